What follows belongs to an exercise in optimizing a design on an open flow for small area, a short achievable clock period and few clock cycles per item; a production flow would make more cautious choices.
Function was checked by simulation only, so behaviour that the tests miss may differ from the original.
The runs stand in the order in which they began. Some may have run side by side, so a run need not build on the results above it, and the first need not be the original design.
The series may have gaps, and a smaller design here may also do less where the tests do not look.

==> design.v <==
module encrypt_out (
  input  logic         clk,
  input  logic         rst,
  input  logic         start,
  input  logic [127:0] plain_text,
  input  logic [127:0] key,
  output logic [127:0] encrypt,
  output logic         done,
  output logic         busy
);
  typedef enum logic {IDLE, RUN} state_t;
  localparam logic [63:0] Q0_T0 = 64'h817D6F320B59ECA4;
  localparam logic [63:0] Q0_T1 = 64'hECB81235F4A6709D;
  localparam logic [63:0] Q0_T2 = 64'hBA5E6D90C8F32471;
  localparam logic [63:0] Q0_T3 = 64'hD7F4126E9B3085CA;
  localparam logic [63:0] Q1_T0 = 64'h28BDF76E31940AC5;
  localparam logic [63:0] Q1_T1 = 64'h1E2B4C376DA5F908;
  localparam logic [63:0] Q1_T2 = 64'h4C75169A0ED82B3F;
  localparam logic [63:0] Q1_T3 = 64'hB951C3DE647F208A;
  localparam logic [255:0] RS_M = {
    64'h01A455875A58DB9E,
    64'hA45682F31EC668E5,
    64'h02A1FCC147AE3D19,
    64'hA455875A58DB9E03
  };
  function automatic logic [3:0] nib(
    input logic [63:0] t,
    input logic [3:0]  i
  );
    nib = t[{~i, 2'b00} +: 4];
  endfunction
  function automatic logic [7:0] qperm(
    input logic       sel,
    input logic [7:0] x
  );
    logic [63:0] t0, t1, t2, t3;
    logic [3:0]  a0, b0, a1, b1, a2, b2;
    logic [3:0]  a3, b3, a4, b4;
    t0 = sel ? Q1_T0 : Q0_T0;
    t1 = sel ? Q1_T1 : Q0_T1;
    t2 = sel ? Q1_T2 : Q0_T2;
    t3 = sel ? Q1_T3 : Q0_T3;
    a0 = x[7:4];
    b0 = x[3:0];
    a1 = a0 ^ b0;
    b1 = a0 ^ {b0[0], b0[3:1]} ^ {a0[0], 3'b000};
    a2 = nib(t0, a1);
    b2 = nib(t1, b1);
    a3 = a2 ^ b2;
    b3 = a2 ^ {b2[0], b2[3:1]} ^ {a2[0], 3'b000};
    a4 = nib(t2, a3);
    b4 = nib(t3, b3);
    qperm = {b4, a4};
  endfunction
  function automatic logic [7:0] gmul(
    input logic [7:0] a,
    input logic [7:0] b,
    input logic [7:0] p
  );
    logic [7:0] r, x;
    r = '0;
    x = a;
    for (int i = 0; i < 8; i++) begin
      if (b[i]) r = r ^ x;
      x = {x[6:0], 1'b0} ^ (x[7] ? p : 8'h00);
    end
    gmul = r;
  endfunction
  function automatic logic [7:0] mef(input logic [7:0] x);
    mef = gmul(8'hEF, x, 8'h69);
  endfunction
  function automatic logic [7:0] m5b(input logic [7:0] x);
    m5b = gmul(8'h5B, x, 8'h69);
  endfunction
  function automatic logic [31:0] mds(input logic [31:0] y);
    logic [7:0] y0, y1, y2, y3;
    logic [7:0] z0, z1, z2, z3;
    y0 = y[7:0];
    y1 = y[15:8];
    y2 = y[23:16];
    y3 = y[31:24];
    z0 = y0 ^ mef(y1) ^ m5b(y2) ^ m5b(y3);
    z1 = m5b(y0) ^ mef(y1) ^ mef(y2) ^ y3;
    z2 = mef(y0) ^ m5b(y1) ^ y2 ^ mef(y3);
    z3 = mef(y0) ^ y1 ^ mef(y2) ^ m5b(y3);
    mds = {z3, z2, z1, z0};
  endfunction
  function automatic logic [31:0] hfun(
    input logic [31:0] x,
    input logic [31:0] l0,
    input logic [31:0] l1
  );
    logic [7:0] y0, y1, y2, y3;
    y0 = qperm(1'b0, x[7:0]) ^ l1[7:0];
    y0 = qperm(1'b1, qperm(1'b0, y0) ^ l0[7:0]);
    y1 = qperm(1'b1, x[15:8]) ^ l1[15:8];
    y1 = qperm(1'b0, qperm(1'b0, y1) ^ l0[15:8]);
    y2 = qperm(1'b0, x[23:16]) ^ l1[23:16];
    y2 = qperm(1'b1, qperm(1'b1, y2) ^ l0[23:16]);
    y3 = qperm(1'b1, x[31:24]) ^ l1[31:24];
    y3 = qperm(1'b0, qperm(1'b1, y3) ^ l0[31:24]);
    hfun = mds({y3, y2, y1, y0});
  endfunction
  function automatic logic [31:0] rs(input logic [63:0] m);
    logic [31:0] s;
    logic [7:0]  acc;
    s = '0;
    for (int r = 0; r < 4; r++) begin
      acc = '0;
      for (int j = 0; j < 8; j++) begin
        acc = acc ^ gmul(RS_M[255 - 8 * (8 * r + j) -: 8],
                         m[63 - 8 * j -: 8], 8'h4D);
      end
      s[8 * r +: 8] = acc;
    end
    rs = s;
  endfunction
  function automatic logic [31:0] bsw(input logic [31:0] x);
    bsw = {x[7:0], x[15:8], x[23:16], x[31:24]};
  endfunction
  function automatic logic [31:0] rol8(input logic [31:0] x);
    rol8 = {x[23:0], x[31:24]};
  endfunction
  function automatic logic [63:0] pair(
    input logic [4:0]  idx,
    input logic [31:0] m0,
    input logic [31:0] m1,
    input logic [31:0] m2,
    input logic [31:0] m3
  );
    logic [7:0]  e, o;
    logic [31:0] a, b, s;
    e = {2'b00, idx, 1'b0};
    o = {2'b00, idx, 1'b1};
    a = hfun({4{e}}, m0, m2);
    b = rol8(hfun({4{o}}, m1, m3));
    s = a + {b[30:0], 1'b0};
    pair = {a + b, {s[22:0], s[31:23]}};
  endfunction
  state_t       state, state_nx;
  logic         load, step, last;
  logic [3:0]   rnd;
  logic [127:0] key_q, key_src;
  logic [31:0]  s0, s1, s0_in, s1_in;
  logic [31:0]  w0, w1, w2, w3;
  logic [31:0]  wk4, wk5, wk6, wk7;
  logic [31:0]  m0, m1, m2, m3;
  logic [31:0]  p0, p1, p2, p3;
  logic [4:0]   idx_a, idx_b;
  logic [63:0]  ka, kb;
  logic [31:0]  t0, t1, f0, f1, n0, n1;
  logic [31:0]  c0, c1, c2, c3;
  assign key_src = (state == IDLE) ? key : key_q;
  assign m0 = bsw(key_src[127:96]);
  assign m1 = bsw(key_src[95:64]);
  assign m2 = bsw(key_src[63:32]);
  assign m3 = bsw(key_src[31:0]);
  assign p0 = bsw(plain_text[127:96]);
  assign p1 = bsw(plain_text[95:64]);
  assign p2 = bsw(plain_text[63:32]);
  assign p3 = bsw(plain_text[31:0]);
  assign idx_a = (state == IDLE) ? 5'd0
               : {1'b0, rnd} + 5'd4;
  assign idx_b = (state == IDLE) ? 5'd1
               : ((rnd == 4'd0) ? 5'd2 : 5'd3);
  assign ka = pair(idx_a, m0, m1, m2, m3);
  assign kb = pair(idx_b, m0, m1, m2, m3);
  assign s0_in = rs(key[127:64]);
  assign s1_in = rs(key[63:0]);
  assign t0 = hfun(w0, s1, s0);
  assign t1 = hfun(rol8(w1), s1, s0);
  assign f0 = t0 + t1 + ka[63:32];
  assign f1 = t0 + {t1[30:0], 1'b0} + ka[31:0];
  assign n0 = {f0[0] ^ w2[0], (w2[31:1] ^ f0[31:1])};
  assign n1 = {w3[30:0], w3[31]} ^ f1;
  assign c0 = w0 ^ wk4;
  assign c1 = w1 ^ wk5;
  assign c2 = n0 ^ wk6;
  assign c3 = n1 ^ wk7;
  always_ff @(posedge clk or posedge rst) begin
    if (rst) state <= IDLE;
    else     state <= state_nx;
  end
  always_comb begin
    state_nx = state;
    load     = 1'b0;
    step     = 1'b0;
    last     = 1'b0;
    unique case (state)
      IDLE: begin
        if (start) begin
          load     = 1'b1;
          state_nx = RUN;
        end
      end
      RUN: begin
        step = 1'b1;
        if (rnd == 4'd15) begin
          last     = 1'b1;
          state_nx = IDLE;
        end
      end
    endcase
  end
  always_ff @(posedge clk or posedge rst) begin
    if (rst) begin
      encrypt <= '0;
      done    <= 1'b0;
      busy    <= 1'b0;
      rnd     <= '0;
      key_q   <= '0;
      s0      <= '0;
      s1      <= '0;
      w0      <= '0;
      w1      <= '0;
      w2      <= '0;
      w3      <= '0;
      wk4     <= '0;
      wk5     <= '0;
      wk6     <= '0;
      wk7     <= '0;
    end else begin
      done <= last;
      if (load) begin
        key_q <= key;
        s0    <= s0_in;
        s1    <= s1_in;
        w0    <= p0 ^ ka[63:32];
        w1    <= p1 ^ ka[31:0];
        w2    <= p2 ^ kb[63:32];
        w3    <= p3 ^ kb[31:0];
        busy  <= 1'b1;
        rnd   <= '0;
      end
      if (step) begin
        w0  <= n0;
        w1  <= n1;
        w2  <= w0;
        w3  <= w1;
        rnd <= rnd + 4'd1;
        if (rnd == 4'd0) {wk4, wk5} <= kb;
        if (rnd == 4'd1) {wk6, wk7} <= kb;
      end
      if (last) begin
        encrypt <= {bsw(c0), bsw(c1), bsw(c2), bsw(c3)};
        busy    <= 1'b0;
      end
    end
  end
endmodule
==> run.sh <==
#!/bin/bash
# synth_recipe.tcl (not shown) runs the flow's synth.tcl, then flattens the netlist and writes it again
# the make line also repeats each setting of config.mk as NAME=value (left out here)
make -C /OpenROAD-flow-scripts/flow DESIGN_CONFIG=/design/flow/config.mk WORK_HOME=/design/flow/orfs CLKGATE_MAP_FILE= SYNTH_SCRIPT=/design/flow/synth_recipe.tcl finish
==> config.mk <==
export PLATFORM = sky130hd
export DESIGN_NAME = encrypt_out
export DESIGN_NICKNAME = encrypt_out
export VERILOG_FILES = /design/flow/design.v
export SDC_FILE = /design/flow/constraint.sdc
export NUM_CORES = 4
export LEC_CHECK = 0
export CAP_MARGIN = 20
export CORE_MARGIN = 2
export CORE_UTILIZATION = 40
export SLEW_MARGIN = 20
==> constraint.sdc <==
create_clock -name core_clock -period 24.0 [get_ports {clk}]
set_input_delay 4.8000 -clock core_clock [delete_from_list [all_inputs] [get_ports {clk}]]
set_output_delay 4.8000 -clock core_clock [all_outputs]
set_load 0.01 [all_outputs]
==> results of run 1 <==
stage by stage:
| step | area (µm²) | util | worst slack (ns) |
|---|---|---|---|
| 2_1_floorplan | 105000 | - | 2.19 |
| 3_3_place_gp | 113000 | 0.432 | 0.681 |
| 3_5_place_dp | 113000 | 0.432 | 0.428 |
| 4_1_cts | 116000 | 0.443 | 1.11 |
| 5_1_grt | 116000 | 0.443 | 0.0580 |
| 6_report | 116000 | 0.443 | 1.23 |
cells in the mapped netlist, drive strengths merged (93+ instances only):
cell type	instances	area (µm²)
a211oi	100	826
a21o	140	1050
a21oi	633	3190
buf	104	669
clkbuf	322	1210
dfrtp	583	14600
ha	1028	12900
inv	885	3320
mux2i	507	5320
mux4	117	2640
nand2	1274	4790
nand3	146	731
nor2	560	2110
nor3	143	756
o211ai	93	728
o21ai	868	4370
xnor2	2529	22800
xor2	1155	10400
cell families after synthesis:
family,count (synthesis)
buffers and inverters,1313
adders and majority gates,1102
xor gates and xnor gates,3768
AOI/OAI and AO/OA,2470
DFF,583
and+or+nand+nor,2580
muxes,711
worst max-delay path: cells and delay by family:
family	cells	cell delay, ns
AO/OA/AOI/OAI	44	8.98
AND/OR/NAND/NOR	8	1.38
adder cells (fa/ha/maj)	8	2.56
XOR/XNOR	11	3.19
multiplexers	4	0.92
buffers and inverters	8	1.48
worst max-delay path by stage:
| stage | endpoint | slack, ns | cells after the start |
|---|---|---|---|
| global route | encrypt[7] | 0.06 | 94 |
| global placement | encrypt[7] | 0.68 | 83 |
| detailed placement | encrypt[7] | 0.43 | 83 |
| finish | encrypt[7] | 1.23 | 83 |
| floorplan | encrypt[7] | 2.19 | 109 |
| CTS | encrypt[7] | 1.11 | 83 |
final cells by class:
class                      count  share of cell area
antenna                       16            0.000345
clock buffer                 102              0.0187
clock inverter                44             0.00599
inverter                     887              0.0288
multi-input combinational  10600               0.736
sequential                   583               0.126
tap                         3515              0.0379
timing repair buffer         580              0.0463
repair_timing:
action | in CTS | in global routing
hold buffers | 0 | 0
setup endpoints to repair | 0 | 2
resized for setup | 0 | 3
metal layers:
metal	global-route usage	share of wire	routed length (µm)
met1	0.358	0.43	161000
met2	0.433	0.44	166000
met3	0.0431	0.072	27000
met4	0.144	0.061	23000
met5	0	0.00054	204
==> results list, run 1 <==
* Post-synthesis xor/xnor area fraction: 0.334
* Wirelength per Cell: 23.0 µm
* Cell count of the worst hold path: 2
- In the final layout, flip-flops and latches occupy 14600 µm².
- For the pin with the worst max-slew slack, the measured transition is 1.17 ns.
- Worst Hold Margin: 0.474 ns
* Most common library cell in the layout ignoring fill and taps: sky130_fd_sc_hd__xnor2_1
- # Post-CTS Setup Buffers: 0
* Share of synthesized area spent on multiplexers: 0.0850
* Max-cap violation count: 0
- The first TritonRoute pass finished after 6 iterations.
* Post-synth top flop: sky130_fd_sc_hd__dfrtp_1
* Setup TNS Final: 0 ns
* Buffer type at the clock tree root: sky130_fd_sc_hd__clkbuf_16
- In this run the critical register-to-register path is launched from rnd[2].
* Start-to-end type of the worst setup path: input pin to register
* Maximum number of pins on one net before global-route repair: 249
* Die Wd: 517 µm
* Largest registers ranked by flip-flop count: encrypt (128), key_q (128)
- Most common cell type on the critical path: sky130_fd_sc_hd__a21o_1
- Post-placement cell count: 16200
- Detailed placement finished with a half-perimeter wire length of about 320 mm.
- Adder-cell area share of the yosys netlist: 0.136
- Area added between synthesis and finish: 10.4%
- The detailed router finished its first iteration with 8277 violations.
- The critical path starts at key[36].
* CTS HTree Levels: 3
- At the later pin of the worst-skew pair, clock insertion delay measures 0.80 ns.
* Async set-or-reset flop fraction in the synthesized netlist: 1.00
- CTS tree: done
- In this run the tightest slew margin relative to its limit is 0.214.
* Final cycle utilization of the critical path: 0.949
* Overall die height: 517 µm
- The die covers 267000 µm².
- Total GRT Usage: 0.274
- Minimum setup slack among reg-to-reg paths: 1.39 ns
- Post-synth EDFFs: 0
- Worst reg-to-reg path cell count: 94
- At the end of the flow, the number of nets in the layout was 14100.
- The detailed router placed 87900 vias in this run.
* Total CTS buffers: 79
* Fin. Hold Viols: 0
* Combinational family with the most area after synthesis: XOR/XNOR gates
- Summed over all layers, the routed wires come to 377 mm.
- The largest individual stage delay along the critical path comes from the cell sky130_fd_sc_hd__a21boi_0.
* Initial Util: 0.401
- Final critical delay including setup and external delays: approximately 23 ns
* Global-route wire length before repair: roughly 540 mm
- Filler Cell Count: 26300
* Clock-pin transition on the worst setup and hold timing paths: 0.05 ns
- The largest single stage delay on the critical path is 0.69 ns.
- Input and output buffers added on the ports amount to 388.
* Multi-input gate area in the final layout: 85500 µm²
* Simple-gate share of the synthesized area: 0.109
* Compound-cell area share of the yosys netlist: 0.149
- Critical path startpoint category: input pin
- Floorplan Core Area: 262000 µm²
- End point of the worst hold path: key_q[6]
* Data arrival, critical path: 23.36 ns
- Vias in the first global route: 81600
- Fraction of final layout cells with drive strength greater than 1: 0.0691
- Unrepaired setup endpoints after global routing: no
- Average via count per standard cell: 5.37
- Setup violators final: 0
* Worst hold start: key_q[6]
- Based on the critical path, the design can be clocked at up to 43.9 MHz.
- The run finished with no timing, DRC or antenna violations.
* Endpoint type of the worst setup path: register
- Counting distinct cell types in the post-synthesis netlist gives 130.
- Clock skew after layout: 0.0784 ns
- Counting every sink on the clock net gives 583.
* Boundary Pins: 389
- Once detail routing completed, the nets flagged for antenna violations numbered 0.
- Number of max-slew violations in the final report: 0
- Routability congestion estimate: 1.02
- Counting flops and latches in the post-synthesis netlist gives 583.
* Endpoint of the worst register-to-register path: encrypt[7]
* Data required time of the critical path: 24.59 ns
- For this run, the number of Yosys warnings is 1.
* Number of antenna violations at the first check in global routing: 52
- Worst Hold Class: register to register
* Synthesized area divided by synthesized cell count: 8.40 µm²
- Buffers from clock root to sink, at most: 3
* Part of the Yosys area used for sequential elements: 0.139
- The cell area that synthesis handed to floorplanning was 105000 µm².
- In the routed design, unresolved DRC markers number 0.
- Number of standard cells in the final layout excluding fillers: 16400
- After global routing the overflow that remains totals 0.
- Synthesis produced 12500 cells.
- Most used cells in the layout excluding fill and tap cells: sky130_fd_sc_hd__xnor2_1 (2450), sky130_fd_sc_hd__nand2_1 (1271), sky130_fd_sc_hd__xor2_1 (1115)
- After floorplanning, the core was divided into around 190 placement rows.
- Along the worst path, the maximum fanout reaches 10.
Testbench counts, summed over its fixed seeds: cycles 5,440, blocks 320.
Power of run 1 is left out: the tool's default activity adds up to more than one toggle a clock period on the data nets, which glitch-free logic cannot reach.
==> run 2: changes to the inputs <==
==> design.v (replaced) <==
module encrypt_out (
  input  logic         clk,
  input  logic         rst,
  input  logic         start,
  input  logic [127:0] plain_text,
  input  logic [127:0] key,
  output logic [127:0] encrypt,
  output logic         done,
  output logic         busy
);
  localparam logic [63:0] Q0_T0 = 64'h817D6F320B59ECA4;
  localparam logic [63:0] Q0_T1 = 64'hECB81235F4A6709D;
  localparam logic [63:0] Q0_T2 = 64'hBA5E6D90C8F32471;
  localparam logic [63:0] Q0_T3 = 64'hD7F4126E9B3085CA;
  localparam logic [63:0] Q1_T0 = 64'h28BDF76E31940AC5;
  localparam logic [63:0] Q1_T1 = 64'h1E2B4C376DA5F908;
  localparam logic [63:0] Q1_T2 = 64'h4C75169A0ED82B3F;
  localparam logic [63:0] Q1_T3 = 64'hB951C3DE647F208A;
  function automatic logic [3:0] nib(
    input logic [63:0] t,
    input logic [3:0]  i
  );
    nib = t[{~i, 2'b00} +: 4];
  endfunction
  function automatic logic [7:0] qperm(
    input logic       sel,
    input logic [7:0] x
  );
    logic [63:0] t0, t1, t2, t3;
    logic [3:0]  a0, b0, a1, b1, a2, b2;
    logic [3:0]  a3, b3, a4, b4;
    t0 = sel ? Q1_T0 : Q0_T0;
    t1 = sel ? Q1_T1 : Q0_T1;
    t2 = sel ? Q1_T2 : Q0_T2;
    t3 = sel ? Q1_T3 : Q0_T3;
    a0 = x[7:4];
    b0 = x[3:0];
    a1 = a0 ^ b0;
    b1 = a0 ^ {b0[0], b0[3:1]} ^ {a0[0], 3'b000};
    a2 = nib(t0, a1);
    b2 = nib(t1, b1);
    a3 = a2 ^ b2;
    b3 = a2 ^ {b2[0], b2[3:1]} ^ {a2[0], 3'b000};
    a4 = nib(t2, a3);
    b4 = nib(t3, b3);
    qperm = {b4, a4};
  endfunction
  function automatic logic [7:0] lf1(input logic [7:0] x);
    lf1 = {1'b0, x[7:1]} ^ (x[0] ? 8'hB4 : 8'h00);
  endfunction
  function automatic logic [7:0] lf2(input logic [7:0] x);
    lf2 = {2'b00, x[7:2]} ^ (x[1] ? 8'hB4 : 8'h00) ^ (x[0] ? 8'h5A : 8'h00);
  endfunction
  function automatic logic [7:0] m5b(input logic [7:0] x);
    m5b = x ^ lf2(x);
  endfunction
  function automatic logic [7:0] mef(input logic [7:0] x);
    mef = x ^ lf1(x) ^ lf2(x);
  endfunction
  function automatic logic [31:0] mds(input logic [31:0] y);
    logic [7:0] y0, y1, y2, y3;
    y0 = y[7:0];
    y1 = y[15:8];
    y2 = y[23:16];
    y3 = y[31:24];
    mds = {mef(y0) ^ y1 ^ mef(y2) ^ m5b(y3),
           mef(y0) ^ m5b(y1) ^ y2 ^ mef(y3),
           m5b(y0) ^ mef(y1) ^ mef(y2) ^ y3,
           y0 ^ mef(y1) ^ m5b(y2) ^ m5b(y3)};
  endfunction
  function automatic logic [31:0] hpost(
    input logic [31:0] y,
    input logic [31:0] l0,
    input logic [31:0] l1
  );
    logic [7:0] y0, y1, y2, y3;
    y0 = qperm(1'b1, qperm(1'b0, y[7:0]   ^ l1[7:0])   ^ l0[7:0]);
    y1 = qperm(1'b0, qperm(1'b0, y[15:8]  ^ l1[15:8])  ^ l0[15:8]);
    y2 = qperm(1'b1, qperm(1'b1, y[23:16] ^ l1[23:16]) ^ l0[23:16]);
    y3 = qperm(1'b0, qperm(1'b1, y[31:24] ^ l1[31:24]) ^ l0[31:24]);
    hpost = mds({y3, y2, y1, y0});
  endfunction
  function automatic logic [31:0] hfun(
    input logic [31:0] x,
    input logic [31:0] l0,
    input logic [31:0] l1
  );
    hfun = hpost({qperm(1'b1, x[31:24]), qperm(1'b0, x[23:16]),
                  qperm(1'b1, x[15:8]),  qperm(1'b0, x[7:0])}, l0, l1);
  endfunction
  function automatic logic [31:0] add32(
    input logic [31:0] a,
    input logic [31:0] b
  );
    logic [31:0] p, g, pp, gg;
    p  = a ^ b;
    gg = a & b;
    pp = p;
    for (int d = 1; d < 32; d = d * 2) begin
      for (int i = 31; i >= d; i--) begin
        gg[i] = gg[i] | (pp[i] & gg[i - d]);
        pp[i] = pp[i] & pp[i - d];
      end
    end
    add32 = p ^ {gg[30:0], 1'b0};
  endfunction
  function automatic logic [31:0] add3(
    input logic [31:0] a,
    input logic [31:0] b,
    input logic [31:0] c
  );
    logic [31:0] s, k;
    s = a ^ b ^ c;
    k = (a & b) | (a & c) | (b & c);
    add3 = add32(s, {k[30:0], 1'b0});
  endfunction
  function automatic logic [31:0] rsrem(input logic [31:0] r);
    logic [7:0] b, g2, g3;
    b  = r[31:24];
    g2 = {b[6:0], 1'b0} ^ (b[7] ? 8'h4D : 8'h00);
    g3 = {1'b0, b[7:1]} ^ (b[0] ? 8'hA6 : 8'h00) ^ g2;
    rsrem = {r[23:0], 8'h00} ^ {g3, g2, g3, b};
  endfunction
  function automatic logic [31:0] rs(
    input logic [31:0] me,
    input logic [31:0] mo
  );
    logic [31:0] r;
    r = mo;
    for (int j = 0; j < 4; j++) r = rsrem(r);
    r = r ^ me;
    for (int j = 0; j < 4; j++) r = rsrem(r);
    rs = r;
  endfunction
  function automatic logic [31:0] bsw(input logic [31:0] x);
    bsw = {x[7:0], x[15:8], x[23:16], x[31:24]};
  endfunction
  function automatic logic [31:0] rol8(input logic [31:0] x);
    rol8 = {x[23:0], x[31:24]};
  endfunction
  function automatic logic [31:0] qidx(input logic [4:0] i);
    logic [7:0] e, o;
    e = {2'b00, i, 1'b0};
    o = {2'b00, i, 1'b1};
    qidx = {qperm(1'b1, o), qperm(1'b0, o), qperm(1'b1, e), qperm(1'b0, e)};
  endfunction
  function automatic logic [4:0] kidx(input logic [4:0] s);
    if (s == 5'd0)       kidx = 5'd0;
    else if (s == 5'd17) kidx = 5'd2;
    else                 kidx = s + 5'd3;
  endfunction
  logic [4:0]  cnt;
  logic        last, wht, rnd;
  logic [31:0] m0, m1, m2, m3;
  logic [31:0] s0, s1;
  logic [31:0] w0, w1, w2, w3;
  logic [31:0] qe;
  assign wht  = busy && (cnt == 5'd0);
  assign last = busy && (cnt == 5'd17);
  assign rnd  = busy && !wht && !last;
  logic [31:0] ka, kb, kbr, ke, ko, kos;
  assign ka  = hpost({qe[15:8],  qe[7:0],   qe[15:8],  qe[7:0]},   m0, m2);
  assign kb  = hpost({qe[31:24], qe[23:16], qe[31:24], qe[23:16]}, m1, m3);
  assign kbr = rol8(kb);
  assign ke  = add32(ka, kbr);
  assign kos = add32(ka, {kbr[30:0], 1'b0});
  assign ko  = {kos[22:0], kos[31:23]};
  logic        km;
  logic [7:0]  ea, eb;
  logic [31:0] xa, xb, la0, la1, lb0, lb1, ta, tb;
  logic [31:0] f0, f1, n0, n1;
  logic [31:0] tbr, re, ros, ro;
  assign km  = !rnd;
  assign ea  = {5'b00000, !wht, 2'b10};
  assign eb  = {5'b00000, !wht, 2'b11};
  assign xa  = km ? {4{ea}} : w0;
  assign xb  = km ? {4{eb}} : rol8(w1);
  assign la0 = km ? m0 : s1;
  assign la1 = km ? m2 : s0;
  assign lb0 = km ? m1 : s1;
  assign lb1 = km ? m3 : s0;
  assign ta  = hfun(xa, la0, la1);
  assign tb  = hfun(xb, lb0, lb1);
  assign f0 = add3(ta, tb, ke);
  assign f1 = add3(ta, {tb[30:0], 1'b0}, ko);
  assign n0 = {f0[0] ^ w2[0], (w2[31:1] ^ f0[31:1])};
  assign n1 = {w3[30:0], w3[31]} ^ f1;
  assign tbr = rol8(tb);
  assign re  = add32(ta, tbr);
  assign ros = add32(ta, {tbr[30:0], 1'b0});
  assign ro  = {ros[22:0], ros[31:23]};
  always_ff @(posedge clk or posedge rst) begin
    if (rst) begin
      busy <= 1'b0;
      done <= 1'b0;
      cnt  <= '0;
    end else begin
      done <= last;
      if (!busy) begin
        busy <= start;
        cnt  <= '0;
      end else begin
        cnt <= cnt + 5'd1;
        if (last) busy <= 1'b0;
      end
    end
  end
  always_ff @(posedge clk) begin
    qe <= qidx(kidx(busy ? cnt + 5'd1 : 5'd0));
    if (!busy) begin
      m0 <= bsw(key[127:96]);
      m1 <= bsw(key[95:64]);
      m2 <= bsw(key[63:32]);
      m3 <= bsw(key[31:0]);
      w0 <= bsw(plain_text[127:96]);
      w1 <= bsw(plain_text[95:64]);
      w2 <= bsw(plain_text[63:32]);
      w3 <= bsw(plain_text[31:0]);
    end else if (wht) begin
      s0 <= rs(m0, m1);
      s1 <= rs(m2, m3);
      w0 <= w0 ^ ke;
      w1 <= w1 ^ ko;
      w2 <= w2 ^ re;
      w3 <= w3 ^ ro;
    end else if (rnd) begin
      w0 <= n0;
      w1 <= n1;
      w2 <= w0;
      w3 <= w1;
    end
    if (last)
      encrypt <= {bsw(w2 ^ ke), bsw(w3 ^ ko), bsw(w0 ^ re), bsw(w1 ^ ro)};
  end
endmodule
==> run 2 against run 1 <==
Compared with the run above: non-clock buffer count is 86 lower; die area is 19% lower; final area is 19% lower; worst setup slack better by 2.1 ns; sequential cell count is 96 lower.
==> results list, run 2 <==
- Clock-pin transition on the worst setup and hold timing paths: about 0.070 ns
- The worst setup path is of the register to register kind.
- Post-cts resize count: 0
- Setup TNS Final: 0 ns
- Using the TritonRoute via totals, the vias-per-cell ratio works out to 5.65.
- The detailed router placed 71600 vias in this run.
* Simple-gate share of the synthesized area: 0.106
* Synth top area share: 0.193
- Hold buffers post-CTS: 0
- Critical path startpoint category: register
* Data required time of the critical path: approximately 24 ns
* Adder-cell area share of the yosys netlist: 0.132
- NumNets Final: 10900
* Buffers from clock root to sink, at most: 3
- STA classifies the critical path endpoint as a register.
* Biggest area consumer among synthesized cells: sky130_fd_sc_hd__xnor2_1
* Half-perimeter wire length after detailed placement: 265 mm
- The count of pins over their slew limit is 0.
- Clock skew after layout: 0.0739 ns
- Yosys instantiated no cell more often than sky130_fd_sc_hd__xnor2_1.
- Floorplan Core Area: about 210000 µm²
* Cell count after synthesis: between 9000 and 10000
- Unrepaired setup endpoints after global routing: no
* Synthesized area divided by synthesized cell count: 8.97 µm²
* Total GRT Usage: 0.278
- Synthesis inferred 487 register bits.
* CTS HTree Levels: 2
- Result of the run: complete, no violations
* Number of library cell types mapped by synthesis: around 170
* CTS sink cnt: 487
* Vias in the first global route: 67900
- The commonest cells after synthesis are sky130_fd_sc_hd__xnor2_1 (1878), sky130_fd_sc_hd__ha_1 (821), sky130_fd_sc_hd__xor2_1 (757).
- Initial Util: 0.402
- Most common cell type on the critical path: sky130_fd_sc_hd__a21o_1
* Delay of the slowest cell on the worst path: between 0.7 and 0.8 ns
- The register with the most flip-flops in the layout has 128 of them.
* Post-synth top flop: sky130_fd_sc_hd__edfxtp_1
* Routability congestion estimate: 1.04
- Dividing the final minimum period by the clock period gives 0.861.
- In this run the worst hold path is classified as register to register.
- Number of synthesis warnings: 1
* # Post-CTS Setup Buffers: 0
- Timing would allow up to approximately 48 MHz.
- Of the synthesized area, sequential elements account for 0.167.
* Area added between synthesis and finish: 10.3%
* Max-Slew Margin vs Limit: 0.154
* Overall die area: between 200000 and 250000 µm²
- Largest driver fanout on the critical path: 117
* Overall die height: 466 µm
* Wirelength per Cell: 24.8 µm
- Share of synthesized area spent on multiplexers: 0.0773
- Worst-Margin Slew: 1.23 ns
- Fin. Hold Viols: 0
- DRC Markers: 0
- Entering global routing, the biggest net connects 118 pins.
- The cell area that synthesis handed to floorplanning was 85200 µm².
- For this run, the detailed router's first-pass iteration total came to 6.
- In the layout the commonest cells are sky130_fd_sc_hd__xnor2_1 (1862), sky130_fd_sc_hd__ha_1 (821), sky130_fd_sc_hd__xor2_1 (754).
- Buffer type at the clock tree root: sky130_fd_sc_hd__clkbuf_16
- Later-pin clock latency in the skew report: 0.75 ns
- The layout has 20600 filler cells.
- At the worst endpoint, the arrival time is 21.13 ns.
- The synthesized-area fraction occupied by ao, oa, aoi and oai cells came to 0.156.
* Total congestion overflow: 0
- Fraction of final layout cells with drive strength greater than 1: 0.0675
- Count of routing violations after the opening detailed-route iteration: 6785
- Of the total synthesized cell area, the portion taken by XOR and XNOR cells is 0.311.
- 389 I/O pins were placed.
- Most common library cell in the layout ignoring fill and taps: sky130_fd_sc_hd__xnor2_1
* Antenna viol nets, final: 0
- Die Wd: 466 µm
- Post-synth EDFFs: approximately 450
- The floorplan has 169 rows.
- For the finished layout, the period the worst path requires is 20.66 ns.
- On the critical path, the stage with the largest delay is an instance of sky130_fd_sc_hd__o311ai_1.
- Total routed wirelength: about 310 mm
* Number of antenna violations at the first check in global routing: 7
- Number of I/O port buffers: around 390
- Counting flops with an async set or reset pin after synthesis yields a share of 0.0144.
* CTS tree: done
- Total CTS buffers: 58
- Across the run, the number of max-cap violations was 0.
- Setup violations remaining at the end of the flow were counted as 0.
* Combinational family with the most area after synthesis: XOR/XNOR gates
* Top cells by area, synth: sky130_fd_sc_hd__xnor2_1 (19%), sky130_fd_sc_hd__edfxtp_1 (16%), sky130_fd_sc_hd__ha_1 (12%), sky130_fd_sc_hd__xor2_1 (7.8%), sky130_fd_sc_hd__mux2i_1 (4.8%)
- Global-route wire length before repair: 452 mm
* Biggest register: encrypt
- Worst Hold Margin: 0.650 ns
run 2: cell count changes in the layout (fill, tap and decap cells not counted), sizes merged, moves of 192 or more:
cell / change
xnor2: -609
o21ai: -485
dfrtp: -576
ha: -207
edfxtp: +448
inv: -192
xor2: -364
nand2: -775
run 2: final cells by class:
cell class	instances	area [µm²]	share of cell area
multi-input cells	8059	67000	0.712
flip-flops and latches	487	14300	0.152
repair buffers	494	4690	0.0499
well taps	2821	3530	0.0375
inverters	687	2610	0.0277
clock buffers	67	1500	0.0159
clock inverters	39	474	0.00504
diodes	2	5.00	0.0000532
run 2: final timing paths:
check | startpoint | endpoint | slack (ns) | cells past startpoint
max | cnt[0] | w0[30] | 3.34 | 81
min | w3[15] | encrypt[87] | 0.65 | 1
max reg2reg | cnt[0] | w0[30] | 3.34 | 81
min reg2reg | w3[15] | encrypt[87] | 0.65 | 1
max in group asynchronous | rst | busy | 19.31 | 2
min in group asynchronous | rst | busy | 4.36 | 2
run 2: through the flow:
step / utilization / cell area (µm²) / worst slack, ns / std cells
3_5_place_dp: 0.434 / 92000 / 3.53 / 12500
2_1_floorplan: - / 85200 / 4.80 / 9499
5_1_grt: 0.444 / 94000 / 2.18 / 12700
4_1_cts: 0.444 / 94000 / 3.44 / 12700
6_report: 0.444 / 94000 / 3.34 / 12700
3_3_place_gp: 0.434 / 92000 / 3.66 / 12500
run 2: kinds of logic (layout without fill, tap and decap cells):
group           after synthesis  count (layout)
xor+xnor                   2802            2802
compound gates             1946            1946
simple gates               1846            1846
buf+inv                     953            1287
fa+ha+maj                   897             897
mux                         568             568
flops                       487             487
other cells                   0               2
run 2: layer usage:
metal	vias to the layer above	part of all wire	GRT usage
li1	33600	-	-
met1	34700	0.43	0.371
met2	2798	0.44	0.440
met3	490	0.064	0.0298
met4	2	0.066	0.154
met5	-	0.000041	0
run 2: critical path, delay by kind of cell (launching register included):
| family | cells | cell delay (ns) |
|---|---|---|
| xor gates and xnor gates | 10 | 3.90 |
| muxes | 1 | 0.30 |
| and+or+nand+nor | 12 | 2.84 |
| adders and majority gates | 8 | 2.36 |
| AOI/OAI and AO/OA | 42 | 9.00 |
| DFF | 1 | 0.42 |
| buffers and inverters | 8 | 1.43 |
Testbench counts for the RTL of run 2, summed over its fixed seeds: cycles 6,080, blocks 320.
Power of run 2 is left out for the same reason.
==> run 3: changes to the inputs <==
==> design.v (replaced) <==
module tf_tab #(parameter logic [63:0] T = 64'h0) (
  input  logic [3:0] x,
  output logic [3:0] y
);
  assign y = T[{~x, 2'b00} +: 4];
endmodule
module tf_qp #(
  parameter logic [63:0] T0 = 64'h0,
  parameter logic [63:0] T1 = 64'h0,
  parameter logic [63:0] T2 = 64'h0,
  parameter logic [63:0] T3 = 64'h0
) (
  input  logic [7:0] x,
  output logic [7:0] y
);
  logic [3:0] a0, b0, a1, b1, a2, b2, a3, b3, a4, b4;
  assign a0 = x[7:4];
  assign b0 = x[3:0];
  assign a1 = a0 ^ b0;
  assign b1 = a0 ^ {b0[0], b0[3:1]} ^ {a0[0], 3'b000};
  tf_tab #(.T(T0)) u0 (.x(a1), .y(a2));
  tf_tab #(.T(T1)) u1 (.x(b1), .y(b2));
  assign a3 = a2 ^ b2;
  assign b3 = a2 ^ {b2[0], b2[3:1]} ^ {a2[0], 3'b000};
  tf_tab #(.T(T2)) u2 (.x(a3), .y(a4));
  tf_tab #(.T(T3)) u3 (.x(b3), .y(b4));
  assign y = {b4, a4};
endmodule
module tf_q0 (input logic [7:0] x, output logic [7:0] y);
  tf_qp #(.T0(64'h817D6F320B59ECA4), .T1(64'hECB81235F4A6709D),
          .T2(64'hBA5E6D90C8F32471), .T3(64'hD7F4126E9B3085CA)) u (.x(x), .y(y));
endmodule
module tf_q1 (input logic [7:0] x, output logic [7:0] y);
  tf_qp #(.T0(64'h28BDF76E31940AC5), .T1(64'h1E2B4C376DA5F908),
          .T2(64'h4C75169A0ED82B3F), .T3(64'hB951C3DE647F208A)) u (.x(x), .y(y));
endmodule
module tf_mds (input logic [31:0] y, output logic [31:0] z);
  function automatic logic [7:0] lf1(input logic [7:0] x);
    lf1 = {1'b0, x[7:1]} ^ (x[0] ? 8'hB4 : 8'h00);
  endfunction
  function automatic logic [7:0] lf2(input logic [7:0] x);
    lf2 = {2'b00, x[7:2]} ^ (x[1] ? 8'hB4 : 8'h00) ^ (x[0] ? 8'h5A : 8'h00);
  endfunction
  function automatic logic [7:0] m5b(input logic [7:0] x);
    m5b = x ^ lf2(x);
  endfunction
  function automatic logic [7:0] mef(input logic [7:0] x);
    mef = x ^ lf1(x) ^ lf2(x);
  endfunction
  function automatic logic [31:0] mds(input logic [31:0] y);
    logic [7:0] y0, y1, y2, y3;
    y0 = y[7:0];
    y1 = y[15:8];
    y2 = y[23:16];
    y3 = y[31:24];
    mds = {mef(y0) ^ y1 ^ mef(y2) ^ m5b(y3),
           mef(y0) ^ m5b(y1) ^ y2 ^ mef(y3),
           m5b(y0) ^ mef(y1) ^ mef(y2) ^ y3,
           y0 ^ mef(y1) ^ m5b(y2) ^ m5b(y3)};
  endfunction
  logic [7:0] y0, y1, y2, y3;
  assign y0 = y[7:0];
  assign y1 = y[15:8];
  assign y2 = y[23:16];
  assign y3 = y[31:24];
  assign z = {mef(y0) ^ y1 ^ mef(y2) ^ m5b(y3),
              mef(y0) ^ m5b(y1) ^ y2 ^ mef(y3),
              m5b(y0) ^ mef(y1) ^ mef(y2) ^ y3,
              y0 ^ mef(y1) ^ m5b(y2) ^ m5b(y3)};
endmodule
module tf_hmid (
  input  logic [31:0] y,
  input  logic [31:0] l1,
  output logic [31:0] v
);
  logic [31:0] u;
  assign u = y ^ l1;
  tf_q0 ua0 (.x(u[7:0]),   .y(v[7:0]));
  tf_q0 ua1 (.x(u[15:8]),  .y(v[15:8]));
  tf_q1 ua2 (.x(u[23:16]), .y(v[23:16]));
  tf_q1 ua3 (.x(u[31:24]), .y(v[31:24]));
endmodule
module tf_hlast (
  input  logic [31:0] v,
  input  logic [31:0] l0,
  output logic [31:0] z
);
  logic [31:0] vv, r;
  assign vv = v ^ l0;
  tf_q1 ub0 (.x(vv[7:0]),   .y(r[7:0]));
  tf_q0 ub1 (.x(vv[15:8]),  .y(r[15:8]));
  tf_q1 ub2 (.x(vv[23:16]), .y(r[23:16]));
  tf_q0 ub3 (.x(vv[31:24]), .y(r[31:24]));
  tf_mds um (.y(r), .z(z));
endmodule
module tf_hfun (
  input  logic [31:0] x,
  input  logic [31:0] l0,
  input  logic [31:0] l1,
  output logic [31:0] z
);
  logic [31:0] y;
  tf_q0 u0 (.x(x[7:0]),   .y(y[7:0]));
  tf_q1 u1 (.x(x[15:8]),  .y(y[15:8]));
  tf_q0 u2 (.x(x[23:16]), .y(y[23:16]));
  tf_q1 u3 (.x(x[31:24]), .y(y[31:24]));
  logic [31:0] v;
  tf_hmid  um (.y(y), .l1(l1), .v(v));
  tf_hlast ul (.v(v), .l0(l0), .z(z));
endmodule
module tf_pg (
  input  logic [31:0] a,
  input  logic [31:0] b,
  output logic [31:0] p,
  output logic [31:0] g
);
  assign p = a ^ b;
  assign g = a & b;
endmodule
module tf_sklvl #(parameter int K = 0) (
  input  logic [31:0] gi,
  input  logic [31:0] pi,
  output logic [31:0] go,
  output logic [31:0] po
);
  always_comb begin
    go = gi;
    po = pi;
    for (int i = 0; i < 32; i++) begin
      if (((i >> K) & 1) == 1) begin
        go[i] = gi[i] | (pi[i] & gi[((i >> K) << K) - 1]);
        if ((i >> (K + 1)) != 0)
          po[i] = pi[i] & pi[((i >> K) << K) - 1];
        else
          po[i] = 1'b0;
      end
    end
  end
endmodule
module tf_addf (
  input  logic [31:0] a,
  input  logic [31:0] b,
  output logic [31:0] s
);
  logic [31:0] p, g0, g1, p1, g2, p2, g3, p3, g4, p4, g5, p5;
  tf_pg u0 (.a(a), .b(b), .p(p), .g(g0));
  tf_sklvl #(.K(0)) u1 (.gi(g0), .pi(p),  .go(g1), .po(p1));
  tf_sklvl #(.K(1)) u2 (.gi(g1), .pi(p1), .go(g2), .po(p2));
  tf_sklvl #(.K(2)) u3 (.gi(g2), .pi(p2), .go(g3), .po(p3));
  tf_sklvl #(.K(3)) u4 (.gi(g3), .pi(p3), .go(g4), .po(p4));
  tf_sklvl #(.K(4)) u5 (.gi(g4), .pi(p4), .go(g5), .po(p5));
  assign s = p ^ {g5[30:0], 1'b0};
endmodule
module tf_adds (
  input  logic [31:0] a,
  input  logic [31:0] b,
  output logic [31:0] s
);
  logic [31:0] p, pp, gg;
  always_comb begin
    p  = a ^ b;
    gg = a & b;
    pp = p;
    for (int d = 1; d < 32; d = d * 2) begin
      for (int i = 31; i >= d; i--) begin
        gg[i] = gg[i] | (pp[i] & gg[i - d]);
        pp[i] = pp[i] & pp[i - d];
      end
    end
    s = p ^ {gg[30:0], 1'b0};
  end
endmodule
module tf_add3 (
  input  logic [31:0] a,
  input  logic [31:0] b,
  input  logic [31:0] c,
  output logic [31:0] s
);
  logic [31:0] x, k;
  assign x = a ^ b ^ c;
  assign k = (a & b) | (a & c) | (b & c);
  tf_addf ua (.a(x), .b({k[30:0], 1'b0}), .s(s));
endmodule
module encrypt_out (
  input  logic         clk,
  input  logic         rst,
  input  logic         start,
  input  logic [127:0] plain_text,
  input  logic [127:0] key,
  output logic [127:0] encrypt,
  output logic         done,
  output logic         busy
);
  localparam logic [63:0] Q0_T0 = 64'h817D6F320B59ECA4;
  localparam logic [63:0] Q0_T1 = 64'hECB81235F4A6709D;
  localparam logic [63:0] Q0_T2 = 64'hBA5E6D90C8F32471;
  localparam logic [63:0] Q0_T3 = 64'hD7F4126E9B3085CA;
  localparam logic [63:0] Q1_T0 = 64'h28BDF76E31940AC5;
  localparam logic [63:0] Q1_T1 = 64'h1E2B4C376DA5F908;
  localparam logic [63:0] Q1_T2 = 64'h4C75169A0ED82B3F;
  localparam logic [63:0] Q1_T3 = 64'hB951C3DE647F208A;
  function automatic logic [3:0] nib(
    input logic [63:0] t,
    input logic [3:0]  i
  );
    nib = t[{~i, 2'b00} +: 4];
  endfunction
  function automatic logic [7:0] qperm(
    input logic       sel,
    input logic [7:0] x
  );
    logic [63:0] t0, t1, t2, t3;
    logic [3:0]  a0, b0, a1, b1, a2, b2;
    logic [3:0]  a3, b3, a4, b4;
    t0 = sel ? Q1_T0 : Q0_T0;
    t1 = sel ? Q1_T1 : Q0_T1;
    t2 = sel ? Q1_T2 : Q0_T2;
    t3 = sel ? Q1_T3 : Q0_T3;
    a0 = x[7:4];
    b0 = x[3:0];
    a1 = a0 ^ b0;
    b1 = a0 ^ {b0[0], b0[3:1]} ^ {a0[0], 3'b000};
    a2 = nib(t0, a1);
    b2 = nib(t1, b1);
    a3 = a2 ^ b2;
    b3 = a2 ^ {b2[0], b2[3:1]} ^ {a2[0], 3'b000};
    a4 = nib(t2, a3);
    b4 = nib(t3, b3);
    qperm = {b4, a4};
  endfunction
  function automatic logic [31:0] rsrem(input logic [31:0] r);
    logic [7:0] b, g2, g3;
    b  = r[31:24];
    g2 = {b[6:0], 1'b0} ^ (b[7] ? 8'h4D : 8'h00);
    g3 = {1'b0, b[7:1]} ^ (b[0] ? 8'hA6 : 8'h00) ^ g2;
    rsrem = {r[23:0], 8'h00} ^ {g3, g2, g3, b};
  endfunction
  function automatic logic [31:0] rs(
    input logic [31:0] me,
    input logic [31:0] mo
  );
    logic [31:0] r;
    r = mo;
    for (int j = 0; j < 4; j++) r = rsrem(r);
    r = r ^ me;
    for (int j = 0; j < 4; j++) r = rsrem(r);
    rs = r;
  endfunction
  function automatic logic [31:0] bsw(input logic [31:0] x);
    bsw = {x[7:0], x[15:8], x[23:16], x[31:24]};
  endfunction
  function automatic logic [31:0] rol8(input logic [31:0] x);
    rol8 = {x[23:0], x[31:24]};
  endfunction
  function automatic logic [31:0] qidx(input logic [4:0] i);
    logic [7:0] e, o;
    e = {2'b00, i, 1'b0};
    o = {2'b00, i, 1'b1};
    qidx = {qperm(1'b1, o), qperm(1'b0, o), qperm(1'b1, e), qperm(1'b0, e)};
  endfunction
  function automatic logic [4:0] kidx(input logic [4:0] s);
    if (s == 5'd0)       kidx = 5'd0;
    else if (s == 5'd17) kidx = 5'd3;
    else                 kidx = s + 5'd3;
  endfunction
  logic [4:0]  cnt;
  logic        last, wht, rnd, r15, kmq;
  logic [31:0] m0, m1, m2, m3;
  logic [31:0] s0, s1;
  logic [31:0] w0, w1, w2, w3;
  assign wht  = busy && (cnt == 5'd0);
  assign last = busy && (cnt == 5'd17);
  assign r15  = busy && (cnt == 5'd16);
  assign rnd  = busy && !wht && !last;
  logic [4:0]  nidx;
  logic [31:0] qn, mm2, mm3, na2, nb2;
  logic [31:0] ka2, kb2;
  assign nidx = busy ? kidx(cnt + 5'd1) : 5'd0;
  assign qn   = qidx(nidx);
  assign mm2  = busy ? m2 : bsw(key[63:32]);
  assign mm3  = busy ? m3 : bsw(key[31:0]);
  tf_hmid ukma (.y({qn[15:8],  qn[7:0],   qn[15:8],  qn[7:0]}),   .l1(mm2), .v(na2));
  tf_hmid ukmb (.y({qn[31:24], qn[23:16], qn[31:24], qn[23:16]}), .l1(mm3), .v(nb2));
  logic [31:0] ka, kb, kbr, ke, ko, kos;
  tf_hlast ukla (.v(ka2), .l0(m0), .z(ka));
  tf_hlast uklb (.v(kb2), .l0(m1), .z(kb));
  assign kbr = rol8(kb);
  tf_adds uke (.a(ka), .b(kbr), .s(ke));
  tf_adds uko (.a(ka), .b({kbr[30:0], 1'b0}), .s(kos));
  assign ko  = {kos[22:0], kos[31:23]};
  logic [31:0] la0, la1, lb0, lb1, ta, tb;
  logic [31:0] f0, f1, n0, n1;
  logic [31:0] re, ro;
  assign la0 = kmq ? m0 : s1;
  assign la1 = kmq ? m2 : s0;
  assign lb0 = kmq ? m1 : s1;
  assign lb1 = kmq ? m3 : s0;
  tf_hfun uta (.x(w0),       .l0(la0), .l1(la1), .z(ta));
  tf_hfun utb (.x(rol8(w1)), .l0(lb0), .l1(lb1), .z(tb));
  logic [31:0] tbm, kem, kom;
  assign tbm = kmq ? rol8(tb) : tb;
  assign kem = kmq ? 32'd0 : ke;
  assign kom = kmq ? 32'd0 : ko;
  tf_add3 uf0 (.a(ta), .b(tbm), .c(kem), .s(f0));
  tf_add3 uf1 (.a(ta), .b({tbm[30:0], 1'b0}), .c(kom), .s(f1));
  assign n0 = {f0[0] ^ w2[0], (w2[31:1] ^ f0[31:1])};
  assign n1 = {w3[30:0], w3[31]} ^ f1;
  assign re = f0;
  assign ro = {f1[22:0], f1[31:23]};
  logic [31:0] x0, x1, x2, x3;
  assign x0 = s0 ^ ke;
  assign x1 = s1 ^ ko;
  assign x2 = w2 ^ re;
  assign x3 = w3 ^ ro;
  always_ff @(posedge clk or posedge rst) begin
    if (rst) begin
      busy <= 1'b0;
      done <= 1'b0;
      cnt  <= '0;
    end else begin
      done <= last;
      if (!busy) begin
        busy <= start;
        cnt  <= '0;
      end else begin
        cnt <= cnt + 5'd1;
        if (last) busy <= 1'b0;
      end
    end
  end
  always_ff @(posedge clk) begin
    ka2 <= na2;
    kb2 <= nb2;
    kmq <= !busy || (cnt == 5'd16) || (cnt == 5'd17);
    if (!busy) begin
      m0 <= bsw(key[127:96]);
      m1 <= bsw(key[95:64]);
      m2 <= bsw(key[63:32]);
      m3 <= bsw(key[31:0]);
      s0 <= bsw(plain_text[127:96]);
      s1 <= bsw(plain_text[95:64]);
      w0 <= {4{8'h02}};
      w1 <= {4{8'h03}};
      w2 <= bsw(plain_text[63:32]);
      w3 <= bsw(plain_text[31:0]);
    end else if (wht) begin
      s0 <= rs(m0, m1);
      s1 <= rs(m2, m3);
      w0 <= x0;
      w1 <= x1;
      w2 <= x2;
      w3 <= x3;
    end else if (rnd) begin
      w0 <= n0;
      w1 <= n1;
      w2 <= w0;
      w3 <= w1;
      if (r15) begin
        s0 <= n0;
        s1 <= n1;
        w0 <= {4{8'h04}};
        w1 <= {4{8'h05}};
      end
    end
    if (last)
      encrypt <= {bsw(x2), bsw(x3), bsw(x0), bsw(x1)};
  end
endmodule
==> flow/run.sh (new file) <==
#!/bin/bash
# The standard ORFS layout, with one change to synthesis: Yosys does not
# extract half/full adders into the platform's ha/fa cells (ADDER_MAP_FILE
# empty), so ABC maps the whole datapath, adders included, itself.
# make's output goes to flow.log here; each ORFS step also keeps its own log
# under orfs/logs/.
set -euo pipefail
cd "$(dirname "$0")/.."
bash standard.sh ADDER_MAP_FILE= finish > flow.log 2>&1
==> standard.sh (new file) <==
#!/bin/bash
# synth_recipe.tcl (not shown) runs the flow's synth.tcl, then flattens the netlist and writes it again
# the make line also repeats each setting of config.mk as NAME=value (left out here)
make -C /OpenROAD-flow-scripts/flow DESIGN_CONFIG=/design/flow/config.mk WORK_HOME=/design/flow/orfs CLKGATE_MAP_FILE= SYNTH_SCRIPT=/design/flow/synth_recipe.tcl "${@:-finish}"
--- a/config.mk
+++ b/config.mk
@@ -9,3 +9,5 @@
 export CORE_MARGIN = 2
 export CORE_UTILIZATION = 40
 export SLEW_MARGIN = 20
+export SYNTH_HIERARCHICAL = 1
+export SYNTH_MINIMUM_KEEP_SIZE = 0
removed: run.sh
==> run 3 against run 2 <==
Compared with the run above: wire length up 0.37%; final cell count is 15% lower; worst setup slack improved by 6.1 ns; critical path type unchanged; highest routed layer unchanged.
==> results list, run 3 <==
- Once the clock tree was built, the setup fixing pass inserted 0 buffers.
- Setup violators final: 0
- The first TritonRoute pass finished after 6 iterations.
- The worst pin sits at a relative slew slack of 0.112.
- CTS tree: done
- FF-to-FF Start: w0[16]
- Final critical delay including setup and external delays: roughly 15 ns
- Via count: 62200
- The detail route stage leaves a number of antenna-violating nets equal to 0.
* Post-cts resize count: 0
* Fraction of final layout cells with drive strength greater than 1: 0.0959
- The floorplan step set the die height to 437 µm.
- Die Wd: 437 µm
- Synthesized area divided by synthesized cell count: about 9 µm²
* Final cycle utilization of the critical path: 0.606
- Data on the critical path arrives at its endpoint at 15.06 ns.
- After technology mapping, the gate count stands at 8224.
* Largest driver fanout on the critical path: 16
- The worst hold path was traced through 2 stages.
- Routability congestion estimate: roughly 1.1
- Later-pin clock latency in the skew report: 0.75 ns
* Global routing usage on met3: 0.0651
- Unrepaired setup endpoints after global routing: no
- Clock-pin transition on the worst setup and hold timing paths: ~0.070 ns
* Worst Hold Margin: just under 0.6 ns
- Hold buffers post-CTS: 0
* Vias in the first global route: slightly below 60000
- Endpoint type of the worst setup path: register
- In this run the critical register-to-register path is captured at w3[8].
* Count of routing violations after the opening detailed-route iteration: 7629
* Minimum setup slack among reg-to-reg paths: 9.47 ns
* Maximum number of pins on one net before global-route repair: 145
- Global-route wire length before repair: around 430 mm
- Worst-Margin Slew: about 1.3 ns
- TritonCTS created 57 clock buffers.
* Max FFs per register: 128
- Buffer type at the clock tree root: sky130_fd_sc_hd__clkbuf_16
* CTS sink cnt: 520
* Worst hold start: w1[21]
* Setup TNS Final: 0 ns
* Wirelength per Cell: 29.3 µm
* Most common cell type on the critical path: sky130_fd_sc_hd__xor2_1
* Area of the mapped netlist: around 75000 µm²
- The worst hold path belongs to the class register to register.
* End point of the worst hold path: w1[21]
* Fin. Hold Viols: 0
* Delay of the slowest cell on the worst path: 0.97 ns
* Number of max-slew violations in the final report: 0
- Number of I/O port buffers: 388
- Start-to-end type of the worst setup path: register to register
- Critical path startpoint category: register
- GRT busiest layer: met2
* Floorplan Core Area: around 190000 µm²
* Met1 GRT Util: 0.402
* Number of synthesis warnings: 14
- Fmax: 68.8 MHz
- Row cnt: between 150 and 200
* Area added between synthesis and finish: 8.48%
- Layout Utilization: 0.435
- For the worst flop-to-flop path, the logic depth is 35.
- The library cell used most frequently in the layout, excluding fill and tap cells, is sky130_fd_sc_hd__xor2_1.
- The register with the most flip-flops in the final layout is encrypt.
* Overall die area: approximately 190000 µm²
- Dividing the detail-routed via count by the number of cells gives 5.78.
* Half-perimeter wire length after detailed placement: 265 mm
- Summed over all layers, the routed wires come to between 300 and 400 mm.
- Initial Util: 0.401
* Clock skew after layout: 0.0976 ns
- Data required time of the critical path: 24.53 ns
- For this run, global-route usage on met2 was measured as 0.494.
- NumNets Final: 8457
* CTS HTree Levels: 2
- DRC Markers: 0
* Number of antenna violations at the first check in global routing: 28
* Worst Setup SP: w0[16]
- just under 400 I/O pins were placed.
- Max-cap violation count: 0
- The top cell types in the final layout, fill and taps aside, are sky130_fd_sc_hd__xor2_1 (1383), sky130_fd_sc_hd__nand2_1 (766), sky130_fd_sc_hd__xnor2_1 (737).
- The flow ran to the end and the layout has no timing, DRC or antenna violations.
* Cell type of the slowest stage on the worst timing path: sky130_fd_sc_hd__xor2_1
- In this run the deepest clock path goes through 3 buffers.
- After global routing the overflow that remains totals 0.
- Across every metal layer, demand over resource in global routing totals 0.316.
## run 3: stage by stage
stage	setup WS [ns]	area [µm²]	cells
after floorplan	13.44	75100	8230
after global placement	10.40	79400	10600
after detailed placement	10.34	79400	10600
after CTS	10.16	81400	10700
after global routing	9.15	81400	10700
final	9.47	81500	10800
## run 3: layer usage
layer / up-vias / wire (µm)
li1: 28100 / -
met1: 30500 / 126000
met2: 2879 / 140000
met3: 617 / 26700
met4: 20 / 21200
met5: - / 132
## run 3: worst max path at each step
stage              to  slack [ns]
2_1_floorplan  s0[28]       13.44
3_3_place_gp   s1[25]       10.40
3_5_place_dp   s1[25]       10.34
4_1_cts         w3[8]       10.16
5_1_grt        s1[25]        9.15
6_report        w3[8]        9.47
## run 3: critical path, delay by kind of cell (launching register included)
kind / cells / cell delay, ns
mux: 1 / 0.20
simple gates: 7 / 1.40
xor+xnor: 16 / 8.38
flops: 1 / 0.63
compound gates: 11 / 3.65
## run 3: area by class of cell
type	count	area [µm²]
Tap cell	2495	3120
Clock inverter	29	378
Clock buffer	79	1600
Antenna cell	18	45.0
Multi-Input combinational cell	7005	57500
Fill cell	18200	106000
Inverter	123	474
Timing Repair Buffer	491	4680
Sequential cell	520	13700
Testbench counts for the RTL of run 3, summed over its fixed seeds: cycles 6,080, blocks 320.
Power of run 3 is left out for the same reason.
==> run 4: changes to the inputs <==
==> run.sh (new file) <==
#!/bin/bash
# synth_recipe.tcl (not shown) runs the flow's synth.tcl, then flattens the netlist and writes it again
# the make line also repeats each setting of config.mk as NAME=value (left out here)
make -C /OpenROAD-flow-scripts/flow DESIGN_CONFIG=/design/flow/config.mk WORK_HOME=/design/flow/orfs CLKGATE_MAP_FILE= SYNTH_SCRIPT=/design/flow/synth_recipe.tcl finish
removed: flow/run.sh
removed: standard.sh
==> run 4 against run 3 <==
Compared with the run above: still clean on timing, DRC and antenna; register-to-register slack got worse by 1.5 ns; first-iteration DRC count fell by 8.4%; clock skew shrank 0.045 ns; worst setup slack got worse by 1.5 ns; worst hold slack got worse by 0.028 ns; final area increased by 15%; count of clock-buffer cells in the layout rose by 4; die area is 17% higher; critical path depth is 13 higher; core utilization down 0.69 points; area after synthesis rose by 17%; wire length grew 6.9%; critical endpoint unchanged.
==> results list, run 4 <==
* Post-cts resize count: 0
* Data arrival, critical path: 16.57 ns
* Wirelength per Cell: roughly 28 µm
* Buffer type at the clock tree root: sky130_fd_sc_hd__clkbuf_16
- The run finished with no timing, DRC or antenna violations.
* Setup violators final: 0
* CTS sink cnt: 520
- Of the cells placed in the final design, the portion with a size suffix greater than 1 is 0.0855.
- After detailed routing, the number of vias per cell comes to about 5.6.
* Half-perimeter wire length after detailed placement: approximately 290 mm
* Buffers from clock root to sink, at most: 3
- For met2 alone, demand over resource in global routing was 0.440.
- Later-pin clock latency in the skew report: 0.74 ns
* Critical path startpoint category: register
* Worst Hold Class: register to register
* Most used cells in the layout excluding fill and tap cells: sky130_fd_sc_hd__xor2_1 (1306), sky130_fd_sc_hd__ha_1 (950), sky130_fd_sc_hd__inv_1 (668)
- For this block, the routed nets add up to ~340 mm of wire.
- Number of I/O port buffers: 388
- Max-cap violation count: 0
- The register with the most flip-flops in the layout has 128 of them.
* Met1 GRT Util: 0.364
- Die Wd: 473 µm
- Floorplan Core Area: 219000 µm²
* Boundary Pins: 389
- The worst setup path is captured at a register.
- Number of antenna violations at the first check in global routing: 27
- Area added between synthesis and finish: 6.56%
* Cell type of the slowest stage on the worst timing path: sky130_fd_sc_hd__o31ai_1
- Unrepaired setup endpoints after global routing: no
- For the worst setup path, the data required time is 24.55 ns.
- Most common library cell in the layout ignoring fill and taps: sky130_fd_sc_hd__xor2_1
- After global routing, the most crowded layer is met2.
* Overall die height: 473 µm
* Via count: 67800
- The setup path with the least slack is of type register to register.
- Worst hold start: w0[19]
* Number of synthesis warnings: 14
- DRC Markers: 0
- Total CTS buffers: 66
- Vias in the first global route: 64500
- The worst path needs between 15 and 20 ns of the cycle, external delays included.
* Family with the most delay on the worst path: XOR/XNOR gates
* Antenna viol nets, final: 0
- The count of pins over their slew limit is 0.
* Routability congestion estimate: 1.04
* FF-to-FF Start: w0[18]
- Fmax: 62.4 MHz
- Maximum number of pins on one net before global-route repair: 97
* First-pass iteration count of the detailed router: 8
* NumNets Final: 10400
- Buffers inserted to repair hold after CTS numbered 0.
- After floorplanning, the core was divided into approximately 170 placement rows.
* Global-route wire length before repair: 469 mm
- Clock skew after layout: around 0.053 ns
* CTS tree: done
- Total congestion overflow: 0
- Global routing usage on met3: 0.0704
* Overall die area: 224000 µm²
- Counting every instance in the synthesized netlist gives 9260.
- The cell area that synthesis handed to floorplanning was roughly 90000 µm².
- Delay of the slowest cell on the worst path: 0.90 ns
- In the finished design, the share of the clock period the worst path needs comes to 0.668.
- After the first detailed-routing iteration, the DRC count stood at 6988.
* Fin. Hold Viols: 0
- Worst-Margin Slew: 1.36 ns
* # Post-CTS Setup Buffers: 0
* Count of buffering cells on the critical path with inverters included: 9
- CTS built an H-tree with a depth of 3.
- The cell that appears most often on the critical path is sky130_fd_sc_hd__xor2_1.
* Initial Util: 0.402
- Total GRT Usage: 0.291
- Once layout is complete, the utilization of the core stands at 0.428.
* Synthesized area divided by synthesized cell count: ~9.5 µm²
- Clock-pin slew was measured on the worst setup and hold paths at 0.07 ns.
* Max-Slew Margin vs Limit: 0.0881
- Setup TNS Final: 0 ns
* Largest driver fanout on the critical path: 16
- Worst Setup SP: w0[18]
- Biggest register: encrypt
run 4: per-layer routing:
layer / up-vias / part of all wire
met5: - / 0.0017
li1: 30800 / -
met2: 3000 / 0.43
met3: 662 / 0.084
met1: 33300 / 0.40
met4: 21 / 0.077
run 4: stage by stage:
stage | instances | hold slack [ns] | instance area [µm²] | setup WS [ns]
floorplan | 9261 | 0.486 | 88200 | 11.85
global placement | 11900 | 0.532 | 91500 | 8.72
detailed placement | 11900 | 0.528 | 91500 | 8.52
CTS | 12000 | 0.541 | 93800 | 8.47
global route | 12000 | 0.563 | 93900 | 7.56
finish | 12100 | 0.549 | 93900 | 7.98
run 4: final timing paths:
path	end	slack [ns]	cells past startpoint
max	w3[8]	7.98	48
min	w0[19]	0.55	2
max reg2reg	w3[8]	7.98	48
min reg2reg	w0[19]	0.55	2
max in group asynchronous	busy	19.41	2
min in group asynchronous	cnt[2]	4.33	2
run 4: worst reg2reg max path, delay by kind of cell (launching register included):
family / cells / cell delay [ns]
AOI/OAI and AO/OA: 9 / 3.11
xor gates and xnor gates: 13 / 6.40
adders and majority gates: 8 / 2.47
buffers and inverters: 9 / 1.19
DFF: 1 / 0.41
muxes: 5 / 1.66
and+or+nand+nor: 4 / 0.59
run 4: cell type report:
class | count | area, µm²
antenna | 31 | 77.6
clock buffer | 83 | 1820
clock inverter | 38 | 499
fill | 21000 | 125000
inverter | 690 | 2600
multi-input combinational | 7363 | 67200
sequential | 520 | 13700
tap | 2871 | 3590
timing repair buffer | 465 | 4470
Power of run 4 is left out for the same reason.
==> run 5: changes to the inputs <==
--- a/design.v
+++ b/design.v
@@ -117,39 +117,75 @@
   assign p = a ^ b;
   assign g = a & b;
 endmodule
-module tf_sklvl #(parameter int K = 0) (
-  input  logic [31:0] gi,
-  input  logic [31:0] pi,
-  output logic [31:0] go,
-  output logic [31:0] po
+module tf_gcell #(parameter int N = 16) (
+  input  logic [N-1:0] gh,
+  input  logic [N-1:0] ph,
+  input  logic [N-1:0] gl,
+  output logic [N-1:0] go
 );
-  always_comb begin
-    go = gi;
-    po = pi;
-    for (int i = 0; i < 32; i++) begin
-      if (((i >> K) & 1) == 1) begin
-        go[i] = gi[i] | (pi[i] & gi[((i >> K) << K) - 1]);
-        if ((i >> (K + 1)) != 0)
-          po[i] = pi[i] & pi[((i >> K) << K) - 1];
-        else
-          po[i] = 1'b0;
+  assign go = gh | (ph & gl);
+endmodule
+module tf_pcell #(parameter int N = 16) (
+  input  logic [N-1:0] ph,
+  input  logic [N-1:0] pl,
+  output logic [N-1:0] po
+);
+  assign po = ph & pl;
+endmodule
+module tf_skl (
+  input  logic [31:0] p,
+  input  logic [31:0] g0,
+  output logic [31:0] cy
+);
+  logic [31:0] g [6], pg [6];
+  logic [15:0] gh [5], ph [5], gl [5], pl [5], go [5], po [5];
+  assign g[0]  = g0;
+  assign pg[0] = p;
+  for (genvar k = 0; k < 5; k++) begin : lvl
+    for (genvar j = 0; j < 16; j++) begin : sel
+      localparam int I = ((j >> k) << (k + 1)) | (1 << k) | (j & ((1 << k) - 1));
+      localparam int L = ((I >> k) << k) - 1;
+      assign gh[k][j] = g[k][I];
+      assign ph[k][j] = pg[k][I];
+      assign gl[k][j] = g[k][L];
+      assign pl[k][j] = pg[k][L];
+    end
+    tf_gcell #(.N(16)) ug (.gh(gh[k]), .ph(ph[k]), .gl(gl[k]), .go(go[k]));
+    if (k < 4) begin : pc
+      logic [15 - (1 << k):0] pout;
+      tf_pcell #(.N(16 - (1 << k))) up (.ph(ph[k][15:(1 << k)]),
+                                        .pl(pl[k][15:(1 << k)]), .po(pout));
+      assign po[k] = {pout, {(1 << k){1'b0}}};
+    end else begin : npc
+      assign po[k] = '0;
+    end
+    for (genvar i = 0; i < 32; i++) begin : upd
+      if (((i >> k) & 1) == 1) begin : u
+        localparam int J = ((i >> (k + 1)) << k) | (i & ((1 << k) - 1));
+        assign g[k + 1][i]  = go[k][J];
+        assign pg[k + 1][i] = po[k][J];
+      end else begin : c
+        assign g[k + 1][i]  = g[k][i];
+        assign pg[k + 1][i] = pg[k][i];
       end
     end
   end
+  assign cy = {g[5][30:0], 1'b0};
 endmodule
-module tf_addf (
+module tf_xor (
   input  logic [31:0] a,
   input  logic [31:0] b,
-  output logic [31:0] s
+  output logic [31:0] y
 );
-  logic [31:0] p, g0, g1, p1, g2, p2, g3, p3, g4, p4, g5, p5;
-  tf_pg u0 (.a(a), .b(b), .p(p), .g(g0));
-  tf_sklvl #(.K(0)) u1 (.gi(g0), .pi(p),  .go(g1), .po(p1));
-  tf_sklvl #(.K(1)) u2 (.gi(g1), .pi(p1), .go(g2), .po(p2));
-  tf_sklvl #(.K(2)) u3 (.gi(g2), .pi(p2), .go(g3), .po(p3));
-  tf_sklvl #(.K(3)) u4 (.gi(g3), .pi(p3), .go(g4), .po(p4));
-  tf_sklvl #(.K(4)) u5 (.gi(g4), .pi(p4), .go(g5), .po(p5));
-  assign s = p ^ {g5[30:0], 1'b0};
+  assign y = a ^ b;
+endmodule
+module tf_mux (
+  input  logic        sel,
+  input  logic [31:0] a,
+  input  logic [31:0] b,
+  output logic [31:0] y
+);
+  assign y = sel ? a : b;
 endmodule
 module tf_adds (
   input  logic [31:0] a,
@@ -174,12 +210,35 @@
   input  logic [31:0] a,
   input  logic [31:0] b,
   input  logic [31:0] c,
-  output logic [31:0] s
+  input  logic [31:0] xa,
+  input  logic [31:0] xb,
+  output logic [31:0] sa,
+  output logic [31:0] sb
 );
-  logic [31:0] x, k;
+  logic [31:0] x, k, p, g, cy, pa, pb;
   assign x = a ^ b ^ c;
   assign k = (a & b) | (a & c) | (b & c);
-  tf_addf ua (.a(x), .b({k[30:0], 1'b0}), .s(s));
+  tf_pg  u0 (.a(x), .b({k[30:0], 1'b0}), .p(p), .g(g));
+  tf_skl u1 (.p(p), .g0(g), .cy(cy));
+  assign pa = p ^ xa;
+  assign pb = p ^ xb;
+  tf_xor ua (.a(pa), .b(cy), .y(sa));
+  tf_xor ub (.a(pb), .b(cy), .y(sb));
+endmodule
+module tf_add3a (
+  input  logic [31:0] a,
+  input  logic [31:0] b,
+  input  logic [31:0] c,
+  input  logic [31:0] xa,
+  output logic [31:0] sa
+);
+  logic [31:0] x, k, p, g, cy, pa;
+  assign x = a ^ b ^ c;
+  assign k = (a & b) | (a & c) | (b & c);
+  tf_pg  u0 (.a(x), .b({k[30:0], 1'b0}), .p(p), .g(g));
+  tf_skl u1 (.p(p), .g0(g), .cy(cy));
+  assign pa = p ^ xa;
+  tf_xor ua (.a(pa), .b(cy), .y(sa));
 endmodule
 module encrypt_out (
   input  logic         clk,
@@ -268,10 +327,6 @@
   logic [31:0] m0, m1, m2, m3;
   logic [31:0] s0, s1;
   logic [31:0] w0, w1, w2, w3;
-  assign wht  = busy && (cnt == 5'd0);
-  assign last = busy && (cnt == 5'd17);
-  assign r15  = busy && (cnt == 5'd16);
-  assign rnd  = busy && !wht && !last;
   logic [4:0]  nidx;
   logic [31:0] qn, mm2, mm3, na2, nb2;
   logic [31:0] ka2, kb2;
@@ -290,7 +345,6 @@
   assign ko  = {kos[22:0], kos[31:23]};
   logic [31:0] la0, la1, lb0, lb1, ta, tb;
   logic [31:0] f0, f1, n0, n1;
-  logic [31:0] re, ro;
   assign la0 = kmq ? m0 : s1;
   assign la1 = kmq ? m2 : s0;
   assign lb0 = kmq ? m1 : s1;
@@ -301,24 +355,31 @@
   assign tbm = kmq ? rol8(tb) : tb;
   assign kem = kmq ? 32'd0 : ke;
   assign kom = kmq ? 32'd0 : ko;
-  tf_add3 uf0 (.a(ta), .b(tbm), .c(kem), .s(f0));
-  tf_add3 uf1 (.a(ta), .b({tbm[30:0], 1'b0}), .c(kom), .s(f1));
-  assign n0 = {f0[0] ^ w2[0], (w2[31:1] ^ f0[31:1])};
-  assign n1 = {w3[30:0], w3[31]} ^ f1;
-  assign re = f0;
-  assign ro = {f1[22:0], f1[31:23]};
-  logic [31:0] x0, x1, x2, x3;
+  logic [31:0] x2, x3, x3r;
+  tf_add3a uf0 (.a(ta), .b(tbm), .c(kem), .xa(w2), .sa(x2));
+  tf_add3  uf1 (.a(ta), .b({tbm[30:0], 1'b0}), .c(kom),
+                .xa({w3[30:0], w3[31]}), .xb({w3[8:0], w3[31:9]}),
+                .sa(n1), .sb(x3r));
+  assign n0 = {x2[0], x2[31:1]};
+  assign x3 = {x3r[22:0], x3r[31:23]};
+  logic [31:0] x0, x1;
   assign x0 = s0 ^ ke;
   assign x1 = s1 ^ ko;
-  assign x2 = w2 ^ re;
-  assign x3 = w3 ^ ro;
   always_ff @(posedge clk or posedge rst) begin
     if (rst) begin
       busy <= 1'b0;
       done <= 1'b0;
       cnt  <= '0;
+      wht  <= 1'b0;
+      rnd  <= 1'b0;
+      r15  <= 1'b0;
+      last <= 1'b0;
     end else begin
       done <= last;
+      wht  <= !busy && start;
+      rnd  <= wht || (rnd && !r15);
+      r15  <= busy && (cnt == 5'd15);
+      last <= r15;
       if (!busy) begin
         busy <= start;
         cnt  <= '0;
@@ -328,6 +389,46 @@
       end
     end
   end
+  logic        selr, selw;
+  logic [31:0] w0o, w1o, w2o, w3o, s0o, s1o;
+  logic [31:0] w0d, w1d, w2d, w3d, s0d, s1d;
+  assign selr = rnd && !r15;
+  assign selw = wht;
+  always_comb begin
+    w0o = w0;
+    w1o = w1;
+    w2o = w2;
+    w3o = w3;
+    s0o = s0;
+    s1o = s1;
+    if (!busy) begin
+      w0o = {4{8'h02}};
+      w1o = {4{8'h03}};
+      w2o = bsw(plain_text[63:32]);
+      w3o = bsw(plain_text[31:0]);
+      s0o = bsw(plain_text[127:96]);
+      s1o = bsw(plain_text[95:64]);
+    end else if (wht) begin
+      w0o = x0;
+      w1o = x1;
+      s0o = rs(m0, m1);
+      s1o = rs(m2, m3);
+    end else if (r15) begin
+      w0o = {4{8'h04}};
+      w1o = {4{8'h05}};
+      w2o = w0;
+      w3o = w1;
+    end else if (rnd) begin
+      w2o = w0;
+      w3o = w1;
+    end
+  end
+  tf_mux um0 (.sel(selr), .a(n0), .b(w0o), .y(w0d));
+  tf_mux um1 (.sel(selr), .a(n1), .b(w1o), .y(w1d));
+  tf_mux um2 (.sel(selw), .a(x2), .b(w2o), .y(w2d));
+  tf_mux um3 (.sel(selw), .a(x3), .b(w3o), .y(w3d));
+  tf_mux um4 (.sel(r15),  .a(n0), .b(s0o), .y(s0d));
+  tf_mux um5 (.sel(r15),  .a(n1), .b(s1o), .y(s1d));
   always_ff @(posedge clk) begin
     ka2 <= na2;
     kb2 <= nb2;
@@ -337,31 +438,13 @@
       m1 <= bsw(key[95:64]);
       m2 <= bsw(key[63:32]);
       m3 <= bsw(key[31:0]);
-      s0 <= bsw(plain_text[127:96]);
-      s1 <= bsw(plain_text[95:64]);
-      w0 <= {4{8'h02}};
-      w1 <= {4{8'h03}};
-      w2 <= bsw(plain_text[63:32]);
-      w3 <= bsw(plain_text[31:0]);
-    end else if (wht) begin
-      s0 <= rs(m0, m1);
-      s1 <= rs(m2, m3);
-      w0 <= x0;
-      w1 <= x1;
-      w2 <= x2;
-      w3 <= x3;
-    end else if (rnd) begin
-      w0 <= n0;
-      w1 <= n1;
-      w2 <= w0;
-      w3 <= w1;
-      if (r15) begin
-        s0 <= n0;
-        s1 <= n1;
-        w0 <= {4{8'h04}};
-        w1 <= {4{8'h05}};
-      end
     end
+    w0 <= w0d;
+    w1 <= w1d;
+    w2 <= w2d;
+    w3 <= w3d;
+    s0 <= s0d;
+    s1 <= s1d;
     if (last)
       encrypt <= {bsw(x2), bsw(x3), bsw(x0), bsw(x1)};
   end
==> flow/run.sh (new file) <==
#!/bin/bash
# The standard ORFS layout (standard.sh), at the design's clock period
# and constraints, with two changes to how it is made:
#  - synthesis does not extract half/full adders into the platform's ha/fa
#    cells (ADDER_MAP_FILE empty), so ABC maps the adders with the rest;
#  - repair_timing aims for 12 ns of setup slack (SETUP_SLACK_MARGIN), so it
#    sizes and buffers the round's paths although they already meet 24 ns.
# make's output goes to flow.log here; each ORFS step also keeps its own log
# under orfs/logs/.
set -euo pipefail
cd "$(dirname "$0")/.."
bash standard.sh ADDER_MAP_FILE= SETUP_SLACK_MARGIN=12 finish > flow.log 2>&1
==> standard.sh (new file) <==
#!/bin/bash
# synth_recipe.tcl (not shown) runs the flow's synth.tcl, then flattens the netlist and writes it again
# the make line also repeats each setting of config.mk as NAME=value (left out here)
make -C /OpenROAD-flow-scripts/flow DESIGN_CONFIG=/design/flow/config.mk WORK_HOME=/design/flow/orfs CLKGATE_MAP_FILE= SYNTH_SCRIPT=/design/flow/synth_recipe.tcl "${@:-finish}"
removed: run.sh
==> run 5 against run 4 <==
Compared with the run above: final area fell by 8.8%; non-clock buffer count rose by 58; area after synthesis fell by 15%; clock skew rose by 0.016 ns; sequential share of layout area barely moved; critical path depth fell by 14; global-route usage rose by 2.7 points; maximum frequency rose by 36%; via count fell by 8.0%; worst hold slack got worse by 0.027 ns; register-to-register slack improved by 4.2 ns; highest routed layer unchanged.
==> results list, run 5 <==
- Result of the run: complete, no violations
* First-pass iteration count of the detailed router: 7
- For this run the aggregate overflow at the end of global routing stands at 0.
- TritonCTS created 60 clock buffers.
* Maximum number of pins on one net before global-route repair: 94
* Data arrival, critical path: around 12 ns
- In this run the worst path has a maximum fanout of 9.
- The via count of the first global-routing pass is roughly 58000.
- Wirelength per Cell: 29.2 µm
- Critical path startpoint category: register
- In this run the tool buffered the top-level ports with a little under 400 buffer cells.
- The critical path is of the register to register type.
* Antenna viol nets, final: 0
- Once layout is done, the placed cells without fillers occupy 85700 µm².
- Family with the most delay on the worst path: XOR/XNOR gates
- Final critical delay including setup and external delays: 11.82 ns
- Detailed placement finished with a half-perimeter wire length of between 200 and 300 mm.
- After detailed routing, the number of vias per cell comes to a little under 6.
- For the pin with the worst max-slew slack, the measured transition is 1.35 ns.
* Endpoint type of the worst setup path: register
- Clock skew after layout: 0.0687 ns
- Biggest register: encrypt
- The region available for standard cell placement spans between 150000 and 200000 µm².
- The cell area that synthesis handed to floorplanning was 74700 µm².
- Overall die area: 190000 µm²
- Unrepaired setup endpoints after global routing: yes
* Number of antenna violations at the first check in global routing: 9
- The detailed router placed 62300 vias in this run.
- Of the available clock period, the critical path in the final layout requires 0.492.
- After detailed routing, the number of remaining DRC violations is 0.
* Buffer type at the clock tree root: sky130_fd_sc_hd__clkbuf_16
- The clock passes through at most 3 buffers.
- The tree built by TritonCTS fans out to 524 sinks.
- Data required time of the critical path: 24.63 ns
* Cell type of the slowest stage on the worst timing path: sky130_fd_sc_hd__dfxtp_1
- The number of hold violations in the final report came to 0.
- Setup TNS Final: 0 ns
- Leaving out fill and tap cells, the most frequent cells in the layout are sky130_fd_sc_hd__xor2_1 (1132), sky130_fd_sc_hd__xnor2_1 (681), sky130_fd_sc_hd__nand2_1 (642).
- Synthesized area divided by synthesized cell count: 9.31 µm²
- From left edge to right edge, the die measures approximately 440 µm.
- Count of buffering cells on the critical path with inverters included: 0
- Clock-pin transition on the worst setup and hold timing paths: 0.07 ns
- The most numerous cell type found on the critical path is sky130_fd_sc_hd__xor3_1.
- Total GRT Usage: 0.317
- Number of synthesis warnings: 25
* Fraction of final layout cells with drive strength greater than 1: 0.161
* Delay of the slowest cell on the worst path: roughly 0.63 ns
- Counting every instance in the synthesized netlist gives around 8000.
* Area added between synthesis and finish: 14.8%
- Row cnt: 158
* Worst Hold Class: register to register
* Initial Util: 0.403
- The register with the most flip-flops in the layout has 128 of them.
* Overall die height: between 400 and 500 µm
* NumNets Final: 8540
- For this block, the initial DRC count from the detailed router was 7193.
- The tool flagged a number of max-cap violations equal to 0.
- Total routed wirelength: 316 mm
* Setup violators final: 0
- The count of pins over their slew limit is 0.
- The first global-routing pass estimated 434 mm of wire.
- The H-tree was split into 2 levels.
- At the end of routability-driven placement, the weighted congestion stood at 1.04.
- Hold buffers post-CTS: 0
- Later-pin clock latency in the skew report: 0.74 ns
- Fmax: 84.6 MHz
- TritonCTS built the clock tree.
- Boundary Pins: 389
* Most common library cell in the layout ignoring fill and taps: sky130_fd_sc_hd__xor2_1
- In this run the tightest slew margin relative to its limit is 0.0979.
- Standard cell area after detailed placement: a little over 80000 µm²
==> run 5: per-layer routing <==
metal / track usage / vias to the layer above / wire length, µm / part of all wire
met5: 0 / - / 13 / 0.000041
met3: 0.0529 / 567 / 24700 / 0.078
li1: - / 28100 / - / -
met2: 0.504 / 2724 / 142000 / 0.45
met1: 0.410 / 30900 / 128000 / 0.41
met4: 0.174 / 2 / 20700 / 0.065
==> run 5: final cells by class <==
class	count	area, µm²
Clock buffer	87	1740
Tap cell	2480	3100
Multi-Input combinational cell	7083	62800
Sequential cell	524	12500
Timing Repair Buffer	523	4920
Inverter	89	339
Fill cell	17700	99700
Antenna cell	4	10.0
Clock inverter	27	337
==> run 5: final timing paths <==
path	start	to	slack, ns	cells after the start
worst max-delay path	w1[27]	s0[13]	12.18	34
worst min-delay path	m3[31]	m3[31]	0.52	1
worst max register to register	w1[27]	s0[13]	12.18	34
worst min register to register	m3[31]	m3[31]	0.52	1
max in group asynchronous	rst	cnt[1]	18.97	2
min in group asynchronous	rst	done	4.49	2
==> run 5: timing repair <==
| item | CTS | global route |
|---|---|---|
| endpoints found under the setup margin | 196 | 224 |
| pin swaps | 6 | 21 |
| setup buffers | 12 | 23 |
| gates resized for setup | 64 | 362 |
==> run 5: through the flow <==
stage / setup slack, ns / std cells / hold slack [ns] / utilization
after CTS: 12.00 / 10800 / 0.524 / 0.448
after detailed placement: 11.24 / 10700 / 0.509 / 0.434
after floorplan: 13.92 / 8028 / 0.498 / -
final: 12.18 / 10800 / 0.522 / 0.462
after global routing: 11.93 / 10800 / 0.553 / 0.462
after global placement: 11.44 / 10700 / 0.499 / 0.434
Testbench counts for the RTL of run 5, summed over its fixed seeds: cycles 6,080, blocks 320.
Power of run 5 is left out for the same reason.
==> run 6: changes to the inputs <==
==> flow/run.sh (replaced) <==
#!/bin/bash
# The standard ORFS layout (standard.sh), at the design's clock period
# and constraints, with two changes to how it is made:
#  - synthesis does not extract half/full adders into the platform's ha/fa
#    cells (ADDER_MAP_FILE empty), so ABC maps the adders with the rest;
#  - repair_timing aims for 13.5 ns of setup slack (SETUP_SLACK_MARGIN), so it
#    sizes and buffers the round's paths although they already meet 24 ns.
# make's output goes to flow.log here; each ORFS step also keeps its own log
# under orfs/logs/.
set -euo pipefail
cd "$(dirname "$0")/.."
bash standard.sh ADDER_MAP_FILE= SETUP_SLACK_MARGIN=13.5 finish > flow.log 2>&1
--- a/config.mk
+++ b/config.mk
@@ -7,7 +7,7 @@
 export LEC_CHECK = 0
 export CAP_MARGIN = 20
 export CORE_MARGIN = 2
-export CORE_UTILIZATION = 40
+export CORE_UTILIZATION = 55
 export SLEW_MARGIN = 20
 export SYNTH_HIERARCHICAL = 1
 export SYNTH_MINIMUM_KEEP_SIZE = 0
==> run 6 against run 5 <==
Compared with the run above: final area rose by 11%; register-to-register slack improved by 1.1 ns; synthesized cell count did not move; core utilization rose by 24 points; wire length fell by 0.24%; still clean on timing, DRC and antenna; sequential cell count did not move; maximum frequency rose by 10%; final cell count fell by 2.8%; count of clock-buffer cells in the layout fell by 5; die area fell by 27%; worst setup slack improved by 1.1 ns; first-iteration DRC count rose by 8.7%.
==> results list, run 6 <==
* Unrepaired setup endpoints after global routing: yes
* Data arrival, critical path: about 11 ns
* Fin. Hold Viols: 0
- Setup TNS Final: 0 ns
* Count of routing violations after the opening detailed-route iteration: 7816
- CTS HTree Levels: 3
* Row cnt: 135
- Critical path startpoint category: register
- Delay of the slowest cell on the worst path: 0.53 ns
* Number of max-slew violations in the final report: 0
- On the critical path, the stage with the largest delay is an instance of sky130_fd_sc_hd__xor3_2.
- Vias in the first global route: 59000
* Half-perimeter wire length after detailed placement: 248 mm
- Once detail routing completed, the nets flagged for antenna violations numbered 0.
* Largest driver fanout on the critical path: 7
* Clock-pin transition on the worst setup and hold timing paths: 0.06 ns
* Max-cap violation count: 0
- Leaving out fill and tap cells, the most frequent cells in the layout are sky130_fd_sc_hd__xor2_1 (847), sky130_fd_sc_hd__nand2_1 (633), sky130_fd_sc_hd__xnor2_1 (624).
* Start-to-end type of the worst setup path: register to register
* DRC Markers: 0
- The sequential cells in the finished layout cover a total of around 13000 µm².
- Derived from the worst setup path, the maximum achievable clock frequency is 93.1 MHz.
* Via count: between 60000 and 70000
- In the final layout, the multi-input gates occupy around 70000 µm².
- Overall die area: approximately 140000 µm²
* Max FFs per register: 128
- Area added between synthesis and finish: 27.4%
- Once layout is done, the placed cells without fillers occupy 95100 µm².
- Final cycle utilization of the critical path: 0.448
- Boundary Pins: 389
* Total routed wirelength: 315 mm
- Most common cell type on the critical path: sky130_fd_sc_hd__xor3_2
- Global-route wire length before repair: 425 mm
- Standard cell area after detailed placement: 79500 µm²
- Endpoint type of the worst setup path: register
* Final critical delay including setup and external delays: approximately 11 ns
- Wirelength per Cell: 29.9 µm
- The min-delay analysis places its worst path in the category register to register.
* Die Wd: 372 µm
- TritonCTS built the clock tree.
* Total GRT Usage: 0.431
- Entering global routing, the biggest net connects 145 pins.
* Data required time of the critical path: 24.58 ns
* Biggest register: encrypt
- Later-pin clock latency in the skew report: 0.71 ns
- After technology mapping, the gate count stands at 8022.
- Area of the mapped netlist: 74700 µm²
* Worst-Margin Slew: 1.30 ns
- Setup violators final: 0
* CTS sink cnt: around 520
* Total CTS buffers: 66
- Result of the run: complete, no violations
- Average via count per standard cell: 6.24
* First-pass iteration count of the detailed router: 6
- The worst pin sits at a relative slew slack of 0.132.
- A synthesized cell averages 9.31 µm².
- Number of synthesis warnings: 25
- Input and output buffers added on the ports amount to around 390.
* Number of antenna violations at the first check in global routing: 26
- Leaving out fill and tap cells, the most frequent cell in the layout is sky130_fd_sc_hd__xor2_1.
- Layout Utilization: 0.704
* Floorplan Core Area: about 140000 µm²
* Buffer type at the clock tree root: sky130_fd_sc_hd__clkbuf_16
* Total congestion overflow: 0
- Fraction of final layout cells with drive strength greater than 1: 0.279
- The initial utilization of the core area, before any placement, comes to 0.552.
- For the final database, setup skew stands at roughly 0.054 ns.
* Overall die height: 372 µm
- NumNets Final: just under 9000
- Routability congestion estimate: 1.08
- The longest clock path from root to sink contains 3 buffers.
- After filler insertion, the fill cell instance count of the layout stands at 10100.
==> run 6: cell type report <==
class | count | area share
tap | 1781 | 0.0234
sequential | 524 | 0.133
multi-input combinational | 7089 | 0.730
clock buffer | 82 | 0.0184
clock inverter | 39 | 0.00585
timing repair buffer | 900 | 0.0855
antenna | 14 | 0.000368
inverter | 89 | 0.00357
==> run 6: worst paths after layout <==
| kind | start | to | slack (ns) | cells after the start |
|---|---|---|---|---|
| setup / recovery | w1[8] | s1[31] | 13.26 | 44 |
| hold / removal | m2[22] | m2[22] | 0.58 | 1 |
| setup reg to reg | w1[8] | s1[31] | 13.26 | 44 |
| hold reg to reg | m2[22] | m2[22] | 0.58 | 1 |
| max in group asynchronous | rst | cnt[0] | 18.89 | 2 |
| min in group asynchronous | rst | done | 4.54 | 2 |
==> run 6: timing repair <==
action	4_1_cts	5_1_grt
hold buffers	0	0
gates resized for setup	888	625
cloned	3	3
pin swaps	176	236
setup buffers	164	268
setup endpoints to repair	256	234
==> run 6: per-stage QoR <==
stage | instances | worst slack (ns) | hold slack [ns]
after global placement | 9945 | 11.49 | 0.569
after floorplan | 8028 | 13.92 | 0.498
after CTS | 10200 | 13.50 | 0.588
final | 10500 | 13.26 | 0.584
after global routing | 10500 | 12.99 | 0.622
after detailed placement | 9945 | 11.14 | 0.576
==> run 6: routing by layer <==
metal	routed length (µm)	GRT usage	part of all wire	vias to the layer above
li1	-	-	-	28800
met1	122000	0.568	0.39	32400
met2	133000	0.630	0.42	3647
met3	38200	0.129	0.12	775
met4	21700	0.237	0.069	28
met5	293	0	0.00093	-
==> run 6: worst max-delay path, delay by kind of cell, from the launching register on <==
family / cells / cell delay [ns]
mux: 4 / 1.05
flops: 1 / 0.47
buf+inv: 7 / 1.08
simple gates: 4 / 0.58
compound gates: 14 / 2.45
xor+xnor: 15 / 4.95
Power of run 6 is left out for the same reason.
==> run 7: changes to the inputs <==
==> flow/run.sh (replaced) <==
#!/bin/bash
# The standard ORFS layout (standard.sh), at the design's clock period
# and constraints, with two changes to how it is made:
#  - synthesis does not extract half/full adders into the platform's ha/fa
#    cells (ADDER_MAP_FILE empty), so ABC maps the adders with the rest;
#  - repair_timing aims for 13 ns of setup slack (SETUP_SLACK_MARGIN), so it
#    sizes and buffers the round's paths although they already meet 24 ns.
# make's output goes to flow.log here; each ORFS step also keeps its own log
# under orfs/logs/.
set -euo pipefail
cd "$(dirname "$0")/.."
bash standard.sh ADDER_MAP_FILE= SETUP_SLACK_MARGIN=13 finish > flow.log 2>&1
--- a/config.mk
+++ b/config.mk
@@ -7,7 +7,7 @@
 export LEC_CHECK = 0
 export CAP_MARGIN = 20
 export CORE_MARGIN = 2
-export CORE_UTILIZATION = 55
+export CORE_UTILIZATION = 40
 export SLEW_MARGIN = 20
 export SYNTH_HIERARCHICAL = 1
 export SYNTH_MINIMUM_KEEP_SIZE = 0
==> run 7 against run 6 <==
Compared with the run above: still clean on timing, DRC and antenna; clock skew grew 0.023 ns; die area increased by 37%; non-clock buffer count down 188; core utilization shrank 21 points; critical path depth down 9; highest routed layer unchanged.
==> results list, run 7 <==
* Most used cells in the layout excluding fill and tap cells: sky130_fd_sc_hd__xor2_1 (919), sky130_fd_sc_hd__xnor2_1 (653), sky130_fd_sc_hd__nand2_1 (638)
- The worst setup path is launched from a register.
* Fraction of final layout cells with drive strength greater than 1: 0.237
- In the routed layout, each cell is associated on average with a via count of 5.74.
- On the worst path, the slowest cell contributes a delay of 0.57 ns.
- Result of the run: complete, no violations
* Row cnt: 158
- The worst setup path is captured at a register.
- The clock arrives with 0.0772 ns of skew.
* Half-perimeter wire length after detailed placement: 263 mm
- CTS HTree Levels: 2
* Most common library cell in the layout ignoring fill and taps: sky130_fd_sc_hd__xor2_1
- After global routing the overflow that remains totals 0.
* Post-placement cell count: 10700
* First-pass iteration count of the detailed router: 7
- The count of pins over their slew limit is 0.
- After clock tree synthesis, the clock-pin slew on the worst setup and hold paths is ~0.070 ns.
* Routability congestion estimate: 1.04
* Max FFs per register: roughly 130
- The path with the worst hold slack has its endpoint at m3[31].
- Summing over every cut layer, the via total after detailed routing is 63200.
- Setup violations remaining at the end of the flow were counted as 0.
- Data required time of the critical path: 24.62 ns
- Max-cap violations in this run came to 0.
* Worst hold start: m3[31]
- Global Route met2 Usage: 0.509
- The multi-input combinational cells in the finished layout cover a total of 67500 µm².
* Worst Hold Class: register to register
- Together, buffers and inverters on the worst path number 1.
- Cell count of the worst hold path: 1
- Layout Utilization: 0.497
- At the pin with the least slew margin, the transition time is 1.32 ns.
- Later-pin clock latency in the skew report: 0.75 ns
* Met1 GRT Util: 0.417
* Final cycle utilization of the critical path: 0.456
- Vias in the first global route: just under 60000
- The core region is 185000 µm².
- After detailed routing, the number of remaining DRC violations is 0.
- Overall die area: 190000 µm²
- Data arrival, critical path: between 10 and 15 ns
- Setup TNS Final: 0 ns
- Buffers from clock root to sink, at most: 3
- For this block, the initial DRC count from the detailed router was 7292.
- GRT busiest layer: met2
* Largest driver fanout on the critical path: 8
* Number of synthesis warnings: 25
- Across all register-to-register paths, the minimum setup slack is roughly 13 ns.
* Antenna viol nets, final: 0
* Total GRT Usage: 0.321
- The first global-routing pass estimated 439 mm of wire.
* Die Wd: about 440 µm
- The worst pin sits at a relative slew slack of 0.118.
- CTS tree: done
* Number of I/O port buffers: 388
- The worst path needs 10.95 ns of the cycle, external delays included.
* Start-to-end type of the worst setup path: register to register
- Relative to the synthesized area, the layout overhead comes to 23.4%.
* Endpoint of the worst register-to-register path: w2[17]
- Worst reg-to-reg path cell count: 35
* Register area: between 10000 and 15000 µm²
* Unrepaired setup endpoints after global routing: no
- Fmax: 91.3 MHz
* Most common cell type on the critical path: sky130_fd_sc_hd__xor2_2
- Grouping stages by cell kind, the critical path spends the most delay in XOR/XNOR gates.
* FF-to-FF Start: w0[15]
* Number of antenna violations at the first check in global routing: 11
- Number of standard cells in the final layout excluding fillers: 11000
- Biggest register: encrypt
- Each instance of the synthesized netlist takes up on average 9.31 µm².
- Total CTS buffers: 60
- Entering global routing, the biggest net connects between 90 and 100 pins.
- CTS sink cnt: 524
* Fin. Hold Viols: 0
- During I/O placement, the number of pins put on the boundary was 389.
- The initial utilization of the core area, before any placement, comes to 0.403.
- The tree is rooted in a sky130_fd_sc_hd__clkbuf_16.
* Wirelength per Cell: roughly 29 µm
- Cell type of the slowest stage on the worst timing path: sky130_fd_sc_hd__xnor3_2
- The final layout contains roughly 8700 nets.
- Overall die height: approximately 440 µm
- Area of the mapped netlist: 74700 µm²
* Filler Cell Count: 17100
- After detailed routing, the total wire length is between 300 and 400 mm.
* Global routing usage on met3: 0.0509
- Synthesis produced approximately 8000 cells.
run 7: final cells by class:
type,count,share of cell area
antenna,7,0.000190
clock buffer,87,0.0189
clock inverter,27,0.00365
inverter,89,0.00368
multi-input combinational,7085,0.733
sequential,524,0.137
tap,2480,0.0337
timing repair buffer,712,0.0702
run 7: metrics by stage:
step	hold slack (ns)	instance area (µm²)	worst slack, ns
2_1_floorplan	0.498	74700	13.92
3_3_place_gp	0.499	80400	11.44
3_5_place_dp	0.509	80400	11.24
4_1_cts	0.524	86800	12.98
5_1_grt	0.553	92100	12.86
6_report	0.523	92100	13.05
run 7: how the worst max path moves through the flow:
stage | start | to | slack (ns) | depth (start not counted)
floorplan | w1[20] | s1[17] | 13.92 | 36
CTS | w1[30] | w2[25] | 12.98 | 38
detailed placement | w1[8] | w0[24] | 11.24 | 35
global placement | w1[12] | w0[20] | 11.44 | 35
global route | w1[26] | w2[17] | 12.86 | 38
finish | w0[15] | w2[17] | 13.05 | 35
run 7: timing repair:
action | in CTS | in global routing
setup buffers | 66 | 158
resized for setup | 590 | 583
pin swaps | 68 | 179
endpoints found under the hold margin | 0 | 0
endpoints found under the setup margin | 256 | 232
gates cloned | 1 | 1
hold buffers | 0 | 0
run 7: per-layer routing:
metal / wire length, µm / share of wire / up-vias
met5: 31 / 0.000096 / -
met4: 22000 / 0.068 / 4
met3: 25600 / 0.079 / 602
met2: 146000 / 0.45 / 2707
met1: 129000 / 0.40 / 31500
li1: - / - / 28400
Power of run 7 is left out for the same reason.
==> run 8: changes to the inputs <==
==> flow/run.sh (replaced) <==
#!/bin/bash
# The standard ORFS layout (standard.sh), at the design's clock period
# and constraints, with three changes to how it is made:
#  - synthesis does not extract half/full adders into the platform's ha/fa
#    cells (ADDER_MAP_FILE empty), so ABC maps the adders with the rest;
#  - the floorplan step removes the buffers ABC inserted (REMOVE_ABC_BUFFERS)
#    and leaves buffering to the placer's repair steps;
#  - repair_timing aims for 12.5 ns of setup slack (SETUP_SLACK_MARGIN), so it
#    sizes and buffers the round's paths although they already meet 24 ns.
# make's output goes to flow.log here; each ORFS step also keeps its own log
# under orfs/logs/.
set -euo pipefail
cd "$(dirname "$0")/.."
bash standard.sh ADDER_MAP_FILE= REMOVE_ABC_BUFFERS=1 SETUP_SLACK_MARGIN=12.5 finish > flow.log 2>&1
--- a/config.mk
+++ b/config.mk
@@ -5,9 +5,9 @@
 export SDC_FILE = /design/flow/constraint.sdc
 export NUM_CORES = 4
 export LEC_CHECK = 0
-export CAP_MARGIN = 20
+export CAP_MARGIN = 0
 export CORE_MARGIN = 2
 export CORE_UTILIZATION = 40
-export SLEW_MARGIN = 20
+export SLEW_MARGIN = 0
 export SYNTH_HIERARCHICAL = 1
 export SYNTH_MINIMUM_KEEP_SIZE = 0
==> run 8 against run 7 <==
Compared with the run above: still clean on timing, DRC and antenna; sequential share of layout area rose by 0.60 points; global-route usage down 0.75 points; worst hold slack gained 0.057 ns; count of clock-buffer cells in the layout up 6; register-to-register slack got worse by 0.38 ns; core utilization fell by 2.3 points; critical path depth fell by 2; synthesized cell count did not move; non-clock buffer count is 166 lower; final area decreased by 4.6%; critical endpoint is now encrypt[126].
==> results list, run 8 <==
* Final cycle utilization of the critical path: 0.472
* Crit path setup slack, layout: 12.66 ns
- The congestion estimate from routability-driven global placement came to 1.03.
* Cell count after synthesis: 8022
- The floorplan step defined a die boundary enclosing 190000 µm².
- The register with the most flip-flops in the layout has 128 of them.
* Number of synthesis warnings: 25
- Count of routing violations after the opening detailed-route iteration: 6499
- Clock-pin transition on the worst setup and hold timing paths: 0.07 ns
- Global-route wire length before repair: around 430 mm
- Entering global routing, the biggest net connects 79 pins.
* Fin. Hold Viols: 0
* Via count: between 60000 and 70000
- Once detailed placement completed, the half-perimeter wirelength came to around 250 mm.
* Average via count per standard cell: 5.79
- CTS HTree Levels: 3
* Synthesized area divided by synthesized cell count: 9.31 µm²
- Data required time of the critical path: between 20 and 25 ns
- Setup violations remaining at the end of the flow were counted as 0.
- The die is 436 µm wide.
- DRC Markers: 0
- Number of max-slew violations in the final report: 0
* Row cnt: 158
* Number of antenna violations at the first check in global routing: 19
- Worst slack at placement: 11.25 ns
* Total CTS buffers: 69
- Clock skew on the completed layout was measured at 0.0514 ns.
- The library cell used most frequently in the layout, excluding fill and tap cells, is sky130_fd_sc_hd__xor2_1.
* Start-to-end type of the worst setup path: register to register
- Clock tree synthesis selected as its root buffer the cell sky130_fd_sc_hd__clkbuf_16.
- In the final timing run, aggregate negative setup slack is 0 ns.
* Total GRT Usage: 0.314
- Biggest register: encrypt
- Max-Slew Margin vs Limit: 0.0768
- NumNets Final: around 8600
- CTS sink cnt: 524
- First-pass iteration count of the detailed router: 7
- Delay of the slowest cell on the worst path: 0.98 ns
* Later-pin clock latency in the skew report: 0.75 ns
- Wirelength per Cell: 28.7 µm
- Compared with the post-synthesis result, the final layout area differs by 17.6%.
- In this run the standard cell core region covers 185000 µm².
- Excluding fillers, the count of instances in the completed layout stands at 10900.
* Number of I/O port buffers: 388
- After detailed placement, the design holds a cell count of ~11000.
- The die is ~440 µm tall.
* Fraction of final layout cells with drive strength greater than 1: 0.186
* Most common cell type on the critical path: sky130_fd_sc_hd__xor3_2
* Hold buffers post-CTS: 0
- Total routed wirelength: 311 mm
- For this run, the top clock speed supported by timing is 88.2 MHz.
* Vias in the first global route: around 59000
* Buffers from clock root to sink, at most: 3
* Max-cap violation count: 0
- In this run the remaining antenna-violating nets after routing total 0.
* Worst Hold Class: register to register
* Final critical delay including setup and external delays: 11.34 ns
- Critical path startpoint category: register
- The slowest stage of the critical path is the sky130_fd_sc_hd__xor2_1 cell.
- Total congestion overflow: 0
* Result of the run: complete, no violations
- Boundary Pins: 389
- Worst-Margin Slew: 1.38 ns
- CTS tree: done
* Largest driver fanout on the critical path: 8
- Unrepaired setup endpoints after global routing: no
- Endpoint type of the worst setup path: register
- The top cell types in the final layout, fill and taps aside, are sky130_fd_sc_hd__xor2_1 (1046), sky130_fd_sc_hd__xnor2_1 (672), sky130_fd_sc_hd__nand2_1 (642).
* Data arrival, critical path: 11.67 ns
- Initial Util: 0.403
- In this run the cell area of the synthesized design comes to 74700 µm².
## run 8: metrics by stage
step	hold WS, ns	utilization	instance area (µm²)
floorplan	0.510	-	72500
detailed placement	0.562	0.433	80200
global placement	0.552	0.433	80200
finish	0.580	0.474	87800
CTS	0.580	0.454	84100
global route	0.601	0.474	87800
## run 8: cell type report
type	instances	area, µm²
fillers	17500	97600
multi-input cells	7083	64300
flip-flops and latches	524	12500
repair buffers	546	5140
well taps	2480	3100
clock buffers	93	1940
clock inverters	35	428
inverters	89	342
diodes	7	17.5
## run 8: layer usage
metal	global-route usage	vias up	part of all wire
met3	0.0607	591	0.084
met4	0.168	18	0.061
met2	0.489	2818	0.45
met1	0.409	31300	0.41
li1	-	28100	-
met5	0	-	0.00034
## run 8: worst max-delay path, delay by kind of cell (launching register included)
| kind | cells | cell delay (ns) |
|---|---|---|
| and+or+nand+nor | 5 | 1.05 |
| xor gates and xnor gates | 14 | 5.93 |
| muxes | 4 | 1.17 |
| DFF | 1 | 0.49 |
| AOI/OAI and AO/OA | 10 | 2.25 |
## run 8: repair_timing
action,in CTS,in global routing
resized for setup,200,490
setup buffers,23,51
endpoints found under the hold margin,0,0
pin swaps,14,52
endpoints found under the setup margin,230,231
## run 8: worst paths after layout
path / start / endpoint / slack (ns) / cells after the start
setup / recovery: w1[4] / encrypt[126] / 12.66 / 33
hold / removal: cnt[2] / cnt[2] / 0.58 / 2
setup reg to reg: w1[4] / encrypt[126] / 12.66 / 33
hold reg to reg: cnt[2] / cnt[2] / 0.58 / 2
max in group asynchronous: rst / r15 / 18.73 / 2
min in group asynchronous: rst / cnt[0] / 4.57 / 2
Power of run 8 is left out for the same reason.
==> run 9: changes to the inputs <==
--- a/config.mk
+++ b/config.mk
@@ -7,7 +7,7 @@
 export LEC_CHECK = 0
 export CAP_MARGIN = 0
 export CORE_MARGIN = 2
-export CORE_UTILIZATION = 40
+export CORE_UTILIZATION = 55
 export SLEW_MARGIN = 0
 export SYNTH_HIERARCHICAL = 1
 export SYNTH_MINIMUM_KEEP_SIZE = 0
==> run 9 against run 8 <==
Compared with the run above: clock skew decreased by 0.025 ns; die area is 27% lower; synthesized cell count stayed put; core utilization rose by 17 points; wire length down 4.6%; highest routed layer unchanged.
==> results list, run 9 <==
* Result of the run: complete, no violations
- In the global route stage, overall resource usage came out at 0.412.
- Later-pin clock latency in the skew report: 0.71 ns
- Wirelength per Cell: about 30 µm
- Max-cap violation count: 0
- Synthesized area divided by synthesized cell count: 9.31 µm²
* Max FFs per register: between 100 and 150
- At the worst endpoint, the arrival time is around 12 ns.
* Biggest register: encrypt
- Max-Slew Margin vs Limit: 0.126
- Clock-pin slew was measured on the worst setup and hold paths at 0.07 ns.
* Global-route wire length before repair: 410 mm
* Row cnt: 135
* Layout Utilization: 0.639
* Final critical delay including setup and external delays: 11.34 ns
- After detailed routing, the number of vias per cell comes to 6.19.
- Area of the mapped netlist: 74700 µm²
- The die is 372 µm wide.
- Maximum number of pins on one net before global-route repair: 160
- Largest driver fanout on the critical path: 8
- The final route contains about 63000 vias.
- Half-perimeter wire length after detailed placement: approximately 240 mm
- Setup repair after global routing could not meet its margin everywhere.
* Standard cell area after detailed placement: 79400 µm²
* Crit path setup slack, layout: 12.66 ns
- Worst slack at placement: 11.43 ns
- First-pass iteration count of the detailed router: 6
- The layout has 11300 filler cells.
- In the final layout, flip-flops and latches occupy roughly 13000 µm².
- Critical path startpoint category: register
* NumNets Final: 8554
- In this run, CTS created clock tree buffers numbering 60.
- Routability congestion estimate: 1.09
- Clock skew after layout: 0.0268 ns
- The path class of the tightest hold or removal check is register to register.
* Floorplan Core Area: around 140000 µm²
- Of the cells placed in the final design, the portion with a size suffix greater than 1 is 0.178.
- Delay of the slowest cell on the worst path: 0.61 ns
- Total routed wirelength: 297 mm
- In this run the deepest clock path goes through 3 buffers.
- STA classifies the critical path endpoint as a register.
* Most used cells in the layout excluding fill and tap cells: sky130_fd_sc_hd__xor2_1 (1062), sky130_fd_sc_hd__xnor2_1 (680), sky130_fd_sc_hd__nand2_1 (641)
* CTS HTree Levels: 2
- Setup violations remaining at the end of the flow were counted as 0.
- At the worst endpoint, the required time is 24.60 ns.
- For this configuration, the core starts out at a cell density of 0.552.
- For this run, the top clock speed supported by timing is 88.2 MHz.
- Most common cell type on the critical path: sky130_fd_sc_hd__a21o_1
* Worst-Margin Slew: around 1.3 ns
* Fin. Hold Viols: 0
* Boundary Pins: 389
* Number of antenna violations at the first check in global routing: 18
* Setup TNS Final: 0 ns
* Number of max-slew violations in the final report: 0
- Number of synthesis warnings: 25
* Final design instance area without fill: 86400 µm²
- Area added between synthesis and finish: 15.7%
* Count of routing violations after the opening detailed-route iteration: around 7400
- Antenna viol nets, final: 0
- Vias in the first global route: 57400
* Final cycle utilization of the critical path: 0.472
* Cell type of the slowest stage on the worst timing path: sky130_fd_sc_hd__xor3_1
* Buffer type at the clock tree root: sky130_fd_sc_hd__clkbuf_16
- Overall die area: 139000 µm²
* Overall die height: 372 µm
* Most common library cell in the layout ignoring fill and taps: sky130_fd_sc_hd__xor2_1
* Hold buffers post-CTS: 0
* DRC Markers: 0
- Summing all multi-input logic gate instances after layout gives 64100 µm².
- Synthesis produced a netlist whose cell count is about 8000.
- Number of I/O port buffers: 388
* CTS sink cnt: between 500 and 600
* Start-to-end type of the worst setup path: register to register
* Total congestion overflow: 0
- TritonCTS built the clock tree.
==> run 9: worst paths after layout <==
path	end	slack, ns	startpoint	depth (start not counted)
min in group asynchronous	done	4.47	rst	2
max in group asynchronous	r15	19.08	rst	2
worst min register to register	m2[29]	0.60	m2[29]	1
worst max register to register	w3[2]	12.66	w1[20]	37
worst min-delay path	m2[29]	0.60	m2[29]	1
worst max-delay path	w3[2]	12.66	w1[20]	37
==> run 9: timing repair <==
item	CTS	global route
cloned	0	0
setup buffers	18	40
endpoints found under the setup margin	216	239
pin swaps	10	44
hold endpoints to repair	0	0
gates resized for setup	187	447
==> run 9: routing by layer <==
| layer | global-route usage | up-vias | wire length, µm |
|---|---|---|---|
| li1 | - | 28100 | - |
| met1 | 0.540 | 30800 | 120000 |
| met2 | 0.622 | 3046 | 127000 |
| met3 | 0.105 | 668 | 30100 |
| met4 | 0.220 | 16 | 19800 |
| met5 | 0 | - | 116 |
==> run 9: area by class of cell <==
class                   count  area share
flip-flops and latches    524       0.145
clock buffers              75      0.0191
repair buffers            537      0.0589
well taps                1781      0.0258
inverters                  89     0.00393
diodes                      6    0.000174
multi-input cells        7083       0.742
clock inverters            39     0.00520
==> run 9: worst max-delay path, delay by kind of cell (launching register included) <==
kind	cells	cell delay (ns)
xor+xnor	14	5.48
compound gates	15	3.32
simple gates	4	0.98
mux	3	0.80
flops	1	0.44
buf+inv	1	0.16
==> run 9: metrics by stage <==
stage	hold slack [ns]	instances
global route	0.631	10100
global placement	0.562	9956
finish	0.604	10100
CTS	0.600	10100
floorplan	0.510	7696
detailed placement	0.583	9956
Power of run 9 is left out for the same reason.
==> run 10: changes to the inputs <==
--- a/design.v
+++ b/design.v
@@ -395,32 +395,18 @@
   assign selr = rnd && !r15;
   assign selw = wht;
   always_comb begin
-    w0o = w0;
-    w1o = w1;
-    w2o = w2;
-    w3o = w3;
+    w0o = busy ? (wht ? x0 : {4{8'h04}}) : {4{8'h02}};
+    w1o = busy ? (wht ? x1 : {4{8'h05}}) : {4{8'h03}};
+    w2o = busy ? w0 : bsw(plain_text[63:32]);
+    w3o = busy ? w1 : bsw(plain_text[31:0]);
     s0o = s0;
     s1o = s1;
     if (!busy) begin
-      w0o = {4{8'h02}};
-      w1o = {4{8'h03}};
-      w2o = bsw(plain_text[63:32]);
-      w3o = bsw(plain_text[31:0]);
       s0o = bsw(plain_text[127:96]);
       s1o = bsw(plain_text[95:64]);
     end else if (wht) begin
-      w0o = x0;
-      w1o = x1;
       s0o = rs(m0, m1);
       s1o = rs(m2, m3);
-    end else if (r15) begin
-      w0o = {4{8'h04}};
-      w1o = {4{8'h05}};
-      w2o = w0;
-      w3o = w1;
-    end else if (rnd) begin
-      w2o = w0;
-      w3o = w1;
     end
   end
   tf_mux um0 (.sel(selr), .a(n0), .b(w0o), .y(w0d));
--- a/config.mk
+++ b/config.mk
@@ -7,7 +7,7 @@
 export LEC_CHECK = 0
 export CAP_MARGIN = 0
 export CORE_MARGIN = 2
-export CORE_UTILIZATION = 55
+export CORE_UTILIZATION = 40
 export SLEW_MARGIN = 0
 export SYNTH_HIERARCHICAL = 1
 export SYNTH_MINIMUM_KEEP_SIZE = 0
==> run 10 against run 9 <==
Compared with the run above: the layout now fails its checks (max-capacitance violations, max-slew violations); final area is 0.34% lower; critical endpoint is now w2[20]; global-route usage decreased by 11 points; core utilization decreased by 17 points; final cell count rose by 5.1%; synthesized cell count is 2.5% lower; critical path depth is the same; area after synthesis down 1.5%; sequential share of layout area up 0.055 points; register-to-register slack gained 0.05 ns; via count is 3.6% lower; sequential cell count unchanged; worst hold slack lost 0.016 ns.
==> results list, run 10 <==
- Result of the run: finished with violations
- Layout Check Fails: max-capacitance violations, max-slew violations
* Max-Slew Margin vs Limit: -0.0135
- Setup TNS Final: 0 ns
* End point of the worst hold path: rnd
- Worst hold start: rnd
- STA puts the critical path data required time at 24.65 ns.
- The floorplan step defined a die boundary enclosing 187000 µm².
- The floorplan step set the die width to 433 µm.
* Number of antenna violations at the first check in global routing: 22
- Total CTS buffers: 67
- Summing over every cut layer, the via total after detailed routing is 60500.
* Max-cap violation count: 1
- In this run the deepest clock path goes through 3 buffers.
* Total GRT Usage: 0.303
- Of the available clock period, the critical path in the final layout requires 0.470.
- Setup violators final: 0
- CTS saw approximately 520 sinks.
* Area of the mapped netlist: 73600 µm²
* Standard cell area after detailed placement: 79100 µm²
- For this run, the number of Yosys warnings is 25.
* Minimum setup slack among reg-to-reg paths: 12.72 ns
* Global Route met2 Usage: 0.486
- At the pin with the least slew margin, the transition time is 1.51 ns.
* Delay of the slowest cell on the worst path: 0.59 ns
- Counting cells, the worst reg-to-reg path comes to 37.
- The first global-routing pass estimated around 410 mm of wire.
- The layout has 17100 filler cells.
- For met1 alone, demand over resource in global routing was 0.371.
- The count of pins over their slew limit came to 3.
* Final design instance area without fill: around 86000 µm²
* GRT busiest layer: met2
- Overall die height: roughly 430 µm
- The worst hold path was traced through 2 stages.
- Data arrives at the worst endpoint at roughly 12 ns.
* CTS HTree Levels: 3
* Global routing usage on met3: 0.0451
- The worst setup path is captured at a register.
* Maximum number of pins on one net before global-route repair: 144
- Derived from the worst setup path, the maximum achievable clock frequency is 88.6 MHz.
- The worst setup path is launched from a register.
- Biggest register: encrypt
- The clock reaches the later pin of the worst-skew pair after approximately 0.73 ns.
- Worst Hold Margin: roughly 0.59 ns
- Detailed placement finished with a half-perimeter wire length of 244 mm.
- CTS tree: done
- Of the cells placed in the final design, the portion with a size suffix greater than 1 is 0.189.
- Clock-pin transition on the worst setup and hold timing paths: ~0.06 ns
- The via count of the first global-routing pass came to about 57000.
* Wirelength per Cell: 27.8 µm
- Number of I/O port buffers: 388
- Average via count per standard cell: 5.68
* Most used cells in the layout excluding fill and tap cells: sky130_fd_sc_hd__xor2_1 (1075), sky130_fd_sc_hd__xnor2_1 (691), sky130_fd_sc_hd__nand2_1 (649)
- Of all nets on the critical path, the largest fanout is 16.
- The detailed router finished its first iteration with slightly above 6000 violations.
* Synthesized area divided by synthesized cell count: 9.40 µm²
- The worst register-to-register path begins at w1[12].
- Endpoint of the worst register-to-register path: w2[20]
- Pin placement for this block handled about 390 I/O pins.
- On the final layout, the worst clock skew is between 0.06 and 0.07 ns.
* Total routed wirelength: 296 mm
* Initial Util: 0.402
* Total congestion overflow: 0
- Setup repair after global routing left no endpoint under its margin.
* Antenna viol nets, final: 0
- After detailed routing, the number of remaining DRC violations is 0.
- Routability-driven placement finished with a final weighted congestion of between 1 and 1.5.
- Cell count after synthesis: 7825
- First-pass iteration count of the detailed router: 7
- Start-to-end type of the worst setup path: register to register
- At the end of the flow, the number of nets in the layout was 8386.
* Buffer type at the clock tree root: sky130_fd_sc_hd__clkbuf_16
- The floorplan has ~160 rows.
- Area added between synthesis and finish: 17.0%
- Floorplan Core Area: 183000 µm²
- The most numerous cell type found on the critical path is sky130_fd_sc_hd__xor3_2.
- Max FFs per register: 128
* Fin. Hold Viols: 0
* Most common library cell in the layout ignoring fill and taps: sky130_fd_sc_hd__xor2_1
- The worst hold path belongs to the class register to register.
- The slowest stage of the critical path is the sky130_fd_sc_hd__xor3_2 cell.
- Final critical delay including setup and external delays: ~11 ns
==> run 10: worst max-delay path by stage <==
stage	start	to	slack, ns	cells past startpoint
after floorplan	kmq	w1[17]	10.61	30
after global placement	w1[4]	s1[28]	11.70	36
after detailed placement	w1[4]	w1[28]	11.55	35
after CTS	w1[4]	w0[29]	12.50	36
after global routing	w1[30]	s0[22]	12.35	39
final	w1[12]	w2[20]	12.72	37
==> run 10: final cells by class <==
cell class	count	area, µm²	share of cell area
clock buffers	84	1780	0.0207
clock inverters	40	403	0.00468
diodes	6	15.0	0.000174
inverters	89	339	0.00394
repair buffers	530	4990	0.0580
well taps	2464	3080	0.0358
flip-flops and latches	524	12500	0.145
multi-input cells	6915	63000	0.731
==> run 10: worst max-delay path, delay by kind of cell, from the launching register on <==
family,cells,cell delay [ns]
xor+xnor,14,5.99
simple gates,8,1.47
flops,1,0.47
buf+inv,1,0.28
mux,4,1.13
compound gates,10,1.82
==> run 10: metrics by stage <==
stage / instances / setup WS (ns) / util
6_report: 10700 / 12.72 / 0.471
2_1_floorplan: 7528 / 10.61 / -
3_3_place_gp: 10500 / 11.70 / 0.433
5_1_grt: 10600 / 12.35 / 0.471
3_5_place_dp: 10500 / 11.55 / 0.433
4_1_cts: 10600 / 12.50 / 0.452
==> run 10: repair_timing <==
item | 4_1_cts | 5_1_grt
cloned | 0 | 0
resized for setup | 173 | 454
hold buffers | 0 | 0
pin swaps | 11 | 55
setup buffers | 17 | 52
endpoints found under the setup margin | 202 | 232
==> run 10: routing by layer <==
metal,wire length (µm),vias to the layer above
li1,-,27300
met1,115000,30000
met2,134000,2518
met3,21600,616
met4,25200,14
met5,91,-
Testbench counts for the RTL of run 10, summed over its fixed seeds: cycles 6,080, blocks 320.
Power of run 10 is left out for the same reason.
==> run 11: changes to the inputs <==
--- a/config.mk
+++ b/config.mk
@@ -8,6 +8,7 @@
 export CAP_MARGIN = 0
 export CORE_MARGIN = 2
 export CORE_UTILIZATION = 40
+export PLACE_DENSITY = 0.8
 export SLEW_MARGIN = 0
 export SYNTH_HIERARCHICAL = 1
 export SYNTH_MINIMUM_KEEP_SIZE = 0
==> run 11 against run 10 <==
Compared with the run above: now clean on timing, DRC and antenna; non-clock buffer count is 20 higher; area after synthesis stayed put; clock skew is 0.021 ns higher; core utilization is 0.21 points higher; worst setup slack better by 0.011 ns; die area stayed put; register-to-register slack hardly changed; maximum frequency hardly changed; worst hold slack worse by 0.066 ns; count of clock-buffer cells in the layout is 12 lower; final cell count is 0.14% higher; sequential cell count stayed put.
==> results list, run 11 <==
* Result of the run: complete, no violations
- For the pin with the worst max-slew slack, the measured transition is 1.38 ns.
* Met1 GRT Util: 0.397
- Fraction of final layout cells with drive strength greater than 1: 0.193
* Overall die height: ~430 µm
- The detailed router finished its first iteration with roughly 6400 violations.
* Antenna viol nets, final: 0
- The initial antenna violation count is 19.
* Total GRT Usage: 0.321
- Once detailed placement completed, the half-perimeter wirelength came to roughly 260 mm.
- Via count: 61500
- On the worst path, the slowest cell contributes a delay of 0.60 ns.
* Critical path startpoint category: register
* Cell count after synthesis: 7825
- Register area: between 10000 and 15000 µm²
* CTS tree: done
- In the finished design, the share of the clock period the worst path needs comes to 0.470.
- Fill cells in the final layout number 16900.
- The later pin in the worst-skew pair is clocked with a latency of 0.74 ns.
- Setup TNS Final: 0 ns
- Setup violations remaining at the end of the flow were counted as 0.
- Summing all multi-input logic gate instances after layout gives between 60000 and 70000 µm².
- Most common cell type on the critical path: sky130_fd_sc_hd__xor3_1
- Clock-pin transition on the worst setup and hold timing paths: 0.06 ns
* CTS sink cnt: 524
* Floorplan Core Area: 183000 µm²
* Initial Util: 0.402
* Hold buffers post-CTS: 0
- Unrepaired setup endpoints after global routing: yes
* Maximum number of pins on one net before global-route repair: 151
- The tightest min-delay check is of the register to register type.
* Wirelength per Cell: roughly 30 µm
- CTS HTree Levels: 2
- Routability congestion estimate: 1.04
- GRT busiest layer: met2
* Start-to-end type of the worst setup path: register to register
- The slowest stage of the critical path belongs to the cell sky130_fd_sc_hd__xor3_2.
- Max-cap violations in this run came to 0.
- Global routing usage on met3: 0.0573
* Total routed wirelength: 315 mm
- The number of hold violations in the final report was 0.
- The floorplan has 157 rows.
* Average via count per standard cell: just under 6
* Total congestion overflow: 0
- Final critical delay including setup and external delays: 11.27 ns
- Die Wd: 433 µm
- Number of I/O port buffers: between 300 and 400
- Global-route wire length before repair: 427 mm
- Relative to the synthesized area, the layout overhead comes to 17.5%.
- Clock skew after layout: 0.0840 ns
- Based on the critical path, the design can be clocked at up to 88.7 MHz.
* Buffer type at the clock tree root: sky130_fd_sc_hd__clkbuf_16
- A synthesized cell averages 9.40 µm².
- Vias in the first global route: ~58000
* Biggest register: encrypt
* Boundary Pins: 389
- The die covers 187000 µm².
- The final layout contains between 8000 and 9000 nets.
- No sink is reached through more buffers than the 3 on the longest clock path.
* Area of the mapped netlist: 73600 µm²
* Endpoint type of the worst setup path: register
- The first TritonRoute pass finished after 9 iterations.
* Largest driver fanout on the critical path: 8
- In the routed design, unresolved DRC markers number 0.
- Total CTS buffers: between 60 and 70
- The count of pins over their slew limit is 0.
- Measured against its own limit, the worst slew margin works out to 0.0728.
* Global Route met2 Usage: 0.504
* Number of synthesis warnings: 25
- At the worst endpoint, the required time is roughly 25 ns.
* Most common library cell in the layout ignoring fill and taps: sky130_fd_sc_hd__xor2_1
- Data on the critical path arrives at its endpoint at 11.94 ns.
* Max FFs per register: 128
* Most used cells in the layout excluding fill and tap cells: sky130_fd_sc_hd__xor2_1 (1068), sky130_fd_sc_hd__xnor2_1 (698), sky130_fd_sc_hd__nand2_1 (648)
==> run 11: critical path, delay by kind of cell, from the launching register on <==
| family | cells | cell delay (ns) |
|---|---|---|
| AOI/OAI and AO/OA | 8 | 2.19 |
| xor gates and xnor gates | 15 | 5.80 |
| buffers and inverters | 1 | 0.18 |
| DFF | 1 | 0.50 |
| muxes | 4 | 1.12 |
| and+or+nand+nor | 7 | 1.43 |
==> run 11: per-stage QoR <==
| step | worst slack [ns] | utilization | hold WS, ns | instance area, µm² | std cells |
|---|---|---|---|---|---|
| global route | 12.38 | 0.473 | 0.572 | 86400 | 10700 |
| CTS | 12.45 | 0.452 | 0.518 | 82700 | 10600 |
| detailed placement | 11.23 | 0.434 | 0.503 | 79300 | 10500 |
| floorplan | 10.61 | - | 0.510 | 71600 | 7528 |
| global placement | 11.26 | 0.434 | 0.498 | 79300 | 10500 |
| finish | 12.73 | 0.473 | 0.522 | 86500 | 10700 |
==> run 11: cell type report <==
class,instances,area share
multi-input combinational,6916,0.730
sequential,524,0.145
timing repair buffer,550,0.0594
tap,2464,0.0357
clock buffer,72,0.0190
clock inverter,43,0.00676
inverter,89,0.00392
antenna,9,0.000260
==> run 11: repair_timing <==
action / CTS / global route
gates cloned: 0 / 1
setup buffers: 15 / 55
resized for setup: 172 / 492
pin swaps: 11 / 53
endpoints found under the setup margin: 231 / 241
hold endpoints to repair: 0 / 0
==> run 11: worst paths after layout <==
kind                         from      to  slack [ns]  cells past startpoint
hold / removal             m3[29]  m3[29]        0.52                      1
max in group asynchronous     rst    busy       19.06                      2
min in group asynchronous     rst  cnt[3]        4.47                      2
setup / recovery           w0[12]  w0[16]       12.73                     35
setup reg to reg           w0[12]  w0[16]       12.73                     35
hold reg to reg            m3[29]  m3[29]        0.52                      1
==> run 11: metal layers <==
metal | up-vias | share of wire | routed length, µm
met5 | - | 0.00036 | 113
met4 | 14 | 0.087 | 27300
met3 | 723 | 0.080 | 25200
met2 | 2948 | 0.44 | 140000
met1 | 30400 | 0.39 | 123000
li1 | 27400 | - | -
Power of run 11 is left out for the same reason.
==> run 12: changes to the inputs <==
--- a/design.v
+++ b/design.v
@@ -213,7 +213,8 @@
   input  logic [31:0] xa,
   input  logic [31:0] xb,
   output logic [31:0] sa,
-  output logic [31:0] sb
+  output logic [31:0] sb,
+  output logic [31:0] sbe
 );
   logic [31:0] x, k, p, g, cy, pa, pb;
   assign x = a ^ b ^ c;
@@ -224,13 +225,15 @@
   assign pb = p ^ xb;
   tf_xor ua (.a(pa), .b(cy), .y(sa));
   tf_xor ub (.a(pb), .b(cy), .y(sb));
+  tf_xor ue (.a(pb), .b(cy), .y(sbe));
 endmodule
 module tf_add3a (
   input  logic [31:0] a,
   input  logic [31:0] b,
   input  logic [31:0] c,
   input  logic [31:0] xa,
-  output logic [31:0] sa
+  output logic [31:0] sa,
+  output logic [31:0] sae
 );
   logic [31:0] x, k, p, g, cy, pa;
   assign x = a ^ b ^ c;
@@ -239,6 +242,7 @@
   tf_skl u1 (.p(p), .g0(g), .cy(cy));
   assign pa = p ^ xa;
   tf_xor ua (.a(pa), .b(cy), .y(sa));
+  tf_xor ue (.a(pa), .b(cy), .y(sae));
 endmodule
 module encrypt_out (
   input  logic         clk,
@@ -355,13 +359,14 @@
   assign tbm = kmq ? rol8(tb) : tb;
   assign kem = kmq ? 32'd0 : ke;
   assign kom = kmq ? 32'd0 : ko;
-  logic [31:0] x2, x3, x3r;
-  tf_add3a uf0 (.a(ta), .b(tbm), .c(kem), .xa(w2), .sa(x2));
+  logic [31:0] x2, x3, x3r, x2e, x3e, x3re;
+  tf_add3a uf0 (.a(ta), .b(tbm), .c(kem), .xa(w2), .sa(x2), .sae(x2e));
   tf_add3  uf1 (.a(ta), .b({tbm[30:0], 1'b0}), .c(kom),
                 .xa({w3[30:0], w3[31]}), .xb({w3[8:0], w3[31:9]}),
-                .sa(n1), .sb(x3r));
-  assign n0 = {x2[0], x2[31:1]};
-  assign x3 = {x3r[22:0], x3r[31:23]};
+                .sa(n1), .sb(x3r), .sbe(x3re));
+  assign n0  = {x2[0], x2[31:1]};
+  assign x3  = {x3r[22:0], x3r[31:23]};
+  assign x3e = {x3re[22:0], x3re[31:23]};
   logic [31:0] x0, x1;
   assign x0 = s0 ^ ke;
   assign x1 = s1 ^ ko;
@@ -432,6 +437,6 @@
     s0 <= s0d;
     s1 <= s1d;
     if (last)
-      encrypt <= {bsw(x2), bsw(x3), bsw(x0), bsw(x1)};
+      encrypt <= {bsw(x2e), bsw(x3e), bsw(x0), bsw(x1)};
   end
 endmodule
==> config.mk (replaced) <==
export PLATFORM = sky130hd
export DESIGN_NAME = encrypt_out
export DESIGN_NICKNAME = encrypt_out
export VERILOG_FILES = /design/flow/design.v
export SDC_FILE = /design/flow/constraint.sdc
export NUM_CORES = 4
export LEC_CHECK = 0
export CAP_MARGIN = 10
export CORE_MARGIN = 2
export CORE_UTILIZATION = 55
export SLEW_MARGIN = 10
export SYNTH_HIERARCHICAL = 1
export SYNTH_MINIMUM_KEEP_SIZE = 0
==> run 12 against run 11 <==
Compared with the run above: final area decreased by 0.93%; maximum frequency shrank 0.37%; wire length fell by 6.3%; area after synthesis grew 0.76%; critical path depth rose by 1; register-to-register slack worse by 0.04 ns; synthesized cell count increased by 0.82%; still clean.
==> results list, run 12 <==
- CTS tree: done
- Wires add up to 295 mm.
- The tool flagged a number of max-cap violations equal to 0.
- Boundary Pins: 389
* Global-route wire length before repair: between 400 and 500 mm
- Routability-driven placement finished with a final weighted congestion of 1.08.
- The critical path in this run is classified as register to register.
- Wirelength per Cell: 29.5 µm
- Result of the run: complete, no violations
* Number of synthesis warnings: 25
* Fin. Hold Viols: 0
- The library cell used most frequently in the layout, excluding fill and tap cells, is sky130_fd_sc_hd__xor2_1.
- Endpoint type of the worst setup path: register
- The library cells used most frequently in the layout, excluding fill and tap cells, are sky130_fd_sc_hd__xor2_1 (1157), sky130_fd_sc_hd__xnor2_1 (687), sky130_fd_sc_hd__nand2_1 (650).
- Delay of the slowest cell on the worst path: 0.61 ns
- The register with the most flip-flops in the layout has ~130 of them.
- The sequential cells in the finished layout cover a total of 12500 µm².
* Filler Cell Count: 11200
* Half-perimeter wire length after detailed placement: ~240 mm
- For the pin with the worst max-slew slack, the measured transition is 1.36 ns.
- Number of max-slew violations in the final report: 0
- The initialized floorplan defines 134 standard-cell rows.
- Setup repair after global routing left no endpoint under its margin.
* Antenna viol nets, final: 0
- Final cycle utilization of the critical path: 0.471
- Critical path startpoint category: register
* Total GRT Usage: 0.411
- CTS HTree Levels: 3
* Biggest register: encrypt
- Among all stages on the critical path, the largest delay is contributed by sky130_fd_sc_hd__xor3_1.
- Count of routing violations after the opening detailed-route iteration: 7197
- For this run, the detailed router's first-pass iteration total came to 8.
* Standard cell area after detailed placement: slightly below 80000 µm²
* Clock-pin transition on the worst setup and hold timing paths: 0.06 ns
- Clock latency on the worst-skew pair, taken at its later pin, is 0.69 ns.
- Cell count of the worst hold path: 1
* Minimum setup slack among reg-to-reg paths: 12.69 ns
* Worst reg-to-reg path cell count: 36
* Setup TNS Final: 0 ns
- For this configuration, the core starts out at a cell density of 0.555.
* Floorplan Core Area: 134000 µm²
- On the final layout, the worst clock skew is 0.0371 ns.
- Setup violators final: 0
- Largest driver fanout on the critical path: 11
- Vias in the first global route: 56500
* Number of I/O port buffers: 388
* Via count: 61300
- At the worst endpoint, the arrival time is 11.88 ns.
- In the final design database the tool counted 8445 nets.
- CTS sink cnt: around 520
- In the final layout, the share of cells above drive strength 1 is 0.184.
* Average via count per standard cell: 6.12
* Total CTS buffers: 68
- The longest clock path from root to sink contains 3 buffers.
- Data required time of the critical path: 24.56 ns
- Overall die height: 371 µm
- Entering global routing, the biggest net connects 134 pins.
- The cell area that synthesis handed to floorplanning was 74100 µm².
* Synthesized area divided by synthesized cell count: 9.40 µm²
- The die covers between 100000 and 150000 µm².
- Final critical delay including setup and external delays: between 10 and 15 ns
- Hold buffers post-CTS: 0
- In this run the worst hold path is classified as register to register.
- Total congestion overflow: 0
- Fmax: 88.4 MHz
- After detailed routing, the number of remaining DRC violations is 0.
- Cell count after synthesis: 7889
- Buffer type at the clock tree root: sky130_fd_sc_hd__clkbuf_16
* Final design instance area without fill: roughly 86000 µm²
* Max-Slew Margin vs Limit: 0.0892
- Area added between synthesis and finish: 15.6%
- Die Wd: approximately 370 µm
* Number of antenna violations at the first check in global routing: 21
- Multi-input gate area in the final layout: 63400 µm²
==> run 12: worst paths after layout <==
| path | end | from |
|---|---|---|
| max | w2[24] | w0[0] |
| min | m3[4] | m3[4] |
| max reg2reg | w2[24] | w0[0] |
| min reg2reg | m3[4] | m3[4] |
| max in group asynchronous | last | rst |
| min in group asynchronous | done | rst |
==> run 12: cell type report <==
class,count,area share
inverter,89,0.00396
clock inverter,38,0.00500
multi-input combinational,6979,0.740
tap,1768,0.0258
clock buffer,85,0.0212
antenna,3,0.0000876
sequential,524,0.146
timing repair buffer,524,0.0583
==> run 12: layer usage <==
metal,track usage,part of all wire
met1,0.511,0.38
met4,0.293,0.088
met5,0,0.00035
met2,0.626,0.43
met3,0.0989,0.099
==> run 12: per-stage QoR <==
stage	cells	utilization	worst slack (ns)	hold slack, ns
3_3_place_gp	9815	0.590	11.68	0.559
6_report	10000	0.641	12.69	0.569
5_1_grt	10000	0.641	12.30	0.584
4_1_cts	9962	0.613	12.51	0.569
2_1_floorplan	7592	-	10.51	0.510
3_5_place_dp	9815	0.590	11.41	0.552
==> run 12: critical path, delay by kind of cell, from the launching register on <==
kind,cells,cell delay [ns]
XOR/XNOR,15,6.00
AO/OA/AOI/OAI,11,2.74
AND/OR/NAND/NOR,6,0.86
multiplexers,3,0.86
flip-flops,1,0.55
buffers and inverters,1,0.16
==> run 12: repair_timing <==
item,in CTS,in global routing
pin swaps,12,55
endpoints found under the setup margin,184,217
resized for setup,113,479
setup buffers,24,45
Testbench counts for the RTL of run 12, summed over its fixed seeds: cycles 6,080, blocks 320.
Power of run 12 is left out for the same reason.
==> run 13: changes to the inputs <==
--- a/design.v
+++ b/design.v
@@ -213,8 +213,7 @@
   input  logic [31:0] xa,
   input  logic [31:0] xb,
   output logic [31:0] sa,
-  output logic [31:0] sb,
-  output logic [31:0] sbe
+  output logic [31:0] sb
 );
   logic [31:0] x, k, p, g, cy, pa, pb;
   assign x = a ^ b ^ c;
@@ -225,15 +224,13 @@
   assign pb = p ^ xb;
   tf_xor ua (.a(pa), .b(cy), .y(sa));
   tf_xor ub (.a(pb), .b(cy), .y(sb));
-  tf_xor ue (.a(pb), .b(cy), .y(sbe));
 endmodule
 module tf_add3a (
   input  logic [31:0] a,
   input  logic [31:0] b,
   input  logic [31:0] c,
   input  logic [31:0] xa,
-  output logic [31:0] sa,
-  output logic [31:0] sae
+  output logic [31:0] sa
 );
   logic [31:0] x, k, p, g, cy, pa;
   assign x = a ^ b ^ c;
@@ -242,7 +239,6 @@
   tf_skl u1 (.p(p), .g0(g), .cy(cy));
   assign pa = p ^ xa;
   tf_xor ua (.a(pa), .b(cy), .y(sa));
-  tf_xor ue (.a(pa), .b(cy), .y(sae));
 endmodule
 module encrypt_out (
   input  logic         clk,
@@ -359,14 +355,13 @@
   assign tbm = kmq ? rol8(tb) : tb;
   assign kem = kmq ? 32'd0 : ke;
   assign kom = kmq ? 32'd0 : ko;
-  logic [31:0] x2, x3, x3r, x2e, x3e, x3re;
-  tf_add3a uf0 (.a(ta), .b(tbm), .c(kem), .xa(w2), .sa(x2), .sae(x2e));
+  logic [31:0] x2, x3, x3r;
+  tf_add3a uf0 (.a(ta), .b(tbm), .c(kem), .xa(w2), .sa(x2));
   tf_add3  uf1 (.a(ta), .b({tbm[30:0], 1'b0}), .c(kom),
                 .xa({w3[30:0], w3[31]}), .xb({w3[8:0], w3[31:9]}),
-                .sa(n1), .sb(x3r), .sbe(x3re));
-  assign n0  = {x2[0], x2[31:1]};
-  assign x3  = {x3r[22:0], x3r[31:23]};
-  assign x3e = {x3re[22:0], x3re[31:23]};
+                .sa(n1), .sb(x3r));
+  assign n0 = {x2[0], x2[31:1]};
+  assign x3 = {x3r[22:0], x3r[31:23]};
   logic [31:0] x0, x1;
   assign x0 = s0 ^ ke;
   assign x1 = s1 ^ ko;
@@ -437,6 +432,6 @@
     s0 <= s0d;
     s1 <= s1d;
     if (last)
-      encrypt <= {bsw(x2e), bsw(x3e), bsw(x0), bsw(x1)};
+      encrypt <= {bsw(x2), bsw(x3), bsw(x0), bsw(x1)};
   end
 endmodule
--- a/config.mk
+++ b/config.mk
@@ -7,7 +7,8 @@
 export LEC_CHECK = 0
 export CAP_MARGIN = 10
 export CORE_MARGIN = 2
-export CORE_UTILIZATION = 55
+export CORE_UTILIZATION = 40
+export PLACE_DENSITY = 0.85
 export SLEW_MARGIN = 10
 export SYNTH_HIERARCHICAL = 1
 export SYNTH_MINIMUM_KEEP_SIZE = 0
==> run 13 against run 12 <==
Compared with the run above: core utilization decreased by 17 points; critical path depth shrank 1; global-route usage decreased by 9.6 points; non-clock buffer count grew 25; via count rose by 2.5%; maximum frequency shrank 0.60%; sequential cell count is the same; area after synthesis down 0.76%; wire length grew 4.9%; die area rose by 36%; critical path type unchanged; critical endpoint is now w0[28]; largest cell class unchanged.
==> results list, run 13 <==
- The run finished with no timing, DRC or antenna violations.
- In this design, the critical path's most frequently occurring cell is sky130_fd_sc_hd__xor2_2.
- CTS HTree Levels: 3
- The first detailed-routing pass ran for 8 iterations.
- Final cycle utilization of the critical path: 0.474
- The tree is rooted in a sky130_fd_sc_hd__clkbuf_16.
* Most common library cell in the layout ignoring fill and taps: sky130_fd_sc_hd__xor2_1
* Standard cell area after detailed placement: between 70000 and 80000 µm²
- Buffers from clock root to sink, at most: 3
- Setup violations remaining at the end of the flow were counted as 0.
* Number of I/O port buffers: 388
* Global-route wire length before repair: 423 mm
* Hold buffers post-CTS: 0
- The initial antenna violation count was 17.
- The via count of the first global-routing pass is between 50000 and 60000.
* Number of max-slew violations in the final report: 0
- Setup repair after global routing left no endpoint under its margin.
* Total GRT Usage: 0.315
- In the routed design, unresolved DRC markers number 0.
- Clock-pin slew was measured on the worst setup and hold paths at 0.07 ns.
- Max FFs per register: 128
- Using the TritonRoute via totals, the vias-per-cell ratio works out to around 5.9.
- Total routed wirelength: 310 mm
* Family with the most delay on the worst path: XOR/XNOR gates
- Biggest register: encrypt
* Filler Cell Count: 16600
- Number of synthesis warnings: 25
- In this run the remaining antenna-violating nets after routing total 0.
- The largest single stage delay on the critical path is 0.63 ns.
* Endpoint type of the worst setup path: register
- Max-Slew Margin vs Limit: 0.0975
* Half-perimeter wire length after detailed placement: ~250 mm
- NumNets Final: 8407
- Synthesis handed over a netlist of 7825 instances.
* Maximum number of pins on one net before global-route repair: 82
- The number of buffers and inverters on the critical path is 1.
- The die is 433 µm wide.
- Fin. Hold Viols: 0
- Layout Utilization: 0.472
- After detailed routing, the average wire length per cell comes to 29.0 µm.
- Start-to-end type of the worst setup path: register to register
- Initial Util: 0.402
- Data arrival, critical path: 11.96 ns
- Routability congestion estimate: roughly 1.1
- Final design instance area without fill: ~86000 µm²
- The first routing iteration left 7758 violations.
- Cell type of the slowest stage on the worst timing path: sky130_fd_sc_hd__dfxtp_1
- Clock skew after layout: 0.0821 ns
- Later-pin clock latency in the skew report: around 0.75 ns
* Setup TNS Final: 0 ns
- The die covers 187000 µm².
- CTS sink cnt: 524
- Critical path startpoint category: register
* Data required time of the critical path: 24.58 ns
- Floorplan Core Area: 183000 µm²
- In this run the vertical extent of the chip is ~430 µm.
- The area growth from synthesis to layout is 17.4%.
- Total congestion overflow: 0
- Across all layers, the routed design uses 62800 vias.
- The worst path needs approximately 11 ns of the cycle, external delays included.
* Fraction of final layout cells with drive strength greater than 1: 0.189
- Worst-Margin Slew: 1.35 ns
* Area of the mapped netlist: 73600 µm²
- Along the worst path, the maximum fanout reaches 9.
* Worst Hold Class: register to register
- Total CTS buffers: 68
- Row cnt: between 150 and 200
* Most used cells in the layout excluding fill and tap cells: sky130_fd_sc_hd__xor2_1 (1087), sky130_fd_sc_hd__xnor2_1 (697), sky130_fd_sc_hd__nand2_1 (649)
- Max-cap violation count: 0
- Boundary Pins: 389
- Timing would allow up to 87.9 MHz.
- CTS tree: done
- A synthesized cell averages 9.40 µm².
## run 13: worst reg2reg max path, delay by kind of cell (launching register included)
family                     cells  cell delay [ns]
xor gates and xnor gates      14             5.24
DFF                            1             0.63
adders and majority gates      1             0.43
muxes                          2             0.67
buffers and inverters          1             0.17
AOI/OAI and AO/OA             12             3.24
and+or+nand+nor                5             0.90
## run 13: layout make-up
| cell class | count | area, µm² | area share |
|---|---|---|---|
| timing repair buffer | 549 | 5110 | 0.0592 |
| tap | 2464 | 3080 | 0.0357 |
| clock buffer | 93 | 2000 | 0.0232 |
| inverter | 89 | 339 | 0.00393 |
| multi-input combinational | 6916 | 62800 | 0.728 |
| clock inverter | 32 | 452 | 0.00523 |
| sequential | 524 | 12500 | 0.145 |
| antenna | 7 | 17.5 | 0.000203 |
## run 13: path summary, 6_finish.rpt
kind / from / end / slack, ns / cells after the start
max reg2reg: w1[14] / w0[28] / 12.62 / 35
min in group asynchronous: rst / cnt[0] / 4.47 / 2
max: w1[14] / w0[28] / 12.62 / 35
max in group asynchronous: rst / last / 19.05 / 2
min: m2[18] / m2[18] / 0.65 / 1
min reg2reg: m2[18] / m2[18] / 0.65 / 1
## run 13: metal layers
layer	global-route usage	wire length, µm	part of all wire
met5	0	77	0.00025
met4	0.288	34200	0.11
met3	0.0685	30700	0.099
met2	0.482	134000	0.43
met1	0.368	111000	0.36
## run 13: timing repair
action	in CTS	in global routing
gates resized for setup	193	416
setup buffers	14	57
gates cloned	0	1
setup endpoints to repair	228	228
pin swaps	9	52
## run 13: through the flow
step	instances	worst slack [ns]	hold WS, ns
after floorplan	7528	10.61	0.510
after global placement	10500	11.68	0.627
after detailed placement	10500	11.33	0.615
after CTS	10600	12.50	0.630
after global routing	10700	12.33	0.658
final	10700	12.62	0.646
Testbench counts for the RTL of run 13, summed over its fixed seeds: cycles 6,080, blocks 320.
Power of run 13 is left out for the same reason.
==> run 14: changes to the inputs <==
==> flow/run.sh (replaced) <==
#!/bin/bash
# The standard ORFS layout (standard.sh), at the design's clock period
# and constraints, with three changes to how it is made:
#  - synthesis does not extract half/full adders into the platform's ha/fa
#    cells (ADDER_MAP_FILE empty), so ABC maps the adders with the rest;
#  - the floorplan step removes the buffers ABC inserted (REMOVE_ABC_BUFFERS)
#    and leaves buffering to the placer's repair steps;
#  - repair_timing aims for 12.75 ns of setup slack (SETUP_SLACK_MARGIN), so it
#    sizes and buffers the round's paths although they already meet 24 ns.
# make's output goes to flow.log here; each ORFS step also keeps its own log
# under orfs/logs/.
set -euo pipefail
cd "$(dirname "$0")/.."
bash standard.sh ADDER_MAP_FILE= REMOVE_ABC_BUFFERS=1 SETUP_SLACK_MARGIN=12.75 finish > flow.log 2>&1
--- a/config.mk
+++ b/config.mk
@@ -5,10 +5,10 @@
 export SDC_FILE = /design/flow/constraint.sdc
 export NUM_CORES = 4
 export LEC_CHECK = 0
-export CAP_MARGIN = 10
+export CAP_MARGIN = 5
 export CORE_MARGIN = 2
 export CORE_UTILIZATION = 40
-export PLACE_DENSITY = 0.85
-export SLEW_MARGIN = 10
+export PLACE_DENSITY = 0.8
+export SLEW_MARGIN = 5
 export SYNTH_HIERARCHICAL = 1
 export SYNTH_MINIMUM_KEEP_SIZE = 0
==> run 14 against run 13 <==
Compared with the run above: sequential cell count unchanged; area after synthesis unchanged; worst hold slack got worse by 0.13 ns; critical endpoint is now w1[27]; core utilization increased by 0.97 points; clock skew about the same; register-to-register slack improved by 0.31 ns; global-route usage increased by 0.81 points; synthesized cell count unchanged; wire length increased by 2.3%.
==> results list, run 14 <==
- The count of pins over their slew limit was 0.
- Area added between synthesis and finish: 19.8%
- The initialized floorplan defines 157 standard-cell rows.
- A synthesized cell averages 9.40 µm².
- Boundary Pins: 389
- The number of cells on the worst reg-to-reg path is 36.
* Worst-Margin Slew: 1.32 ns
* Worst hold start: m3[29]
* Clock skew after layout: 0.0822 ns
- The HPWL after detailed placement is 260 mm.
- The library cells used most frequently in the layout, excluding fill and tap cells, are sky130_fd_sc_hd__xor2_1 (1020), sky130_fd_sc_hd__xnor2_1 (684), sky130_fd_sc_hd__nand2_1 (646).
* Endpoint of the worst register-to-register path: w1[27]
* Fin. Hold Viols: 0
- Initial Util: 0.402
- After technology mapping, the gate count stands at 7825.
- Total GRT Usage: 0.323
* Cell count of the worst hold path: 1
- After routing the design area is just under 90000 µm².
- The worst setup path is launched from a register.
* FF-to-FF Start: w0[7]
* Overall die height: 433 µm
- By instance count, the cell type seen most on the critical path is sky130_fd_sc_hd__xor3_2.
* Setup TNS Final: 0 ns
- NumNets Final: ~8500
* Total congestion overflow: 0
- Average via count per standard cell: 5.77
- Standard cell area after detailed placement: 79300 µm²
- Later-pin clock latency in the skew report: around 0.74 ns
- For this run, design rule violations remaining after detail routing come to 0.
* End point of the worst hold path: m3[29]
* Vias in the first global route: roughly 58000
- Setup repair after global routing could not meet its margin everywhere.
- The first global-routing pass estimated 429 mm of wire.
- CTS sink cnt: 524
- Floorplan Core Area: 183000 µm²
- Final critical delay including setup and external delays: 11.07 ns
- Yosys printed 25 warnings.
* Largest driver fanout on the critical path: 8
- Result of the run: complete, no violations
* Final cycle utilization of the critical path: 0.461
- Counting along the longest clock path gives a buffer depth of 3.
- Cell type of the slowest stage on the worst timing path: sky130_fd_sc_hd__o211ai_1
* Antenna viol nets, final: 0
- Number of antenna violations at the first check in global routing: 15
- Delay of the slowest cell on the worst path: 0.85 ns
- Input and output buffers added on the ports amount to approximately 390.
- Biggest register: encrypt
- Headroom to the max-slew limit came out at 0.111.
- From left edge to right edge, the die measures 433 µm.
- First-pass iteration count of the detailed router: 8
- Wirelength per Cell: 29.5 µm
* Maximum number of pins on one net before global-route repair: 151
- CTS HTree Levels: 2
* Start-to-end type of the worst setup path: register to register
- STA classifies the critical path endpoint as a register.
- Max-cap violations in this run came to 0.
- Most common library cell in the layout ignoring fill and taps: sky130_fd_sc_hd__xor2_1
* Overall die area: about 190000 µm²
- The setup check on the worst reg-to-reg path leaves a slack of between 10 and 15 ns.
- The routed design has 317 mm of wire.
- TritonCTS created 61 clock buffers.
- Count of routing violations after the opening detailed-route iteration: 6541
* Worst Hold Class: register to register
* Hold buffers post-CTS: 0
- Routability congestion estimate: about 1.0
- Data arrival, critical path: 11.70 ns
* CTS tree: done
- Setup violations remaining at the end of the flow were counted as 0.
- The tree is rooted in a sky130_fd_sc_hd__clkbuf_16.
- Clock-pin transition on the worst setup and hold timing paths: 0.07 ns
- Area of the mapped netlist: about 74000 µm²
* Fraction of final layout cells with drive strength greater than 1: 0.214
- Max FFs per register: 128
- Fmax: 90.3 MHz
- The routed layout has 62000 vias.
- Filler Cell Count: 16800
- STA puts the critical path data required time at approximately 25 ns.
run 14: layer usage:
metal	track usage	up-vias	part of all wire
met2	0.507	2946	0.45
li1	-	27500	-
met5	0	-	0.00027
met1	0.401	30800	0.39
met4	0.233	10	0.089
met3	0.0535	749	0.079
run 14: through the flow:
stage               utilization  setup WS, ns  std cells  hold slack, ns
floorplan                     -         10.61       7528           0.510
global placement          0.434         11.26      10500           0.498
detailed placement        0.434         11.23      10500           0.503
CTS                       0.459         12.70      10600           0.518
global route              0.482         12.63      10700           0.572
finish                    0.482         12.93      10700           0.519
run 14: worst max-delay path by stage:
stage | startpoint | endpoint | slack, ns | depth (start not counted)
final | w0[7] | w1[27] | 12.93 | 36
after global routing | w1[15] | w0[23] | 12.63 | 39
after CTS | w0[4] | w1[27] | 12.70 | 39
after detailed placement | w1[12] | w2[24] | 11.23 | 35
after global placement | w1[12] | w1[28] | 11.26 | 37
after floorplan | kmq | w1[17] | 10.61 | 30
run 14: what timing repair did:
action                                  4_1_cts  5_1_grt
pin swaps                                    17      101
endpoints found under the setup margin      242      241
resized for setup                           341      494
cloned                                        1        0
setup buffers                                30      110
endpoints found under the hold margin         0        0
run 14: layout make-up:
class,count,area [µm²],share of cell area
sequential,524,12500,0.142
antenna,10,25.0,0.000284
timing repair buffer,620,5680,0.0644
tap,2464,3080,0.0350
multi-input combinational,6916,64200,0.729
inverter,89,339,0.00385
clock inverter,43,584,0.00663
clock buffer,72,1640,0.0186
run 14: worst max-delay path, delay by kind of cell (launching register included):
kind | cells | cell delay (ns)
buffers and inverters | 1 | 0.21
XOR/XNOR | 15 | 5.90
flip-flops | 1 | 0.42
AND/OR/NAND/NOR | 7 | 1.05
AO/OA/AOI/OAI | 11 | 2.89
multiplexers | 2 | 0.43
Power of run 14 is left out for the same reason.
==> run 15: changes to the inputs <==
--- a/config.mk
+++ b/config.mk
@@ -8,6 +8,7 @@
 export CAP_MARGIN = 5
 export CORE_MARGIN = 2
 export CORE_UTILIZATION = 40
+export CTS_BUF_LIST = sky130_fd_sc_hd__clkbuf_4 sky130_fd_sc_hd__clkbuf_8
 export PLACE_DENSITY = 0.8
 export SLEW_MARGIN = 5
 export SYNTH_HIERARCHICAL = 1
==> run 15 against run 14 <==
Compared with the run above: critical path depth did not move; critical path type unchanged; final cell count rose by 0.54%; synthesized cell count did not move.
==> results list, run 15 <==
- Clock skew after layout: 0.0730 ns
- For the final routed database, the setup TNS stands at 0 ns.
* Max-cap violation count: 0
* Worst-Margin Slew: 1.39 ns
- Number of max-slew violations in the final report: 0
* Worst Hold Class: register to register
* Number of antenna violations at the first check in global routing: 13
* Routability congestion estimate: 1.04
- Boundary Pins: 389
- The multi-input combinational cells in the finished layout cover a total of ~64000 µm².
- The floorplan has 157 rows.
- Synthesis produced a netlist whose cell count is 7825.
* NumNets Final: 8498
* Data arrival, critical path: ~12 ns
- Data required time of the critical path: 24.75 ns
- Total routed wirelength: 318 mm
- Counting instances, the worst hold path has a depth of 1.
- Clock-pin transition on the worst setup and hold timing paths: 0.06 ns
- Count of buffering cells on the critical path with inverters included: 2
- Fraction of final layout cells with drive strength greater than 1: 0.221
- Across every metal layer, demand over resource in global routing totals 0.323.
- The count of nets left with antenna violations once routing finished came out at 0.
- The worst setup path is launched from a register.
- The register with the most flip-flops in the layout has 128 of them.
- In this run, post-CTS hold repair placed 0 buffers.
* Delay of the slowest cell on the worst path: between 0.8 and 0.9 ns
- In this run the tightest slew margin relative to its limit is 0.0645.
- Worst reg-to-reg path cell count: 36
- The synthesized netlist occupies a cell area of ~74000 µm².
- Synthesized area divided by synthesized cell count: 9.40 µm²
- Setup repair after global routing left no endpoint under its margin.
- Floorplan Core Area: roughly 180000 µm²
* CTS tree: done
- Largest driver fanout on the critical path: 8
- The floorplan step defined a die boundary enclosing 187000 µm².
- Final cycle utilization of the critical path: 0.463
- Cell type of the slowest stage on the worst timing path: sky130_fd_sc_hd__o211ai_1
* Fin. Hold Viols: 0
- First-pass iteration count of the detailed router: 6
- The clock passes through at most 3 buffers.
* Start-to-end type of the worst setup path: register to register
- Via count: roughly 62000
- Wirelength per Cell: just under 30 µm
- On the critical path the largest part of the delay comes from XOR/XNOR gates.
* Biggest register: encrypt
- In this run the horizontal extent of the chip is 433 µm.
- The library cells used most frequently in the layout, excluding fill and tap cells, are sky130_fd_sc_hd__xor2_1 (1015), sky130_fd_sc_hd__xnor2_1 (688), sky130_fd_sc_hd__nand2_1 (647).
- Vias in the first global route: just under 60000
* Overall die height: 433 µm
- DRC Markers: 0
- For this run, the top clock speed supported by timing is 89.9 MHz.
* CTS HTree Levels: 3
* Buffer type at the clock tree root: sky130_fd_sc_hd__clkbuf_8
- The HPWL after detailed placement is between 200 and 300 mm.
- Dividing the detail-routed via count by the number of cells gives around 5.7.
- The smallest clock period supported by the final layout is computed as around 11 ns.
- Number of stages on the worst setup path: 36
- Number of synthesis warnings: 25
- In this run, CTS created clock tree buffers numbering 97.
* CTS sink cnt: 524
- Entering global routing, the biggest net connects about 150 pins.
- Global-route wire length before repair: 429 mm
- Area added between synthesis and finish: 20.1%
- Total congestion overflow: 0
- The library cell used most frequently in the layout, excluding fill and tap cells, is sky130_fd_sc_hd__xor2_1.
- Number of I/O port buffers: 388
- In the final layout, flip-flops and latches occupy between 10000 and 15000 µm².
* Count of routing violations after the opening detailed-route iteration: 6357
- Setup violators final: 0
* Endpoint type of the worst setup path: register
- Clock latency on the worst-skew pair, taken at its later pin, is slightly below 0.9 ns.
- Filler Cell Count: 16800
- For this configuration, the core starts out at a cell density of 0.402.
- The flow ran to the end and the layout has no timing, DRC or antenna violations.
run 15: worst reg2reg max path, delay by kind of cell (launching register included):
kind	cells	cell delay (ns)
XOR/XNOR	14	5.08
buffers and inverters	2	0.37
flip-flops	1	0.46
AND/OR/NAND/NOR	6	1.34
AO/OA/AOI/OAI	9	2.35
multiplexers	5	1.38
run 15: timing repair:
item,4_1_cts,5_1_grt
pin swaps,22,108
endpoints found under the setup margin,242,244
resized for setup,321,539
gates cloned,0,2
setup buffers,27,103
run 15: layer usage:
metal / vias to the layer above / track usage / routed length, µm
met2: 2975 / 0.505 / 142000
met5: - / 0 / 92
met3: 737 / 0.0586 / 25400
li1: 27600 / - / -
met1: 30700 / 0.398 / 123000
met4: 12 / 0.239 / 27200
run 15: through the flow:
| stage | hold slack (ns) | instance area, µm² | worst slack, ns | util | cells |
|---|---|---|---|---|---|
| floorplan | 0.510 | 71600 | 10.61 | - | 7528 |
| global placement | 0.498 | 79300 | 11.26 | 0.434 | 10500 |
| detailed placement | 0.503 | 79300 | 11.23 | 0.434 | 10500 |
| CTS | 0.517 | 83800 | 12.76 | 0.458 | 10700 |
| global route | 0.572 | 88300 | 12.58 | 0.483 | 10800 |
| finish | 0.521 | 88300 | 12.88 | 0.483 | 10800 |
run 15: path summary, 6_finish.rpt:
kind                         from      to  slack (ns)
setup reg to reg            w0[4]  w1[27]       12.88
hold reg to reg            m3[29]  m3[29]        0.52
setup / recovery            w0[4]  w1[27]       12.88
min in group asynchronous     rst  cnt[3]        4.31
hold / removal             m3[29]  m3[29]        0.52
max in group asynchronous     rst    last       19.22
run 15: final cells by class:
class	count	area share
diodes	8	0.000227
multi-input cells	6916	0.730
repair buffers	611	0.0637
flip-flops and latches	524	0.142
well taps	2464	0.0349
clock buffers	147	0.0208
inverters	89	0.00384
clock inverters	37	0.00487
Power of run 15 is left out for the same reason.
==> run 16: changes to the inputs <==
==> flow/run.sh (replaced) <==
#!/bin/bash
# The standard ORFS layout (standard.sh), at the design's clock period
# and constraints, with three changes to how it is made:
#  - synthesis does not extract half/full adders into the platform's ha/fa
#    cells (ADDER_MAP_FILE empty), so ABC maps the adders with the rest;
#  - the floorplan step removes the buffers ABC inserted (REMOVE_ABC_BUFFERS)
#    and leaves buffering to the placer's repair steps;
#  - repair_timing aims for 13 ns of setup slack (SETUP_SLACK_MARGIN), so it
#    sizes and buffers the round's paths although they already meet 24 ns.
# make's output goes to flow.log here; each ORFS step also keeps its own log
# under orfs/logs/.
set -euo pipefail
cd "$(dirname "$0")/.."
bash standard.sh ADDER_MAP_FILE= REMOVE_ABC_BUFFERS=1 SETUP_SLACK_MARGIN=13 finish > flow.log 2>&1
--- a/config.mk
+++ b/config.mk
@@ -8,7 +8,6 @@
 export CAP_MARGIN = 5
 export CORE_MARGIN = 2
 export CORE_UTILIZATION = 40
-export CTS_BUF_LIST = sky130_fd_sc_hd__clkbuf_4 sky130_fd_sc_hd__clkbuf_8
 export PLACE_DENSITY = 0.8
 export SLEW_MARGIN = 5
 export SYNTH_HIERARCHICAL = 1
==> run 16 against run 15 <==
Compared with the run above: final cell count rose by 0.27%; non-clock buffer count is 99 higher; still clean; count of clock-buffer cells in the layout decreased by 75; highest routed layer unchanged; critical path type unchanged.
==> results list, run 16 <==
* Data required time of the critical path: 24.69 ns
- Largest driver fanout on the critical path: 150
- Dividing the detail-routed wire length by the instance count gives 29.5 µm.
- For this run, the share of the core covered by cells in the final layout is 0.494.
- Final cycle utilization of the critical path: 0.458
* Max FFs per register: approximately 130
* Routability congestion estimate: 1.04
- Count of routing violations after the opening detailed-route iteration: 6603
* Floorplan Core Area: roughly 180000 µm²
- Cell count after synthesis: 7825
- Fraction of final layout cells with drive strength greater than 1: 0.240
- The worst setup path is launched from a register.
- Clock-pin slew was measured on the worst setup and hold paths at around 0.070 ns.
- Fin. Hold Viols: 0
- Most used cells in the layout excluding fill and tap cells: sky130_fd_sc_hd__xor2_1 (963), sky130_fd_sc_hd__xnor2_1 (666), sky130_fd_sc_hd__nand2_1 (644)
- Area added between synthesis and finish: 22.8%
- Average via count per standard cell: between 5 and 6
- Hold buffers post-CTS: 0
* Number of synthesis warnings: 25
- The clock tree synthesis step divided the H-tree into 2 levels.
- The first global-routing pass estimated between 400 and 500 mm of wire.
- Via count: ~63000
* CTS sink cnt: 524
- The largest individual stage delay along the critical path comes from the cell sky130_fd_sc_hd__dfxtp_4.
- Clock skew after layout: between 0.08 and 0.09 ns
- Setup violators final: 0
- Biggest register: encrypt
* First-pass iteration count of the detailed router: 6
* Unrepaired setup endpoints after global routing: yes
- Input and output buffers added on the ports amount to between 300 and 400.
* Number of antenna violations at the first check in global routing: 14
- Row cnt: 157
- Counting I/O delays and the setup requirement, the final critical path takes 10.99 ns.
- The die covers 187000 µm².
- Boundary Pins: 389
- In this run the cell area of the synthesized design comes to 73600 µm².
* Die Wd: 433 µm
* NumNets Final: 8563
- Max-cap violation count: 0
- Most common cell type on the critical path: sky130_fd_sc_hd__xor2_1
- Most common library cell in the layout ignoring fill and taps: sky130_fd_sc_hd__xor2_1
- For this run the aggregate overflow at the end of global routing stands at 0.
- Later-pin clock latency in the skew report: 0.75 ns
- Start-to-end type of the worst setup path: register to register
- Entering global routing, the biggest net connects about 150 pins.
- At the pin with the least slew margin, the transition time is 1.32 ns.
- Once detail routing completed, the nets flagged for antenna violations numbered 0.
- In this run the vertical extent of the chip is ~430 µm.
- Synthesized area divided by synthesized cell count: roughly 9.4 µm²
- Setup TNS Final: 0 ns
- Buffers from clock root to sink, at most: 3
* Number of max-slew violations in the final report: 0
- The largest single stage delay on the critical path is just over 0.6 ns.
* Worst Hold Class: register to register
* CTS tree: done
* Vias in the first global route: 58300
- After detailed routing, the total wire length is around 320 mm.
* Initial Util: 0.402
- Total CTS buffers: 61
- For the worst setup path, the data arrival time is 11.68 ns.
- After legalization and detailed placement, the total HPWL measured 260 mm.
* DRC Markers: 0
- The run finished with no timing, DRC or antenna violations.
- Buffer type at the clock tree root: sky130_fd_sc_hd__clkbuf_16
- Max-Slew Margin vs Limit: 0.116
* Endpoint type of the worst setup path: register
- Fmax: a little over 90 MHz
- Total GRT Usage: 0.325
-- run 16: cell type report --
class                   count  area, µm²
multi-input cells        6918      65700
fillers                 16500      92500
diodes                      5       12.5
clock inverters            43        584
well taps                2464       3080
flip-flops and latches    524      12600
repair buffers            710       6440
clock buffers              72       1640
inverters                  89        339
-- run 16: metrics by stage --
step / hold WS (ns) / cell area [µm²] / instances / worst slack (ns)
after floorplan: 0.510 / 71600 / 7528 / 10.61
after global placement: 0.498 / 79300 / 10500 / 11.26
after detailed placement: 0.503 / 79300 / 10500 / 11.23
after CTS: 0.518 / 85000 / 10600 / 13.00
after global routing: 0.572 / 90300 / 10800 / 12.85
final: 0.523 / 90400 / 10800 / 13.01
-- run 16: critical path, delay by kind of cell (launching register included) --
family	cells	cell delay [ns]
flip-flops	1	0.61
multiplexers	1	0.21
AO/OA/AOI/OAI	7	1.77
buffers and inverters	3	1.10
XOR/XNOR	13	5.02
AND/OR/NAND/NOR	7	1.99
-- run 16: worst paths after layout --
kind | start | to | slack [ns] | depth (start not counted)
setup / recovery | kmq | w1[16] | 13.01 | 31
hold / removal | m3[29] | m3[29] | 0.52 | 1
setup reg to reg | kmq | w1[16] | 13.01 | 31
hold reg to reg | m3[29] | m3[29] | 0.52 | 1
max in group asynchronous | rst | busy | 19.06 | 2
min in group asynchronous | rst | cnt[3] | 4.47 | 2
-- run 16: what timing repair did --
item | CTS | global route
pin swaps | 54 | 170
endpoints found under the setup margin | 252 | 244
cloned | 1 | 2
setup buffers | 51 | 179
resized for setup | 495 | 563
-- run 16: layer usage --
| metal | vias up | global-route usage | wire (µm) |
|---|---|---|---|
| met3 | 783 | 0.0553 | 25700 |
| met4 | 16 | 0.246 | 28900 |
| met1 | 31000 | 0.402 | 123000 |
| met5 | - | 0 | 115 |
| met2 | 3034 | 0.505 | 142000 |
| li1 | 27700 | - | - |
Power of run 16 is left out for the same reason.
==> run 17: changes to the inputs <==
==> flow/run.sh (replaced) <==
#!/bin/bash
# The standard ORFS layout (standard.sh), at the design's clock period
# and constraints, with three changes to how it is made:
#  - synthesis does not extract half/full adders into the platform's ha/fa
#    cells (ADDER_MAP_FILE empty), so ABC maps the adders with the rest;
#  - the floorplan step removes the buffers ABC inserted (REMOVE_ABC_BUFFERS)
#    and leaves buffering to the placer's repair steps;
#  - repair_timing aims for 12.75 ns of setup slack (SETUP_SLACK_MARGIN), so it
#    sizes and buffers the round's paths although they already meet 24 ns.
# make's output goes to flow.log here; each ORFS step also keeps its own log
# under orfs/logs/.
set -euo pipefail
cd "$(dirname "$0")/.."
bash standard.sh ADDER_MAP_FILE= REMOVE_ABC_BUFFERS=1 SETUP_SLACK_MARGIN=12.75 finish > flow.log 2>&1
--- a/config.mk
+++ b/config.mk
@@ -7,7 +7,7 @@
 export LEC_CHECK = 0
 export CAP_MARGIN = 5
 export CORE_MARGIN = 2
-export CORE_UTILIZATION = 40
+export CORE_UTILIZATION = 55
 export PLACE_DENSITY = 0.8
 export SLEW_MARGIN = 5
 export SYNTH_HIERARCHICAL = 1
==> run 17 against run 16 <==
Compared with the run above: synthesized cell count is the same; worst setup slack lost 0.24 ns; wire length shrank 6.0%; non-clock buffer count shrank 98; count of clock-buffer cells in the layout shrank 2; maximum frequency shrank 2.1%; core utilization grew 16 points; critical path type unchanged; critical endpoint is now w0[27]; largest cell class unchanged.
==> results list, run 17 <==
- Result of the run: complete, no violations
- Wires add up to 300 mm.
- Once detailed placement completed, the half-perimeter wirelength came to 241 mm.
* Total congestion overflow: 0
* Max-cap violation count: 0
- Number of antenna violations at the first check in global routing: 19
* Critical path startpoint category: register
* Worst-Margin Slew: 1.26 ns
* Most used cells in the layout excluding fill and tap cells: sky130_fd_sc_hd__xor2_1 (998), sky130_fd_sc_hd__xnor2_1 (691), sky130_fd_sc_hd__nand2_1 (646)
- The initial utilization of the core area, before any placement, comes to 0.553.
- The worst pin sits at a relative slew slack of 0.156.
- Family with the most delay on the worst path: XOR/XNOR gates
- In this run, CTS created clock tree buffers numbering 60.
* Setup TNS Final: 0 ns
- In this run the count of I/O pins placed on the die edge is 389.
* Wirelength per Cell: 30.0 µm
* Most common library cell in the layout ignoring fill and taps: sky130_fd_sc_hd__xor2_1
* Filler Cell Count: between 10000 and 15000
- Global-route wire length before repair: 409 mm
- The worst register-to-register path has a setup slack of 12.77 ns.
- Later-pin clock latency in the skew report: 0.74 ns
* Setup violators final: 0
* Worst Hold Class: register to register
- Number of max-slew violations in the final report: 0
- In the global route stage, overall resource usage came out at 0.417.
- The critical path contains buffers and inverters numbering 2 combined.
- The floorplan step set the die height to 370 µm.
- TritonCTS built the clock tree.
- The area growth from synthesis to layout is 18.5%.
- Register area: ~13000 µm²
- Routability-driven placement finished with a final weighted congestion of 1.05.
- The worst setup path is captured at a register.
- In this design, the stage delay of the slowest critical-path cell is 0.58 ns.
- Hold buffers post-CTS: 0
- Layout Utilization: 0.655
- Unrepaired setup endpoints after global routing: no
- The initialized floorplan defines 134 standard-cell rows.
- The count of buffers added on input and output ports is 388.
* Fin. Hold Viols: 0
- First-pass iteration count of the detailed router: 8
- In the routed layout, each cell is associated on average with a via count of 6.25.
- In this run the standard cell core region covers 133000 µm².
- After technology mapping, the gate count stands at between 7000 and 8000.
* Area of the mapped netlist: 73600 µm²
- Data required time of the critical path: 24.58 ns
* Data arrival, critical path: 11.82 ns
- The average instance in the mapped netlist occupies 9.40 µm².
- Start-to-end type of the worst setup path: register to register
- Final cycle utilization of the critical path: 0.468
* CTS HTree Levels: 2
- Along the worst path, the maximum fanout reaches 8.
* Maximum number of pins on one net before global-route repair: 104
- The register with the most flip-flops in the layout has 128 of them.
* Clock-pin transition on the worst setup and hold timing paths: 0.06 ns
- Ranked by flip-flop count, first place goes to encrypt.
- CTS sink cnt: roughly 520
* Overall die area: 137000 µm²
- Clock skew after layout: 0.0621 ns
- Antenna viol nets, final: 0
* Fraction of final layout cells with drive strength greater than 1: 0.217
* Vias in the first global route: 57600
- DRC Markers: 0
- The Yosys step of the flow raised 25 warnings.
* NumNets Final: 8461
- The worst path in the final design needs a cycle of roughly 11 ns, including I/O delays and setup.
- Across all layers, the routed design uses 62700 vias.
* Buffers from clock root to sink, at most: 3
- The cell sitting at the root of the clock tree is a sky130_fd_sc_hd__clkbuf_16.
- Die Wd: 370 µm
- Fmax: 89.0 MHz
* Count of routing violations after the opening detailed-route iteration: slightly above 8000
- The slowest stage of the critical path is the sky130_fd_sc_hd__xor3_1 cell.
* Multi-input gate area in the final layout: ~64000 µm²
-- run 17: area by class of cell --
cell class,instances,share of cell area
diodes,3,0.0000861
clock buffers,70,0.0182
clock inverters,43,0.00571
inverters,89,0.00389
multi-input cells,6915,0.738
flip-flops and latches,524,0.144
well taps,1768,0.0254
repair buffers,612,0.0647
-- run 17: metal layers --
layer  share of wire  wire length [µm]  up-vias  track usage
li1                -                 -    27500            -
met2            0.42            127000     3521        0.617
met3            0.11             32800      780       0.0921
met5         0.00018                53        -            0
met4           0.075             22400        8        0.251
met1            0.39            118000    30900        0.557
-- run 17: what timing repair did --
action | in CTS | in global routing
endpoints found under the setup margin | 240 | 232
gates resized for setup | 325 | 527
setup buffers | 39 | 100
pin swaps | 30 | 99
-- run 17: stage by stage --
step | area (µm²) | setup WS, ns | cells | hold WS [ns]
floorplan | 71600 | 10.61 | 7528 | 0.510
global placement | 78400 | 11.42 | 9769 | 0.590
detailed placement | 78400 | 11.10 | 9769 | 0.595
CTS | 82800 | 12.75 | 9921 | 0.609
global route | 87200 | 12.55 | 10000 | 0.639
finish | 87200 | 12.77 | 10000 | 0.618
-- run 17: final timing paths --
| path | end | cells after the start | from |
|---|---|---|---|
| hold / removal | m3[2] | 1 | m3[2] |
| setup / recovery | w0[27] | 38 | w1[23] |
| min in group asynchronous | cnt[2] | 2 | rst |
| hold reg to reg | m3[2] | 1 | m3[2] |
| max in group asynchronous | busy | 2 | rst |
| setup reg to reg | w0[27] | 38 | w1[23] |
Power of run 17 is left out for the same reason.

==> re-timing with driven ports <==
Ports are ideal in the flow. The routed layouts listed here were re-timed in OpenROAD.
Step 1 sets driving cells, clkbuf_16 on the clock port and buf_2 on the other inputs (assumed; they add their load-dependent delay and slew).
Step 2, shift: input delay + t, output delay - t, t = (earliest + latest rising clock arrival at the registers) / 2. This alone moves slack from input paths to output paths.
Slacks: no drivers / after step 1 / after step 2; pairs: no drivers / after step 1.
| run | t (ns) | slack for setup (ns) | worst setup path at the end |
|---|---|---|---|
| run 1 | 0.853 | 1.230 / 1.301 / 0.448 | input to register |
| run 2 | 0.803 | 3.342 / 3.342 / 3.342 | register to register |
| run 3 | 0.784 | 9.465 / 9.465 / 9.465 | register to register |
| run 4 | 0.798 | 7.978 / 7.978 / 7.978 | register to register |
| run 5 | 0.792 | 12.184 / 12.184 / 12.184 | register to register |
| run 6 | 0.775 | 13.255 / 13.255 / 13.255 | register to register |
| run 7 | 0.800 | 13.046 / 13.046 / 13.046 | register to register |
| run 8 | 0.813 | 12.664 / 12.664 / 12.664 | register to register |
| run 9 | 0.794 | 12.664 / 12.664 / 12.664 | register to register |
| run 10 | 0.783 | 12.719 / 12.719 / 12.719 | register to register |
| run 11 | 0.781 | 12.730 / 12.730 / 12.730 | register to register |
| run 12 | 0.754 | 12.687 / 12.687 / 12.687 | register to register |
| run 13 | 0.793 | 12.619 / 12.619 / 12.619 | register to register |
| run 14 | 0.783 | 12.929 / 12.929 / 12.929 | register to register |
| run 15 | 0.930 | 12.879 / 12.879 / 12.879 | register to register |
| run 16 | 0.784 | 13.007 / 13.007 / 13.007 | register to register |
| run 17 | 0.800 | 12.767 / 12.767 / 12.767 | register to register |
For run 1, which loses most, drivers alone change the setup slack by +0.071 ns; drivers and shift together by -0.782 ns.
